Background: an optimization exercise with open tools, aiming at small area, a short achievable clock period and few clock cycles per item. Do not read the settings as production practice. RTL that was checked went through simulation tests only; none was proved equivalent to the original. Order is by start time. A run may have started before the one above it ended, and the first run may already hold edits. Some runs may be left out. An edit can pass the tests and still lose a function that they never use. The RTL of runs 2 to 8, 14, 15 and 18 was laid out without a check of its function. Power is estimated from default activity; no workload was simulated.

==> flow/design.v <==
`default_nettype none
package arp_pkg;
  localparam int unsigned PACKET_FRAMES = 960;
  localparam int unsigned OUTPUT_RATE   = 48000;
  localparam int unsigned MIN_RATE      = 8000;
  localparam int unsigned MAX_RESULTS   = 6;
  localparam int unsigned RATE_W  = 19;
  localparam int unsigned PHASE_W = 20;
  localparam int unsigned FRAME_W = 10;
  localparam int unsigned CFG_W   = 19;
  localparam int unsigned CIDX_W  = 2;
  localparam logic [14:0] FLT_SCALE = 15'd32767;
  localparam logic [CIDX_W-1:0] REG_SOURCE_RATE   = 2'd0;
  localparam logic [CIDX_W-1:0] REG_SAMPLE_FORMAT = 2'd1;
  localparam logic [CIDX_W-1:0] REG_STEREO_SOURCE = 2'd2;
  localparam logic [1:0] FMT_FLOAT = 2'd0;
  localparam logic [1:0] FMT_PCM16 = 2'd1;
  localparam logic [1:0] FMT_PCM32 = 2'd2;
  localparam logic [1:0] FMT_NONE  = 2'd3;
  typedef struct packed {
    logic [31:0] first_channel_raw;
    logic [31:0] second_channel_raw;
    logic        buffer_start;
    logic        silent;
    logic [63:0] time_ns;
  } in_word_t;
  typedef struct packed {
    logic signed [15:0] left_sample;
    logic signed [15:0] right_sample;
    logic [15:0]        packet_sequence;
    logic               first_of_packet;
    logic               last_of_packet;
    logic [63:0]        packet_time_ns;
    logic               last_of_run;
  } out_word_t;
  typedef struct packed {
    logic load;
    logic mul;
    logic rnd;
    logic fin;
    logic chan;
    logic step;
  } cmd_t;
  typedef struct packed {
    logic below;
  } status_t;
endpackage
`default_nettype wire
`default_nettype none
module arp_conv (
  input  wire logic               clk_i,
  input  wire arp_pkg::cmd_t      cmd_i,
  input  wire logic [31:0]        raw_i,
  input  wire logic [1:0]         fmt_i,
  input  wire logic               silent_i,
  output logic signed [15:0]      sample_o
);
  logic [31:0] raw_q;
  logic [38:0] prod_q;
  logic [24:0] q_q, q_d;
  logic        sh_q;
  logic [23:0] hi;
  logic        g1, s1, up1;
  logic [7:0]  ex;
  logic [7:0]  t, s;
  logic [5:0]  sa, sm1;
  logic [24:0] shifted, lowmask;
  logic        g2, s2;
  logic [16:0] mag;
  logic [15:0] magx, fval, conv;
  always_ff @(posedge clk_i) begin
    if (cmd_i.mul) begin
      raw_q  <= raw_i;
      prod_q <= 39'({1'b1, raw_i[22:0]}) * 39'(arp_pkg::FLT_SCALE);
    end
    if (cmd_i.rnd) begin
      q_q  <= q_d;
      sh_q <= prod_q[38];
    end
  end
  always_comb begin
    if (prod_q[38]) begin
      hi = prod_q[38:15];
      g1 = prod_q[14];
      s1 = |prod_q[13:0];
    end else begin
      hi = prod_q[37:14];
      g1 = prod_q[13];
      s1 = |prod_q[12:0];
    end
    up1 = g1 && (s1 || hi[0]);
    q_d = {1'b0, hi} + 25'(up1);
  end
  always_comb begin
    ex      = raw_q[30:23];
    t       = 8'd150 - ex;
    s       = t - (sh_q ? 8'd15 : 8'd14);
    sa      = s[5:0];
    sm1     = sa - 6'd1;
    shifted = q_q >> sa;
    g2      = |((q_q >> sm1) & 25'd1);
    lowmask = (25'd1 << sm1) - 25'd1;
    s2      = |(q_q & lowmask);
    mag     = shifted[16:0] + 17'(g2 && (s2 || shifted[0]));
    magx    = (mag > 17'd32767) ? 16'h7FFF : {1'b0, mag[14:0]};
    if (ex == 8'hFF && raw_q[22:0] != 23'd0) begin
      fval = 16'h7FFF;
    end else if (ex >= 8'd127) begin
      fval = raw_q[31] ? 16'h8001 : 16'h7FFF;
    end else if (ex < 8'd100) begin
      fval = 16'h0000;
    end else begin
      fval = raw_q[31] ? (~magx + 16'd1) : magx;
    end
    case (fmt_i)
      arp_pkg::FMT_FLOAT: conv = fval;
      arp_pkg::FMT_PCM16: conv = raw_q[15:0];
      default:            conv = raw_q[31:16];
    endcase
  end
  assign sample_o = silent_i ? 16'sd0 : $signed(conv);
endmodule
`default_nettype wire
`default_nettype none
module arp_ctrl (
  input  wire logic             clk_i,
  input  wire logic             rst_ni,
  input  wire logic             in_valid_i,
  output logic                  in_ready_o,
  input  wire arp_pkg::status_t status_i,
  output arp_pkg::cmd_t         cmd_o
);
  typedef enum logic [2:0] {
    S_IDLE, S_MUL0, S_RND0, S_FIN0, S_MUL1, S_RND1, S_FIN1, S_LOOP
  } state_e;
  state_e state_q, state_d;
  logic   in_ready_q;
  logic   accept;
  assign accept     = in_valid_i && in_ready_q;
  assign in_ready_o = in_ready_q;
  always_comb begin
    state_d = state_q;
    unique case (state_q)
      S_IDLE: if (accept) state_d = S_MUL0;
      S_MUL0: state_d = S_RND0;
      S_RND0: state_d = S_FIN0;
      S_FIN0: state_d = S_MUL1;
      S_MUL1: state_d = S_RND1;
      S_RND1: state_d = S_FIN1;
      S_FIN1: state_d = S_LOOP;
      S_LOOP: if (!status_i.below) state_d = S_IDLE;
      default: state_d = S_IDLE;
    endcase
  end
  always_comb begin
    cmd_o      = '0;
    cmd_o.load = accept;
    unique case (state_q)
      S_MUL0: cmd_o.mul = 1'b1;
      S_RND0: cmd_o.rnd = 1'b1;
      S_FIN0: cmd_o.fin = 1'b1;
      S_MUL1: begin
        cmd_o.mul  = 1'b1;
        cmd_o.chan = 1'b1;
      end
      S_RND1: begin
        cmd_o.rnd  = 1'b1;
        cmd_o.chan = 1'b1;
      end
      S_FIN1: begin
        cmd_o.fin  = 1'b1;
        cmd_o.chan = 1'b1;
      end
      S_LOOP: cmd_o.step = 1'b1;
      default: ;
    endcase
  end
  always_ff @(posedge clk_i or negedge rst_ni) begin
    if (!rst_ni) begin
      state_q    <= S_IDLE;
      in_ready_q <= 1'b1;
    end else begin
      state_q    <= state_d;
      in_ready_q <= (state_d == S_IDLE);
    end
  end
endmodule
`default_nettype wire
`default_nettype none
module arp_datapath (
  input  wire logic                        clk_i,
  input  wire logic                        rst_ni,
  input  wire logic                        cfg_we_i,
  input  wire logic [arp_pkg::CIDX_W-1:0]  cfg_index_i,
  input  wire logic [arp_pkg::CFG_W-1:0]   cfg_wdata_i,
  input  wire arp_pkg::in_word_t           in_data_i,
  input  wire arp_pkg::cmd_t               cmd_i,
  output arp_pkg::status_t                 status_o,
  output logic                             out_valid_o,
  input  wire logic                        out_ready_i,
  output arp_pkg::out_word_t               out_data_o
);
  logic [arp_pkg::RATE_W-1:0]  src_rate_q;
  logic [1:0]                  fmt_q;
  logic                        stereo_q;
  arp_pkg::in_word_t           item_q;
  logic signed [15:0]          left_q, right_q, sample;
  logic [arp_pkg::RATE_W-1:0]  residue_q, rate;
  logic [arp_pkg::PHASE_W-1:0] p_q, p_next;
  logic [2:0]                  n_q;
  logic [arp_pkg::FRAME_W-1:0] fip_q;
  logic [15:0]                 seq_q;
  logic                        out_valid_q;
  arp_pkg::out_word_t          out_q, out_d;
  logic produce, emit_en, out_free, below, emit, advance, pkt_last;
  always_ff @(posedge clk_i or negedge rst_ni) begin
    if (!rst_ni) begin
      src_rate_q <= arp_pkg::RATE_W'(arp_pkg::OUTPUT_RATE);
      fmt_q      <= arp_pkg::FMT_FLOAT;
      stereo_q   <= 1'b1;
    end else if (cfg_we_i) begin
      unique case (cfg_index_i)
        arp_pkg::REG_SOURCE_RATE:   src_rate_q <= cfg_wdata_i[arp_pkg::RATE_W-1:0];
        arp_pkg::REG_SAMPLE_FORMAT: fmt_q      <= cfg_wdata_i[1:0];
        arp_pkg::REG_STEREO_SOURCE: stereo_q   <= cfg_wdata_i[0];
        default: ;
      endcase
    end
  end
  arp_conv u_conv (
    .clk_i    (clk_i),
    .cmd_i    (cmd_i),
    .raw_i    (cmd_i.chan ? item_q.second_channel_raw : item_q.first_channel_raw),
    .fmt_i    (fmt_q),
    .silent_i (item_q.silent),
    .sample_o (sample)
  );
  assign rate     = (src_rate_q < arp_pkg::RATE_W'(arp_pkg::MIN_RATE))
                  ? arp_pkg::RATE_W'(arp_pkg::MIN_RATE) : src_rate_q;
  assign p_next   = p_q + arp_pkg::PHASE_W'(rate);
  assign below    = p_q < arp_pkg::PHASE_W'(arp_pkg::OUTPUT_RATE);
  assign produce  = item_q.silent || (fmt_q != arp_pkg::FMT_NONE);
  assign emit_en  = produce && (n_q < 3'(arp_pkg::MAX_RESULTS));
  assign out_free = !out_valid_q || out_ready_i;
  assign emit     = cmd_i.step && below && emit_en && out_free;
  assign advance  = cmd_i.step && below && (!emit_en || out_free);
  assign pkt_last = fip_q >= arp_pkg::FRAME_W'(arp_pkg::PACKET_FRAMES - 1);
  always_comb begin
    out_d.left_sample     = left_q;
    out_d.right_sample    = right_q;
    out_d.packet_sequence = seq_q;
    out_d.first_of_packet = (fip_q == '0);
    out_d.last_of_packet  = pkt_last;
    out_d.packet_time_ns  = pkt_last ? item_q.time_ns : 64'd0;
    out_d.last_of_run     = (p_next >= arp_pkg::PHASE_W'(arp_pkg::OUTPUT_RATE))
                         || (n_q == 3'(arp_pkg::MAX_RESULTS - 1));
  end
  always_ff @(posedge clk_i) begin
    if (cmd_i.load) item_q <= in_data_i;
    if (cmd_i.fin && !cmd_i.chan) left_q <= sample;
    if (cmd_i.fin && cmd_i.chan) right_q <= stereo_q ? sample : left_q;
    if (emit) out_q <= out_d;
  end
  always_ff @(posedge clk_i or negedge rst_ni) begin
    if (!rst_ni) begin
      residue_q   <= '0;
      p_q         <= '0;
      n_q         <= '0;
      fip_q       <= '0;
      seq_q       <= '0;
      out_valid_q <= 1'b0;
    end else begin
      if (cmd_i.load) begin
        p_q <= in_data_i.buffer_start ? '0 : {1'b0, residue_q};
        n_q <= '0;
      end else if (advance) begin
        p_q <= p_next;
      end
      if (cmd_i.step && !below) begin
        residue_q <= arp_pkg::RATE_W'(p_q - arp_pkg::PHASE_W'(arp_pkg::OUTPUT_RATE));
      end
      if (emit) begin
        n_q <= n_q + 3'd1;
        if (pkt_last) begin
          fip_q <= '0;
          seq_q <= seq_q + 16'd1;
        end else begin
          fip_q <= fip_q + arp_pkg::FRAME_W'(1);
        end
      end
      if (emit) out_valid_q <= 1'b1;
      else if (out_ready_i) out_valid_q <= 1'b0;
    end
  end
  assign status_o.below = below;
  assign out_valid_o    = out_valid_q;
  assign out_data_o     = out_q;
endmodule
`default_nettype wire
`default_nettype none
module audio_resample_packetizer_unit (
  input  wire logic                       clk_i,
  input  wire logic                       rst_ni,
  input  wire logic                       in_valid_i,
  output logic                            in_ready_o,
  input  wire logic [31:0]                in_first_channel_i,
  input  wire logic [31:0]                in_second_channel_i,
  input  wire logic                       in_buffer_start_i,
  input  wire logic                       in_silent_i,
  input  wire logic [63:0]                in_time_ns_i,
  output logic                            out_valid_o,
  input  wire logic                       out_ready_i,
  output logic [15:0]                     out_left_sample_o,
  output logic [15:0]                     out_right_sample_o,
  output logic [15:0]                     out_packet_sequence_o,
  output logic                            out_first_of_packet_o,
  output logic                            out_last_of_packet_o,
  output logic [63:0]                     out_packet_time_ns_o,
  output logic                            out_last_of_run_o,
  input  wire logic                       cfg_we_i,
  input  wire logic [arp_pkg::CIDX_W-1:0] cfg_index_i,
  input  wire logic [arp_pkg::CFG_W-1:0]  cfg_wdata_i
);
  arp_pkg::cmd_t      cmd;
  arp_pkg::status_t   status;
  arp_pkg::in_word_t  in_data;
  arp_pkg::out_word_t out_data;
  assign in_data.first_channel_raw  = in_first_channel_i;
  assign in_data.second_channel_raw = in_second_channel_i;
  assign in_data.buffer_start       = in_buffer_start_i;
  assign in_data.silent             = in_silent_i;
  assign in_data.time_ns            = in_time_ns_i;
  assign out_left_sample_o     = out_data.left_sample;
  assign out_right_sample_o    = out_data.right_sample;
  assign out_packet_sequence_o = out_data.packet_sequence;
  assign out_first_of_packet_o = out_data.first_of_packet;
  assign out_last_of_packet_o  = out_data.last_of_packet;
  assign out_packet_time_ns_o  = out_data.packet_time_ns;
  assign out_last_of_run_o     = out_data.last_of_run;
  arp_ctrl u_ctrl (
    .clk_i      (clk_i),
    .rst_ni     (rst_ni),
    .in_valid_i (in_valid_i),
    .in_ready_o (in_ready_o),
    .status_i   (status),
    .cmd_o      (cmd)
  );
  arp_datapath u_dp (
    .clk_i       (clk_i),
    .rst_ni      (rst_ni),
    .cfg_we_i    (cfg_we_i),
    .cfg_index_i (cfg_index_i),
    .cfg_wdata_i (cfg_wdata_i),
    .in_data_i   (in_data),
    .cmd_i       (cmd),
    .status_o    (status),
    .out_valid_o (out_valid_o),
    .out_ready_i (out_ready_i),
    .out_data_o  (out_data)
  );
endmodule
`default_nettype wire
==> flow/run.sh <==
#!/bin/bash
# synth_recipe.tcl (not shown) runs the flow's synth.tcl, then flattens the netlist and writes it again
# the make line also repeats each setting of config.mk as NAME=value (left out here)
make -C /OpenROAD-flow-scripts/flow DESIGN_CONFIG=/design/flow/config.mk WORK_HOME=/design/flow/orfs CLKGATE_MAP_FILE= SYNTH_SCRIPT=/design/flow/synth_recipe.tcl finish
==> flow/config.mk <==
export PLATFORM = sky130hd
export DESIGN_NAME = audio_resample_packetizer_unit
export DESIGN_NICKNAME = audio_resample_packetizer_unit
export VERILOG_FILES = /design/flow/design.v
export SDC_FILE = /design/flow/constraint.sdc
export NUM_CORES = 4
export LEC_CHECK = 0
export CAP_MARGIN = 20
export CORE_MARGIN = 2
export CORE_UTILIZATION = 40
export PLACE_DENSITY = 0.6
export SLEW_MARGIN = 20
==> flow/constraint.sdc <==
create_clock -name core_clock -period 8.0 [get_ports {clk_i}]
set_input_delay 1.6000 -clock core_clock [delete_from_list [all_inputs] [get_ports {clk_i}]]
set_output_delay 1.6000 -clock core_clock [all_outputs]
set_load 0.01 [all_outputs]
==> results of run 1 <==
cell families after synthesis:
family,count (synthesis)
AO/OA/AOI/OAI,457
XOR/XNOR,133
adder cells (fa/ha/maj),305
buffers and inverters,294
flip-flops,467
multiplexers,160
AND/OR/NAND/NOR,642
routing by layer:
layer / part of all wire (%) / global-route usage (%) / up-vias
met2: 46 / 32.2 / 698
li1: - / - / 9472
met4: 3.6 / 7.08 / 2
met1: 43 / 26.6 / 9806
met3: 7.2 / 4.58 / 154
met5: 0.014 / 0 / -
how the worst max path moves through the flow:
stage | endpoint | from | depth (start not counted)
after floorplan | u_dp.u_conv.prod_q[37]$_DFFE_PP_ | u_ctrl.state_q[2]$_DFF_PN0_ | 27
after global placement | u_dp.u_conv.prod_q[37]$_DFFE_PP_ | u_ctrl.state_q[2]$_DFF_PN0_ | 26
after detailed placement | u_dp.u_conv.prod_q[37]$_DFFE_PP_ | u_ctrl.state_q[2]$_DFF_PN0_ | 26
after CTS | u_dp.u_conv.prod_q[38]$_DFFE_PP_ | u_ctrl.state_q[2]$_DFF_PN0_ | 23
after global routing | u_dp.u_conv.prod_q[37]$_DFFE_PP_ | u_ctrl.state_q[2]$_DFF_PN0_ | 26
final | u_dp.u_conv.prod_q[38]$_DFFE_PP_ | u_ctrl.state_q[2]$_DFF_PN0_ | 23
worst max-delay path, stage by stage, from the launching register on:
cell and delay, ns:
dfrtp_2 0.44, inv_1 0.13, a21oi_4 0.17, buf_12 0.21, mux2_2 0.44, fa_1 0.59
fa_1 0.59, fa_1 0.57, fa_1 0.52, fa_1 0.52, fa_1 0.49, ha_1 0.38
a21o_1 0.22, a21o_1 0.18, a21o_1 0.19, a21o_1 0.18, a221o_1 0.36, nand2_1 0.07
o31ai_1 0.11, a21oi_1 0.25, a31oi_1 0.19, a211o_1 0.29, a21o_1 0.18, xnor2_1 0.11
cell usage after synthesis (64+ instances only):
cell type | count | share of area (%)
edfxtp_1 | 372 | 38
o21ai_0 | 88 | 1.5
dfrtp_1 | 86 | 7.3
inv_1 | 196 | 2.5
nor2_1 | 116 | 1.5
xnor2_1 | 89 | 2.7
ha_1 | 131 | 5.6
clkbuf_1 | 70 | 0.90
a21oi_1 | 134 | 2.3
nand2_1 | 141 | 1.8
mux2_2 | 89 | 3.4
and2_1 | 79 | 1.7
fa_1 | 174 | 12
nand3_1 | 64 | 1.1
flip-flops by register name (all words and copies together) (netlist names), 16 cells and up:
register            count
u_dp.left_q            16
u_dp.seq_q             16
u_dp.src_rate_q        19
u_dp.right_q           16
u_dp.u_conv.prod_q     38
u_dp.item_q           129
u_dp.out_q            115
u_dp.u_conv.raw_q      32
u_dp.residue_q         19
u_dp.u_conv.q_q        25
u_dp.p_q               20
per-stage QoR:
| step | utilization [%] | instance area, µm² | setup WS, ns |
|---|---|---|---|
| detailed placement | 45.7 | 33300 | 0.295 |
| floorplan | - | 29400 | 0.368 |
| finish | 48.3 | 35200 | 0.334 |
| CTS | 48.3 | 35200 | 0.242 |
| global placement | 45.7 | 33300 | 0.347 |
| global route | 48.3 | 35200 | 0.0109 |
layout make-up:
| cell class | count | area (µm²) |
|---|---|---|
| Clock buffer | 63 | 1390 |
| Clock inverter | 37 | 485 |
| Fill cell | 6481 | 37600 |
| Inverter | 199 | 754 |
| Multi-Input combinational cell | 1697 | 14700 |
| Sequential cell | 467 | 13600 |
| Tap cell | 959 | 1200 |
| Timing Repair Buffer | 323 | 3120 |
placed cells by master (no fill, tap or decap), drive strengths merged, types with 15 or more instances in the layout:
cell type      Yosys  routed
a211oi            15      15
a21o              28      28
a21oi            135     135
a31oi             36      36
and2              80      80
and3              24      24
buf               25      52
clkbuf            70      63
clkdlybuf4s50      0     271
clkinv             3      19
dfrtp             86      86
edfxtp           372     372
fa               174     174
ha               131     131
inv              196     204
mux2              89      89
mux2i             46      46
mux4              25      25
nand2            141     141
nand2b            23      23
nand3             64      64
nand4             29      29
nor2             116     116
nor2b             38      38
nor3              39      39
nor4              22      22
o21a              15      15
o21ai             90      90
o22ai             21      21
xnor2             91      91
xor2              42      42
==> flow_metrics.py, run 1 <==
metrics = {
    "outcome": {
        "status": "finished clean",
    },
    "clocking": {
        "post_cts_buffers": 0,
        "root_buffer": "clkbuf_16",
        "insertion_delay_ns": 0.63,
        "path_clk_slew_ns": 0.06,
        "cts-hold-fix-buffers": 0,
        "clk_path_buf_depth": 3,
        "cts_sinks": 467,
        "cts_max_level": 2,
        "cts_tree": "done",
        "cts_inserted_buffers": 53,
        "cts_resized": 0,
    },
    "synthesis": {
        "synthAdderAreaFrac_pct": 17.5,
        "synth-compound-area-share_pct": 10.1,
        "synth-simple-area-share_pct": 11.4,
        "avgSynthCellArea_um2": 11.9,
        "synth_mux_area_share_pct": 6.93,
        "synth.yosys.seq_area_share_pct": 46.2,
        "ys_seq_elements": 467,
        "synth_cells": 2458,
        "ys.warnings.count": 3,
        "synth_nets": 2919,
        "synth_edf_count": 372,
        "syn_area_um2": 29400,
        "synthXorXnorAreaFrac_pct": 4.05,
        "async_reset_ff_share_pct": 20.3,
        "synth_comb_area_leader": "adder cells",
        "ys_dominant_reg_cell": "edfxtp_1",
        "synth.distinct_cells": 87,
    },
    "sta": {
        "final_hold_viol_count": 0,
        "period_needed_ns": 7.67,
        "slew_violations": 0,
        "tns_ns": 0,
        "hold_ws_ns": 0.418,
        "rsz0062_at_grt": "no",
        "period_share_pct": 95.8,
        "slew_headroom_pct": 29.4,
        "setup_viol": 0,
        "fmax_ghz": 0.130,
        "skew_ns": 0.0560,
        "tightest_slew_ns": 1.06,
    },
    "cells_and_area": {
        "antenna_cells": 0,
        "instances_no_fill": 3745,
        "drive_gt1_share_pct": 10.7,
        "syn_to_final_growth_pct": 20.0,
        "final_nets": 3202,
    },
    "global_routing": {
        "grt_overflow_total": 0,
        "grt_pass1_vias": 20492,
        "antenna_found_initial": 1,
        "grt_max_degree": 82,
        "track_usage_pct": 20.0,
        "grt_pass1_wl_um": 117000,
    },
    "floorplanning": {
        "core-area_um2": 72800,
        "start_util_pct": 40.3,
        "num_rows": 99,
        "dieWidth_um": 275,
        "die_y_um": 275,
        "io_pins": 273,
        "fp.dieArea_um2": 75600,
    },
    "route": {
        "wire_per_inst_um": 20.4,
        "ant_nets": 0,
        "firstDrtPassIters": 5,
        "remaining_drc_errors": 0,
        "vias": 20132,
        "drt_iter0_drc": 1374,
        "viasPerCell": 5.38,
        "wirelength_um": 76300,
    },
    "hold_path": {
        "hold_path_depth": 0,
        "hold_path_class": "flip-flop to flip-flop",
        "holdPathEnd": "u_dp.out_q[85]$_DFFE_PP_",
        "hp-start": "u_dp.right_q[2]$_DFFE_PP_",
    },
    "run": {
        "drv_cap": 0,
    },
    "placement": {
        "dp_cells": 3645,
        "dp_hpwl_um": 59300,
        "io_buffer_count": 272,
        "place_congestion": 0.943,
    },
    "setup_path": {
        "ff2ff_path_depth": 23,
        "arrival_ns": 8.03,
        "rr_endpoint": "u_dp.u_conv.prod_q[38]$_DFFE_PP_",
        "path_class": "flip-flop to flip-flop",
        "r2r_slack_ns": 0.33,
        "critPathMaxFanout": 27,
        "endpoint_kind": "flip-flop",
        "cp-start-kind": "flip-flop",
        "crit-reg2reg-launch": "u_ctrl.state_q[2]$_DFF_PN0_",
        "crit_required_ns": 8.37,
    },
}
Testbench counts, summed over its fixed seeds: cycles 61,458, items 6,400.
Power of run 1 is not shown: default switching activity piles up to over one toggle a cycle in this logic, so the estimate is an artifact.
==> run 2, diff against run 1 <==
==> flow/design.v (replaced) <==
`default_nettype none
package arp_pkg;
  localparam int unsigned PACKET_FRAMES = 960;
  localparam int unsigned OUTPUT_RATE   = 48000;
  localparam int unsigned MIN_RATE      = 8000;
  localparam int unsigned RATE_W  = 19;
  localparam int unsigned PHASE_W = 21;   
  localparam int unsigned FRAME_W = 10;
  localparam int unsigned CFG_W   = 19;
  localparam int unsigned CIDX_W  = 2;
  localparam logic [CIDX_W-1:0] REG_SOURCE_RATE   = 2'd0;
  localparam logic [CIDX_W-1:0] REG_SAMPLE_FORMAT = 2'd1;
  localparam logic [CIDX_W-1:0] REG_STEREO_SOURCE = 2'd2;
  localparam logic [1:0] FMT_FLOAT = 2'd0;
  localparam logic [1:0] FMT_PCM16 = 2'd1;
  localparam logic [1:0] FMT_PCM32 = 2'd2;
  localparam logic [1:0] FMT_NONE  = 2'd3;
endpackage
`default_nettype wire
`default_nettype none
module arp_conv (
  input  wire logic [31:0] raw_i,
  input  wire logic [1:0]  fmt_i,
  output logic      [15:0] sample_o
);
  logic        sgn;
  logic [7:0]  ex;
  logic [23:0] mant;
  logic [14:0] ml;
  logic        nz14, nz13;
  logic [23:0] phi;
  logic        top;
  logic [23:0] hi;
  logic        g1, s1, up1;
  logic [24:0] q;
  logic [5:0]  sh;
  logic [4:0]  u;
  logic [24:0] t, lmask;
  logic [15:0] a;
  logic        g2, s2, r2;
  logic [15:0] fval;
  always_comb begin
    sgn  = raw_i[31];
    ex   = raw_i[30:23];
    mant = {1'b1, raw_i[22:0]};
    ml   = mant[14:0];
    nz14 = |ml[13:0];
    nz13 = |ml[12:0];
    phi  = mant - 24'(mant[23:15]) - 24'(nz14 | ml[14]);
    top  = phi[23];
    if (top) begin
      hi = phi;
      g1 = ml[14] ^ nz14;
      s1 = nz14;
    end else begin
      hi = {phi[22:0], ml[14] ^ nz14};
      g1 = ml[13] ^ nz13;
      s1 = nz13;
    end
    up1 = g1 & (s1 | hi[0]);
    q   = {1'b0, hi} + 25'(up1);
    sh    = 6'(8'd135 - ex) + 6'(!top);
    u     = 5'(sh - 6'd9);
    t     = q >> u;
    lmask = ~(25'h1FFFFFF << u);
    a     = t[24:9];
    g2    = t[8];
    s2    = (|t[7:0]) | (|(q & lmask));
    r2    = g2 & (s2 | a[0]);
    if (ex == 8'hFF && raw_i[22:0] != 23'd0) begin
      fval = 16'h7FFF;
    end else if (ex >= 8'd127) begin
      fval = sgn ? 16'h8001 : 16'h7FFF;
    end else if (ex < 8'd100) begin
      fval = 16'h0000;
    end else begin
      fval = (a ^ {16{sgn}}) + 16'(r2 ^ sgn);
    end
    case (fmt_i)
      arp_pkg::FMT_FLOAT: sample_o = fval;
      arp_pkg::FMT_PCM16: sample_o = raw_i[15:0];
      default:            sample_o = raw_i[31:16];
    endcase
  end
endmodule
`default_nettype wire
`default_nettype none
module audio_resample_packetizer_unit (
  input  wire logic                       clk_i,
  input  wire logic                       rst_ni,
  input  wire logic                       in_valid_i,
  output logic                            in_ready_o,
  input  wire logic [31:0]                in_first_channel_i,
  input  wire logic [31:0]                in_second_channel_i,
  input  wire logic                       in_buffer_start_i,
  input  wire logic                       in_silent_i,
  input  wire logic [63:0]                in_time_ns_i,
  output logic                            out_valid_o,
  input  wire logic                       out_ready_i,
  output logic [15:0]                     out_left_sample_o,
  output logic [15:0]                     out_right_sample_o,
  output logic [15:0]                     out_packet_sequence_o,
  output logic                            out_first_of_packet_o,
  output logic                            out_last_of_packet_o,
  output logic [63:0]                     out_packet_time_ns_o,
  output logic                            out_last_of_run_o,
  input  wire logic                       cfg_we_i,
  input  wire logic [arp_pkg::CIDX_W-1:0] cfg_index_i,
  input  wire logic [arp_pkg::CFG_W-1:0]  cfg_wdata_i
);
  localparam int unsigned PW = arp_pkg::PHASE_W;
  localparam logic signed [PW-1:0] NEG_OUT = -PW'(arp_pkg::OUTPUT_RATE);
  logic [arp_pkg::RATE_W-1:0] src_rate_q;
  logic [1:0]                 fmt_q;
  logic                       stereo_q;
  always_ff @(posedge clk_i or negedge rst_ni) begin
    if (!rst_ni) begin
      src_rate_q <= arp_pkg::RATE_W'(arp_pkg::OUTPUT_RATE);
      fmt_q      <= arp_pkg::FMT_FLOAT;
      stereo_q   <= 1'b1;
    end else if (cfg_we_i) begin
      unique case (cfg_index_i)
        arp_pkg::REG_SOURCE_RATE:   src_rate_q <= cfg_wdata_i[arp_pkg::RATE_W-1:0];
        arp_pkg::REG_SAMPLE_FORMAT: fmt_q      <= cfg_wdata_i[1:0];
        arp_pkg::REG_STEREO_SOURCE: stereo_q   <= cfg_wdata_i[0];
        default: ;
      endcase
    end
  end
  logic [PW-1:0] rate;
  assign rate = (src_rate_q < arp_pkg::RATE_W'(arp_pkg::MIN_RATE))
              ? PW'(arp_pkg::MIN_RATE) : PW'(src_rate_q);
  logic        i_v;
  logic [31:0] i_x1, i_x2;
  logic        i_start, i_silent;
  logic [63:0] i_tns;
  logic               e_v, e_prod;
  logic [15:0]        e_l, e_r;
  logic [63:0]        e_tns;
  logic [PW-1:0]      d_q, dn_q;
  logic [arp_pkg::FRAME_W-1:0] fip_q;
  logic [15:0]        seq_q;
  logic               first_q, plast_q;
  logic below, last, ov, take, step, fin, e_free, load_e;
  logic [PW-1:0] res, base, d0, dn0;
  logic [15:0]   cl, cr;
  logic          i_prod;
  assign below  = d_q[PW-1];
  assign last   = !dn_q[PW-1];
  assign ov     = e_v && below && e_prod;
  assign take   = ov && out_ready_i;
  assign step   = e_v && below && (take || !e_prod);
  assign fin    = e_v && (!below || (last && step));
  assign e_free = !e_v || fin;
  assign load_e = e_free && i_v;
  assign in_ready_o = (!i_v || e_free) && !(i_v && !i_prod)
                   && !(e_v && below && !e_prod && !last);
  assign res  = below ? dn_q : d_q;
  assign base = i_start ? '0 : res;
  assign d0   = base + NEG_OUT;
  assign dn0  = base + rate + NEG_OUT;
  arp_conv u_conv_l (.raw_i(i_x1), .fmt_i(fmt_q), .sample_o(cl));
  arp_conv u_conv_r (.raw_i(i_x2), .fmt_i(fmt_q), .sample_o(cr));
  assign i_prod = i_silent || (fmt_q != arp_pkg::FMT_NONE);
  always_ff @(posedge clk_i) begin
    if (in_ready_o) begin
      i_x1     <= in_first_channel_i;
      i_x2     <= in_second_channel_i;
      i_start  <= in_buffer_start_i;
      i_silent <= in_silent_i;
      i_tns    <= in_time_ns_i;
    end
    if (load_e) begin
      e_l    <= i_silent ? 16'd0 : cl;
      e_r    <= i_silent ? 16'd0 : (stereo_q ? cr : cl);
      e_tns  <= i_tns;
      e_prod <= i_prod;
    end
  end
  always_ff @(posedge clk_i or negedge rst_ni) begin
    if (!rst_ni) begin
      i_v     <= 1'b0;
      e_v     <= 1'b0;
      d_q     <= '0;
      dn_q    <= '0;
      fip_q   <= '0;
      seq_q   <= '0;
      first_q <= 1'b1;
      plast_q <= 1'b0;
    end else begin
      if (in_ready_o) i_v <= in_valid_i;
      else if (load_e) i_v <= 1'b0;
      if (load_e) begin
        e_v  <= 1'b1;
        d_q  <= d0;
        dn_q <= dn0;
      end else if (fin) begin
        e_v  <= 1'b0;
        d_q  <= res;
      end else if (step) begin
        d_q  <= dn_q;
        dn_q <= dn_q + rate;
      end
      if (take) begin
        if (plast_q) begin
          fip_q <= '0;
          seq_q <= seq_q + 16'd1;
        end else begin
          fip_q <= fip_q + arp_pkg::FRAME_W'(1);
        end
        first_q <= plast_q;
        plast_q <= (fip_q == arp_pkg::FRAME_W'(arp_pkg::PACKET_FRAMES - 2));
      end
    end
  end
  assign out_valid_o           = ov;
  assign out_left_sample_o     = e_l;
  assign out_right_sample_o    = e_r;
  assign out_packet_sequence_o = seq_q;
  assign out_first_of_packet_o = first_q;
  assign out_last_of_packet_o  = plast_q;
  assign out_packet_time_ns_o  = plast_q ? e_tns : 64'd0;
  assign out_last_of_run_o     = last;
endmodule
`default_nettype wire
==> run 2 against run 1 <==
The layout now fails its checks (setup timing); final cell count is 12% higher; global-route usage is 8.3 points higher; synthesized area is 17% lower; clock-buffer cell count is 16 lower; critical path depth is 17 higher; first-iteration DRC count is 35% higher; worst setup slack worse by 1.0 ns; register-to-register slack worse by 1.0 ns; highest routed layer unchanged; hold slack worse by 0.020 ns.
==> flow_metrics.py, run 2 <==
metrics = {
    "global_routing": {
        "grt_max_degree": 78,
        "grt_overflow_total": 0,
        "track_usage_pct": 28.3,
        "grt_pass1_vias": 23638,
        "antenna_found_initial": 2,
        "grt_pass1_wl_um": 139000,
    },
    "cells_and_area": {
        "reg.largest.list": "e_tns x64, i_tns x64",
        "final_common_cell": "buf_4",
        "utilization_pct": 56.9,
        "syn_to_final_growth_pct": 40.7,
        "final_nets": 3666,
        "drive_gt1_share_pct": 26.6,
        "final_cell_mix": "buf_4 (511), clkdlybuf4s50_1 (271), edfxtp_1 (227)",
        "design_area_um2": 34300,
        "antenna_cells": 0,
        "fill_cells": 5350,
    },
    "pwr": {
        "peakVddDrop_uv": 194,
        "powerDensity_nw_per_um2": 255,
        "p_leak_uw": 0.0138,
    },
    "clocking": {
        "root_buffer": "clkbuf_16",
        "cts_tree": "done",
        "cts_max_level": 2,
        "cts_inserted_buffers": 39,
        "cts_sinks": 321,
        "clk_path_buf_depth": 3,
        "path_clk_slew_ns": 0.07,
        "cts-hold-fix-buffers": 0,
        "insertion_delay_ns": 0.59,
    },
    "placement": {
        "place_congestion": 1.03,
        "dp_hpwl_um": 70700,
        "dp_slack_ns": -0.981,
        "placed_cell_area_um2": 31500,
        "io_buffer_count": 272,
    },
    "setup_path": {
        "rr_endpoint": "e_r[14]$_SDFFCE_PP0P_",
        "max_stage_delay_ns": 0.52,
        "r2r_slack_ns": -0.67,
        "cp-start-kind": "flip-flop",
        "endpoint_kind": "flip-flop",
        "ff2ff_path_depth": 40,
        "crit_path_end": "e_r[14]$_SDFFCE_PP0P_",
        "path_class": "flip-flop to flip-flop",
        "crit-reg2reg-launch": "i_x2[9]$_DFFE_PP_",
        "arrival_ns": 9.06,
        "crit_required_ns": 8.39,
        "critPathMaxFanout": 6,
        "crit_path_start": "i_x2[9]$_DFFE_PP_",
        "crit_top_cell": "ha_2",
        "cp_slowest_cell": "fa_1",
    },
    "outcome": {
        "so.violations": "setup timing",
        "status": "complete, but fails checks",
    },
    "sta": {
        "hold_ws_ns": 0.398,
        "period_needed_ns": 8.67,
        "setup_viol": 27,
        "rsz0062_at_grt": "yes",
        "fmax_ghz": 0.115,
        "setup_ws_ns": -0.666,
        "slew_headroom_pct": 19.3,
        "slew_violations": 0,
        "final_hold_viol_count": 0,
        "skew_ns": 0.0364,
        "period_share_pct": 108,
        "tightest_slew_ns": 1.20,
    },
    "floorplanning": {
        "core-area_um2": 60200,
        "start_util_pct": 40.4,
        "die_y_um": 251,
        "fp.dieArea_um2": 62900,
        "num_rows": 90,
        "dieWidth_um": 251,
        "io_pins": 273,
    },
    "route": {
        "wirelength_um": 91100,
        "firstDrtPassIters": 6,
        "viasPerCell": 5.73,
        "vias": 24129,
        "drt_iter0_drc": 1849,
        "ant_nets": 0,
        "wire_per_inst_um": 21.6,
        "remaining_drc_errors": 0,
    },
    "hold_path": {
        "hold_path_class": "flip-flop to flip-flop",
    },
    "synthesis": {
        "synth_top_cell_area_share_pct": 28.0,
        "synth_edf_count": 227,
        "ys_seq_elements": 321,
        "async_reset_ff_share_pct": 29.3,
        "synth.yosys.seq_area_share_pct": 37.7,
        "ys.warnings.count": 2,
        "synth.largest_area_cell": "edfxtp_1",
        "synth.distinct_cells": 113,
        "synthTopCellsByArea": "edfxtp_1 (28%), dfrtp_1 (8.7%), ha_1 (5.5%), xnor2_1 (4.3%), nand2_1 (3.6%)",
        "syn_area_um2": 24400,
        "synth_cells": 2688,
        "synth_nets": 2957,
        "synth.most_common_cell": "nand2_1",
        "avgSynthCellArea_um2": 9.06,
        "synth_common_cells": "nand2_1 (231), edfxtp_1 (227), nor2_1 (225)",
        "ys_dominant_reg_cell": "edfxtp_1",
    },
    "run": {
        "drv_cap": 0,
    },
}
run 2: where the power goes:
| part | switching (µW) | total, µW | internal, µW | leakage, µW |
|---|---|---|---|---|
| clock network | 764 | 1900 | 1140 | 0.000667 |
| registers | 246 | 2360 | 2120 | 0.00343 |
| logic | 2440 | 4460 | 2020 | 0.00974 |
| total | 3450 | 8720 | 5270 | 0.0138 |
run 2: kinds of logic after synthesis:
kind of cell	after synthesis	share of synthesized area (%)
and+or+nand+nor	1008	21.3
AOI/OAI and AO/OA	692	19.5
DFF	321	37.7
buffers and inverters	275	4.28
xor gates and xnor gates	173	6.22
adders and majority gates	115	6.07
muxes	104	4.93
run 2: area by class of cell:
class,instances,area (µm²),area share (%)
Sequential cell,321,9190,26.8
Timing Repair Buffer,808,6890,20.1
Multi-Input combinational cell,2092,15300,44.8
Clock inverter,25,322,0.938
Tap cell,782,978,2.86
Inverter,135,509,1.49
Clock buffer,47,1050,3.06
run 2: worst min path at each step:
| stage | from | end | slack, ns | cells after the start |
|---|---|---|---|---|
| 6_report | i_tns[23]$_DFFE_PP_ | e_tns[23]$_DFFE_PP_ | 0.40 | 0 |
| 3_3_place_gp | i_tns[47]$_DFFE_PP_ | e_tns[47]$_DFFE_PP_ | 0.40 | 0 |
| 2_1_floorplan | i_tns[0]$_DFFE_PP_ | e_tns[0]$_DFFE_PP_ | 0.40 | 0 |
| 3_5_place_dp | i_tns[17]$_DFFE_PP_ | e_tns[17]$_DFFE_PP_ | 0.40 | 0 |
| 5_1_grt | i_tns[23]$_DFFE_PP_ | e_tns[23]$_DFFE_PP_ | 0.42 | 0 |
| 4_1_cts | i_tns[23]$_DFFE_PP_ | e_tns[23]$_DFFE_PP_ | 0.40 | 0 |
run 2: per-layer routing:
| layer | vias to the layer above | part of all wire, % | GRT usage [%] |
|---|---|---|---|
| li1 | 11391 | - | - |
| met1 | 11694 | 43 | 38.1 |
| met2 | 872 | 47 | 47.0 |
| met3 | 170 | 6.3 | 4.07 |
| met4 | 2 | 3.3 | 9.07 |
| met5 | - | 0.011 | 0 |
run 2: metrics by stage:
| stage | instances | setup TNS [ns] | power (µW) |
|---|---|---|---|
| 2_1_floorplan | 2688 | -8.63 | 4870 |
| 3_3_place_gp | 4092 | -16.47 | 6450 |
| 3_5_place_dp | 4092 | -21.76 | 6500 |
| 4_1_cts | 4197 | -7.61 | 8600 |
| 5_1_grt | 4210 | -21.48 | 9240 |
| 6_report | 4210 | -9.85 | 8720 |
run 2: worst max-delay path, delay by kind of cell (launching register included):
| kind | cells | cell delay (ns) |
|---|---|---|
| AND/OR/NAND/NOR | 18 | 3.23 |
| adder cells (fa/ha/maj) | 6 | 1.65 |
| AO/OA/AOI/OAI | 6 | 1.47 |
| buffers and inverters | 7 | 0.80 |
| multiplexers | 1 | 0.52 |
| flip-flops | 1 | 0.41 |
| XOR/XNOR | 2 | 0.38 |
run 2: timing repair:
item / in CTS / in global routing
endpoints found under the setup margin: 32 / 32
pin swaps: 93 / 59
resized for setup: 147 / 83
setup buffers: 43 / 16
==> run 3, diff against run 2 <==
--- a/flow/design.v
+++ b/flow/design.v
@@ -23,64 +23,106 @@
   input  wire logic [1:0]  fmt_i,
   output logic      [15:0] sample_o
 );
-  logic        sgn;
+  logic        sgn, nan, big, tiny;
   logic [7:0]  ex;
   logic [23:0] mant;
-  logic [14:0] ml;
-  logic        nz14, nz13;
-  logic [23:0] phi;
-  logic        top;
-  logic [23:0] hi;
-  logic        g1, s1, up1;
-  logic [24:0] q;
-  logic [5:0]  sh;
-  logic [4:0]  u;
-  logic [24:0] t, lmask;
-  logic [15:0] a;
-  logic        g2, s2, r2;
-  logic [15:0] fval;
+  logic [8:0]  mh;
+  logic        nz, nz14, g1, up1, b;
+  logic [23:0] q;
+  logic [15:0] fin;
+  logic [3:0]  u;
+  logic [15:0] sh1, sh2, sh3, sh4;
+  logic [15:0] lmask;
+  logic        g2, s2, r2, sf, rf;
+  logic [14:0] a;
+  logic [15:0] af;
+  arp_add #(.W(24)) u_sub (
+    .a_i (mant),
+    .b_i ({15'h7FFF, ~mh}),
+    .c_i (!b),
+    .s_o (q)
+  );
+  arp_add #(.W(16)) u_inc (
+    .a_i (af ^ {16{sf}}),
+    .b_i (16'd0),
+    .c_i (rf ^ sf),
+    .s_o (fin)
+  );
   always_comb begin
-    sgn  = raw_i[31];
-    ex   = raw_i[30:23];
-    mant = {1'b1, raw_i[22:0]};
-    ml   = mant[14:0];
-    nz14 = |ml[13:0];
-    nz13 = |ml[12:0];
-    phi  = mant - 24'(mant[23:15]) - 24'(nz14 | ml[14]);
-    top  = phi[23];
-    if (top) begin
-      hi = phi;
-      g1 = ml[14] ^ nz14;
-      s1 = nz14;
+    sgn   = raw_i[31];
+    ex    = raw_i[30:23];
+    mant  = {1'b1, raw_i[22:0]};
+    nan   = (ex == 8'hFF) && (raw_i[22:0] != 23'd0);
+    big   = ex >= 8'd127;
+    tiny = ex <= 8'd110;
+    mh   = mant[23:15];
+    nz14 = |mant[13:0];
+    nz   = nz14 | mant[14];
+    g1   = mant[14] ^ nz14;
+    up1  = g1 && (nz14 || (mant[0] ^ mh[0] ^ nz));
+    b    = nz && !up1;
+    u    = 4'(8'd126 - ex);
+    sh1  = u[3] ? {8'd0, q[23:16]} : q[23:8];
+    sh2  = u[2] ? {4'd0, sh1[15:4]} : sh1;
+    sh3  = u[1] ? {2'd0, sh2[15:2]} : sh2;
+    sh4  = u[0] ? {1'd0, sh3[15:1]} : sh3;
+    a    = sh4[15:1];
+    g2   = sh4[0];
+    lmask = ~(16'hFFFF << u);
+    s2   = (|q[7:0]) | (|(q[23:8] & lmask));
+    r2   = g2 && (s2 || a[0]);
+    sf = sgn && !nan;
+    if (big) begin
+      af = 16'h7FFF;
+      rf = 1'b0;
+    end else if (tiny) begin
+      af = 16'h0000;
+      rf = 1'b0;
     end else begin
-      hi = {phi[22:0], ml[14] ^ nz14};
-      g1 = ml[13] ^ nz13;
-      s1 = nz13;
-    end
-    up1 = g1 & (s1 | hi[0]);
-    q   = {1'b0, hi} + 25'(up1);
-    sh    = 6'(8'd135 - ex) + 6'(!top);
-    u     = 5'(sh - 6'd9);
-    t     = q >> u;
-    lmask = ~(25'h1FFFFFF << u);
-    a     = t[24:9];
-    g2    = t[8];
-    s2    = (|t[7:0]) | (|(q & lmask));
-    r2    = g2 & (s2 | a[0]);
-    if (ex == 8'hFF && raw_i[22:0] != 23'd0) begin
-      fval = 16'h7FFF;
-    end else if (ex >= 8'd127) begin
-      fval = sgn ? 16'h8001 : 16'h7FFF;
-    end else if (ex < 8'd100) begin
-      fval = 16'h0000;
-    end else begin
-      fval = (a ^ {16{sgn}}) + 16'(r2 ^ sgn);
+      af = {1'b0, a};
+      rf = r2;
     end
     case (fmt_i)
-      arp_pkg::FMT_FLOAT: sample_o = fval;
+      arp_pkg::FMT_FLOAT: sample_o = fin;
       arp_pkg::FMT_PCM16: sample_o = raw_i[15:0];
       default:            sample_o = raw_i[31:16];
     endcase
+  end
+endmodule
+`default_nettype wire
+`default_nettype none
+module arp_add #(
+  parameter int unsigned W = 8
+) (
+  input  wire logic [W-1:0] a_i,
+  input  wire logic [W-1:0] b_i,
+  input  wire logic         c_i,
+  output logic      [W-1:0] s_o
+);
+  localparam int unsigned L = (W > 1) ? $clog2(W) : 1;
+  logic [W-1:0] p, g0;
+  logic [W-1:0] gg [L+1];
+  logic [W-1:0] pp [L+1];
+  logic [W-1:0] cy;
+  always_comb begin
+    p  = a_i ^ b_i;
+    g0 = a_i & b_i;
+    gg[0] = g0;
+    pp[0] = p;
+    gg[0][0] = g0[0] | (p[0] & c_i);
+    for (int l = 0; l < L; l++) begin
+      gg[l+1] = gg[l];
+      pp[l+1] = pp[l];
+      for (int i = 0; i < W; i++) begin
+        if ((i >> l) & 1) begin
+          gg[l+1][i] = gg[l][i] | (pp[l][i] & gg[l][((i >> l) << l) - 1]);
+          pp[l+1][i] = pp[l][i] & pp[l][((i >> l) << l) - 1];
+        end
+      end
+    end
+    cy[0] = c_i;
+    for (int i = 1; i < W; i++) cy[i] = gg[L][i-1];
+    s_o = p ^ cy;
   end
 endmodule
 `default_nettype wire
==> run 3 against run 2 <==
Utilization fell by 6.8 points; the run now finishes clean; final cell count fell by 31%; critical endpoint is now e_r[9]$_SDFFCE_PP0P_; wire length fell by 33%; highest routed layer unchanged.
==> flow_metrics.py, run 3 <==
metrics = {
    "sta": {
        "tns_ns": 0,
        "fmax_ghz": 0.132,
        "slew_violations": 0,
        "setup_viol": 0,
        "tightest_slew_ns": 0.950,
        "skew_ns": 0.0247,
        "final_hold_viol_count": 0,
        "period_share_pct": 94.5,
        "rsz0062_at_grt": "no",
        "slew_headroom_pct": 36.4,
        "period_needed_ns": 7.56,
    },
    "pwr": {
        "p_leak_uw": 0.00953,
        "powerDensity_nw_per_um2": 238,
        "peakVddDrop_uv": 159,
    },
    "synthesis": {
        "synth_top_cell_area_share_pct": 34.4,
        "synth.distinct_cells": 97,
        "async_reset_ff_share_pct": 29.3,
        "synth_cells": 1951,
        "syn_area_um2": 19800,
        "ys_seq_elements": 321,
        "synth.most_common_cell": "edfxtp_1",
        "synth.largest_area_cell": "edfxtp_1",
        "synthTopCellsByArea": "edfxtp_1 (34%), dfrtp_1 (11%), ha_1 (6.4%), xnor2_1 (4.1%), nor2_1 (3.7%)",
        "ys_dominant_reg_cell": "edfxtp_1",
        "ys.warnings.count": 8,
        "avgSynthCellArea_um2": 10.2,
        "synth_common_cells": "edfxtp_1 (227), nor2_1 (194), a21oi_1 (129)",
        "synth_edf_count": 227,
        "synth_nets": 2218,
        "synth.yosys.seq_area_share_pct": 46.3,
    },
    "setup_path": {
        "max_stage_delay_ns": 0.54,
        "rr_endpoint": "e_r[9]$_SDFFCE_PP0P_",
        "arrival_ns": 7.83,
        "critPathMaxFanout": 5,
        "crit_top_cell": "ha_1",
        "cp-start-kind": "flip-flop",
        "endpoint_kind": "flip-flop",
        "path_buf_inv": 1,
        "r2r_slack_ns": 0.44,
        "crit-reg2reg-launch": "i_x2[4]$_DFFE_PP_",
        "path_class": "flip-flop to flip-flop",
        "crit_family": "compound AO/OA/AOI/OAI gates",
        "crit_required_ns": 8.27,
        "cp_slowest_cell": "or4_1",
        "ff2ff_path_depth": 33,
    },
    "route": {
        "remaining_drc_errors": 0,
        "drt_iter0_drc": 1328,
        "wire_per_inst_um": 21.0,
        "firstDrtPassIters": 5,
        "vias": 16177,
        "wirelength_um": 60700,
        "ant_nets": 0,
        "viasPerCell": 5.59,
    },
    "placement": {
        "dp_hpwl_um": 44600,
        "io_buffer_count": 272,
        "place_congestion": 0.915,
        "dp_cells": 2826,
    },
    "clocking": {
        "cts_tree": "done",
        "cts_sinks": 321,
        "insertion_delay_ns": 0.57,
        "cts_max_level": 2,
        "root_buffer": "clkbuf_16",
        "cts_inserted_buffers": 37,
        "path_clk_slew_ns": 0.06,
        "clk_path_buf_depth": 3,
    },
    "global_routing": {
        "track_usage_pct": 23.4,
        "grt_pass1_vias": 15679,
        "grt_max_degree": 131,
        "grt_pass1_wl_um": 92100,
        "antenna_found_initial": 1,
        "grt_overflow_total": 0,
    },
    "cells_and_area": {
        "final_nets": 2472,
        "final_common_cell": "clkdlybuf4s50_1",
        "instances_no_fill": 2893,
        "antenna_cells": 0,
        "syn_to_final_growth_pct": 23.7,
        "drive_gt1_share_pct": 8.57,
        "reg.largest.list": "e_tns x64, i_tns x64",
        "final_cell_mix": "clkdlybuf4s50_1 (271), edfxtp_1 (227), nor2_1 (192)",
    },
    "outcome": {
        "status": "finished clean",
    },
    "floorplanning": {
        "io_pins": 273,
        "num_rows": 81,
        "start_util_pct": 40.5,
        "die_y_um": 227,
        "dieWidth_um": 227,
        "core-area_um2": 49000,
        "fp.dieArea_um2": 51400,
    },
    "hold_path": {
        "hold_path_class": "flip-flop to flip-flop",
        "hp-start": "i_tns[21]$_DFFE_PP_",
        "hold_path_depth": 0,
        "holdPathEnd": "e_tns[21]$_DFFE_PP_",
    },
    "run": {
        "drv_cap": 0,
    },
}
-- run 3: worst max path at each step --
stage	startpoint	to	slack (ns)	cells past startpoint
5_1_grt	i_x2[4]$_DFFE_PP_	e_r[9]$_SDFFCE_PP0P_	0.0001	33
2_1_floorplan	i_x2[10]$_DFFE_PP_	e_r[9]$_SDFFCE_PP0P_	0.44	34
6_report	i_x2[4]$_DFFE_PP_	e_r[9]$_SDFFCE_PP0P_	0.44	33
4_1_cts	i_x2[4]$_DFFE_PP_	e_r[9]$_SDFFCE_PP0P_	0.28	34
3_5_place_dp	i_x1[10]$_DFFE_PP_	e_r[5]$_SDFFCE_PP0P_	0.31	34
3_3_place_gp	i_x1[10]$_DFFE_PP_	e_r[5]$_SDFFCE_PP0P_	0.49	34
-- run 3: layout make-up --
type / count / area, µm²
flip-flops and latches: 321 / 9180
repair buffers: 314 / 3050
inverters: 98 / 370
well taps: 664 / 831
clock inverters: 16 / 156
fillers: 4492 / 24400
clock buffers: 47 / 1000
multi-input cells: 1433 / 9940
-- run 3: routing by layer --
layer  up-vias  GRT usage (%)  share of wire (%)
met5         -              0              0.018
met4         2           8.62                3.3
met3       118           3.97                5.8
met2       494           37.6                 47
met1      7889           31.7                 44
li1       7674              -                  -
-- run 3: worst reg2reg max path, delay by kind of cell (launching register included) --
kind	cells	cell delay [ns]
flip-flops	1	0.42
AND/OR/NAND/NOR	10	2.00
XOR/XNOR	3	0.41
adder cells (fa/ha/maj)	7	1.95
AO/OA/AOI/OAI	11	2.30
multiplexers	1	0.13
buffers and inverters	1	0.07
-- run 3: what timing repair did --
| action | in CTS | in global routing |
|---|---|---|
| setup endpoints to repair | 0 | 19 |
| gates resized for setup | 0 | 9 |
| hold buffers | 0 | 0 |
| setup buffers | 0 | 3 |
-- run 3: logic make-up after synthesis --
family,synth area share [%]
adders and majority gates,7.38
buffers and inverters,3.98
xor gates and xnor gates,5.56
and+or+nand+nor,15.8
DFF,46.3
muxes,4.73
AOI/OAI and AO/OA,16.2
-- run 3: through the flow --
| stage | hold slack, ns | util (%) | total power [µW] | instance area (µm²) | worst slack, ns |
|---|---|---|---|---|---|
| after floorplan | 0.400 | - | 3590 | 19800 | 0.443 |
| after global placement | 0.400 | 47.6 | 4140 | 23300 | 0.492 |
| after detailed placement | 0.405 | 47.6 | 4180 | 23300 | 0.310 |
| after CTS | 0.418 | 49.9 | 5870 | 24400 | 0.281 |
| after global routing | 0.420 | 50.1 | 6190 | 24500 | 0.000127 |
| final | 0.417 | 50.1 | 5830 | 24500 | 0.441 |
-- run 3: where the power goes --
| group | switching [µW] | leakage, µW | internal [µW] | total (µW) |
|---|---|---|---|---|
| logic | 1110 | 0.00550 | 847 | 1960 |
| clock network | 697 | 0.000565 | 955 | 1650 |
| registers | 191 | 0.00347 | 2030 | 2220 |
| total | 2000 | 0.00953 | 3830 | 5830 |
==> run 4, diff against run 3 <==
--- a/flow/design.v
+++ b/flow/design.v
@@ -18,75 +18,91 @@
 endpackage
 `default_nettype wire
 `default_nettype none
-module arp_conv (
+module arp_conv_pre (
   input  wire logic [31:0] raw_i,
   input  wire logic [1:0]  fmt_i,
-  output logic      [15:0] sample_o
+  output logic      [15:0] v_o,      
+  output logic      [3:0]  u_o,      
+  output logic             st_o,     
+  output logic             sgn_o,    
+  output logic             big_o,    
+  output logic             tiny_o    
 );
-  logic        sgn, nan, big, tiny;
   logic [7:0]  ex;
-  logic [23:0] mant;
+  logic [23:0] mant, q;
   logic [8:0]  mh;
   logic        nz, nz14, g1, up1, b;
-  logic [23:0] q;
-  logic [15:0] fin;
-  logic [3:0]  u;
-  logic [15:0] sh1, sh2, sh3, sh4;
-  logic [15:0] lmask;
-  logic        g2, s2, r2, sf, rf;
-  logic [14:0] a;
-  logic [15:0] af;
+  logic [7:0]  x8, y8;
+  logic        eq_ff, eq_00;
   arp_add #(.W(24)) u_sub (
     .a_i (mant),
     .b_i ({15'h7FFF, ~mh}),
     .c_i (!b),
     .s_o (q)
   );
-  arp_add #(.W(16)) u_inc (
-    .a_i (af ^ {16{sf}}),
-    .b_i (16'd0),
-    .c_i (rf ^ sf),
-    .s_o (fin)
-  );
   always_comb begin
-    sgn   = raw_i[31];
-    ex    = raw_i[30:23];
-    mant  = {1'b1, raw_i[22:0]};
-    nan   = (ex == 8'hFF) && (raw_i[22:0] != 23'd0);
-    big   = ex >= 8'd127;
-    tiny = ex <= 8'd110;
+    ex   = raw_i[30:23];
+    mant = {1'b1, raw_i[22:0]};
     mh   = mant[23:15];
     nz14 = |mant[13:0];
     nz   = nz14 | mant[14];
     g1   = mant[14] ^ nz14;
     up1  = g1 && (nz14 || (mant[0] ^ mh[0] ^ nz));
     b    = nz && !up1;
-    u    = 4'(8'd126 - ex);
-    sh1  = u[3] ? {8'd0, q[23:16]} : q[23:8];
-    sh2  = u[2] ? {4'd0, sh1[15:4]} : sh1;
-    sh3  = u[1] ? {2'd0, sh2[15:2]} : sh2;
-    sh4  = u[0] ? {1'd0, sh3[15:1]} : sh3;
-    a    = sh4[15:1];
-    g2   = sh4[0];
-    lmask = ~(16'hFFFF << u);
-    s2   = (|q[7:0]) | (|(q[23:8] & lmask));
-    r2   = g2 && (s2 || a[0]);
-    sf = sgn && !nan;
-    if (big) begin
+    x8    = mant[7:0];
+    y8    = ~mh[7:0];
+    eq_ff = &(x8 ^ y8);
+    eq_00 = (x8 ^ y8) == {x8[6:0] | y8[6:0], 1'b0};
+    st_o  = b ? !eq_00 : !eq_ff;
+    u_o    = 4'(8'd126 - ex);
+    sgn_o  = raw_i[31] && !((ex == 8'hFF) && (raw_i[22:0] != 23'd0));
+    big_o  = ex >= 8'd127;
+    tiny_o = ex <= 8'd110;
+    case (fmt_i)
+      arp_pkg::FMT_FLOAT: v_o = q[23:8];
+      arp_pkg::FMT_PCM16: v_o = raw_i[15:0];
+      default:            v_o = raw_i[31:16];
+    endcase
+  end
+endmodule
+module arp_conv_post (
+  input  wire logic [15:0] v_i,
+  input  wire logic [3:0]  u_i,
+  input  wire logic        st_i,
+  input  wire logic        sgn_i,
+  input  wire logic        big_i,
+  input  wire logic        tiny_i,
+  input  wire logic        float_i,
+  output logic      [15:0] sample_o
+);
+  logic [15:0] sh1, sh2, sh3, sh4, lmask, af, fin;
+  logic        g2, s2, r2, rf;
+  arp_add #(.W(16)) u_inc (
+    .a_i (af ^ {16{sgn_i}}),
+    .b_i (16'd0),
+    .c_i (rf ^ sgn_i),
+    .s_o (fin)
+  );
+  always_comb begin
+    sh1   = u_i[3] ? {8'd0, v_i[15:8]} : v_i;
+    sh2   = u_i[2] ? {4'd0, sh1[15:4]} : sh1;
+    sh3   = u_i[1] ? {2'd0, sh2[15:2]} : sh2;
+    sh4   = u_i[0] ? {1'd0, sh3[15:1]} : sh3;
+    g2    = sh4[0];
+    lmask = ~(16'hFFFF << u_i);
+    s2    = st_i | (|(v_i & lmask));
+    r2    = g2 && (s2 || sh4[1]);
+    if (big_i) begin
       af = 16'h7FFF;
       rf = 1'b0;
-    end else if (tiny) begin
+    end else if (tiny_i) begin
       af = 16'h0000;
       rf = 1'b0;
     end else begin
-      af = {1'b0, a};
+      af = {1'b0, sh4[15:1]};
       rf = r2;
     end
-    case (fmt_i)
-      arp_pkg::FMT_FLOAT: sample_o = fin;
-      arp_pkg::FMT_PCM16: sample_o = raw_i[15:0];
-      default:            sample_o = raw_i[31:16];
-    endcase
+    sample_o = float_i ? fin : v_i;
   end
 endmodule
 `default_nettype wire
@@ -100,16 +116,14 @@
   output logic      [W-1:0] s_o
 );
   localparam int unsigned L = (W > 1) ? $clog2(W) : 1;
-  logic [W-1:0] p, g0;
+  logic [W-1:0] p;
   logic [W-1:0] gg [L+1];
   logic [W-1:0] pp [L+1];
   logic [W-1:0] cy;
   always_comb begin
-    p  = a_i ^ b_i;
-    g0 = a_i & b_i;
-    gg[0] = g0;
+    p     = a_i ^ b_i;
+    gg[0] = a_i & b_i;
     pp[0] = p;
-    gg[0][0] = g0[0] | (p[0] & c_i);
     for (int l = 0; l < L; l++) begin
       gg[l+1] = gg[l];
       pp[l+1] = pp[l];
@@ -121,7 +135,7 @@
       end
     end
     cy[0] = c_i;
-    for (int i = 1; i < W; i++) cy[i] = gg[L][i-1];
+    for (int i = 1; i < W; i++) cy[i] = gg[L][i-1] | (pp[L][i-1] & c_i);
     s_o = p ^ cy;
   end
 endmodule
@@ -151,31 +165,42 @@
   input  wire logic [arp_pkg::CFG_W-1:0]  cfg_wdata_i
 );
   localparam int unsigned PW = arp_pkg::PHASE_W;
-  localparam logic signed [PW-1:0] NEG_OUT = -PW'(arp_pkg::OUTPUT_RATE);
-  logic [arp_pkg::RATE_W-1:0] src_rate_q;
-  logic [1:0]                 fmt_q;
-  logic                       stereo_q;
+  localparam int unsigned RW = arp_pkg::RATE_W;
+  localparam logic [PW-1:0] NEG_OUT = -PW'(arp_pkg::OUTPUT_RATE);
+  logic [RW-1:0] rate_q;
+  logic [1:0]    fmt_q;
+  logic          stereo_q;
+  logic [RW-1:0] wrate;
+  assign wrate = (cfg_wdata_i[RW-1:0] < RW'(arp_pkg::MIN_RATE))
+               ? RW'(arp_pkg::MIN_RATE) : cfg_wdata_i[RW-1:0];
   always_ff @(posedge clk_i or negedge rst_ni) begin
     if (!rst_ni) begin
-      src_rate_q <= arp_pkg::RATE_W'(arp_pkg::OUTPUT_RATE);
-      fmt_q      <= arp_pkg::FMT_FLOAT;
-      stereo_q   <= 1'b1;
+      rate_q   <= RW'(arp_pkg::OUTPUT_RATE);
+      fmt_q    <= arp_pkg::FMT_FLOAT;
+      stereo_q <= 1'b1;
     end else if (cfg_we_i) begin
       unique case (cfg_index_i)
-        arp_pkg::REG_SOURCE_RATE:   src_rate_q <= cfg_wdata_i[arp_pkg::RATE_W-1:0];
-        arp_pkg::REG_SAMPLE_FORMAT: fmt_q      <= cfg_wdata_i[1:0];
-        arp_pkg::REG_STEREO_SOURCE: stereo_q   <= cfg_wdata_i[0];
+        arp_pkg::REG_SOURCE_RATE:   rate_q   <= wrate;
+        arp_pkg::REG_SAMPLE_FORMAT: fmt_q    <= cfg_wdata_i[1:0];
+        arp_pkg::REG_STEREO_SOURCE: stereo_q <= cfg_wdata_i[0];
         default: ;
       endcase
     end
   end
-  logic [PW-1:0] rate;
-  assign rate = (src_rate_q < arp_pkg::RATE_W'(arp_pkg::MIN_RATE))
-              ? PW'(arp_pkg::MIN_RATE) : PW'(src_rate_q);
-  logic        i_v;
-  logic [31:0] i_x1, i_x2;
-  logic        i_start, i_silent;
+  logic [15:0] pv1, pv2, i_v1, i_v2;
+  logic [3:0]  pu1, pu2, i_u1, i_u2;
+  logic        pst1, pst2, psg1, psg2, pbg1, pbg2, ptn1, ptn2;
+  logic        i_st1, i_st2, i_sg1, i_sg2, i_bg1, i_bg2, i_tn1, i_tn2;
+  logic        i_v, i_start, i_silent;
   logic [63:0] i_tns;
+  arp_conv_pre u_pre1 (
+    .raw_i (in_first_channel_i), .fmt_i (fmt_q),
+    .v_o (pv1), .u_o (pu1), .st_o (pst1), .sgn_o (psg1), .big_o (pbg1), .tiny_o (ptn1)
+  );
+  arp_conv_pre u_pre2 (
+    .raw_i (in_second_channel_i), .fmt_i (fmt_q),
+    .v_o (pv2), .u_o (pu2), .st_o (pst2), .sgn_o (psg2), .big_o (pbg2), .tiny_o (ptn2)
+  );
   logic               e_v, e_prod;
   logic [15:0]        e_l, e_r;
   logic [63:0]        e_tns;
@@ -183,10 +208,9 @@
   logic [arp_pkg::FRAME_W-1:0] fip_q;
   logic [15:0]        seq_q;
   logic               first_q, plast_q;
-  logic below, last, ov, take, step, fin, e_free, load_e;
-  logic [PW-1:0] res, base, d0, dn0;
+  logic below, last, ov, take, step, fin, e_free, load_e, i_prod;
+  logic [PW-1:0] res, rm, res_m, res_r, dn_r;
   logic [15:0]   cl, cr;
-  logic          i_prod;
   assign below  = d_q[PW-1];
   assign last   = !dn_q[PW-1];
   assign ov     = e_v && below && e_prod;
@@ -195,19 +219,36 @@
   assign fin    = e_v && (!below || (last && step));
   assign e_free = !e_v || fin;
   assign load_e = e_free && i_v;
+  assign i_prod = i_silent || (fmt_q != arp_pkg::FMT_NONE);
   assign in_ready_o = (!i_v || e_free) && !(i_v && !i_prod)
                    && !(e_v && below && !e_prod && !last);
-  assign res  = below ? dn_q : d_q;
-  assign base = i_start ? '0 : res;
-  assign d0   = base + NEG_OUT;
-  assign dn0  = base + rate + NEG_OUT;
-  arp_conv u_conv_l (.raw_i(i_x1), .fmt_i(fmt_q), .sample_o(cl));
-  arp_conv u_conv_r (.raw_i(i_x2), .fmt_i(fmt_q), .sample_o(cr));
-  assign i_prod = i_silent || (fmt_q != arp_pkg::FMT_NONE);
+  assign res = below ? dn_q : d_q;
+  assign rm  = PW'(rate_q) + NEG_OUT;
+  arp_add #(.W(PW)) u_res_m (.a_i(res),  .b_i(NEG_OUT),     .c_i(1'b0), .s_o(res_m));
+  arp_add #(.W(PW)) u_res_r (.a_i(res),  .b_i(rm),          .c_i(1'b0), .s_o(res_r));
+  arp_add #(.W(PW)) u_dn_r  (.a_i(dn_q), .b_i(PW'(rate_q)), .c_i(1'b0), .s_o(dn_r));
+  arp_conv_post u_post1 (
+    .v_i (i_v1), .u_i (i_u1), .st_i (i_st1), .sgn_i (i_sg1), .big_i (i_bg1), .tiny_i (i_tn1),
+    .float_i (fmt_q == arp_pkg::FMT_FLOAT), .sample_o (cl)
+  );
+  arp_conv_post u_post2 (
+    .v_i (i_v2), .u_i (i_u2), .st_i (i_st2), .sgn_i (i_sg2), .big_i (i_bg2), .tiny_i (i_tn2),
+    .float_i (fmt_q == arp_pkg::FMT_FLOAT), .sample_o (cr)
+  );
   always_ff @(posedge clk_i) begin
     if (in_ready_o) begin
-      i_x1     <= in_first_channel_i;
-      i_x2     <= in_second_channel_i;
+      i_v1     <= pv1;
+      i_u1     <= pu1;
+      i_st1    <= pst1;
+      i_sg1    <= psg1;
+      i_bg1    <= pbg1;
+      i_tn1    <= ptn1;
+      i_v2     <= pv2;
+      i_u2     <= pu2;
+      i_st2    <= pst2;
+      i_sg2    <= psg2;
+      i_bg2    <= pbg2;
+      i_tn2    <= ptn2;
       i_start  <= in_buffer_start_i;
       i_silent <= in_silent_i;
       i_tns    <= in_time_ns_i;
@@ -234,14 +275,14 @@
       else if (load_e) i_v <= 1'b0;
       if (load_e) begin
         e_v  <= 1'b1;
-        d_q  <= d0;
-        dn_q <= dn0;
+        d_q  <= i_start ? NEG_OUT : res_m;
+        dn_q <= i_start ? rm : res_r;
       end else if (fin) begin
         e_v  <= 1'b0;
         d_q  <= res;
       end else if (step) begin
         d_q  <= dn_q;
-        dn_q <= dn_q + rate;
+        dn_q <= dn_r;
       end
       if (take) begin
         if (plast_q) begin
==> run 4 against run 3 <==
Sequential power increased by 19%; clock-buffer cell count unchanged; register-to-register slack improved by 3.2 ns; maximum frequency increased by 42%; clock skew decreased by 0.0054 ns; global-route usage decreased by 1.0 points; final cell count decreased by 0.62%; clock power decreased by 5%; highest routed layer is now met4.
==> flow_metrics.py, run 4 <==
metrics = {
    "pwr": {
        "powerDensity_nw_per_um2": 308,
        "internal_power_uw": 4510,
        "p_sw_uw": 2910,
        "p_clk_share_pct": 21.0,
        "pwr-share-seq_pct": 35.8,
        "combPwrFrac_pct": 43.2,
        "peakVddDrop_uv": 152,
        "swShare_pct": 39.2,
        "p_leak_uw": 0.00937,
    },
    "clocking": {
        "cts-hold-fix-buffers": 0,
        "insertion_delay_ns": 0.56,
        "post_cts_buffers": 0,
        "cts_inserted_buffers": 36,
        "cts_tree": "done",
        "cts_max_level": 2,
        "cts_resized": 0,
        "root_buffer": "clkbuf_16",
        "path_clk_slew_ns": 0.05,
        "clk_path_buf_depth": 3,
        "cts_sinks": 305,
    },
    "run": {
        "drv_cap": 0,
    },
    "setup_path": {
        "r2r_slack_ns": 3.61,
        "cp-start-kind": "input pin",
        "critPathMaxFanout": 9,
        "max_stage_delay_ns": 0.55,
        "crit_path_start": "out_ready_i",
        "crit-reg2reg-launch": "i_u1[3]$_DFFE_PP_",
        "endpoint_kind": "primary output",
        "cp_slowest_cell": "nor2b_1",
        "ff2ff_path_depth": 9,
        "crit_required_ns": 6.40,
        "rr_endpoint": "e_r[12]$_SDFFCE_PP0P_",
        "crit_chain": "clkdlybuf4s50_1 > nor2b_1 > o211ai_1 > a21oi_1 > nor2_4 > clkdlybuf4s50_1",
        "crit_top_cell": "clkdlybuf4s50_1",
        "path_class": "input pin to primary output",
        "arrival_ns": 3.72,
        "crit_path_end": "in_ready_o",
    },
    "outcome": {
        "status": "finished clean",
    },
    "synthesis": {
        "avgSynthCellArea_um2": 10.0,
        "ys_seq_elements": 305,
        "synth_nets": 2211,
        "synth_top_cell_area_share_pct": 32.2,
        "ys_dominant_reg_cell": "edfxtp_1",
        "ys.warnings.count": 12,
        "async_reset_ff_share_pct": 30.8,
        "synth_edf_count": 211,
        "synth_common_cells": "edfxtp_1 (211), nand2_1 (187), nor2_1 (137)",
        "synth.distinct_cells": 93,
        "synth_cells": 1962,
        "synth.most_common_cell": "edfxtp_1",
        "syn_area_um2": 19700,
        "synthTopCellsByArea": "edfxtp_1 (32%), dfrtp_1 (11%), ha_1 (5.3%), xnor2_1 (4.0%), nand2_1 (3.6%)",
        "synth.largest_area_cell": "edfxtp_1",
        "synth.yosys.seq_area_share_pct": 44.2,
    },
    "cells_and_area": {
        "design_area_um2": 24100,
        "instances_no_fill": 2875,
        "final_common_cell": "clkdlybuf4s50_1",
        "final_nets": 2434,
        "final_cell_mix": "clkdlybuf4s50_1 (271), edfxtp_1 (211), nand2_1 (187)",
        "reg.largest.list": "e_tns x64, i_tns x64",
        "utilization_pct": 49.4,
        "antenna_cells": 0,
        "drive_gt1_share_pct": 8.10,
        "syn_to_final_growth_pct": 22.2,
    },
    "sta": {
        "rsz0062_at_grt": "no",
        "slew_headroom_pct": 20.6,
        "final_hold_viol_count": 0,
        "period_share_pct": 66.5,
        "tightest_slew_ns": 1.16,
        "skew_ns": 0.0193,
        "period_needed_ns": 5.32,
        "setup_viol": 0,
        "tns_ns": 0,
        "slew_violations": 0,
        "fmax_ghz": 0.188,
    },
    "global_routing": {
        "track_usage_pct": 22.3,
        "antenna_found_initial": 0,
        "grt_overflow_total": 0,
        "grt_max_degree": 81,
        "grt_pass1_vias": 15707,
        "grt_pass1_wl_um": 89300,
    },
    "route": {
        "vias": 16045,
        "firstDrtPassIters": 5,
        "drt_iter0_drc": 1113,
        "ant_nets": 0,
        "wire_per_inst_um": 20.0,
        "viasPerCell": 5.58,
        "wirelength_um": 57600,
        "remaining_drc_errors": 0,
    },
    "floorplanning": {
        "num_rows": 81,
        "fp.dieArea_um2": 51000,
        "start_util_pct": 40.4,
        "die_y_um": 226,
        "dieWidth_um": 226,
        "io_pins": 273,
        "core-area_um2": 48700,
    },
    "placement": {
        "io_buffer_count": 272,
        "dp_cells": 2811,
        "placed_cell_area_um2": 23000,
        "place_congestion": 0.916,
        "dp_hpwl_um": 41700,
    },
    "hold_path": {
        "hold_path_class": "flip-flop to flip-flop",
    },
}
run 4: changes by cell type after synthesis, sizes merged, moves of 12 or more:
cell	delta
o21ai	+33
a21oi	-35
a211oi	-20
ha	-18
nand3	-12
nor2	-57
nand2	+60
o211ai	+12
edfxtp	-16
mux2	+27
o22ai	-15
run 4: worst max-delay path, delay by kind of cell:
kind                   cells  cell delay, ns
buffers and inverters      2            0.95
and+or+nand+nor            2            0.64
AOI/OAI and AO/OA          2            0.52
run 4: cells by family (layout without fill, tap and decap cells):
logic type	count (synthesis)	count (layout)	share of synthesized area, %
xor gates and xnor gates	127	127	5.65
muxes	125	125	7.83
adders and majority gates	94	94	6.34
and+or+nand+nor	623	623	15.5
DFF	305	305	44.2
buffers and inverters	207	456	4.19
AOI/OAI and AO/OA	481	481	16.3
run 4: worst min path at each step:
stage,slack (ns),to,startpoint,depth (start not counted)
floorplan,0.40,e_tns[0]$_DFFE_PP_,i_tns[0]$_DFFE_PP_,0
finish,0.42,e_tns[3]$_DFFE_PP_,i_tns[3]$_DFFE_PP_,0
detailed placement,0.40,e_tns[12]$_DFFE_PP_,i_tns[12]$_DFFE_PP_,0
global route,0.42,e_tns[60]$_DFFE_PP_,i_tns[60]$_DFFE_PP_,0
global placement,0.40,e_tns[52]$_DFFE_PP_,i_tns[52]$_DFFE_PP_,0
CTS,0.42,e_tns[63]$_DFFE_PP_,i_tns[63]$_DFFE_PP_,0
run 4: through the flow:
stage	setup slack [ns]	total power, µW	hold slack, ns
floorplan	1.23	4900	0.400
global placement	2.44	5780	0.400
detailed placement	2.37	5860	0.405
CTS	2.71	7470	0.418
global route	2.56	7930	0.422
finish	2.68	7420	0.416
run 4: power by group through the flow:
| stage | clock [µW] | combinational [µW] | sequential, µW |
|---|---|---|---|
| final | 1560 | 3210 | 2650 |
| after detailed placement | 0 | 3180 | 2670 |
| after floorplan | 0 | 2410 | 2490 |
| after global routing | 1660 | 3560 | 2700 |
| after global placement | 0 | 3120 | 2660 |
| after CTS | 1610 | 3210 | 2650 |
run 4: cell type report:
| type | count | area, µm² |
|---|---|---|
| fill | 4497 | 24700 |
| clock inverter | 17 | 146 |
| timing repair buffer | 292 | 2870 |
| multi-input combinational | 1450 | 10200 |
| clock buffer | 47 | 952 |
| tap | 664 | 831 |
| inverter | 100 | 378 |
| sequential | 305 | 8700 |
run 4: routing by layer:
metal	vias up	wire, µm	GRT usage (%)
met4	0	1800	8.37
met2	496	27700	37.1
met1	7777	24800	29.3
li1	7675	-	-
met3	97	3310	3.62
met5	-	0	0
==> run 5, diff against run 4 <==
--- a/flow/config.mk
+++ b/flow/config.mk
@@ -9,4 +9,5 @@
 export CORE_MARGIN = 2
 export CORE_UTILIZATION = 40
 export PLACE_DENSITY = 0.6
+export SETUP_SLACK_MARGIN = 3
 export SLEW_MARGIN = 20
==> run 5 against run 4 <==
Still clean; first-iteration DRC count rose by 2.2%; clock power about the same; sequential power barely moved; non-clock buffer count up 1; global-route usage is 0.25 points lower; final cell count grew 0.10%.
==> flow_metrics.py, run 5 <==
metrics = {
    "sta": {
        "period_needed_ns": 4.89,
        "fmax_ghz": 0.205,
        "final_hold_viol_count": 0,
        "tightest_slew_ns": 1.03,
        "slew_violations": 0,
        "slew_headroom_pct": 31.5,
        "setup_viol": 0,
        "tns_ns": 0,
        "rsz0062_at_grt": "yes",
        "period_share_pct": 61.1,
        "skew_ns": 0.0158,
    },
    "pwr": {
        "pwr-share-seq_pct": 35.7,
        "swShare_pct": 39.1,
        "combPwrFrac_pct": 43.2,
        "internal_power_uw": 4530,
        "p_leak_uw": 0.00939,
        "powerDensity_nw_per_um2": 309,
        "p_clk_share_pct": 21.1,
        "peakVddDrop_uv": 154,
        "p_sw_uw": 2920,
    },
    "synthesis": {
        "synth_mux_area_share_pct": 7.83,
        "synth_comb_area_leader": "compound AO/OA/AOI/OAI gates",
        "synth_nets": 2211,
        "synth_top_cell_area_share_pct": 32.2,
        "synth.yosys.seq_area_share_pct": 44.2,
        "ys_seq_elements": 305,
        "ys.warnings.count": 12,
        "synth_edf_count": 211,
        "synth-compound-area-share_pct": 16.3,
        "synthXorXnorAreaFrac_pct": 5.65,
        "synth-simple-area-share_pct": 15.5,
        "synth_common_cells": "edfxtp_1 (211), nand2_1 (187), nor2_1 (137)",
        "synth.most_common_cell": "edfxtp_1",
        "synth.distinct_cells": 93,
        "syn_area_um2": 19700,
        "synth.largest_area_cell": "edfxtp_1",
        "ys_dominant_reg_cell": "edfxtp_1",
        "synth_cells": 1962,
        "synthAdderAreaFrac_pct": 6.34,
        "avgSynthCellArea_um2": 10.0,
        "synthTopCellsByArea": "edfxtp_1 (32%), dfrtp_1 (11%), ha_1 (5.3%), xnor2_1 (4.0%), nand2_1 (3.6%)",
        "async_reset_ff_share_pct": 30.8,
    },
    "clocking": {
        "cts_sinks": 305,
        "clk_path_buf_depth": 3,
        "cts_tree": "done",
        "path_clk_slew_ns": 0.06,
        "cts_max_level": 2,
        "root_buffer": "clkbuf_16",
        "insertion_delay_ns": 0.56,
        "cts_inserted_buffers": 36,
        "cts-hold-fix-buffers": 0,
    },
    "cells_and_area": {
        "final_nets": 2435,
        "final_cell_mix": "clkdlybuf4s50_1 (270), edfxtp_1 (211), nand2_1 (187)",
        "reg.largest.list": "e_tns x64, i_tns x64",
        "design_area_um2": 24100,
        "final_common_cell": "clkdlybuf4s50_1",
        "utilization_pct": 49.5,
        "drive_gt1_share_pct": 8.27,
        "syn_to_final_growth_pct": 22.6,
    },
    "route": {
        "drt_iter0_drc": 1138,
        "ant_nets": 0,
        "remaining_drc_errors": 0,
        "firstDrtPassIters": 5,
        "wirelength_um": 57400,
        "wire_per_inst_um": 19.9,
        "vias": 16139,
        "viasPerCell": 5.61,
    },
    "global_routing": {
        "grt_max_degree": 115,
        "track_usage_pct": 22.1,
        "antenna_found_initial": 1,
        "grt_pass1_vias": 15742,
        "grt_pass1_wl_um": 88400,
        "grt_overflow_total": 0,
    },
    "setup_path": {
        "cp-start-kind": "input pin",
        "path_class": "input pin to primary output",
        "max_stage_delay_ns": 0.55,
        "critPathMaxFanout": 9,
        "cp_slowest_cell": "clkdlybuf4s50_1",
        "endpoint_kind": "primary output",
        "crit_path_start": "out_ready_i",
        "crit_chain": "clkdlybuf4s50_1 > nor2b_4 > o211ai_1 > a21oi_1 > nor2_4 > dlygate4sd2_1",
        "crit_required_ns": 6.40,
        "crit-reg2reg-launch": "i_u1[3]$_DFFE_PP_",
        "arrival_ns": 3.29,
    },
    "floorplanning": {
        "dieWidth_um": 226,
        "io_pins": 273,
        "num_rows": 81,
        "start_util_pct": 40.4,
        "core-area_um2": 48700,
        "die_y_um": 226,
        "fp.dieArea_um2": 51000,
    },
    "placement": {
        "io_buffer_count": 272,
        "dp_hpwl_um": 41300,
        "place_congestion": 0.903,
        "placed_cell_area_um2": 23000,
    },
    "hold_path": {
        "hold_path_class": "flip-flop to flip-flop",
        "hp-start": "i_tns[22]$_DFFE_PP_",
    },
    "run": {
        "drv_cap": 0,
    },
    "outcome": {
        "status": "finished clean",
    },
}
==> run 5: critical path, delay by kind of cell <==
family | cells | cell delay [ns]
AO/OA/AOI/OAI | 2 | 0.45
AND/OR/NAND/NOR | 2 | 0.37
buffers and inverters | 2 | 0.86
==> run 5: path summary, 6_finish.rpt <==
kind	cells after the start	slack, ns	endpoint
hold reg to reg	0	0.41	e_tns[22]$_DFFE_PP_
min in group asynchronous	1	0.92	rate_q[16]$_DFFE_PN0P_
setup reg to reg	10	3.66	e_r[11]$_SDFFCE_PP0P_
setup / recovery	6	3.11	in_ready_o
max in group asynchronous	2	5.67	plast_q$_DFFE_PN0P_
hold / removal	0	0.41	e_tns[22]$_DFFE_PP_
==> run 5: logic make-up after synthesis <==
| family | after synthesis |
|---|---|
| compound gates | 481 |
| xor+xnor | 127 |
| fa+ha+maj | 94 |
| buf+inv | 207 |
| flops | 305 |
| mux | 125 |
| simple gates | 623 |
==> run 5: area by class of cell <==
class,instances,area [µm²]
well taps,664,831
flip-flops and latches,305,8700
inverters,100,378
diodes,1,2.50
clock inverters,20,171
fillers,4474,24600
multi-input cells,1450,10200
repair buffers,293,2890
clock buffers,45,935
==> run 5: per-layer routing <==
| metal | GRT usage (%) | up-vias | wire length [µm] |
|---|---|---|---|
| met1 | 29.4 | 7864 | 24800 |
| met5 | 0 | - | 0 |
| met4 | 7.16 | 0 | 1500 |
| li1 | - | 7660 | - |
| met3 | 3.94 | 92 | 3470 |
| met2 | 36.5 | 523 | 27600 |
==> run 5: power groups by stage <==
stage / logic (µW) / registers [µW] / clock network [µW]
after floorplan: 2410 / 2480 / 0
after global placement: 3120 / 2660 / 0
after detailed placement: 3190 / 2670 / 0
after CTS: 3210 / 2650 / 1620
after global routing: 3570 / 2710 / 1670
final: 3220 / 2660 / 1570
==> run 5: metrics by stage <==
stage | setup slack (ns) | hold WS (ns) | power [µW] | std cells
final | 3.11 | 0.413 | 7450 | 2878
after floorplan | 2.46 | 0.400 | 4890 | 1962
after global placement | 2.44 | 0.400 | 5780 | 2810
after detailed placement | 2.31 | 0.405 | 5860 | 2810
after CTS | 3.06 | 0.416 | 7480 | 2877
after global routing | 2.98 | 0.417 | 7950 | 2878
==> run 5: timing repair <==
item	4_1_cts	5_1_grt
pin swaps	3	1
setup endpoints to repair	3	4
resized for setup	3	4
setup buffers	2	0
==> run 6, diff against run 5 <==
--- a/flow/config.mk
+++ b/flow/config.mk
@@ -9,5 +9,5 @@
 export CORE_MARGIN = 2
 export CORE_UTILIZATION = 40
 export PLACE_DENSITY = 0.6
-export SETUP_SLACK_MARGIN = 3
+export SETUP_SLACK_MARGIN = 4.5
 export SLEW_MARGIN = 20
==> run 6 against run 5 <==
Design area is 10% higher; clock skew increased by 0.0027 ns; non-clock buffer count up 139; global-route usage grew 1.6 points; power is 8.2% higher; flip-flop and latch count did not move; sequential share of layout area fell by 3.3 points; wire length increased by 8.6%; clock power about the same; critical path type is now input pin to flip-flop; largest cell class unchanged; largest power group unchanged.
==> flow_metrics.py, run 6 <==
metrics = {
    "placement": {
        "io_buffer_count": 272,
        "placed_cell_area_um2": 23100,
        "dp_hpwl_um": 41900,
        "dp_cells": 2811,
        "place_congestion": 0.913,
    },
    "route": {
        "drt_iter0_drc": 1224,
        "dr_wl_met2_um": 30100,
        "wirelength_um": 62300,
        "wl_met1_um": 26000,
        "firstDrtPassIters": 7,
        "maxUsedRoutingLayer": "met4",
        "ant_nets": 0,
        "viasPerCell": 5.62,
        "vias": 16961,
        "wire_per_inst_um": 20.7,
        "remaining_drc_errors": 0,
        "wl_met3_um": 3790,
    },
    "synthesis": {
        "synth_nets": 2211,
        "synth_top_cell_area_share_pct": 32.2,
        "avgSynthCellArea_um2": 10.0,
        "ys.warnings.count": 12,
        "ys_seq_elements": 305,
        "synth.distinct_cells": 93,
        "synth_edf_count": 211,
        "syn_area_um2": 19700,
        "synth.yosys.seq_area_share_pct": 44.2,
        "async_reset_ff_share_pct": 30.8,
        "synth.most_common_cell": "edfxtp_1",
        "synth_common_cells": "edfxtp_1 (211), nand2_1 (187), nor2_1 (137)",
        "synth_cells": 1962,
        "synth.largest_area_cell": "edfxtp_1",
        "ys_dominant_reg_cell": "edfxtp_1",
        "synthTopCellsByArea": "edfxtp_1 (32%), dfrtp_1 (11%), ha_1 (5.3%), xnor2_1 (4.0%), nand2_1 (3.6%)",
    },
    "floorplanning": {
        "fp.dieArea_um2": 51000,
        "io_pins": 273,
        "start_util_pct": 40.4,
        "die_y_um": 226,
        "num_rows": 81,
        "core-area_um2": 48700,
        "dieWidth_um": 226,
    },
    "setup_path": {
        "ff2ff_path_depth": 13,
        "r2r_slack_ns": 4.33,
        "path_class": "input pin to flip-flop",
        "arrival_ns": 4.58,
        "endpoint_kind": "flip-flop",
        "critPathMaxFanout": 7,
        "crit_required_ns": 8.41,
        "cp-start-kind": "input pin",
    },
    "sta": {
        "skew_ns": 0.0185,
        "slew_headroom_pct": 30.8,
        "fmax_ghz": 0.240,
        "period_share_pct": 52.0,
        "final_hold_viol_count": 0,
        "tns_ns": 0,
        "setup_viol": 0,
        "slew_violations": 0,
        "period_needed_ns": 4.16,
        "tightest_slew_ns": 1.04,
        "rsz0062_at_grt": "yes",
    },
    "outcome": {
        "status": "finished clean",
    },
    "global_routing": {
        "grt_pass1_wl_um": 93900,
        "grt_pass1_vias": 16423,
        "grt_overflow_total": 0,
        "track_usage_pct": 23.7,
        "antenna_found_initial": 0,
        "grt_max_degree": 81,
    },
    "cells_and_area": {
        "final_nets": 2574,
        "instances_no_fill": 3017,
        "design_area_um2": 26600,
        "final_cell_mix": "edfxtp_1 (211), nand2_1 (181), clkdlybuf4s50_1 (176)",
        "final_common_cell": "edfxtp_1",
        "fill_cells": 4269,
        "drive_gt1_share_pct": 20.5,
        "antenna_cells": 0,
        "reg.largest.list": "e_tns x64, i_tns x64",
        "syn_to_final_growth_pct": 35.0,
    },
    "clocking": {
        "cts_inserted_buffers": 36,
        "cts_tree": "done",
        "root_buffer": "clkbuf_16",
        "cts-hold-fix-buffers": 0,
        "path_clk_slew_ns": 0.06,
        "insertion_delay_ns": 0.56,
        "cts_sinks": 305,
        "cts_max_level": 2,
        "clk_path_buf_depth": 3,
    },
    "pwr": {
        "p_leak_uw": 0.0110,
        "combPwrFrac_pct": 48.0,
        "pwr-share-seq_pct": 32.4,
        "powerDensity_nw_per_um2": 303,
        "p_sw_uw": 3170,
        "internal_power_uw": 4890,
        "swShare_pct": 39.3,
        "peakVddDrop_uv": 161,
        "p_clk_share_pct": 19.6,
    },
    "hold_path": {
        "hold_path_depth": 0,
        "hold_path_class": "flip-flop to flip-flop",
    },
    "run": {
        "drv_cap": 0,
    },
}
[run 6: cell types whose count changed in the layout (fill, tap and decap cells not counted), sizes merged, moves of 5 or more]
cell           delta
buf             +147
clkdlybuf4s50    -94
dlygate4sd2      +33
clkinvlp          +5
dlymetal6s2s     +24
clkdlybuf4s15    +20
[run 6: power groups by stage]
stage / combinational [µW] / clock [µW] / sequential, µW
2_1_floorplan: 2460 / 0 / 2470
3_3_place_gp: 3130 / 0 / 2670
3_5_place_dp: 3200 / 0 / 2680
4_1_cts: 3540 / 1630 / 2600
5_1_grt: 4230 / 1680 / 2660
6_report: 3870 / 1580 / 2610
[run 6: through the flow]
stage | hold WS, ns | setup WS, ns | util [%] | total power [µW]
after floorplan | 0.400 | 2.47 | - | 4930
after global placement | 0.401 | 2.77 | 47.5 | 5810
after detailed placement | 0.405 | 2.69 | 47.5 | 5880
after CTS | 0.417 | 3.88 | 52.4 | 7770
after global routing | 0.424 | 3.73 | 54.5 | 8580
final | 0.418 | 3.84 | 54.5 | 8060
[run 6: layer usage]
metal | global-route usage (%) | vias up
met2 | 39.4 | 602
met4 | 8.74 | 0
li1 | - | 7953
met5 | 0 | -
met1 | 30.8 | 8255
met3 | 4.18 | 151
[run 6: area by class of cell]
class	count	area, µm²	share of cell area, %
Clock inverter	22	189	0.711
Clock buffer	44	931	3.50
Inverter	100	403	1.52
Multi-Input combinational cell	1450	11200	42.0
Sequential cell	305	8700	32.7
Timing Repair Buffer	432	4350	16.4
Tap cell	664	831	3.13
[run 6: critical path: stages]
cell and delay, ns:
buf_8 0.10, or3_4 0.38, or3_4 0.34, or3_4 0.39
inv_4 0.07, ha_4 0.19, o41ai_4 0.06, a211oi_2 0.13
or2_4 0.26, nand2_4 0.06, o211ai_1 0.12, buf_6 0.17
or3_1 0.31, a311o_1 0.32, nand2_1 0.07
[run 6: what timing repair did]
item | in CTS | in global routing
setup buffers | 82 | 47
pin swaps | 57 | 63
gates resized for setup | 259 | 157
endpoints found under the setup margin | 322 | 191
cloned | 8 | 3
endpoints found under the hold margin | 0 | 0
[run 6: logic make-up (layout without fill, tap and decap cells)]
group	after synthesis	after routing	synth area share, %
buffers and inverters	207	598	4.19
AND/OR/NAND/NOR	623	623	15.5
flip-flops	305	305	44.2
adder cells (fa/ha/maj)	94	94	6.34
multiplexers	125	125	7.83
XOR/XNOR	127	127	5.65
AO/OA/AOI/OAI	481	481	16.3
[run 6: worst paths after layout]
kind / endpoint / start
setup / recovery: i_v1[7]$_DFFE_PP_ / in_first_channel_i[11]
hold / removal: e_tns[46]$_DFFE_PP_ / i_tns[46]$_DFFE_PP_
setup reg to reg: e_r[13]$_SDFFCE_PP0P_ / i_u2[2]$_DFFE_PP_
hold reg to reg: e_tns[46]$_DFFE_PP_ / i_tns[46]$_DFFE_PP_
max in group asynchronous: d_q[20]$_DFFE_PN0P_ / rst_ni
min in group asynchronous: rate_q[5]$_DFFE_PN0P_ / rst_ni
==> run 7, diff against run 6 <==
--- a/flow/design.v
+++ b/flow/design.v
@@ -31,7 +31,7 @@
   logic [7:0]  ex;
   logic [23:0] mant, q;
   logic [8:0]  mh;
-  logic        nz, nz14, g1, up1, b;
+  logic        nz14, b;
   logic [7:0]  x8, y8;
   logic        eq_ff, eq_00;
   arp_add #(.W(24)) u_sub (
@@ -45,10 +45,7 @@
     mant = {1'b1, raw_i[22:0]};
     mh   = mant[23:15];
     nz14 = |mant[13:0];
-    nz   = nz14 | mant[14];
-    g1   = mant[14] ^ nz14;
-    up1  = g1 && (nz14 || (mant[0] ^ mh[0] ^ nz));
-    b    = nz && !up1;
+    b    = mant[14] && (nz14 || mh[0]);
     x8    = mant[7:0];
     y8    = ~mh[7:0];
     eq_ff = &(x8 ^ y8);
@@ -192,7 +189,7 @@
   logic        pst1, pst2, psg1, psg2, pbg1, pbg2, ptn1, ptn2;
   logic        i_st1, i_st2, i_sg1, i_sg2, i_bg1, i_bg2, i_tn1, i_tn2;
   logic        i_v, i_start, i_silent;
-  logic [63:0] i_tns;
+  logic [63:0] t_q;
   arp_conv_pre u_pre1 (
     .raw_i (in_first_channel_i), .fmt_i (fmt_q),
     .v_o (pv1), .u_o (pu1), .st_o (pst1), .sgn_o (psg1), .big_o (pbg1), .tiny_o (ptn1)
@@ -203,12 +200,12 @@
   );
   logic               e_v, e_prod;
   logic [15:0]        e_l, e_r;
-  logic [63:0]        e_tns;
   logic [PW-1:0]      d_q, dn_q;
   logic [arp_pkg::FRAME_W-1:0] fip_q;
   logic [15:0]        seq_q;
-  logic               first_q, plast_q;
+  logic               first_q, plast_q, near_q;
   logic below, last, ov, take, step, fin, e_free, load_e, i_prod;
+  logic hw, ef_now, ef_take, rdy_now, rdy_take;
   logic [PW-1:0] res, rm, res_m, res_r, dn_r;
   logic [15:0]   cl, cr;
   assign below  = d_q[PW-1];
@@ -220,8 +217,12 @@
   assign e_free = !e_v || fin;
   assign load_e = e_free && i_v;
   assign i_prod = i_silent || (fmt_q != arp_pkg::FMT_NONE);
-  assign in_ready_o = (!i_v || e_free) && !(i_v && !i_prod)
-                   && !(e_v && below && !e_prod && !last);
+  assign hw       = !(i_v && !i_prod) && !(e_v && below && !e_prod && !last);
+  assign ef_now   = !e_v || !below || (last && !e_prod);
+  assign ef_take  = ov && last;
+  assign rdy_now  = hw && (i_v ? (!near_q && ef_now) : (!near_q || ef_now));
+  assign rdy_take = hw && ef_take && !(i_v && near_q);
+  assign in_ready_o = rdy_now || (rdy_take && out_ready_i);
   assign res = below ? dn_q : d_q;
   assign rm  = PW'(rate_q) + NEG_OUT;
   arp_add #(.W(PW)) u_res_m (.a_i(res),  .b_i(NEG_OUT),     .c_i(1'b0), .s_o(res_m));
@@ -251,12 +252,11 @@
       i_tn2    <= ptn2;
       i_start  <= in_buffer_start_i;
       i_silent <= in_silent_i;
-      i_tns    <= in_time_ns_i;
+      t_q      <= in_time_ns_i;
     end
     if (load_e) begin
       e_l    <= i_silent ? 16'd0 : cl;
       e_r    <= i_silent ? 16'd0 : (stereo_q ? cr : cl);
-      e_tns  <= i_tns;
       e_prod <= i_prod;
     end
   end
@@ -270,6 +270,7 @@
       seq_q   <= '0;
       first_q <= 1'b1;
       plast_q <= 1'b0;
+      near_q  <= 1'b0;
     end else begin
       if (in_ready_o) i_v <= in_valid_i;
       else if (load_e) i_v <= 1'b0;
@@ -293,6 +294,7 @@
         end
         first_q <= plast_q;
         plast_q <= (fip_q == arp_pkg::FRAME_W'(arp_pkg::PACKET_FRAMES - 2));
+        near_q  <= !plast_q && (fip_q >= arp_pkg::FRAME_W'(arp_pkg::PACKET_FRAMES - 13));
       end
     end
   end
@@ -302,7 +304,7 @@
   assign out_packet_sequence_o = seq_q;
   assign out_first_of_packet_o = first_q;
   assign out_last_of_packet_o  = plast_q;
-  assign out_packet_time_ns_o  = plast_q ? e_tns : 64'd0;
+  assign out_packet_time_ns_o  = plast_q ? t_q : 64'd0;
   assign out_last_of_run_o     = last;
 endmodule
 `default_nettype wire
==> run 7 against run 6 <==
Wire length decreased by 7.7%; largest cell class unchanged; via count down 4.3%; sequential share of layout area is 3.7 points lower; combinational power shrank 43%; die area shrank 9.8%; power down 33%.
==> flow_metrics.py, run 7 <==
metrics = {
    "setup_path": {
        "critPathMaxFanout": 4,
        "crit-reg2reg-launch": "i_u1[1]$_DFFE_PP_",
        "rr_endpoint": "e_r[1]$_SDFFCE_PP0P_",
        "r2r_slack_ns": 4.51,
        "ff2ff_path_depth": 13,
        "path_class": "input pin to primary output",
        "crit_required_ns": 6.40,
        "arrival_ns": 2.59,
        "max_stage_delay_ns": 0.26,
        "cp_slowest_cell": "o21ai_4",
        "cp-start-kind": "input pin",
        "endpoint_kind": "primary output",
        "crit_chain": "buf_8 > nor2b_4 > o211ai_1 > buf_4 > a21oi_2 > o21ai_4 > buf_6",
    },
    "floorplanning": {
        "start_util_pct": 40.3,
        "core-area_um2": 44000,
        "dieWidth_um": 215,
        "num_rows": 77,
        "die_y_um": 215,
        "io_pins": 273,
        "fp.dieArea_um2": 46000,
    },
    "clocking": {
        "cts_tree": "done",
        "cts_sinks": 242,
        "cts_max_level": 1,
        "clk_path_buf_depth": 3,
        "root_buffer": "clkbuf_16",
        "insertion_delay_ns": 0.59,
        "cts_inserted_buffers": 28,
        "path_clk_slew_ns": 0.06,
    },
    "placement": {
        "dp_cells": 2656,
        "place_congestion": 0.902,
        "io_buffer_count": 272,
        "dp_slack_ns": 2.72,
        "dp_hpwl_um": 40500,
    },
    "cells_and_area": {
        "final_cell_mix": "clkdlybuf4s50_1 (165), nand2_1 (151), edfxtp_1 (147)",
        "reg.largest.list": "t_q x64, d_q x21, dn_q x21",
        "syn_to_final_growth_pct": 32.1,
        "instances_no_fill": 2827,
        "final_common_cell": "clkdlybuf4s50_1",
        "drive_gt1_share_pct": 19.6,
        "final_nets": 2452,
        "largest_reg_flops": 64,
        "top_register": "t_q",
    },
    "global_routing": {
        "antenna_found_initial": 13,
        "track_usage_pct": 23.9,
        "grt_pass1_vias": 15444,
        "grt_max_degree": 72,
        "grt_overflow_total": 0,
        "grt_pass1_wl_um": 88100,
    },
    "synthesis": {
        "synth_nets": 2127,
        "syn_area_um2": 17700,
        "async_reset_ff_share_pct": 39.3,
        "ys_dominant_reg_cell": "edfxtp_1",
        "ys.warnings.count": 12,
        "synth_common_cells": "nand2_1 (154), edfxtp_1 (147), o21ai_0 (142)",
        "synthTopCellsByArea": "edfxtp_1 (25%), dfrtp_1 (12%), ha_1 (5.7%), o21ai_0 (4.0%), xnor2_1 (3.6%)",
        "synth.distinct_cells": 97,
        "avgSynthCellArea_um2": 9.43,
        "synth_top_cell_area_share_pct": 24.9,
        "synth.yosys.seq_area_share_pct": 38.4,
        "synth_cells": 1880,
        "synth.most_common_cell": "nand2_1",
        "synth.largest_area_cell": "edfxtp_1",
        "ys_seq_elements": 242,
        "synth_edf_count": 147,
    },
    "route": {
        "viasPerCell": 5.74,
        "firstDrtPassIters": 7,
        "wirelength_um": 57500,
        "ant_nets": 0,
        "drt_iter0_drc": 1273,
        "remaining_drc_errors": 0,
        "vias": 16240,
        "wire_per_inst_um": 20.3,
    },
    "pwr": {
        "combPwrFrac_pct": 41.3,
        "fin_total_pwr_uw": 5380,
        "pwr-share-seq_pct": 34.0,
        "swShare_pct": 37.0,
        "p_sw_uw": 1990,
        "peakVddDrop_uv": 161,
        "p_leak_uw": 0.00964,
        "powerDensity_nw_per_um2": 230,
        "p_clk_share_pct": 24.7,
        "internal_power_uw": 3390,
    },
    "outcome": {
        "status": "finished clean",
    },
    "sta": {
        "hold_ws_ns": 0.481,
        "skew_ns": 0.0191,
        "period_share_pct": 52.4,
        "tns_ns": 0,
        "fmax_ghz": 0.239,
        "rsz0062_at_grt": "yes",
        "setup_ws_ns": 3.81,
        "final_hold_viol_count": 0,
        "slew_violations": 0,
        "period_needed_ns": 4.19,
        "slew_headroom_pct": 46.7,
        "tightest_slew_ns": 0.799,
        "setup_viol": 0,
    },
    "hold_path": {
        "hp-start": "seq_q[15]$_DFFE_PN0P_",
        "holdPathEnd": "seq_q[15]$_DFFE_PN0P_",
        "hold_path_class": "flip-flop to flip-flop",
        "hold_path_depth": 1,
    },
    "run": {
        "drv_cap": 0,
    },
}
-- run 7: per-stage QoR --
stage,util [%],cell area [µm²]
floorplan,-,17900
global placement,47.7,21000
detailed placement,47.7,21000
CTS,51.5,22700
global route,53.2,23400
finish,53.2,23400
-- run 7: worst max path at each step --
| stage | startpoint | endpoint | slack [ns] |
|---|---|---|---|
| 6_report | out_ready_i | in_ready_o | 3.81 |
| 3_3_place_gp | out_ready_i | in_ready_o | 2.76 |
| 5_1_grt | out_ready_i | in_ready_o | 3.78 |
| 3_5_place_dp | out_ready_i | in_ready_o | 2.72 |
| 2_1_floorplan | out_ready_i | in_ready_o | 2.46 |
| 4_1_cts | out_ready_i | in_ready_o | 3.72 |
-- run 7: kinds of logic (layout without fill, tap and decap cells) --
kind of cell / after synthesis / in the layout / synth area share, %
and+or+nand+nor: 618 / 618 / 17.9
AOI/OAI and AO/OA: 515 / 515 / 19.3
DFF: 242 / 242 / 38.4
buffers and inverters: 204 / 551 / 5.12
xor gates and xnor gates: 115 / 115 / 5.68
muxes: 95 / 95 / 6.75
adders and majority gates: 91 / 91 / 6.85
other: 0 / 8 / 0
-- run 7: cell type report --
class,count,area [µm²]
Fill cell,4037,20600
Multi-Input combinational cell,1434,10800
Sequential cell,242,6810
Timing Repair Buffer,402,3710
Clock buffer,39,792
Tap cell,592,741
Inverter,97,372
Clock inverter,13,165
Antenna cell,8,20.0
-- run 7: power by group through the flow --
stage | Combinational (µW) | Sequential (µW) | Clock [µW]
after CTS | 2050 | 1820 | 1360
after global routing | 2440 | 1850 | 1410
after detailed placement | 1900 | 1880 | 0
final | 2220 | 1830 | 1330
after floorplan | 1430 | 1740 | 0
after global placement | 1860 | 1880 | 0
-- run 7: timing repair --
action                                  CTS  global route
hold buffers                              0             0
resized for setup                       207           211
setup buffers                            54            50
gates cloned                              5             2
endpoints found under the setup margin  275           170
pin swaps                                28            55
-- run 7: layer usage --
| layer | wire (µm) | up-vias | GRT usage, % |
|---|---|---|---|
| met5 | 64 | - | 0 |
| met1 | 24400 | 7803 | 31.8 |
| met2 | 26300 | 652 | 37.8 |
| met3 | 4820 | 132 | 5.70 |
| met4 | 1940 | 10 | 9.03 |
| li1 | - | 7643 | - |
-- run 7: worst max-delay path, delay by kind of cell --
family / cells / cell delay [ns]
buf+inv: 3 / 0.42
compound gates: 3 / 0.52
simple gates: 1 / 0.04
==> run 8, diff against run 7 <==
--- a/flow/design.v
+++ b/flow/design.v
@@ -112,7 +112,7 @@
   input  wire logic         c_i,
   output logic      [W-1:0] s_o
 );
-  localparam int unsigned L = (W > 1) ? $clog2(W) : 1;
+  localparam int unsigned L = (W > 16) ? 5 : (W > 8) ? 4 : (W > 4) ? 3 : (W > 2) ? 2 : 1;
   logic [W-1:0] p;
   logic [W-1:0] gg [L+1];
   logic [W-1:0] pp [L+1];
@@ -205,7 +205,6 @@
   logic [15:0]        seq_q;
   logic               first_q, plast_q, near_q;
   logic below, last, ov, take, step, fin, e_free, load_e, i_prod;
-  logic hw, ef_now, ef_take, rdy_now, rdy_take;
   logic [PW-1:0] res, rm, res_m, res_r, dn_r;
   logic [15:0]   cl, cr;
   assign below  = d_q[PW-1];
@@ -217,12 +216,22 @@
   assign e_free = !e_v || fin;
   assign load_e = e_free && i_v;
   assign i_prod = i_silent || (fmt_q != arp_pkg::FMT_NONE);
-  assign hw       = !(i_v && !i_prod) && !(e_v && below && !e_prod && !last);
-  assign ef_now   = !e_v || !below || (last && !e_prod);
-  assign ef_take  = ov && last;
-  assign rdy_now  = hw && (i_v ? (!near_q && ef_now) : (!near_q || ef_now));
-  assign rdy_take = hw && ef_take && !(i_v && near_q);
-  assign in_ready_o = rdy_now || (rdy_take && out_ready_i);
+  function automatic logic [1:0] ready_terms(
+    input logic iv, input logic iprod, input logic ev, input logic bel,
+    input logic lst, input logic eprod, input logic nr
+  );
+    logic h, en, et;
+    h  = !(iv && !iprod) && !(ev && bel && !eprod && !lst);
+    en = !ev || !bel || (lst && !eprod);
+    et = ev && bel && eprod && lst;
+    ready_terms = {h && (iv ? (!nr && en) : (!nr || en)),
+                   h && et && !(iv && nr)};
+  endfunction
+  logic          rdy_now_q, rdy_take_q;
+  logic          nx_iv, nx_isil, nx_iprod, nx_ev, nx_eprod, nx_near;
+  logic [1:0]    nx_fmt, nx_rdy;
+  logic [PW-1:0] nx_d, nx_dn;
+  assign in_ready_o = rdy_now_q || (rdy_take_q && out_ready_i);
   assign res = below ? dn_q : d_q;
   assign rm  = PW'(rate_q) + NEG_OUT;
   arp_add #(.W(PW)) u_res_m (.a_i(res),  .b_i(NEG_OUT),     .c_i(1'b0), .s_o(res_m));
@@ -236,6 +245,29 @@
     .v_i (i_v2), .u_i (i_u2), .st_i (i_st2), .sgn_i (i_sg2), .big_i (i_bg2), .tiny_i (i_tn2),
     .float_i (fmt_q == arp_pkg::FMT_FLOAT), .sample_o (cr)
   );
+  always_comb begin
+    nx_iv    = in_ready_o ? in_valid_i : (i_v && !load_e);
+    nx_isil  = in_ready_o ? in_silent_i : i_silent;
+    nx_fmt   = (cfg_we_i && cfg_index_i == arp_pkg::REG_SAMPLE_FORMAT)
+             ? cfg_wdata_i[1:0] : fmt_q;
+    nx_iprod = nx_isil || (nx_fmt != arp_pkg::FMT_NONE);
+    nx_ev    = load_e || (e_v && !fin);
+    nx_eprod = load_e ? i_prod : e_prod;
+    nx_near  = take ? (!plast_q && (fip_q >= arp_pkg::FRAME_W'(arp_pkg::PACKET_FRAMES - 13)))
+                    : near_q;
+    nx_d  = d_q;
+    nx_dn = dn_q;
+    if (load_e) begin
+      nx_d  = i_start ? NEG_OUT : res_m;
+      nx_dn = i_start ? rm : res_r;
+    end else if (fin) begin
+      nx_d  = res;
+    end else if (step) begin
+      nx_d  = dn_q;
+      nx_dn = dn_r;
+    end
+    nx_rdy = ready_terms(nx_iv, nx_iprod, nx_ev, nx_d[PW-1], !nx_dn[PW-1], nx_eprod, nx_near);
+  end
   always_ff @(posedge clk_i) begin
     if (in_ready_o) begin
       i_v1     <= pv1;
@@ -271,20 +303,17 @@
       first_q <= 1'b1;
       plast_q <= 1'b0;
       near_q  <= 1'b0;
+      rdy_now_q  <= 1'b1;
+      rdy_take_q <= 1'b0;
     end else begin
+      rdy_now_q  <= nx_rdy[1];
+      rdy_take_q <= nx_rdy[0];
+      near_q     <= nx_near;
       if (in_ready_o) i_v <= in_valid_i;
       else if (load_e) i_v <= 1'b0;
-      if (load_e) begin
-        e_v  <= 1'b1;
-        d_q  <= i_start ? NEG_OUT : res_m;
-        dn_q <= i_start ? rm : res_r;
-      end else if (fin) begin
-        e_v  <= 1'b0;
-        d_q  <= res;
-      end else if (step) begin
-        d_q  <= dn_q;
-        dn_q <= dn_r;
-      end
+      e_v  <= nx_ev;
+      d_q  <= nx_d;
+      dn_q <= nx_dn;
       if (take) begin
         if (plast_q) begin
           fip_q <= '0;
@@ -294,7 +323,6 @@
         end
         first_q <= plast_q;
         plast_q <= (fip_q == arp_pkg::FRAME_W'(arp_pkg::PACKET_FRAMES - 2));
-        near_q  <= !plast_q && (fip_q >= arp_pkg::FRAME_W'(arp_pkg::PACKET_FRAMES - 13));
       end
     end
   end
--- a/flow/config.mk
+++ b/flow/config.mk
@@ -9,5 +9,5 @@
 export CORE_MARGIN = 2
 export CORE_UTILIZATION = 40
 export PLACE_DENSITY = 0.6
-export SETUP_SLACK_MARGIN = 4.5
+export SETUP_SLACK_MARGIN = 4.8
 export SLEW_MARGIN = 20
==> run 8 against run 7 <==
Final cell count increased by 1.3%; design area rose by 9.5%; maximum frequency increased by 9.3%; sequential power about the same; flip-flop and latch count rose by 2; clock power rose by 3%; largest cell class unchanged; synthesized cell count down 1.8%; global-route usage increased by 0.21 points; critical path depth down 2; critical endpoint unchanged.
==> flow_metrics.py, run 8 <==
metrics = {
    "pwr": {
        "pwr-share-seq_pct": 35.0,
        "swShare_pct": 35.7,
        "peakVddDrop_uv": 165,
        "p_sw_uw": 1840,
        "p_leak_uw": 0.0104,
        "powerDensity_nw_per_um2": 201,
        "fin_total_pwr_uw": 5160,
        "p_clk_share_pct": 26.6,
        "combPwrFrac_pct": 38.4,
        "internal_power_uw": 3320,
    },
    "sta": {
        "slew_violations": 0,
        "setup_viol": 0,
        "rsz0062_at_grt": "yes",
        "fmax_ghz": 0.261,
        "skew_ns": 0.0186,
        "tns_ns": 0,
        "slew_headroom_pct": 34.1,
        "final_hold_viol_count": 0,
        "setup_ws_ns": 4.16,
        "period_needed_ns": 3.84,
        "period_share_pct": 47.9,
        "tightest_slew_ns": 0.989,
        "hold_ws_ns": 0.465,
    },
    "synthesis": {
        "ys_dominant_reg_cell": "edfxtp_1",
        "synth_edf_count": 145,
        "synth_cells": 1846,
        "synth.most_common_cell": "nand2_1",
        "synth.distinct_cells": 94,
        "ys.warnings.count": 12,
        "synth_top_cell_area_share_pct": 24.8,
        "synthTopCellsByArea": "edfxtp_1 (25%), dfrtp_1 (12%), ha_1 (5.8%), xnor2_1 (4.7%), nand2_1 (3.5%)",
        "synth_nets": 2093,
        "syn_area_um2": 17600,
        "async_reset_ff_share_pct": 39.8,
        "synth.yosys.seq_area_share_pct": 38.9,
        "avgSynthCellArea_um2": 9.53,
        "synth_common_cells": "nand2_1 (163), edfxtp_1 (145), nor2_1 (119)",
        "ys_seq_elements": 244,
        "synth.largest_area_cell": "edfxtp_1",
    },
    "global_routing": {
        "grt_max_degree": 76,
        "grt_pass1_vias": 15866,
        "antenna_found_initial": 0,
        "grt_overflow_total": 0,
        "track_usage_pct": 24.1,
        "grt_pass1_wl_um": 86700,
    },
    "route": {
        "ant_nets": 0,
        "drt_iter0_drc": 1216,
        "viasPerCell": 5.62,
        "remaining_drc_errors": 0,
        "vias": 16098,
        "wirelength_um": 58300,
        "wire_per_inst_um": 20.3,
        "firstDrtPassIters": 5,
    },
    "placement": {
        "dp_cells": 2622,
        "dp_slack_ns": 2.91,
        "io_buffer_count": 272,
        "dp_hpwl_um": 37800,
        "place_congestion": 0.918,
    },
    "clocking": {
        "cts_sinks": 244,
        "root_buffer": "clkbuf_16",
        "insertion_delay_ns": 0.57,
        "path_clk_slew_ns": 0.06,
        "cts_inserted_buffers": 31,
        "clk_path_buf_depth": 3,
        "cts_tree": "done",
        "cts_max_level": 1,
    },
    "floorplanning": {
        "dieWidth_um": 214,
        "fp.dieArea_um2": 45700,
        "io_pins": 273,
        "start_util_pct": 40.7,
        "die_y_um": 214,
        "num_rows": 76,
        "core-area_um2": 43300,
    },
    "setup_path": {
        "path_class": "input pin to primary output",
        "r2r_slack_ns": 4.31,
        "crit_chain": "buf_8 > a21oi_4 > clkinvlp_4 > buf_12 > buf_6",
        "crit_family": "buffers and inverters",
        "cp-start-kind": "input pin",
        "cp_slowest_cell": "a21oi_4",
        "endpoint_kind": "primary output",
        "arrival_ns": 2.24,
        "path_buf_inv": 4,
        "critPathMaxFanout": 3,
        "crit_required_ns": 6.40,
        "max_stage_delay_ns": 0.15,
    },
    "cells_and_area": {
        "seq_area_um2": 6840,
        "top_register": "t_q",
        "drive_gt1_share_pct": 32.1,
        "reg.largest.list": "t_q x64, d_q x21, dn_q x21",
        "fill_cells": 3593,
        "final_nets": 2505,
        "multiInputGateArea_um2": 11600,
        "final_common_cell": "nand2_1",
        "largest_reg_flops": 64,
        "instances_no_fill": 2865,
        "syn_to_final_growth_pct": 45.8,
        "antenna_cells": 0,
        "final_cell_mix": "nand2_1 (157), clkdlybuf4s50_1 (155), edfxtp_1 (145)",
    },
    "outcome": {
        "status": "finished clean",
    },
    "run": {
        "drv_cap": 0,
    },
    "hold_path": {
        "hold_path_class": "flip-flop to flip-flop",
    },
}
-- run 8: cell count changes in the layout (fill, tap and decap cells not counted), sizes merged, moves of 22 or more --
cell / change
buf: +160
clkbuf: -43
o21ai: -34
a21oi: +26
dlygate4sd2: -24
xnor2: +22
-- run 8: path summary, 6_finish.rpt --
check | start | endpoint | depth (start not counted)
worst max-delay path | out_ready_i | in_ready_o | 5
worst min-delay path | seq_q[15]$_DFFE_PN0P_ | seq_q[15]$_DFFE_PN0P_ | 1
worst max register to register | i_u1[2]$_DFFE_PP_ | e_r[9]$_SDFFCE_PP0P_ | 12
worst min register to register | seq_q[15]$_DFFE_PN0P_ | seq_q[15]$_DFFE_PN0P_ | 1
max in group asynchronous | rst_ni | fmt_q[1]$_DFFE_PN0P_ | 2
min in group asynchronous | rst_ni | rate_q[1]$_DFFE_PN0P_ | 1
-- run 8: metal layers --
layer / wire [µm] / global-route usage (%)
met5: 0 / 0
met4: 1950 / 7.83
met1: 24900 / 31.9
met3: 3050 / 3.44
met2: 28400 / 40.7
-- run 8: logic make-up (layout without fill, tap and decap cells) --
family,Yosys count,in the layout,synth area share (%)
AND/OR/NAND/NOR,611,611,17.6
AO/OA/AOI/OAI,459,459,17.4
flip-flops,244,244,38.9
buffers and inverters,193,627,4.30
XOR/XNOR,132,132,6.57
multiplexers,115,115,8.29
adder cells (fa/ha/maj),92,92,6.96
-- run 8: power groups by stage --
stage	sequential, µW	combinational, µW	clock [µW]
after floorplan	1680	1190	0
after global routing	1820	2140	1450
after detailed placement	1820	1580	0
after CTS	1790	1840	1400
final	1800	1980	1370
after global placement	1810	1550	0
-- run 8: repair_timing --
action,4_1_cts,5_1_grt
gates cloned,13,0
endpoints found under the setup margin,280,162
hold buffers,0,0
setup buffers,136,39
gates resized for setup,752,191
pin swaps,98,71
-- run 8: per-stage QoR --
step                util [%]  area (µm²)
floorplan                  -       18000
global placement        48.9       21100
finish                  59.3       25600
global route            59.3       25600
CTS                     56.7       24500
detailed placement      48.9       21100
-- run 8: layout make-up --
class                      count  share of cell area [%]
clock buffer                  41                    3.41
inverter                      95                    1.61
sequential                   244                    26.7
tap                          585                    2.85
multi-input combinational   1409                    45.4
clock inverter                14                   0.488
timing repair buffer         477                    19.5
==> run 9, diff against run 8 <==
--- a/flow/design.v
+++ b/flow/design.v
@@ -114,8 +114,8 @@
 );
   localparam int unsigned L = (W > 16) ? 5 : (W > 8) ? 4 : (W > 4) ? 3 : (W > 2) ? 2 : 1;
   logic [W-1:0] p;
-  logic [W-1:0] gg [L+1];
-  logic [W-1:0] pp [L+1];
+  logic [L:0][W-1:0] gg;
+  logic [L:0][W-1:0] pp;
   logic [W-1:0] cy;
   always_comb begin
     p     = a_i ^ b_i;
@@ -163,7 +163,7 @@
 );
   localparam int unsigned PW = arp_pkg::PHASE_W;
   localparam int unsigned RW = arp_pkg::RATE_W;
-  localparam logic [PW-1:0] NEG_OUT = -PW'(arp_pkg::OUTPUT_RATE);
+  localparam logic [PW-1:0] NEG_OUT = 21'h1F4480;
   logic [RW-1:0] rate_q;
   logic [1:0]    fmt_q;
   logic          stereo_q;
==> run 9 against run 8 <==
Still clean; worst setup slack gained 0.13 ns; flip-flop and latch count is the same; wire length grew 2.9%; utilization shrank 1.0 points; clock-buffer cell count shrank 5; combinational power grew 120%; clock power is essentially flat; synthesized area grew 0.18%; hold slack lost 0.0079 ns; clock skew shrank 0.00069 ns; synthesized cell count grew 2.2%; non-clock buffer count shrank 31; critical path type unchanged; largest cell class unchanged.
==> flow_metrics.py, run 9 <==
metrics = {
    "outcome": {
        "status": "finished clean",
    },
    "synthesis": {
        "avgSynthCellArea_um2": 9.34,
        "ys_seq_elements": 244,
        "syn_area_um2": 17600,
        "synthTopCellsByArea": "edfxtp_1 (25%), dfrtp_1 (12%), ha_1 (5.8%), xnor2_1 (5.0%), nand2_1 (3.8%)",
        "synth_edf_count": 145,
        "synth_nets": 2133,
        "synth.yosys.seq_area_share_pct": 38.8,
        "synth.most_common_cell": "nand2_1",
        "synth_cells": 1886,
        "synth.distinct_cells": 94,
        "ys.warnings.count": 6,
        "synth.largest_area_cell": "edfxtp_1",
        "ys_dominant_reg_cell": "edfxtp_1",
        "synth_top_cell_area_share_pct": 24.7,
        "synth_common_cells": "nand2_1 (178), edfxtp_1 (145), nor2_1 (142)",
        "async_reset_ff_share_pct": 39.8,
    },
    "cells_and_area": {
        "final_common_cell": "nand2_1",
        "final_nets": 2510,
        "syn_to_final_growth_pct": 43.0,
        "drive_gt1_share_pct": 30.4,
        "utilization_pct": 58.2,
        "design_area_um2": 25200,
        "top_register": "t_q",
        "instances_no_fill": 2874,
        "final_cell_mix": "nand2_1 (168), edfxtp_1 (145), clkdlybuf4s50_1 (141)",
        "largest_reg_flops": 64,
        "reg.largest.list": "t_q x64, d_q x21, dn_q x21",
    },
    "setup_path": {
        "max_stage_delay_ns": 0.14,
        "arrival_ns": 2.11,
        "path_buf_inv": 3,
        "crit_family": "buffers and inverters",
        "path_class": "input pin to primary output",
        "critPathMaxFanout": 3,
        "endpoint_kind": "primary output",
        "cp_slowest_cell": "a21oi_4",
        "crit_chain": "buf_8 > a21oi_4 > clkinvlp_4 > buf_6",
        "cp-start-kind": "input pin",
        "crit_required_ns": 6.40,
    },
    "pwr": {
        "p_clk_share_pct": 17.8,
        "pwr-share-seq_pct": 28.2,
        "powerDensity_nw_per_um2": 313,
        "peakVddDrop_uv": 184,
        "internal_power_uw": 4590,
        "swShare_pct": 41.9,
        "p_sw_uw": 3310,
        "p_leak_uw": 0.0104,
        "combPwrFrac_pct": 54.0,
    },
    "floorplanning": {
        "num_rows": 76,
        "die_y_um": 214,
        "io_pins": 273,
        "core-area_um2": 43300,
        "dieWidth_um": 214,
        "start_util_pct": 40.7,
        "fp.dieArea_um2": 45700,
    },
    "route": {
        "wire_per_inst_um": 20.9,
        "remaining_drc_errors": 0,
        "drt_iter0_drc": 1325,
        "vias": 16391,
        "viasPerCell": 5.70,
        "firstDrtPassIters": 6,
        "wirelength_um": 60000,
        "ant_nets": 0,
    },
    "clocking": {
        "cts_sinks": 244,
        "path_clk_slew_ns": 0.05,
        "clk_path_buf_depth": 3,
        "insertion_delay_ns": 0.58,
        "cts_max_level": 1,
        "root_buffer": "clkbuf_16",
        "cts_tree": "done",
        "cts_inserted_buffers": 30,
    },
    "sta": {
        "skew_ns": 0.0180,
        "rsz0062_at_grt": "yes",
        "hold_ws_ns": 0.457,
        "slew_headroom_pct": 34.1,
        "period_needed_ns": 3.71,
        "tightest_slew_ns": 0.989,
        "slew_violations": 0,
        "tns_ns": 0,
        "fmax_ghz": 0.270,
        "period_share_pct": 46.3,
        "final_hold_viol_count": 0,
        "setup_viol": 0,
    },
    "placement": {
        "dp_cells": 2659,
        "place_congestion": 0.904,
        "dp_hpwl_um": 40000,
        "io_buffer_count": 272,
        "placed_cell_area_um2": 21300,
    },
    "hold_path": {
        "hold_path_class": "flip-flop to flip-flop",
    },
    "run": {
        "drv_cap": 0,
    },
    "global_routing": {
        "grt_overflow_total": 0,
        "grt_max_degree": 73,
        "grt_pass1_wl_um": 92300,
        "grt_pass1_vias": 16386,
        "track_usage_pct": 25.7,
        "antenna_found_initial": 4,
    },
}
-- run 9: cell types whose count changed after synthesis, moves of 8 or more --
cell / previous run / this run
nor2_1: 119 / 142
a22oi_1: 2 / 12
nand2_1: 163 / 178
inv_1: 93 / 83
nand3_1: 30 / 48
nor2b_1: 29 / 21
nor4_1: 13 / 22
o21ai_0: 112 / 124
nor3_1: 53 / 42
a221oi_1: 19 / 9
-- run 9: routing by layer --
metal | vias up | wire (µm) | track usage [%]
met5 | - | 13 | 0
met1 | 7928 | 24900 | 33.8
li1 | 7651 | - | -
met2 | 683 | 28500 | 42.1
met4 | 2 | 1680 | 8.19
met3 | 127 | 4860 | 6.00
-- run 9: cell type report --
type / count / area (µm²)
sequential: 244 / 6840
inverter: 86 / 345
timing repair buffer: 446 / 4580
tap: 585 / 732
clock inverter: 20 / 223
multi-input combinational: 1455 / 11700
antenna: 2 / 5.00
fill: 3654 / 18100
clock buffer: 36 / 783
-- run 9: final timing paths --
kind                       depth (start not counted)                   end                start  slack, ns
max in group asynchronous                          2   plast_q$_DFFE_PN0P_               rst_ni       5.65
max reg2reg                                       12  e_r[5]$_SDFFCE_PP0P_    i_u1[2]$_DFFE_PP_       4.33
min                                                2   first_q$_DFFE_PN1P_  first_q$_DFFE_PN1P_       0.46
min reg2reg                                        2   first_q$_DFFE_PN1P_  first_q$_DFFE_PN1P_       0.46
min in group asynchronous                          1    d_q[6]$_DFFE_PN0P_               rst_ni       0.93
max                                                4            in_ready_o          out_ready_i       4.29
-- run 9: worst reg2reg max path, cell delays in order (launching register included) --
cell and delay (ns):
edfxtp_1 0.47, buf_12 0.18, mux2_4 0.30, mux4_2 0.51, buf_6 0.15, nor2_4 0.16
o2111ai_4 0.15, a21o_1 0.26, a2111o_1 0.49, mux2i_1 0.24, xor2_1 0.13, mux2i_2 0.26
o32ai_1 0.11
-- run 9: repair_timing --
| item | 4_1_cts | 5_1_grt |
|---|---|---|
| hold buffers | 0 | 0 |
| setup buffers | 107 | 39 |
| gates cloned | 9 | 1 |
| gates resized for setup | 688 | 272 |
| pin swaps | 92 | 88 |
| endpoints found under the setup margin | 296 | 163 |
-- run 9: power by group through the flow --
stage / registers [µW] / clock network (µW) / logic (µW)
after floorplan: 2080 / 0 / 2690
after global placement: 2270 / 0 / 3470
after detailed placement: 2270 / 0 / 3540
after CTS: 2210 / 1440 / 4030
after global routing: 2280 / 1480 / 4670
final: 2230 / 1400 / 4260
-- run 9: stage by stage --
| stage | setup slack [ns] | total power (µW) |
|---|---|---|
| finish | 4.29 | 7900 |
| CTS | 4.26 | 7690 |
| detailed placement | 3.07 | 5810 |
| floorplan | 3.31 | 4770 |
| global route | 4.18 | 8430 |
| global placement | 3.14 | 5740 |
-- run 9: cells by family after synthesis --
logic type               share of synthesized area, %
AO/OA/AOI/OAI                                    17.2
AND/OR/NAND/NOR                                  18.1
XOR/XNOR                                         6.91
flip-flops                                       38.8
buffers and inverters                            4.14
multiplexers                                     7.92
adder cells (fa/ha/maj)                          6.94
Testbench counts for the RTL of run 9, summed over its fixed seeds: cycles 10,882, items 6,400.
==> run 10, diff against run 9 <==
--- a/flow/config.mk
+++ b/flow/config.mk
@@ -8,6 +8,7 @@
 export CAP_MARGIN = 20
 export CORE_MARGIN = 2
 export CORE_UTILIZATION = 40
+export CTS_BUF_LIST = sky130_fd_sc_hd__clkbuf_8
 export PLACE_DENSITY = 0.6
 export SETUP_SLACK_MARGIN = 4.8
 export SLEW_MARGIN = 20
==> run 10 against run 9 <==
Clock skew rose by 0.0097 ns; critical path depth rose by 10; register-to-register slack got worse by 0.04 ns; largest cell class unchanged; final cell count rose by 1.4%; global-route usage rose by 0.30 points; largest power group unchanged; synthesized cell count did not move; sequential power barely moved; clock-buffer cell count rose by 14; wire length rose by 0.18%; hold slack improved by 0.0011 ns; maximum frequency fell by 0.17%.
==> flow_metrics.py, run 10 <==
metrics = {
    "floorplanning": {
        "die_y_um": 214,
        "num_rows": 76,
        "io_pins": 273,
        "dieWidth_um": 214,
        "fp.dieArea_um2": 45700,
        "start_util_pct": 40.7,
        "core-area_um2": 43300,
    },
    "placement": {
        "place_congestion": 0.904,
        "dp_hpwl_um": 40000,
        "dp_slack_ns": 3.07,
        "dp_cells": 2659,
        "io_buffer_count": 272,
    },
    "cells_and_area": {
        "instances_no_fill": 2914,
        "top_register": "t_q",
        "final_common_cell": "nand2_1",
        "reg.largest.list": "t_q x64, d_q x21, dn_q x21",
        "syn_to_final_growth_pct": 42.8,
        "final_nets": 2537,
        "utilization_pct": 58.2,
        "largest_reg_flops": 64,
        "final_cell_mix": "nand2_1 (168), edfxtp_1 (145), clkdlybuf4s50_1 (141)",
        "drive_gt1_share_pct": 31.1,
    },
    "sta": {
        "period_share_pct": 46.4,
        "setup_ws_ns": 4.29,
        "slew_headroom_pct": 33.5,
        "period_needed_ns": 3.71,
        "tightest_slew_ns": 0.998,
        "rsz0062_at_grt": "yes",
        "skew_ns": 0.0277,
        "tns_ns": 0,
        "slew_violations": 0,
        "setup_viol": 0,
        "fmax_ghz": 0.269,
        "final_hold_viol_count": 0,
    },
    "global_routing": {
        "grt_pass1_wl_um": 93000,
        "grt_pass1_vias": 16595,
        "antenna_found_initial": 4,
        "track_usage_pct": 26.0,
        "grt_overflow_total": 0,
        "grt_max_degree": 73,
    },
    "clocking": {
        "insertion_delay_ns": 0.62,
        "path_clk_slew_ns": 0.07,
        "cts-hold-fix-buffers": 0,
        "root_buffer": "clkbuf_8",
        "cts_tree": "done",
        "clk_path_buf_depth": 3,
        "cts_inserted_buffers": 45,
        "cts_max_level": 2,
        "cts_sinks": 244,
    },
    "outcome": {
        "status": "finished clean",
    },
    "setup_path": {
        "cp-start-kind": "flip-flop",
        "path_class": "flip-flop to flip-flop",
        "endpoint_kind": "flip-flop",
        "arrival_ns": 4.04,
        "crit_required_ns": 8.33,
        "critPathMaxFanout": 8,
    },
    "synthesis": {
        "synth.most_common_cell": "nand2_1",
        "synth_nets": 2133,
        "synth.yosys.seq_area_share_pct": 38.8,
        "synth-simple-area-share_pct": 18.1,
        "async_reset_ff_share_pct": 39.8,
        "synthXorXnorAreaFrac_pct": 6.91,
        "ys.warnings.count": 6,
        "ys_seq_elements": 244,
        "synth_comb_area_leader": "simple AND/OR/NAND/NOR gates",
        "ys_dominant_reg_cell": "edfxtp_1",
        "synthTopCellsByArea": "edfxtp_1 (25%), dfrtp_1 (12%), ha_1 (5.8%), xnor2_1 (5.0%), nand2_1 (3.8%)",
        "synthAdderAreaFrac_pct": 6.94,
        "synth_cells": 1886,
        "synth_top_cell_area_share_pct": 24.7,
        "avgSynthCellArea_um2": 9.34,
        "synth_common_cells": "nand2_1 (178), edfxtp_1 (145), nor2_1 (142)",
        "synth-compound-area-share_pct": 17.2,
        "synth.largest_area_cell": "edfxtp_1",
        "synth_edf_count": 145,
        "synth_mux_area_share_pct": 7.92,
        "synth.distinct_cells": 94,
        "syn_area_um2": 17600,
    },
    "route": {
        "ant_nets": 0,
        "viasPerCell": 5.67,
        "wire_per_inst_um": 20.6,
        "drt_iter0_drc": 1416,
        "remaining_drc_errors": 0,
        "wirelength_um": 60100,
        "vias": 16534,
        "firstDrtPassIters": 6,
    },
    "run": {
        "drv_cap": 0,
    },
    "pwr": {
        "powerDensity_nw_per_um2": 309,
        "fin_total_pwr_uw": 7770,
        "peakVddDrop_uv": 155,
        "p_leak_uw": 0.0104,
    },
    "hold_path": {
        "hold_path_class": "flip-flop to flip-flop",
    },
}
-- run 10: cell counts after synthesis --
No cell type changed its count.
-- run 10: report_power, final --
| group | leakage (µW) | switching (µW) | internal, µW |
|---|---|---|---|
| registers | 0.00267 | 414 | 1820 |
| logic | 0.00724 | 2340 | 1980 |
| clock network | 0.000503 | 577 | 643 |
-- run 10: layer usage --
metal,share of wire [%],GRT usage (%)
met5,0.025,0
met4,3.0,10.2
met3,8.0,6.20
met2,47,42.0
met1,42,33.9
-- run 10: kinds of logic after synthesis --
| kind of cell | after synthesis |
|---|---|
| muxes | 114 |
| xor gates and xnor gates | 139 |
| DFF | 244 |
| buffers and inverters | 188 |
| adders and majority gates | 92 |
| AOI/OAI and AO/OA | 466 |
| and+or+nand+nor | 643 |
-- run 10: metrics by stage --
| stage | hold slack (ns) | area, µm² |
|---|---|---|
| 3_5_place_dp | 0.452 | 21300 |
| 6_report | 0.458 | 25200 |
| 4_1_cts | 0.459 | 24100 |
| 2_1_floorplan | 0.463 | 18100 |
| 5_1_grt | 0.484 | 25200 |
| 3_3_place_gp | 0.452 | 21300 |
-- run 10: area by class of cell --
cell class              instances  area, µm²
clock buffers                  50        688
clock inverters                34        204
diodes                          2       5.00
inverters                      86        343
fillers                      3658      18100
multi-input cells            1455      11700
repair buffers                458       4680
well taps                     585        732
flip-flops and latches        244       6850
-- run 10: critical path, stage by stage (launching register included) --
cell	delay (ns)
edfxtp_1	0.48
buf_12	0.18
buf_8	0.14
nor2b_1	0.22
mux4_2	0.34
buf_6	0.12
nor2_4	0.05
o2111ai_4	0.24
buf_4	0.16
nand3_2	0.21
a2111oi_4	0.53
nand2_2	0.19
mux2_4	0.37
a21oi_4	0.14
a21oi_2	0.08
-- run 10: worst paths after layout --
kind / from / to / slack, ns / cells after the start
max: i_u1[2]$_DFFE_PP_ / e_r[12]$_SDFFCE_PP0P_ / 4.29 / 14
max reg2reg: i_u1[2]$_DFFE_PP_ / e_r[12]$_SDFFCE_PP0P_ / 4.29 / 14
min: first_q$_DFFE_PN1P_ / first_q$_DFFE_PN1P_ / 0.46 / 2
min in group asynchronous: rst_ni / dn_q[6]$_DFFE_PN0P_ / 0.90 / 1
min reg2reg: first_q$_DFFE_PN1P_ / first_q$_DFFE_PN1P_ / 0.46 / 2
max in group asynchronous: rst_ni / plast_q$_DFFE_PN0P_ / 5.65 / 2
-- run 10: timing repair --
action                                  CTS  global route
cloned                                   10             1
gates resized for setup                 734           224
pin swaps                                93            87
setup buffers                           119            38
endpoints found under the setup margin  298           156
==> run 11, diff against run 10 <==
==> flow/flow/run.sh (new file) <==
#!/bin/bash
# Own layout flow: the standard flow, with every input and output port
# buffered by the smallest buffer (sky130_fd_sc_hd__buf_1) instead of the
# resizer's default choice. Everything else is standard.sh.
set -euo pipefail
export BUFFER_PORTS_ARGS="-buffer_cell sky130_fd_sc_hd__buf_1"
bash standard.sh finish > flow_standard.log 2>&1 || { tail -50 flow_standard.log; exit 1; }
tail -5 flow_standard.log
==> flow/standard.sh (new file) <==
#!/bin/bash
# synth_recipe.tcl (not shown) runs the flow's synth.tcl, then flattens the netlist and writes it again
# the make line also repeats each setting of config.mk as NAME=value (left out here)
make -C /OpenROAD-flow-scripts/flow DESIGN_CONFIG=/design/flow/config.mk WORK_HOME=/design/flow/orfs CLKGATE_MAP_FILE= SYNTH_SCRIPT=/design/flow/synth_recipe.tcl "${@:-finish}"
--- a/flow/config.mk
+++ b/flow/config.mk
@@ -8,7 +8,6 @@
 export CAP_MARGIN = 20
 export CORE_MARGIN = 2
 export CORE_UTILIZATION = 40
-export CTS_BUF_LIST = sky130_fd_sc_hd__clkbuf_8
 export PLACE_DENSITY = 0.6
 export SETUP_SLACK_MARGIN = 4.8
 export SLEW_MARGIN = 20
removed: flow/run.sh
==> run 11 against run 10 <==
Worst setup slack worse by 0.025 ns; non-clock buffer count down 32; first-iteration DRC count down 17%; sequential share of layout area up 1.4 points; clock skew down 0.013 ns; power down 0.77%; hold slack better by 0.0058 ns; design area down 5.0%; combinational power down 4.9%; wire length down 2.1%; flip-flop and latch count unchanged; largest cell class unchanged; largest power group unchanged.
==> flow_metrics.py, run 11 <==
metrics = {
    "setup_path": {
        "critPathMaxFanout": 3,
        "path_class": "input pin to primary output",
        "crit_chain": "buf_8 > a21oi_4 > clkinvlp_4 > buf_6",
        "cp-start-kind": "input pin",
        "max_stage_delay_ns": 0.17,
        "crit_required_ns": 6.40,
        "crit-reg2reg-launch": "i_u1[2]$_DFFE_PP_",
        "rr_endpoint": "e_r[6]$_SDFFCE_PP0P_",
        "r2r_slack_ns": 4.34,
        "cp_slowest_cell": "a21oi_4",
        "ff2ff_path_depth": 12,
        "arrival_ns": 2.14,
        "endpoint_kind": "primary output",
    },
    "cells_and_area": {
        "largest_reg_flops": 64,
        "instances_no_fill": 2850,
        "syn_to_final_growth_pct": 35.6,
        "reg.largest.list": "t_q x64, d_q x21, dn_q x21",
        "top_register": "t_q",
        "final_common_cell": "buf_1",
        "final_nets": 2488,
        "drive_gt1_share_pct": 29.5,
        "final_cell_mix": "buf_1 (175), nand2_1 (170), edfxtp_1 (145)",
        "design_area_um2": 23900,
        "fill_cells": 3745,
    },
    "synthesis": {
        "synth-compound-area-share_pct": 17.2,
        "synth-simple-area-share_pct": 18.1,
        "synthTopCellsByArea": "edfxtp_1 (25%), dfrtp_1 (12%), ha_1 (5.8%), xnor2_1 (5.0%), nand2_1 (3.8%)",
        "ys_seq_elements": 244,
        "synth_cells": 1886,
        "async_reset_ff_share_pct": 39.8,
        "ys.warnings.count": 6,
        "synth_nets": 2133,
        "synth_top_cell_area_share_pct": 24.7,
        "ys_dominant_reg_cell": "edfxtp_1",
        "synth_common_cells": "nand2_1 (178), edfxtp_1 (145), nor2_1 (142)",
        "synth.yosys.seq_area_share_pct": 38.8,
        "synth_comb_area_leader": "simple AND/OR/NAND/NOR gates",
        "synth.most_common_cell": "nand2_1",
        "synthAdderAreaFrac_pct": 6.94,
        "synth.distinct_cells": 94,
        "synth_edf_count": 145,
        "synth.largest_area_cell": "edfxtp_1",
        "avgSynthCellArea_um2": 9.34,
        "synthXorXnorAreaFrac_pct": 6.91,
        "syn_area_um2": 17600,
        "synth_mux_area_share_pct": 7.92,
    },
    "clocking": {
        "cts_inserted_buffers": 29,
        "root_buffer": "clkbuf_16",
        "clk_path_buf_depth": 3,
        "cts_sinks": 244,
        "path_clk_slew_ns": 0.06,
        "cts_tree": "done",
        "insertion_delay_ns": 0.57,
        "cts-hold-fix-buffers": 0,
        "cts_max_level": 1,
    },
    "pwr": {
        "combPwrFrac_pct": 53.3,
        "p_clk_share_pct": 17.9,
        "pwr-share-seq_pct": 28.8,
        "internal_power_uw": 4440,
        "swShare_pct": 42.4,
        "p_sw_uw": 3270,
        "fin_total_pwr_uw": 7710,
        "powerDensity_nw_per_um2": 323,
        "p_leak_uw": 0.00965,
        "peakVddDrop_uv": 222,
    },
    "sta": {
        "tns_ns": 0,
        "period_needed_ns": 3.74,
        "slew_violations": 0,
        "setup_viol": 0,
        "period_share_pct": 46.7,
        "fmax_ghz": 0.268,
        "final_hold_viol_count": 0,
        "tightest_slew_ns": 0.961,
        "rsz0062_at_grt": "yes",
        "slew_headroom_pct": 35.9,
        "skew_ns": 0.0150,
    },
    "hold_path": {
        "hold_path_depth": 2,
        "hold_path_class": "flip-flop to flip-flop",
        "hp-start": "first_q$_DFFE_PN1P_",
        "holdPathEnd": "first_q$_DFFE_PN1P_",
    },
    "global_routing": {
        "grt_max_degree": 72,
        "grt_pass1_vias": 16011,
        "grt_overflow_total": 0,
        "track_usage_pct": 24.3,
        "grt_pass1_wl_um": 87300,
        "antenna_found_initial": 2,
    },
    "placement": {
        "place_congestion": 0.922,
        "io_buffer_count": 272,
        "dp_hpwl_um": 38800,
        "placed_cell_area_um2": 19600,
        "dp_cells": 2659,
    },
    "floorplanning": {
        "core-area_um2": 43300,
        "num_rows": 76,
        "die_y_um": 214,
        "dieWidth_um": 214,
        "start_util_pct": 40.7,
        "io_pins": 273,
        "fp.dieArea_um2": 45700,
    },
    "route": {
        "vias": 16274,
        "wire_per_inst_um": 20.6,
        "drt_iter0_drc": 1179,
        "remaining_drc_errors": 0,
        "ant_nets": 0,
        "viasPerCell": 5.71,
        "wirelength_um": 58800,
        "firstDrtPassIters": 5,
    },
    "outcome": {
        "status": "finished clean",
    },
    "run": {
        "drv_cap": 0,
    },
}
## run 11: cell counts after synthesis
Identical to the previous run, type by type.
## run 11: final cells by class
type,instances,area [µm²],share of cell area [%]
Inverter,86,349,1.46
Timing Repair Buffer,426,3290,13.8
Sequential cell,244,6840,28.6
Clock buffer,31,733,3.07
Multi-Input combinational cell,1454,11700,48.9
Antenna cell,1,2.50,0.0105
Tap cell,585,732,3.06
Clock inverter,23,269,1.13
## run 11: power groups by stage
stage	Sequential [µW]	Clock (µW)	Combinational, µW
after CTS	2200	1420	3880
after global placement	2270	0	3310
final	2220	1380	4110
after global routing	2270	1460	4500
after detailed placement	2270	0	3380
after floorplan	2080	0	2690
## run 11: how the worst max path moves through the flow
stage                             from            endpoint  slack [ns]  cells after the start
2_1_floorplan              out_ready_i          in_ready_o        3.31                      2
3_3_place_gp   in_second_channel_i[16]  i_v2[15]$_DFFE_PP_        3.49                     13
3_5_place_dp   in_second_channel_i[16]  i_v2[15]$_DFFE_PP_        3.46                     13
4_1_cts                    out_ready_i          in_ready_o        4.20                      4
5_1_grt                    out_ready_i          in_ready_o        4.21                      4
6_report                   out_ready_i          in_ready_o        4.26                      4
## run 11: kinds of logic (layout without fill, tap and decap cells)
family,after synthesis,count (layout)
AO/OA/AOI/OAI,466,466
XOR/XNOR,139,139
adder cells (fa/ha/maj),92,92
buffers and inverters,188,566
flip-flops,244,244
multiplexers,114,114
other,0,1
AND/OR/NAND/NOR,643,643
## run 11: worst max-delay path, delay by kind of cell
| kind | cells | cell delay (ns) |
|---|---|---|
| compound gates | 1 | 0.17 |
| buf+inv | 3 | 0.37 |
## run 11: what timing repair did
action	CTS	global route
hold endpoints to repair	0	0
gates cloned	6	9
resized for setup	209	390
pin swaps	83	64
setup endpoints to repair	197	154
setup buffers	93	28
## run 11: layer usage
metal | track usage, % | part of all wire, % | up-vias
li1 | - | - | 7587
met1 | 32.4 | 42 | 7910
met2 | 39.7 | 48 | 641
met3 | 4.44 | 7.1 | 134
met4 | 8.07 | 3.8 | 2
met5 | 0 | 0.012 | -
## run 11: metrics by stage
stage	utilization, %	setup slack [ns]	hold WS (ns)
CTS	51.4	4.20	0.466
finish	55.2	4.26	0.464
global route	55.2	4.21	0.504
global placement	45.3	3.49	0.451
detailed placement	45.3	3.46	0.453
floorplan	-	3.31	0.463
==> run 12, diff against run 11 <==
--- a/flow/design.v
+++ b/flow/design.v
@@ -286,6 +286,7 @@
       i_silent <= in_silent_i;
       t_q      <= in_time_ns_i;
     end
+    dn_q <= nx_dn;
     if (load_e) begin
       e_l    <= i_silent ? 16'd0 : cl;
       e_r    <= i_silent ? 16'd0 : (stereo_q ? cr : cl);
@@ -297,7 +298,6 @@
       i_v     <= 1'b0;
       e_v     <= 1'b0;
       d_q     <= '0;
-      dn_q    <= '0;
       fip_q   <= '0;
       seq_q   <= '0;
       first_q <= 1'b1;
@@ -313,7 +313,6 @@
       else if (load_e) i_v <= 1'b0;
       e_v  <= nx_ev;
       d_q  <= nx_d;
-      dn_q <= nx_dn;
       if (take) begin
         if (plast_q) begin
           fip_q <= '0;
--- a/flow/config.mk
+++ b/flow/config.mk
@@ -8,6 +8,7 @@
 export CAP_MARGIN = 20
 export CORE_MARGIN = 2
 export CORE_UTILIZATION = 40
+export CTS_BUF_LIST = sky130_fd_sc_hd__clkbuf_8
 export PLACE_DENSITY = 0.6
 export SETUP_SLACK_MARGIN = 4.8
 export SLEW_MARGIN = 20
==> run 12 against run 11 <==
Still clean on timing, DRC and antenna; clock-buffer cell count up 16; design area down 0.18%; hold slack better by 0.021 ns; clock skew up 0.018 ns; final cell count down 0.11%; power down 2.2%; critical path depth down 1; synthesized cell count down 3.0%; synthesized area up 0.70%; clock power down 7%; utilization down 1.1 points; critical endpoint unchanged; largest cell class unchanged.
==> flow_metrics.py, run 12 <==
metrics = {
    "route": {
        "dr_wl_met2_um": 27300,
        "wirelength_um": 58700,
        "remaining_drc_errors": 0,
        "wl_met1_um": 25500,
        "vias": 16444,
        "wire_per_inst_um": 20.6,
        "viasPerCell": 5.78,
        "maxUsedRoutingLayer": "met4",
        "firstDrtPassIters": 6,
        "drt_iter0_drc": 1381,
        "ant_nets": 0,
        "wl_met3_um": 3800,
    },
    "pwr": {
        "pwr-share-seq_pct": 29.9,
        "p_clk_share_pct": 17.2,
        "swShare_pct": 42.3,
        "p_sw_uw": 3190,
        "powerDensity_nw_per_um2": 316,
        "p_leak_uw": 0.00968,
        "combPwrFrac_pct": 52.9,
        "internal_power_uw": 4350,
        "peakVddDrop_uv": 136,
    },
    "cells_and_area": {
        "largest_reg_flops": 64,
        "final_cell_mix": "buf_1 (178), edfxtp_1 (165), nand2_1 (138)",
        "syn_to_final_growth_pct": 34.4,
        "final_nets": 2466,
        "top_register": "t_q",
        "drive_gt1_share_pct": 30.1,
        "final_common_cell": "buf_1",
        "utilization_pct": 54.2,
        "reg.largest.list": "t_q x64, d_q x21, dn_q x21",
    },
    "sta": {
        "tns_ns": 0,
        "period_share_pct": 46.1,
        "period_needed_ns": 3.69,
        "tightest_slew_ns": 1.01,
        "slew_violations": 0,
        "fmax_ghz": 0.271,
        "slew_headroom_pct": 32.4,
        "final_hold_viol_count": 0,
        "setup_viol": 0,
        "rsz0062_at_grt": "yes",
        "skew_ns": 0.0326,
    },
    "clocking": {
        "cts_max_level": 2,
        "clk_path_buf_depth": 3,
        "cts_sinks": 244,
        "cts-hold-fix-buffers": 0,
        "cts_tree": "done",
        "cts_inserted_buffers": 45,
        "root_buffer": "clkbuf_8",
        "path_clk_slew_ns": 0.06,
        "insertion_delay_ns": 0.61,
    },
    "setup_path": {
        "rr_endpoint": "dn_q[20]$_DFF_P_",
        "crit-reg2reg-launch": "d_q[20]$_DFF_PN0_",
        "arrival_ns": 2.09,
        "critPathMaxFanout": 2,
        "path_class": "input pin to primary output",
        "r2r_slack_ns": 4.34,
        "crit_required_ns": 6.40,
        "cp-start-kind": "input pin",
        "crit_chain": "buf_12 > a21o_4 > buf_6",
        "ff2ff_path_depth": 14,
        "max_stage_delay_ns": 0.24,
        "endpoint_kind": "primary output",
        "cp_slowest_cell": "a21o_4",
    },
    "global_routing": {
        "grt_pass1_vias": 15486,
        "grt_overflow_total": 0,
        "grt_max_degree": 77,
        "antenna_found_initial": 1,
        "track_usage_pct": 23.3,
        "grt_pass1_wl_um": 86500,
    },
    "floorplanning": {
        "die_y_um": 215,
        "fp.dieArea_um2": 46100,
        "io_pins": 273,
        "num_rows": 77,
        "start_util_pct": 40.3,
        "core-area_um2": 44000,
        "dieWidth_um": 215,
    },
    "synthesis": {
        "synth_nets": 2076,
        "ys.warnings.count": 6,
        "synth_cells": 1829,
        "syn_area_um2": 17700,
        "synthTopCellsByArea": "edfxtp_1 (28%), dfrtp_1 (9.3%), ha_1 (5.7%), xnor2_1 (3.8%), nand2_1 (3.1%)",
        "synth_edf_count": 165,
        "synth.most_common_cell": "edfxtp_1",
        "ys_seq_elements": 244,
        "ys_dominant_reg_cell": "edfxtp_1",
        "synth_top_cell_area_share_pct": 27.9,
        "synth.distinct_cells": 97,
        "synth.largest_area_cell": "edfxtp_1",
        "async_reset_ff_share_pct": 31.1,
        "avgSynthCellArea_um2": 9.70,
        "synth.yosys.seq_area_share_pct": 39.0,
        "synth_common_cells": "edfxtp_1 (165), nand2_1 (145), nor2_1 (121)",
    },
    "hold_path": {
        "holdPathEnd": "seq_q[15]$_DFFE_PN0P_",
        "hold_path_depth": 1,
        "hp-start": "seq_q[15]$_DFFE_PN0P_",
        "hold_path_class": "flip-flop to flip-flop",
    },
    "placement": {
        "io_buffer_count": 272,
        "place_congestion": 0.924,
        "dp_hpwl_um": 37300,
    },
    "outcome": {
        "status": "finished clean",
    },
    "run": {
        "drv_cap": 0,
    },
}
[run 12: cell types whose count changed after synthesis, sizes merged, moves of 13 or more]
cell,previous run,this run
a21oi,115,84
dfrtp,87,66
edfxtp,145,165
inv,83,96
nand2,179,145
nand2b,21,7
nor2,142,121
nor4,23,10
o21ai,125,110
xnor2,100,77
[run 12: final cells by class]
cell class              instances  area [µm²]
clock buffers                  47         647
flip-flops and latches        244        6940
fillers                      3833       20200
well taps                     592         741
inverters                      99         407
repair buffers                442        3450
multi-input cells            1387       11400
diodes                          1        2.50
clock inverters                35         308
[run 12: how the worst max path moves through the flow]
stage	endpoint	cells past startpoint	start
after floorplan	in_ready_o	1	out_ready_i
after global placement	i_v2[5]$_DFFE_PP_	10	in_second_channel_i[10]
after detailed placement	i_v2[5]$_DFFE_PP_	10	in_second_channel_i[10]
after CTS	in_ready_o	3	out_ready_i
after global routing	dn_q[20]$_DFF_P_	14	rate_q[7]$_DFFE_PN1P_
final	in_ready_o	3	out_ready_i
[run 12: what timing repair did]
action                                  CTS  global route
pin swaps                                84            77
endpoints found under the hold margin     0             0
endpoints found under the setup margin  166           153
setup buffers                            94            39
gates resized for setup                 215           340
cloned                                   14             9
[run 12: logic make-up after synthesis]
family / share of synthesized area, %
AOI/OAI and AO/OA: 18.3
xor gates and xnor gates: 5.97
adders and majority gates: 6.84
buffers and inverters: 4.82
DFF: 39.0
muxes: 7.97
and+or+nand+nor: 17.0
[run 12: per-stage QoR]
| stage | instances | total power [µW] | hold slack [ns] | setup WS [ns] | area (µm²) |
|---|---|---|---|---|---|
| 2_1_floorplan | 1829 | 4600 | 0.449 | 3.97 | 18100 |
| 3_3_place_gp | 2608 | 5330 | 0.462 | 3.58 | 19500 |
| 3_5_place_dp | 2608 | 5390 | 0.477 | 3.51 | 19500 |
| 4_1_cts | 2798 | 7210 | 0.490 | 4.30 | 22300 |
| 5_1_grt | 2847 | 7990 | 0.508 | 4.26 | 23900 |
| 6_report | 2847 | 7540 | 0.485 | 4.31 | 23900 |
[run 12: power by group through the flow]
stage | logic [µW] | registers, µW | clock network, µW
floorplan | 2530 | 2060 | 0
CTS | 3660 | 2230 | 1330
global route | 4320 | 2290 | 1390
global placement | 3040 | 2290 | 0
finish | 3990 | 2260 | 1290
detailed placement | 3100 | 2290 | 0
[run 12: routing by layer]
layer	track usage, %	vias to the layer above
met5	0	-
met4	8.94	0
met3	4.01	123
met2	36.7	702
met1	32.2	8012
li1	-	7607
[run 12: critical path, delay by kind of cell]
kind            cells  cell delay, ns
buf+inv             2            0.24
compound gates      1            0.24
Testbench counts for the RTL of run 12, summed over its fixed seeds: cycles 10,882, items 6,400.
==> run 13, diff against run 12 <==
--- a/flow/config.mk
+++ b/flow/config.mk
@@ -10,5 +10,5 @@
 export CORE_UTILIZATION = 40
 export CTS_BUF_LIST = sky130_fd_sc_hd__clkbuf_8
 export PLACE_DENSITY = 0.6
-export SETUP_SLACK_MARGIN = 4.8
+export SETUP_SLACK_MARGIN = 4.3
 export SLEW_MARGIN = 20
==> run 13 against run 12 <==
Still clean on timing, DRC and antenna; clock skew decreased by 0.0058 ns; global-route usage hardly changed; power is 9.6% lower; final cell count shrank 3.5%; maximum frequency is 0.40% lower; critical endpoint unchanged; largest power group unchanged.
==> flow_metrics.py, run 13 <==
metrics = {
    "outcome": {
        "status": "finished clean",
    },
    "synthesis": {
        "async_reset_ff_share_pct": 31.1,
        "synth_cells": 1829,
        "ys.warnings.count": 6,
        "synth.largest_area_cell": "edfxtp_1",
        "syn_area_um2": 17700,
        "synth_nets": 2076,
        "synthTopCellsByArea": "edfxtp_1 (28%), dfrtp_1 (9.3%), ha_1 (5.7%), xnor2_1 (3.8%), nand2_1 (3.1%)",
        "ys_seq_elements": 244,
        "synth_edf_count": 165,
        "synthAdderAreaFrac_pct": 6.84,
        "synth_comb_area_leader": "compound AO/OA/AOI/OAI gates",
        "synth_top_cell_area_share_pct": 27.9,
        "synthXorXnorAreaFrac_pct": 5.97,
        "synth.yosys.seq_area_share_pct": 39.0,
        "synth-simple-area-share_pct": 17.0,
        "synth.distinct_cells": 97,
        "synth_common_cells": "edfxtp_1 (165), nand2_1 (145), nor2_1 (121)",
        "synth_mux_area_share_pct": 7.97,
        "synth-compound-area-share_pct": 18.3,
        "ys_dominant_reg_cell": "edfxtp_1",
        "avgSynthCellArea_um2": 9.70,
        "synth.most_common_cell": "edfxtp_1",
    },
    "setup_path": {
        "max_stage_delay_ns": 0.25,
        "cp_slowest_cell": "a21o_4",
        "crit_path_start": "out_ready_i",
        "r2r_slack_ns": 4.40,
        "crit_path_end": "in_ready_o",
        "cp-start-kind": "input pin",
        "crit_chain": "buf_12 > a21o_4 > buf_6",
        "crit_required_ns": 6.40,
        "endpoint_kind": "primary output",
        "arrival_ns": 2.10,
        "ff2ff_path_depth": 11,
        "crit-reg2reg-launch": "i_u1[2]$_DFFE_PP_",
        "critPathMaxFanout": 4,
        "rr_endpoint": "e_r[7]$_SDFFCE_PP0P_",
        "path_class": "input pin to primary output",
    },
    "cells_and_area": {
        "largest_reg_flops": 64,
        "final_nets": 2359,
        "syn_to_final_growth_pct": 18.2,
        "final_common_cell": "buf_1",
        "drive_gt1_share_pct": 14.4,
        "reg.largest.list": "t_q x64, d_q x21, dn_q x21",
        "top_register": "t_q",
        "utilization_pct": 47.7,
        "final_cell_mix": "buf_1 (262), edfxtp_1 (165), nand2_1 (144)",
    },
    "global_routing": {
        "grt_max_degree": 71,
        "grt_pass1_vias": 15244,
        "grt_overflow_total": 0,
        "antenna_found_initial": 12,
        "track_usage_pct": 23.4,
        "grt_pass1_wl_um": 85600,
    },
    "sta": {
        "hold_ws_ns": 0.473,
        "fmax_ghz": 0.270,
        "slew_violations": 0,
        "skew_ns": 0.0268,
        "slew_headroom_pct": 35.6,
        "period_needed_ns": 3.70,
        "setup_viol": 0,
        "period_share_pct": 46.3,
        "tns_ns": 0,
        "final_hold_viol_count": 0,
        "rsz0062_at_grt": "yes",
        "tightest_slew_ns": 0.962,
    },
    "floorplanning": {
        "core-area_um2": 44000,
        "num_rows": 77,
        "start_util_pct": 40.3,
        "dieWidth_um": 215,
        "die_y_um": 215,
        "fp.dieArea_um2": 46100,
        "io_pins": 273,
    },
    "placement": {
        "place_congestion": 0.902,
        "dp_hpwl_um": 39000,
        "io_buffer_count": 272,
    },
    "clocking": {
        "cts_inserted_buffers": 45,
        "cts-hold-fix-buffers": 0,
        "path_clk_slew_ns": 0.06,
        "cts_sinks": 244,
        "insertion_delay_ns": 0.61,
        "cts_tree": "done",
        "cts_max_level": 2,
        "root_buffer": "clkbuf_8",
        "clk_path_buf_depth": 3,
    },
    "run": {
        "drv_cap": 0,
    },
    "pwr": {
        "powerDensity_nw_per_um2": 325,
        "peakVddDrop_uv": 185,
        "p_leak_uw": 0.00835,
    },
    "route": {
        "ant_nets": 0,
        "firstDrtPassIters": 5,
        "remaining_drc_errors": 0,
        "drt_iter0_drc": 1313,
        "wire_per_inst_um": 20.0,
        "viasPerCell": 5.71,
        "vias": 15689,
        "wirelength_um": 54900,
    },
    "hold_path": {
        "hold_path_class": "flip-flop to flip-flop",
    },
}
-- run 13: cells by family (layout without fill, tap and decap cells) --
group | count (synthesis) | after routing
AND/OR/NAND/NOR | 594 | 594
AO/OA/AOI/OAI | 464 | 468
flip-flops | 244 | 244
buffers and inverters | 202 | 514
XOR/XNOR | 121 | 121
multiplexers | 113 | 113
adder cells (fa/ha/maj) | 91 | 91
other | 0 | 10
-- run 13: worst max-delay path, delay by kind of cell --
family	cells	cell delay (ns)
buffers and inverters	2	0.24
AOI/OAI and AO/OA	1	0.25
-- run 13: layer usage --
layer | vias up | global-route usage [%] | routed length (µm)
met2 | 672 | 35.4 | 24500
met4 | 6 | 10.6 | 1790
met3 | 111 | 5.40 | 4620
met5 | - | 0 | 41
met1 | 7527 | 31.8 | 23900
li1 | 7373 | - | -
-- run 13: per-stage QoR --
stage / setup WS, ns / area [µm²] / std cells / power, µW
6_report: 4.30 / 21000 / 2747 / 6820
5_1_grt: 4.29 / 21000 / 2746 / 7320
4_1_cts: 4.18 / 20400 / 2702 / 6690
3_5_place_dp: 3.46 / 19300 / 2607 / 5370
3_3_place_gp: 3.52 / 19300 / 2607 / 5290
2_1_floorplan: 3.97 / 18000 / 1829 / 4570
-- run 13: layout make-up --
type | count | area [µm²]
inverters | 99 | 380
clock inverters | 27 | 140
well taps | 592 | 741
flip-flops and latches | 244 | 6930
diodes | 10 | 25.0
clock buffers | 53 | 729
repair buffers | 335 | 1620
fillers | 4268 | 23000
multi-input cells | 1387 | 10400
-- run 13: repair_timing --
action	4_1_cts	5_1_grt
endpoints found under the setup margin	54	72
pin swaps	2	17
setup buffers	11	34
resized for setup	18	51
cloned	4	1
-- run 13: worst min-delay path by stage --
stage / startpoint / end / cells past startpoint
after floorplan: d_q[16]$_DFFE_PN0P_ / d_q[16]$_DFFE_PN0P_ / 1
after global routing: seq_q[15]$_DFFE_PN0P_ / seq_q[15]$_DFFE_PN0P_ / 1
after detailed placement: seq_q[15]$_DFFE_PN0P_ / seq_q[15]$_DFFE_PN0P_ / 1
final: seq_q[15]$_DFFE_PN0P_ / seq_q[15]$_DFFE_PN0P_ / 1
after global placement: d_q[16]$_DFFE_PN0P_ / d_q[16]$_DFFE_PN0P_ / 1
after CTS: seq_q[15]$_DFFE_PN0P_ / seq_q[15]$_DFFE_PN0P_ / 1
-- run 13: report_power, final --
group / leakage [µW] / internal (µW) / switching (µW) / total, µW
clock: 0.000511 / 631 / 547 / 1180
sequential: 0.00265 / 1850 / 399 / 2240
combinational: 0.00519 / 1430 / 1970 / 3400
==> run 14, diff against run 13 <==
--- a/flow/design.v
+++ b/flow/design.v
@@ -232,6 +232,10 @@
   logic [1:0]    nx_fmt, nx_rdy;
   logic [PW-1:0] nx_d, nx_dn;
   assign in_ready_o = rdy_now_q || (rdy_take_q && out_ready_i);
+  logic          i_load;
+  logic [1:0]    cur_rdy;
+  assign cur_rdy = ready_terms(i_v, i_prod, e_v, below, last, e_prod, near_q);
+  assign i_load  = cur_rdy[1] || (cur_rdy[0] && out_ready_i);
   assign res = below ? dn_q : d_q;
   assign rm  = PW'(rate_q) + NEG_OUT;
   arp_add #(.W(PW)) u_res_m (.a_i(res),  .b_i(NEG_OUT),     .c_i(1'b0), .s_o(res_m));
@@ -246,8 +250,8 @@
     .float_i (fmt_q == arp_pkg::FMT_FLOAT), .sample_o (cr)
   );
   always_comb begin
-    nx_iv    = in_ready_o ? in_valid_i : (i_v && !load_e);
-    nx_isil  = in_ready_o ? in_silent_i : i_silent;
+    nx_iv    = i_load ? in_valid_i : (i_v && !load_e);
+    nx_isil  = i_load ? in_silent_i : i_silent;
     nx_fmt   = (cfg_we_i && cfg_index_i == arp_pkg::REG_SAMPLE_FORMAT)
              ? cfg_wdata_i[1:0] : fmt_q;
     nx_iprod = nx_isil || (nx_fmt != arp_pkg::FMT_NONE);
@@ -269,7 +273,7 @@
     nx_rdy = ready_terms(nx_iv, nx_iprod, nx_ev, nx_d[PW-1], !nx_dn[PW-1], nx_eprod, nx_near);
   end
   always_ff @(posedge clk_i) begin
-    if (in_ready_o) begin
+    if (i_load) begin
       i_v1     <= pv1;
       i_u1     <= pu1;
       i_st1    <= pst1;
@@ -309,7 +313,7 @@
       rdy_now_q  <= nx_rdy[1];
       rdy_take_q <= nx_rdy[0];
       near_q     <= nx_near;
-      if (in_ready_o) i_v <= in_valid_i;
+      if (i_load) i_v <= in_valid_i;
       else if (load_e) i_v <= 1'b0;
       e_v  <= nx_ev;
       d_q  <= nx_d;
--- a/flow/config.mk
+++ b/flow/config.mk
@@ -7,8 +7,8 @@
 export LEC_CHECK = 0
 export CAP_MARGIN = 20
 export CORE_MARGIN = 2
-export CORE_UTILIZATION = 40
+export CORE_UTILIZATION = 55
 export CTS_BUF_LIST = sky130_fd_sc_hd__clkbuf_8
-export PLACE_DENSITY = 0.6
+export PLACE_DENSITY = 0.7
 export SETUP_SLACK_MARGIN = 4.3
 export SLEW_MARGIN = 20
==> run 14 against run 13 <==
Hold slack gained 0.0016 ns; largest cell class unchanged; synthesized cell count shrank 0.27%; still clean; combinational power rose by 55%; critical path type unchanged; critical endpoint unchanged; flip-flop and latch count unchanged.
==> flow_metrics.py, run 14 <==
metrics = {
    "synthesis": {
        "ys_seq_elements": 244,
        "synth.distinct_cells": 97,
        "syn_area_um2": 17400,
        "async_reset_ff_share_pct": 31.1,
        "ys_dominant_reg_cell": "edfxtp_1",
        "synth_nets": 2071,
        "synth_common_cells": "edfxtp_1 (165), nand2_1 (153), nor2_1 (151)",
        "avgSynthCellArea_um2": 9.56,
        "synth.most_common_cell": "edfxtp_1",
        "synth_edf_count": 165,
        "ys.warnings.count": 6,
        "synthTopCellsByArea": "edfxtp_1 (28%), dfrtp_1 (9.5%), ha_1 (5.8%), xnor2_1 (4.6%), a21oi_1 (3.3%)",
        "synth.yosys.seq_area_share_pct": 39.8,
        "synth.largest_area_cell": "edfxtp_1",
        "synth_cells": 1824,
        "synth_top_cell_area_share_pct": 28.4,
    },
    "clocking": {
        "cts_inserted_buffers": 43,
        "path_clk_slew_ns": 0.06,
        "cts_tree": "done",
        "cts_sinks": 244,
        "insertion_delay_ns": 0.58,
        "cts_max_level": 2,
        "clk_path_buf_depth": 3,
        "cts-hold-fix-buffers": 0,
        "root_buffer": "clkbuf_8",
    },
    "cells_and_area": {
        "seq_area_um2": 6940,
        "top_register": "t_q",
        "final_cell_mix": "buf_1 (261), edfxtp_1 (165), nand2_1 (148)",
        "final_nets": 2368,
        "syn_to_final_growth_pct": 17.9,
        "utilization_pct": 65.5,
        "antenna_cells": 0,
        "reg.largest.list": "t_q x64, d_q x21, dn_q x21",
        "final_common_cell": "buf_1",
        "drive_gt1_share_pct": 14.2,
        "largest_reg_flops": 64,
        "fill_cells": 2606,
        "multiInputGateArea_um2": 10200,
    },
    "setup_path": {
        "path_class": "input pin to primary output",
        "ff2ff_path_depth": 14,
        "endpoint_kind": "primary output",
        "cp-start-kind": "input pin",
        "r2r_slack_ns": 4.33,
        "critPathMaxFanout": 5,
        "crit-reg2reg-launch": "rate_q[8]$_DFFE_PN1P_",
        "crit_required_ns": 6.40,
        "rr_endpoint": "rdy_now_q$_DFF_PN1_",
        "arrival_ns": 2.08,
    },
    "sta": {
        "period_share_pct": 46.0,
        "fmax_ghz": 0.272,
        "period_needed_ns": 3.68,
        "rsz0062_at_grt": "yes",
        "final_hold_viol_count": 0,
        "slew_headroom_pct": 31.7,
        "tightest_slew_ns": 1.02,
        "hold_ws_ns": 0.475,
        "setup_viol": 0,
        "tns_ns": 0,
        "skew_ns": 0.0205,
        "slew_violations": 0,
    },
    "pwr": {
        "powerDensity_nw_per_um2": 444,
        "p_clk_share_pct": 12.0,
        "p_leak_uw": 0.00827,
        "fin_total_pwr_uw": 9120,
        "pwr-share-seq_pct": 30.1,
        "peakVddDrop_uv": 241,
        "internal_power_uw": 5000,
        "swShare_pct": 45.2,
        "p_sw_uw": 4120,
        "combPwrFrac_pct": 57.9,
    },
    "placement": {
        "place_congestion": 0.941,
        "dp_hpwl_um": 34800,
        "io_buffer_count": 272,
    },
    "outcome": {
        "status": "finished clean",
    },
    "global_routing": {
        "grt_pass1_wl_um": 76800,
        "grt_max_degree": 77,
        "antenna_found_initial": 0,
        "track_usage_pct": 28.9,
        "grt_overflow_total": 0,
        "grt_pass1_vias": 14645,
    },
    "hold_path": {
        "hold_path_class": "flip-flop to flip-flop",
        "holdPathEnd": "seq_q[15]$_DFFE_PN0P_",
        "hold_path_depth": 1,
        "hp-start": "seq_q[15]$_DFFE_PN0P_",
    },
    "run": {
        "drv_cap": 0,
    },
    "floorplanning": {
        "die_y_um": 182,
        "dieWidth_um": 182,
        "core-area_um2": 31400,
        "num_rows": 65,
        "io_pins": 273,
        "start_util_pct": 55.5,
        "fp.dieArea_um2": 33100,
    },
    "route": {
        "firstDrtPassIters": 7,
        "vias": 15374,
        "remaining_drc_errors": 0,
        "wire_per_inst_um": 19.3,
        "wirelength_um": 49500,
        "viasPerCell": 6.01,
        "drt_iter0_drc": 1176,
        "ant_nets": 0,
    },
}
## run 14: cells by family (layout without fill, tap and decap cells)
family	after synthesis	after routing	synth area share (%)
AND/OR/NAND/NOR	616	616	17.6
buffers and inverters	194	525	4.51
flip-flops	244	244	39.8
adder cells (fa/ha/maj)	91	91	6.96
AO/OA/AOI/OAI	446	446	17.1
multiplexers	99	99	7.38
XOR/XNOR	134	134	6.73
## run 14: how the worst max path moves through the flow
| stage | depth (start not counted) | slack, ns | from | to |
|---|---|---|---|---|
| floorplan | 9 | 2.12 | out_ready_i | rdy_take_q$_DFF_PN0_ |
| global placement | 11 | 3.42 | in_second_channel_i[10] | i_v2[6]$_DFFE_PP_ |
| detailed placement | 11 | 3.38 | in_second_channel_i[10] | i_v2[6]$_DFFE_PP_ |
| CTS | 14 | 4.11 | d_q[20]$_DFF_PN0_ | rdy_now_q$_DFF_PN1_ |
| global route | 15 | 4.14 | rate_q[7]$_DFFE_PN1P_ | rdy_now_q$_DFF_PN1_ |
| finish | 3 | 4.32 | out_ready_i | in_ready_o |
## run 14: cell type report
type,count,area share (%)
flip-flops and latches,244,33.8
inverters,96,1.80
multi-input cells,1386,49.6
clock inverters,33,0.883
clock buffers,46,3.08
repair buffers,350,8.45
well taps,402,2.45
## run 14: through the flow
step                instances  cell area, µm²  worst slack (ns)
floorplan                1824           17600              2.12
global placement         2414           18800              3.42
detailed placement       2414           18800              3.38
CTS                      2515           19800              4.11
global route             2557           20500              4.14
finish                   2557           20500              4.32
## run 14: timing repair
| action | in CTS | in global routing |
|---|---|---|
| setup buffers | 22 | 39 |
| resized for setup | 21 | 66 |
| endpoints found under the setup margin | 145 | 46 |
| pin swaps | 3 | 33 |
| gates cloned | 0 | 3 |
## run 14: per-layer routing
layer	part of all wire, %	track usage [%]	vias up
met5	0	0	-
met4	3.3	11.6	0
met3	7.7	5.70	111
met2	46	46.5	686
met1	43	38.5	7299
li1	-	-	7278
## run 14: power groups by stage
stage	registers (µW)	logic (µW)	clock network (µW)
after floorplan	2480	3760	0
after global placement	2840	4370	0
after detailed placement	2860	4480	0
after CTS	2730	4770	1120
after global routing	2800	5770	1180
final	2740	5280	1100
## run 14: critical path, cell delays in order
cell	delay, ns
buf_6	0.12
a21o_1	0.20
buf_2	0.16
==> run 15, diff against run 14 <==
--- a/flow/config.mk
+++ b/flow/config.mk
@@ -10,5 +10,5 @@
 export CORE_UTILIZATION = 55
 export CTS_BUF_LIST = sky130_fd_sc_hd__clkbuf_8
 export PLACE_DENSITY = 0.7
-export SETUP_SLACK_MARGIN = 4.3
+export SETUP_SLACK_MARGIN = 4.45
 export SLEW_MARGIN = 20
==> run 15 against run 14 <==
Critical endpoint is now rdy_now_q$_DFF_PN1_; critical path depth up 11; largest cell class unchanged; highest routed layer unchanged; largest power group unchanged; still clean; die area unchanged; maximum frequency is 1.3% lower; synthesized area did not move; synthesized cell count unchanged.
==> flow_metrics.py, run 15 <==
metrics = {
    "outcome": {
        "status": "finished clean",
    },
    "synthesis": {
        "synth_top_cell_area_share_pct": 28.4,
        "synth_edf_count": 165,
        "synth.largest_area_cell": "edfxtp_1",
        "ys_dominant_reg_cell": "edfxtp_1",
        "synth_common_cells": "edfxtp_1 (165), nand2_1 (153), nor2_1 (151)",
        "synth.distinct_cells": 97,
        "avgSynthCellArea_um2": 9.56,
        "synth_nets": 2071,
        "synth_cells": 1824,
        "synth.yosys.seq_area_share_pct": 39.8,
        "ys_seq_elements": 244,
        "ys.warnings.count": 6,
        "synthTopCellsByArea": "edfxtp_1 (28%), dfrtp_1 (9.5%), ha_1 (5.8%), xnor2_1 (4.6%), a21oi_1 (3.3%)",
        "syn_area_um2": 17400,
        "synth.most_common_cell": "edfxtp_1",
        "async_reset_ff_share_pct": 31.1,
    },
    "sta": {
        "setup_ws_ns": 4.27,
        "period_needed_ns": 3.73,
        "rsz0062_at_grt": "yes",
        "slew_violations": 0,
        "final_hold_viol_count": 0,
        "setup_viol": 0,
        "fmax_ghz": 0.268,
        "slew_headroom_pct": 24.7,
        "tns_ns": 0,
        "period_share_pct": 46.6,
        "skew_ns": 0.0377,
        "hold_ws_ns": 0.480,
        "tightest_slew_ns": 1.13,
    },
    "clocking": {
        "cts_sinks": 244,
        "cts_max_level": 2,
        "cts-hold-fix-buffers": 0,
        "clk_path_buf_depth": 3,
        "path_clk_slew_ns": 0.06,
        "insertion_delay_ns": 0.60,
        "root_buffer": "clkbuf_8",
        "cts_inserted_buffers": 45,
        "cts_tree": "done",
    },
    "cells_and_area": {
        "top_register": "t_q",
        "drive_gt1_share_pct": 19.7,
        "final_common_cell": "buf_1",
        "final_cell_mix": "buf_1 (248), edfxtp_1 (165), nand2_1 (146)",
        "fill_cells": 2496,
        "design_area_um2": 21500,
        "largest_reg_flops": 64,
        "antenna_cells": 0,
        "syn_to_final_growth_pct": 23.5,
        "final_nets": 2423,
        "reg.largest.list": "t_q x64, d_q x21, dn_q x21",
    },
    "floorplanning": {
        "start_util_pct": 55.5,
        "io_pins": 273,
        "die_y_um": 182,
        "num_rows": 65,
        "core-area_um2": 31400,
        "dieWidth_um": 182,
        "fp.dieArea_um2": 33100,
    },
    "setup_path": {
        "cp-start-kind": "flip-flop",
        "crit_path_start": "d_q[20]$_DFF_PN0_",
        "crit_chain": "buf_6 > buf_16 > buf_4 > mux2_4 > ha_4 > a21o_1 > a21oi_2 > o21bai_1 > o311a_1 > o41ai_2 > xor2_1 > mux2i_1 > o211ai_1 > o311ai_1",
        "crit-reg2reg-launch": "d_q[20]$_DFF_PN0_",
        "endpoint_kind": "flip-flop",
        "critPathMaxFanout": 5,
        "arrival_ns": 4.22,
        "max_stage_delay_ns": 0.43,
        "cp_slowest_cell": "dfrtp_2",
        "r2r_slack_ns": 4.27,
        "crit_required_ns": 8.49,
        "path_class": "flip-flop to flip-flop",
    },
    "placement": {
        "placed_cell_area_um2": 18900,
        "place_congestion": 0.913,
        "dp_hpwl_um": 35400,
        "dp_slack_ns": 3.71,
        "io_buffer_count": 272,
    },
    "global_routing": {
        "grt_overflow_total": 0,
        "antenna_found_initial": 0,
        "grt_pass1_vias": 15081,
        "track_usage_pct": 30.0,
        "grt_max_degree": 75,
        "grt_pass1_wl_um": 79800,
    },
    "route": {
        "viasPerCell": 6.09,
        "wirelength_um": 52600,
        "ant_nets": 0,
        "firstDrtPassIters": 7,
        "vias": 15932,
        "wire_per_inst_um": 20.1,
        "remaining_drc_errors": 0,
        "drt_iter0_drc": 1525,
    },
    "pwr": {
        "p_leak_uw": 0.00872,
        "powerDensity_nw_per_um2": 448,
        "fin_total_pwr_uw": 9640,
        "peakVddDrop_uv": 245,
    },
    "hold_path": {
        "hold_path_class": "flip-flop to flip-flop",
        "hp-start": "d_q[19]$_DFFE_PN0P_",
    },
    "run": {
        "drv_cap": 0,
    },
}
==> run 15: cell counts after synthesis <==
No cell type changed its count.
==> run 15: through the flow <==
stage,utilization [%],instances
4_1_cts,65.1,2539
3_3_place_gp,60.2,2414
2_1_floorplan,-,1824
5_1_grt,68.6,2615
6_report,68.6,2615
3_5_place_dp,60.2,2414
==> run 15: kinds of logic after synthesis <==
group	after synthesis	share of synthesized area, %
buffers and inverters	194	4.51
multiplexers	99	7.38
flip-flops	244	39.8
XOR/XNOR	134	6.73
adder cells (fa/ha/maj)	91	6.96
AO/OA/AOI/OAI	446	17.1
AND/OR/NAND/NOR	616	17.6
==> run 15: area by class of cell <==
| class | count | area, µm² | area share (%) |
|---|---|---|---|
| Clock inverter | 33 | 169 | 0.785 |
| Inverter | 96 | 378 | 1.76 |
| Multi-Input combinational cell | 1386 | 10600 | 49.2 |
| Sequential cell | 244 | 6940 | 32.2 |
| Clock buffer | 51 | 702 | 3.26 |
| Timing Repair Buffer | 403 | 2250 | 10.5 |
| Tap cell | 402 | 503 | 2.34 |
==> run 15: per-layer routing <==
metal / GRT usage (%) / up-vias / routed length [µm]
li1: - / 7387 / -
met1: 41.8 / 7560 / 22100
met2: 47.2 / 840 / 24000
met3: 5.80 / 145 / 4680
met4: 10.4 / 0 / 1790
met5: 0 / - / 0
==> run 15: timing repair <==
item                                    CTS  global route
gates resized for setup                  58           117
setup buffers                            39            74
pin swaps                                22            58
cloned                                    2             2
endpoints found under the setup margin  118            69
==> run 15: where the power goes <==
part / switching (µW) / internal (µW)
Combinational: 3240 / 2520
Clock: 559 / 593
Sequential: 555 / 2170
Total: 4360 / 5290
==> run 15: final timing paths <==
check	to	cells past startpoint
min reg2reg	d_q[19]$_DFFE_PN0P_	1
max	rdy_now_q$_DFF_PN1_	14
max reg2reg	rdy_now_q$_DFF_PN1_	14
min	d_q[19]$_DFFE_PN0P_	1
max in group asynchronous	plast_q$_DFFE_PN0P_	2
min in group asynchronous	d_q[13]$_DFFE_PN0P_	1
==> run 15: critical path, delay by kind of cell (launching register included) <==
kind	cells	cell delay, ns
compound gates	7	1.67
fa+ha+maj	1	0.27
flops	1	0.43
buf+inv	3	0.43
mux	2	0.55
xor+xnor	1	0.24
==> run 16, diff against run 15 <==
--- a/flow/design.v
+++ b/flow/design.v
@@ -4,7 +4,7 @@
   localparam int unsigned OUTPUT_RATE   = 48000;
   localparam int unsigned MIN_RATE      = 8000;
   localparam int unsigned RATE_W  = 19;
-  localparam int unsigned PHASE_W = 21;   
+  localparam int unsigned PHASE_W = 20;   
   localparam int unsigned FRAME_W = 10;
   localparam int unsigned CFG_W   = 19;
   localparam int unsigned CIDX_W  = 2;
@@ -72,7 +72,7 @@
   input  wire logic        float_i,
   output logic      [15:0] sample_o
 );
-  logic [15:0] sh1, sh2, sh3, sh4, lmask, af, fin;
+  logic [15:0] sh1, sh2, sh3, sh4, af, fin;
   logic        g2, s2, r2, rf;
   arp_add #(.W(16)) u_inc (
     .a_i (af ^ {16{sgn_i}}),
@@ -86,8 +86,8 @@
     sh3   = u_i[1] ? {2'd0, sh2[15:2]} : sh2;
     sh4   = u_i[0] ? {1'd0, sh3[15:1]} : sh3;
     g2    = sh4[0];
-    lmask = ~(16'hFFFF << u_i);
-    s2    = st_i | (|(v_i & lmask));
+    s2    = st_i | (u_i[3] && (|v_i[7:0])) | (u_i[2] && (|sh1[3:0]))
+          | (u_i[1] && (|sh2[1:0])) | (u_i[0] && sh3[0]);
     r2    = g2 && (s2 || sh4[1]);
     if (big_i) begin
       af = 16'h7FFF;
@@ -163,7 +163,7 @@
 );
   localparam int unsigned PW = arp_pkg::PHASE_W;
   localparam int unsigned RW = arp_pkg::RATE_W;
-  localparam logic [PW-1:0] NEG_OUT = 21'h1F4480;
+  localparam logic [PW-1:0] NEG_OUT = 20'hF4480;
   logic [RW-1:0] rate_q;
   logic [1:0]    fmt_q;
   logic          stereo_q;
--- a/flow/config.mk
+++ b/flow/config.mk
@@ -7,8 +7,8 @@
 export LEC_CHECK = 0
 export CAP_MARGIN = 20
 export CORE_MARGIN = 2
-export CORE_UTILIZATION = 55
+export CORE_UTILIZATION = 65
 export CTS_BUF_LIST = sky130_fd_sc_hd__clkbuf_8
-export PLACE_DENSITY = 0.7
-export SETUP_SLACK_MARGIN = 4.45
+export PLACE_DENSITY = 0.8
+export SETUP_SLACK_MARGIN = 4.3
 export SLEW_MARGIN = 20
==> run 16 against run 15 <==
Still clean on timing, DRC and antenna; final cell count down 7.2%; flip-flop and latch count down 2; combinational power down about 30%; critical path type is now input pin to flip-flop.
==> flow_metrics.py, run 16 <==
metrics = {
    "floorplanning": {
        "io_pins": 273,
        "num_rows": 59,
        "dieWidth_um": 167,
        "core-area_um2": 26000,
        "die_y_um": 167,
        "fp.dieArea_um2": 27700,
        "start_util_pct": 66.1,
    },
    "setup_path": {
        "crit_family": "compound AO/OA/AOI/OAI gates",
        "path_class": "input pin to flip-flop",
        "cp-start-kind": "input pin",
        "critPathMaxFanout": 4,
        "crit_chain": "buf_8 > inv_4 > ha_4 > a21o_1 > a21o_1 > a21oi_2 > o211ai_1 > a21bo_2 > or4_4 > nor4_4 > nand2_1 > xnor2_2 > a221oi_2",
        "crit_top_cell": "a21o_1",
        "arrival_ns": 4.27,
        "endpoint_kind": "flip-flop",
        "crit_required_ns": 8.38,
        "path_buf_inv": 2,
        "cp_slowest_cell": "or4_4",
        "max_stage_delay_ns": 0.52,
    },
    "clocking": {
        "cts_inserted_buffers": 41,
        "clk_path_buf_depth": 3,
        "cts_sinks": 242,
        "root_buffer": "clkbuf_8",
        "cts_tree": "done",
        "cts-hold-fix-buffers": 0,
        "insertion_delay_ns": 0.57,
        "cts_max_level": 2,
        "path_clk_slew_ns": 0.07,
    },
    "synthesis": {
        "ys_dominant_reg_cell": "edfxtp_1",
        "synth.yosys.seq_area_share_pct": 40.0,
        "async_reset_ff_share_pct": 31.0,
        "avgSynthCellArea_um2": 9.86,
        "synth.most_common_cell": "edfxtp_1",
        "synth_edf_count": 164,
        "synth_cells": 1742,
        "synthTopCellsByArea": "edfxtp_1 (29%), dfrtp_1 (9.5%), ha_1 (5.8%), xnor2_1 (5.5%), mux4_2 (3.8%)",
        "synthXorXnorAreaFrac_pct": 6.88,
        "synth_nets": 1987,
        "synth-simple-area-share_pct": 17.2,
        "synth_top_cell_area_share_pct": 28.7,
        "synth_common_cells": "edfxtp_1 (164), nand2_1 (138), nor2_1 (126)",
        "synth-compound-area-share_pct": 15.3,
        "synth_comb_area_leader": "simple AND/OR/NAND/NOR gates",
        "synth_mux_area_share_pct": 9.64,
        "syn_area_um2": 17200,
        "synthAdderAreaFrac_pct": 6.92,
        "synth.distinct_cells": 84,
        "ys_seq_elements": 242,
        "ys.warnings.count": 6,
        "synth.largest_area_cell": "edfxtp_1",
    },
    "global_routing": {
        "grt_max_degree": 76,
        "antenna_found_initial": 4,
        "grt_overflow_total": 0,
        "grt_pass1_wl_um": 77500,
        "track_usage_pct": 34.4,
        "grt_pass1_vias": 14808,
    },
    "route": {
        "maxUsedRoutingLayer": "met4",
        "firstDrtPassIters": 6,
        "wire_per_inst_um": 20.5,
        "wl_met3_um": 4420,
        "vias": 15436,
        "drt_iter0_drc": 1556,
        "wl_met1_um": 19600,
        "remaining_drc_errors": 0,
        "ant_nets": 0,
        "wirelength_um": 49800,
        "viasPerCell": 6.36,
        "dr_wl_met2_um": 23600,
    },
    "cells_and_area": {
        "design_area_um2": 20400,
        "drive_gt1_share_pct": 17.0,
        "final_nets": 2302,
        "largest_reg_flops": 64,
        "instances_no_fill": 2428,
        "reg.largest.list": "t_q x64, d_q x20, dn_q x20",
        "final_cell_mix": "buf_1 (244), edfxtp_1 (164), nand2_1 (134)",
        "syn_to_final_growth_pct": 19.0,
        "final_common_cell": "buf_1",
        "top_register": "t_q",
    },
    "sta": {
        "tightest_slew_ns": 1.06,
        "setup_viol": 0,
        "hold_ws_ns": 0.493,
        "rsz0062_at_grt": "yes",
        "slew_headroom_pct": 29.5,
        "slew_violations": 0,
        "skew_ns": 0.0237,
        "tns_ns": 0,
        "final_hold_viol_count": 0,
        "fmax_ghz": 0.257,
        "period_needed_ns": 3.89,
        "period_share_pct": 48.6,
    },
    "outcome": {
        "status": "finished clean",
    },
    "placement": {
        "dp_hpwl_um": 34500,
        "io_buffer_count": 272,
        "dp_cells": 2271,
        "placed_cell_area_um2": 18500,
        "place_congestion": 0.925,
    },
    "run": {
        "drv_cap": 0,
    },
    "pwr": {
        "powerDensity_nw_per_um2": 374,
        "p_leak_uw": 0.00816,
        "peakVddDrop_uv": 243,
    },
    "hold_path": {
        "hold_path_class": "flip-flop to flip-flop",
    },
}
-- run 16: cell count changes after synthesis, moves of 12 or more --
cell,before,now
nor2_1,151,126
inv_1,94,76
nand2b_1,16,33
o21ai_0,101,84
xnor2_1,91,108
xor2_1,43,27
a21o_1,38,23
nand2_1,153,138
nor3_1,41,26
nand3_1,49,36
nor4_1,13,25
-- run 16: routing by layer --
layer	vias to the layer above	global-route usage, %
met5	-	0
met1	7381	46.0
met2	855	55.3
li1	7032	-
met4	0	14.2
met3	168	6.87
-- run 16: tightest hold or removal path: cells and delay by family, from the launching register on --
kind	cells	cell delay [ns]
flops	1	0.39
simple gates	2	0.10
-- run 16: logic make-up (layout without fill, tap and decap cells) --
logic type               Yosys count  in the layout
AND/OR/NAND/NOR                  576            576
other                              0              4
AO/OA/AOI/OAI                    404            404
adder cells (fa/ha/maj)           89             89
flip-flops                       242            242
XOR/XNOR                         135            135
multiplexers                     123            124
buffers and inverters            173            519
-- run 16: final timing paths --
check	from	end	slack [ns]	cells past startpoint
max	in_first_channel_i[5]	i_v1[12]$_DFFE_PP_	4.11	13
max reg2reg	d_q[19]$_DFF_PN0_	dn_q[9]$_DFFE_PP_	4.39	16
min in group asynchronous	rst_ni	rate_q[10]$_DFFE_PN0P_	0.97	1
max in group asynchronous	rst_ni	fmt_q[0]$_DFFE_PN0P_	5.98	2
min	rate_q[12]$_DFFE_PN1P_	rate_q[12]$_DFFE_PN1P_	0.49	2
min reg2reg	rate_q[12]$_DFFE_PN1P_	rate_q[12]$_DFFE_PN1P_	0.49	2
-- run 16: cell type report --
cell class              count  area (µm²)
diodes                      4        10.0
clock buffers              48         661
clock inverters            27         188
fillers                  1703        5550
inverters                  79         308
multi-input cells        1328       10100
flip-flops and latches    242        6880
well taps                 335         419
repair buffers            365        1910
-- run 16: report_power, final --
part	internal (µW)	switching [µW]	total, µW
clock	620	538	1160
sequential	1970	463	2430
combinational	1780	2270	4050
-- run 16: repair_timing --
item,in CTS,in global routing
cloned,1,1
setup buffers,22,54
endpoints found under the setup margin,83,59
pin swaps,23,21
resized for setup,67,59
-- run 16: per-stage QoR --
step / setup WS [ns] / power, µW / utilization [%]
after global routing: 4.07 / 8110 / 78.6
after detailed placement: 2.94 / 5990 / 71.2
after CTS: 4.17 / 7260 / 76.1
after global placement: 3.12 / 5840 / 71.2
after floorplan: 2.46 / 5120 / -
final: 4.11 / 7640 / 78.6
Testbench counts for the RTL of run 16, summed over its fixed seeds: cycles 10,882, items 6,400.
==> run 17, diff against run 16 <==
--- a/flow/config.mk
+++ b/flow/config.mk
@@ -7,8 +7,8 @@
 export LEC_CHECK = 0
 export CAP_MARGIN = 20
 export CORE_MARGIN = 2
-export CORE_UTILIZATION = 65
+export CORE_UTILIZATION = 55
 export CTS_BUF_LIST = sky130_fd_sc_hd__clkbuf_8
-export PLACE_DENSITY = 0.8
+export PLACE_DENSITY = 0.7
 export SETUP_SLACK_MARGIN = 4.3
 export SLEW_MARGIN = 20
==> run 17 against run 16 <==
Still clean; clock skew rose by 0.0034 ns; combinational power fell by 4%; sequential power barely moved; final cell count rose by 2.0%; critical endpoint is now i_v1[15]$_DFFE_PP_; largest power group unchanged.
==> flow_metrics.py, run 17 <==
metrics = {
    "synthesis": {
        "synth-compound-area-share_pct": 15.3,
        "synth_comb_area_leader": "simple AND/OR/NAND/NOR gates",
        "synth.most_common_cell": "edfxtp_1",
        "synthAdderAreaFrac_pct": 6.92,
        "avgSynthCellArea_um2": 9.86,
        "synth_mux_area_share_pct": 9.64,
        "synth.yosys.seq_area_share_pct": 40.0,
        "synth.distinct_cells": 84,
        "synthTopCellsByArea": "edfxtp_1 (29%), dfrtp_1 (9.5%), ha_1 (5.8%), xnor2_1 (5.5%), mux4_2 (3.8%)",
        "synthXorXnorAreaFrac_pct": 6.88,
        "synth_top_cell_area_share_pct": 28.7,
        "synth_nets": 1987,
        "synth_common_cells": "edfxtp_1 (164), nand2_1 (138), nor2_1 (126)",
        "ys_seq_elements": 242,
        "synth_cells": 1742,
        "synth-simple-area-share_pct": 17.2,
        "ys_dominant_reg_cell": "edfxtp_1",
        "syn_area_um2": 17200,
        "synth_edf_count": 164,
        "async_reset_ff_share_pct": 31.0,
        "ys.warnings.count": 6,
        "synth.largest_area_cell": "edfxtp_1",
    },
    "pwr": {
        "swShare_pct": 42.8,
        "pwr-share-seq_pct": 32.9,
        "p_sw_uw": 3170,
        "internal_power_uw": 4250,
        "combPwrFrac_pct": 52.5,
        "p_leak_uw": 0.00807,
        "p_clk_share_pct": 14.6,
        "peakVddDrop_uv": 174,
        "fin_total_pwr_uw": 7420,
        "powerDensity_nw_per_um2": 366,
    },
    "placement": {
        "io_buffer_count": 272,
        "dp_hpwl_um": 34400,
        "placed_cell_area_um2": 18600,
        "place_congestion": 0.930,
    },
    "sta": {
        "slew_violations": 0,
        "setup_viol": 0,
        "fmax_ghz": 0.267,
        "rsz0062_at_grt": "yes",
        "tns_ns": 0,
        "tightest_slew_ns": 1.00,
        "skew_ns": 0.0271,
        "period_needed_ns": 3.74,
        "final_hold_viol_count": 0,
        "period_share_pct": 46.8,
        "slew_headroom_pct": 33.3,
    },
    "clocking": {
        "cts_inserted_buffers": 43,
        "cts_max_level": 2,
        "path_clk_slew_ns": 0.06,
        "cts_tree": "done",
        "cts_sinks": 242,
        "clk_path_buf_depth": 3,
        "root_buffer": "clkbuf_8",
        "cts-hold-fix-buffers": 0,
        "insertion_delay_ns": 0.61,
    },
    "route": {
        "wirelength_um": 48300,
        "viasPerCell": 6.00,
        "drt_iter0_drc": 1305,
        "firstDrtPassIters": 5,
        "vias": 14849,
        "remaining_drc_errors": 0,
        "wire_per_inst_um": 19.5,
        "ant_nets": 0,
    },
    "global_routing": {
        "grt_pass1_vias": 14124,
        "grt_max_degree": 75,
        "grt_overflow_total": 0,
        "antenna_found_initial": 3,
        "grt_pass1_wl_um": 75800,
        "track_usage_pct": 28.6,
    },
    "hold_path": {
        "hp-start": "seq_q[15]$_DFFE_PN0P_",
        "hold_path_class": "flip-flop to flip-flop",
    },
    "setup_path": {
        "crit_required_ns": 8.32,
        "cp_slowest_cell": "or4_4",
        "crit_top_cell": "a21o_1",
        "crit_path_end": "i_v1[15]$_DFFE_PP_",
        "endpoint_kind": "flip-flop",
        "cp-start-kind": "input pin",
        "crit_path_start": "in_first_channel_i[0]",
        "ff2ff_path_depth": 11,
        "path_class": "input pin to flip-flop",
        "r2r_slack_ns": 4.37,
        "critPathMaxFanout": 4,
        "max_stage_delay_ns": 0.52,
        "rr_endpoint": "e_r[11]$_SDFFCE_PP0P_",
        "crit_chain": "clkbuf_2 > ha_1 > a21o_1 > a21o_1 > a21oi_2 > o211ai_1 > a21bo_2 > or4_4 > buf_6 > nor3_4 > nand2_2 > o31ai_2 > o21ai_1",
        "arrival_ns": 4.06,
        "crit-reg2reg-launch": "i_u2[2]$_DFFE_PP_",
    },
    "cells_and_area": {
        "multiInputGateArea_um2": 10000,
        "reg.largest.list": "t_q x64, d_q x20, dn_q x20",
        "seq_area_um2": 6880,
        "drive_gt1_share_pct": 15.4,
        "syn_to_final_growth_pct": 18.1,
        "largest_reg_flops": 64,
        "fill_cells": 2509,
        "final_nets": 2289,
        "final_cell_mix": "buf_1 (244), edfxtp_1 (164), nand2_1 (133)",
        "top_register": "t_q",
        "design_area_um2": 20300,
        "final_common_cell": "buf_1",
    },
    "run": {
        "drv_cap": 0,
    },
    "floorplanning": {
        "io_pins": 273,
        "start_util_pct": 56.0,
        "num_rows": 64,
        "dieWidth_um": 181,
        "die_y_um": 181,
        "core-area_um2": 30700,
        "fp.dieArea_um2": 32700,
    },
    "outcome": {
        "status": "finished clean",
    },
}
==> run 17: repair_timing <==
action                     4_1_cts  5_1_grt
pin swaps                       12       27
setup endpoints to repair       65       56
cloned                           1        1
setup buffers                   24       36
resized for setup               53       66
==> run 17: layout make-up <==
type / instances / share of cell area, %
diodes: 2 / 0.0247
clock buffers: 44 / 2.98
clock inverters: 35 / 0.956
inverters: 79 / 1.52
multi-input cells: 1328 / 49.3
flip-flops and latches: 242 / 33.9
well taps: 396 / 2.44
repair buffers: 350 / 8.86
==> run 17: logic make-up after synthesis <==
kind of cell | count (synthesis)
buf+inv | 173
flops | 242
mux | 123
fa+ha+maj | 89
simple gates | 576
compound gates | 404
xor+xnor | 135
==> run 17: per-layer routing <==
| layer | global-route usage (%) | wire, µm |
|---|---|---|
| met4 | 7.52 | 1040 |
| met3 | 6.19 | 3930 |
| met5 | 0 | 16 |
| met2 | 45.9 | 22800 |
| met1 | 39.4 | 20500 |
==> run 17: per-stage QoR <==
step	std cells	utilization, %	hold WS (ns)	setup WS [ns]
detailed placement	2333	60.6	0.465	3.07
CTS	2437	64.5	0.481	4.31
floorplan	1742	-	0.463	2.46
finish	2476	66.2	0.480	4.26
global placement	2333	60.6	0.462	3.12
global route	2474	66.1	0.512	4.19
==> run 17: how the worst min path moves through the flow <==
stage               depth (start not counted)               endpoint  slack, ns
floorplan                                   2  rate_q[9]$_DFFE_PN1P_       0.46
global placement                            1  seq_q[15]$_DFFE_PN0P_       0.46
detailed placement                          1  seq_q[15]$_DFFE_PN0P_       0.47
CTS                                         1  seq_q[15]$_DFFE_PN0P_       0.48
global route                                1  seq_q[15]$_DFFE_PN0P_       0.51
finish                                      1  seq_q[15]$_DFFE_PN0P_       0.48
==> run 17: critical path, delay by kind of cell <==
| kind | cells | cell delay (ns) |
|---|---|---|
| buffers and inverters | 2 | 0.27 |
| AND/OR/NAND/NOR | 3 | 0.75 |
| adder cells (fa/ha/maj) | 1 | 0.21 |
| AO/OA/AOI/OAI | 7 | 1.21 |
==> run 17: power groups by stage <==
stage | registers [µW] | logic, µW | clock network [µW]
after detailed placement | 2490 | 3490 | 0
after global routing | 2490 | 4290 | 1170
after CTS | 2440 | 3650 | 1110
after global placement | 2480 | 3400 | 0
after floorplan | 2250 | 2860 | 0
final | 2440 | 3900 | 1090
==> run 18, diff against run 17 <==
--- a/flow/design.v
+++ b/flow/design.v
@@ -30,16 +30,25 @@
 );
   logic [7:0]  ex;
   logic [23:0] mant, q;
+  logic [9:0]  lo;
+  logic [14:0] hd;
   logic [8:0]  mh;
   logic        nz14, b;
   logic [7:0]  x8, y8;
   logic        eq_ff, eq_00;
-  arp_add #(.W(24)) u_sub (
-    .a_i (mant),
-    .b_i ({15'h7FFF, ~mh}),
+  arp_add #(.W(10)) u_lo (
+    .a_i ({1'b0, mant[8:0]}),
+    .b_i ({1'b0, ~mh}),
     .c_i (!b),
-    .s_o (q)
+    .s_o (lo)
   );
+  arp_add #(.W(15)) u_dec (
+    .a_i (mant[23:9]),
+    .b_i (15'h7FFF),
+    .c_i (1'b0),
+    .s_o (hd)
+  );
+  assign q = {lo[9] ? mant[23:9] : hd, lo[8:0]};
   always_comb begin
     ex   = raw_i[30:23];
     mant = {1'b1, raw_i[22:0]};
==> run 18 against run 17 <==
Maximum frequency shrank 2.2%; synthesized cell count grew 4.6%; clock power grew about 10%; register-to-register slack lost 0.19 ns; sequential power shrank 3%; global-route usage grew 2.6 points; die area grew 3.2%; wire length grew 9.8%; clock skew grew 0.019 ns; critical path type is now flip-flop to flip-flop.
==> flow_metrics.py, run 18 <==
metrics = {
    "synthesis": {
        "synth_common_cells": "edfxtp_1 (164), nand2_1 (152), nor2_1 (129)",
        "synth.distinct_cells": 86,
        "synth_edf_count": 164,
        "synth.most_common_cell": "edfxtp_1",
        "synth_top_cell_area_share_pct": 27.8,
        "avgSynthCellArea_um2": 9.73,
        "synth.yosys.seq_area_share_pct": 38.8,
        "ys.warnings.count": 7,
        "synth.largest_area_cell": "edfxtp_1",
        "async_reset_ff_share_pct": 31.0,
        "syn_area_um2": 17700,
        "ys_seq_elements": 242,
        "synthTopCellsByArea": "edfxtp_1 (28%), dfrtp_1 (9.2%), ha_1 (6.1%), xnor2_1 (3.9%), nand2_1 (3.2%)",
        "synth_nets": 2075,
        "synth_cells": 1822,
        "ys_dominant_reg_cell": "edfxtp_1",
    },
    "clocking": {
        "path_clk_slew_ns": 0.06,
        "cts_max_level": 2,
        "cts_sinks": 242,
        "insertion_delay_ns": 0.60,
        "cts_tree": "done",
        "root_buffer": "clkbuf_8",
        "cts-hold-fix-buffers": 0,
        "clk_path_buf_depth": 3,
        "cts_inserted_buffers": 44,
    },
    "global_routing": {
        "met1_usage_pct": 43.2,
        "grt_max_degree": 84,
        "grt.busiest_layer": "met2",
        "antenna_found_initial": 1,
        "grtUsageMet3_pct": 5.55,
        "grt_pass1_vias": 15443,
        "grtUsageMet2_pct": 49.1,
        "track_usage_pct": 31.2,
        "grt_pass1_wl_um": 83300,
        "grt_overflow_total": 0,
    },
    "floorplanning": {
        "io_pins": 273,
        "die_y_um": 184,
        "dieWidth_um": 184,
        "num_rows": 65,
        "core-area_um2": 31600,
        "fp.dieArea_um2": 33700,
        "start_util_pct": 56.1,
    },
    "cells_and_area": {
        "fill_cells": 2588,
        "largest_reg_flops": 64,
        "seq_area_um2": 6880,
        "antenna_cells": 0,
        "top_register": "t_q",
        "final_common_cell": "buf_1",
        "final_nets": 2372,
        "syn_to_final_growth_pct": 17.9,
        "multiInputGateArea_um2": 10500,
        "utilization_pct": 66.1,
        "final_cell_mix": "buf_1 (268), edfxtp_1 (164), nand2_1 (151)",
        "instances_no_fill": 2557,
        "drive_gt1_share_pct": 14.6,
        "reg.largest.list": "t_q x64, d_q x20, dn_q x20",
    },
    "sta": {
        "rsz0062_at_grt": "yes",
        "setup_ws_ns": 4.18,
        "slew_violations": 0,
        "slew_headroom_pct": 22.8,
        "period_needed_ns": 3.82,
        "period_share_pct": 47.8,
        "fmax_ghz": 0.262,
        "tightest_slew_ns": 1.16,
        "skew_ns": 0.0457,
        "final_hold_viol_count": 0,
        "tns_ns": 0,
        "setup_viol": 0,
        "hold_ws_ns": 0.474,
    },
    "route": {
        "wirelength_um": 53000,
        "wire_per_inst_um": 20.7,
        "remaining_drc_errors": 0,
        "ant_nets": 0,
        "viasPerCell": 6.24,
        "firstDrtPassIters": 6,
        "vias": 15959,
        "drt_iter0_drc": 1622,
    },
    "setup_path": {
        "cp-start-kind": "flip-flop",
        "crit_required_ns": 8.41,
        "ff2ff_path_depth": 11,
        "arrival_ns": 4.24,
        "endpoint_kind": "flip-flop",
        "critPathMaxFanout": 16,
        "path_class": "flip-flop to flip-flop",
    },
    "placement": {
        "io_buffer_count": 272,
        "dp_cells": 2414,
        "dp_hpwl_um": 37500,
        "place_congestion": 0.978,
        "dp_slack_ns": 3.62,
    },
    "run": {
        "drv_cap": 0,
    },
    "hold_path": {
        "hold_path_class": "flip-flop to flip-flop",
        "hold_path_depth": 1,
    },
    "pwr": {
        "powerDensity_nw_per_um2": 367,
        "p_leak_uw": 0.00836,
        "peakVddDrop_uv": 216,
    },
    "outcome": {
        "status": "finished clean",
    },
}
## run 18: cell count changes in the layout (fill, tap and decap cells not counted), sizes merged, moves of 9 or more
cell and change:
a21oi -14, o21ai -12, nand2b -15, nand4 +15, inv +13, xor2 +13, and3 +9, nor3 +15
xnor2 -29, nor3b +9, nand2 +14, o211ai -9
## run 18: final timing paths
check | slack [ns] | end | from
min in group asynchronous | 1.00 | rate_q[17]$_DFFE_PN0P_ | rst_ni
min reg2reg | 0.47 | seq_q[15]$_DFFE_PN0P_ | seq_q[15]$_DFFE_PN0P_
min | 0.47 | seq_q[15]$_DFFE_PN0P_ | seq_q[15]$_DFFE_PN0P_
max | 4.18 | e_r[7]$_SDFFCE_PP0P_ | i_u1[2]$_DFFE_PP_
max in group asynchronous | 5.98 | plast_q$_DFFE_PN0P_ | rst_ni
max reg2reg | 4.18 | e_r[7]$_SDFFCE_PP0P_ | i_u1[2]$_DFFE_PP_
## run 18: cells by family after synthesis
family | share of synthesized area [%]
flops | 38.8
compound gates | 16.5
mux | 9.02
xor+xnor | 5.88
simple gates | 18.1
fa+ha+maj | 7.27
buf+inv | 4.48
## run 18: what timing repair did
action | 4_1_cts | 5_1_grt
pin swaps | 13 | 19
setup buffers | 42 | 17
setup endpoints to repair | 46 | 41
gates cloned | 2 | 0
resized for setup | 40 | 52
## run 18: area by class of cell
class                           instances  area share [%]
Clock buffer                           50            3.29
Clock inverter                         32           0.969
Inverter                               99            1.87
Multi-Input combinational cell       1382            50.4
Sequential cell                       242            32.9
Tap cell                              402            2.41
Timing Repair Buffer                  350            8.14
## run 18: metrics by stage
step	cell area (µm²)	total power, µW
after floorplan	17900	5060
after global placement	19100	5910
after detailed placement	19100	6010
after CTS	20500	7460
after global routing	20900	8180
final	20900	7680
## run 18: worst max-delay path, stage by stage, from the launching register on
cell and delay (ns):
edfxtp_1 0.45, buf_6 0.16, bufbuf_16 0.28, nand2b_1 0.16, mux4_2 0.51, or3_4 0.38, a311oi_4 0.24, o21ai_2 0.15
mux2_4 0.36, or3_1 0.39, a311oi_2 0.36, a21o_1 0.20
## run 18: where the power goes
part	internal (µW)	switching (µW)
clock	643	557
combinational	1730	2380
sequential	1950	420
## run 18: metal layers
layer / vias up / wire length (µm)
met2: 792 / 24300
met5: - / 14
met1: 7654 / 22400
li1: 7393 / -
met3: 118 / 4480
met4: 2 / 1800
==> run 19, diff against run 18 <==
--- a/flow/design.v
+++ b/flow/design.v
@@ -30,25 +30,16 @@
 );
   logic [7:0]  ex;
   logic [23:0] mant, q;
-  logic [9:0]  lo;
-  logic [14:0] hd;
   logic [8:0]  mh;
   logic        nz14, b;
   logic [7:0]  x8, y8;
   logic        eq_ff, eq_00;
-  arp_add #(.W(10)) u_lo (
-    .a_i ({1'b0, mant[8:0]}),
-    .b_i ({1'b0, ~mh}),
+  arp_add #(.W(24)) u_sub (
+    .a_i (mant),
+    .b_i ({15'h7FFF, ~mh}),
     .c_i (!b),
-    .s_o (lo)
+    .s_o (q)
   );
-  arp_add #(.W(15)) u_dec (
-    .a_i (mant[23:9]),
-    .b_i (15'h7FFF),
-    .c_i (1'b0),
-    .s_o (hd)
-  );
-  assign q = {lo[9] ? mant[23:9] : hd, lo[8:0]};
   always_comb begin
     ex   = raw_i[30:23];
     mant = {1'b1, raw_i[22:0]};
--- a/flow/config.mk
+++ b/flow/config.mk
@@ -9,6 +9,7 @@
 export CORE_MARGIN = 2
 export CORE_UTILIZATION = 55
 export CTS_BUF_LIST = sky130_fd_sc_hd__clkbuf_8
+export GPL_TIMING_DRIVEN = 0
 export PLACE_DENSITY = 0.7
 export SETUP_SLACK_MARGIN = 4.3
 export SLEW_MARGIN = 20
==> run 19 against run 18 <==
Critical path depth is 1 higher; sequential share of layout area decreased by 0.15 points; final cell count down 0.20%; via count decreased by 3.8%; largest cell class unchanged.
==> flow_metrics.py, run 19 <==
metrics = {
    "cells_and_area": {
        "drive_gt1_share_pct": 17.1,
        "fill_cells": 2476,
        "syn_to_final_growth_pct": 22.2,
        "final_cell_mix": "buf_1 (248), edfxtp_1 (164), nand2_1 (135)",
        "final_nets": 2368,
        "final_common_cell": "buf_1",
        "antenna_cells": 0,
        "design_area_um2": 21000,
        "largest_reg_flops": 64,
        "top_register": "t_q",
        "reg.largest.list": "t_q x64, d_q x20, dn_q x20",
    },
    "sta": {
        "tns_ns": 0,
        "final_hold_viol_count": 0,
        "hold_ws_ns": 0.476,
        "slew_headroom_pct": 30.2,
        "rsz0062_at_grt": "yes",
        "skew_ns": 0.0445,
        "slew_violations": 0,
        "setup_viol": 0,
        "tightest_slew_ns": 1.05,
        "fmax_ghz": 0.260,
        "period_share_pct": 48.1,
        "period_needed_ns": 3.85,
    },
    "clocking": {
        "clk_path_buf_depth": 3,
        "insertion_delay_ns": 0.58,
        "cts_inserted_buffers": 44,
        "cts_max_level": 2,
        "cts_tree": "done",
        "cts_sinks": 242,
        "cts-hold-fix-buffers": 0,
        "path_clk_slew_ns": 0.06,
        "root_buffer": "clkbuf_8",
    },
    "synthesis": {
        "synth_edf_count": 164,
        "ys.warnings.count": 6,
        "ys_dominant_reg_cell": "edfxtp_1",
        "synth.most_common_cell": "edfxtp_1",
        "synth_nets": 1987,
        "synth_common_cells": "edfxtp_1 (164), nand2_1 (138), nor2_1 (126)",
        "synth_top_cell_area_share_pct": 28.7,
        "synthTopCellsByArea": "edfxtp_1 (29%), dfrtp_1 (9.5%), ha_1 (5.8%), xnor2_1 (5.5%), mux4_2 (3.8%)",
        "synth_cells": 1742,
        "syn_area_um2": 17200,
        "synth.yosys.seq_area_share_pct": 40.0,
        "synth.distinct_cells": 84,
        "async_reset_ff_share_pct": 31.0,
        "synth.largest_area_cell": "edfxtp_1",
        "ys_seq_elements": 242,
        "avgSynthCellArea_um2": 9.86,
    },
    "placement": {
        "dp_hpwl_um": 38900,
        "placed_cell_area_um2": 19000,
        "io_buffer_count": 271,
        "place_congestion": 0.927,
    },
    "global_routing": {
        "grt_max_degree": 42,
        "track_usage_pct": 30.8,
        "grt_pass1_vias": 15167,
        "antenna_found_initial": 2,
        "grt_pass1_wl_um": 81100,
        "grt_overflow_total": 0,
    },
    "route": {
        "vias": 15345,
        "drt_iter0_drc": 1295,
        "viasPerCell": 6.01,
        "wire_per_inst_um": 20.3,
        "firstDrtPassIters": 6,
        "wirelength_um": 51700,
        "ant_nets": 0,
        "remaining_drc_errors": 0,
    },
    "floorplanning": {
        "num_rows": 64,
        "start_util_pct": 56.0,
        "io_pins": 273,
        "fp.dieArea_um2": 32700,
        "dieWidth_um": 181,
        "die_y_um": 181,
        "core-area_um2": 30700,
    },
    "setup_path": {
        "path_buf_inv": 2,
        "rr_endpoint": "dn_q[12]$_DFFE_PP_",
        "crit_family": "simple AND/OR/NAND/NOR gates",
        "crit-reg2reg-launch": "d_q[19]$_DFF_PN0_",
        "crit_required_ns": 8.39,
        "r2r_slack_ns": 4.20,
        "arrival_ns": 4.23,
        "endpoint_kind": "flip-flop",
        "crit_chain": "clkbuf_4 > inv_1 > ha_4 > a21o_1 > a21oi_2 > o211ai_1 > a21bo_2 > or4_4 > nor4_4 > nand3_2 > xnor2_2 > a221oi_2",
        "ff2ff_path_depth": 21,
        "critPathMaxFanout": 4,
        "cp-start-kind": "input pin",
        "path_class": "input pin to flip-flop",
        "max_stage_delay_ns": 0.51,
        "cp_slowest_cell": "or4_4",
    },
    "pwr": {
        "powerDensity_nw_per_um2": 375,
        "peakVddDrop_uv": 185,
        "p_leak_uw": 0.00833,
    },
    "hold_path": {
        "hp-start": "seq_q[15]$_DFFE_PN0P_",
        "hold_path_class": "flip-flop to flip-flop",
        "holdPathEnd": "seq_q[15]$_DFFE_PN0P_",
        "hold_path_depth": 1,
    },
    "run": {
        "drv_cap": 0,
    },
    "outcome": {
        "status": "finished clean",
    },
}
## run 19: area by class of cell
type	count	area, µm²	share of cell area [%]
plain buffers	94	469	2.24
clock buffers	49	674	3.21
clock inverters	30	224	1.07
inverters	79	307	1.46
multi-input cells	1327	10200	48.5
flip-flops and latches	242	6870	32.8
well taps	396	495	2.36
repair buffers	335	1770	8.44
## run 19: repair_timing
action	in CTS	in global routing
resized for setup	74	98
pin swaps	28	28
setup buffers	25	30
setup endpoints to repair	101	73
## run 19: cells by family after synthesis
logic type / Yosys count / share of synthesized area, %
fa+ha+maj: 89 / 6.92
compound gates: 404 / 15.3
xor+xnor: 135 / 6.88
simple gates: 576 / 17.2
buf+inv: 173 / 4.04
mux: 123 / 9.64
flops: 242 / 40.0
## run 19: per-stage QoR
step / util, % / cells / worst slack [ns] / total power (µW)
after CTS: 66.6 / 2522 / 4.22 / 7580
after floorplan: - / 1742 / 2.46 / 5120
after global routing: 68.4 / 2552 / 4.02 / 8390
final: 68.4 / 2552 / 4.15 / 7870
after detailed placement: 62.1 / 2418 / 2.84 / 6190
after global placement: 61.6 / 2409 / 1.09 / 6050
## run 19: power breakdown
group          internal [µW]  leakage (µW)  switching, µW
Combinational           1890       0.00520           2420
Clock                    664      0.000506            549
Sequential              1970       0.00263            375
Total                   4520       0.00833           3350
## run 19: how the worst max path moves through the flow
stage | start | depth (start not counted) | slack, ns | to
2_1_floorplan | out_ready_i | 7 | 2.46 | rdy_take_q$_DFF_PN0_
3_3_place_gp | out_ready_i | 8 | 1.09 | rdy_take_q$_DFF_PN0_
3_5_place_dp | in_first_channel_i[16] | 13 | 2.84 | i_v1[13]$_DFFE_PP_
4_1_cts | in_first_channel_i[5] | 13 | 4.22 | i_v1[12]$_DFFE_PP_
5_1_grt | in_first_channel_i[2] | 12 | 4.02 | i_v1[13]$_DFFE_PP_
6_report | in_first_channel_i[2] | 12 | 4.15 | i_v1[13]$_DFFE_PP_
## run 19: routing by layer
layer | routed length (µm) | GRT usage (%) | vias up
met1 | 21600 | 41.3 | 7363
met2 | 24100 | 50.2 | 701
li1 | - | - | 7155
met4 | 1560 | 10.1 | 4
met5 | 27 | 0 | -
met3 | 4360 | 6.35 | 122
## run 19: worst reg2reg max path, cell delays in order, from the launching register on
cell       delay [ns]
dfrtp_1          0.38
clkbuf_8         0.14
clkbuf_16        0.15
clkbuf_16        0.15
buf_12           0.14
buf_12           0.13
mux2_2           0.28
ha_4             0.28
o21ai_0          0.07
nand2b_1         0.08
o2111ai_1        0.15
o211ai_1         0.27
nand3_1          0.15
buf_4            0.15
buf_4            0.13
buf_4            0.12
buf_4            0.12
buf_4            0.12
buf_4            0.12
buf_4            0.12
a31oi_2          0.18
o22ai_1          0.10
Testbench counts for the RTL of run 19, summed over its fixed seeds: cycles 10,882, items 6,400.
==> run 20, diff against run 19 <==
--- a/flow/config.mk
+++ b/flow/config.mk
@@ -9,7 +9,7 @@
 export CORE_MARGIN = 2
 export CORE_UTILIZATION = 55
 export CTS_BUF_LIST = sky130_fd_sc_hd__clkbuf_8
-export GPL_TIMING_DRIVEN = 0
+export CTS_CLUSTER_SIZE = 20
 export PLACE_DENSITY = 0.7
 export SETUP_SLACK_MARGIN = 4.3
 export SLEW_MARGIN = 20
==> run 20 against run 19 <==
Via count decreased by 2.7%; synthesized cell count unchanged; still clean on timing, DRC and antenna; critical endpoint is now i_v1[15]$_DFFE_PP_; non-clock buffer count decreased by 79; critical path type unchanged; first-iteration DRC count increased by 5.3%.
==> flow_metrics.py, run 20 <==
metrics = {
    "sta": {
        "final_hold_viol_count": 0,
        "hold_ws_ns": 0.480,
        "fmax_ghz": 0.266,
        "tightest_slew_ns": 1.01,
        "tns_ns": 0,
        "period_needed_ns": 3.76,
        "slew_headroom_pct": 32.7,
        "setup_viol": 0,
        "rsz0062_at_grt": "yes",
        "skew_ns": 0.0403,
        "slew_violations": 0,
        "period_share_pct": 47.0,
    },
    "setup_path": {
        "path_class": "input pin to flip-flop",
        "crit_required_ns": 8.34,
        "endpoint_kind": "flip-flop",
        "cp-start-kind": "input pin",
        "critPathMaxFanout": 4,
        "max_stage_delay_ns": 0.52,
        "cp_slowest_cell": "or4_4",
        "crit_family": "compound AO/OA/AOI/OAI gates",
        "crit_chain": "clkbuf_2 > ha_2 > a21o_1 > a21o_1 > a21oi_2 > o211ai_1 > a21bo_2 > or4_4 > buf_6 > nor3_4 > nand2_2 > o31ai_2 > o21ai_1",
        "path_buf_inv": 2,
        "crit_top_cell": "a21o_1",
        "arrival_ns": 4.10,
    },
    "pwr": {
        "p_leak_uw": 0.00810,
        "peakVddDrop_uv": 182,
        "powerDensity_nw_per_um2": 363,
    },
    "synthesis": {
        "synth_nets": 1987,
        "synth.largest_area_cell": "edfxtp_1",
        "ys_dominant_reg_cell": "edfxtp_1",
        "synth_edf_count": 164,
        "synth.most_common_cell": "edfxtp_1",
        "ys.warnings.count": 6,
        "synth.yosys.seq_area_share_pct": 40.0,
        "async_reset_ff_share_pct": 31.0,
        "syn_area_um2": 17200,
        "synth_top_cell_area_share_pct": 28.7,
        "synth_cells": 1742,
        "synth_common_cells": "edfxtp_1 (164), nand2_1 (138), nor2_1 (126)",
        "synthTopCellsByArea": "edfxtp_1 (29%), dfrtp_1 (9.5%), ha_1 (5.8%), xnor2_1 (5.5%), mux4_2 (3.8%)",
        "ys_seq_elements": 242,
        "synth.distinct_cells": 84,
        "avgSynthCellArea_um2": 9.86,
    },
    "placement": {
        "place_congestion": 0.930,
        "dp_hpwl_um": 34400,
        "io_buffer_count": 272,
    },
    "floorplanning": {
        "dieWidth_um": 181,
        "core-area_um2": 30700,
        "io_pins": 273,
        "start_util_pct": 56.0,
        "die_y_um": 181,
        "fp.dieArea_um2": 32700,
        "num_rows": 64,
    },
    "route": {
        "viasPerCell": 6.03,
        "vias": 14924,
        "remaining_drc_errors": 0,
        "drt_iter0_drc": 1363,
        "ant_nets": 0,
        "wirelength_um": 48200,
        "firstDrtPassIters": 6,
        "wire_per_inst_um": 19.5,
    },
    "global_routing": {
        "grt_pass1_wl_um": 75800,
        "grt_pass1_vias": 14133,
        "track_usage_pct": 28.6,
        "antenna_found_initial": 3,
        "grt_max_degree": 75,
        "grt_overflow_total": 0,
    },
    "clocking": {
        "cts_sinks": 242,
        "cts_max_level": 2,
        "cts_tree": "done",
        "root_buffer": "clkbuf_8",
        "cts-hold-fix-buffers": 0,
        "path_clk_slew_ns": 0.06,
        "clk_path_buf_depth": 3,
        "cts_inserted_buffers": 43,
        "insertion_delay_ns": 0.62,
    },
    "hold_path": {
        "hold_path_class": "flip-flop to flip-flop",
    },
    "cells_and_area": {
        "final_nets": 2289,
        "final_common_cell": "buf_1",
        "multiInputGateArea_um2": 10100,
        "largest_reg_flops": 64,
        "seq_area_um2": 6880,
        "drive_gt1_share_pct": 16.1,
        "fill_cells": 2497,
        "final_cell_mix": "buf_1 (241), edfxtp_1 (164), nand2_1 (132)",
        "reg.largest.list": "t_q x64, d_q x20, dn_q x20",
        "syn_to_final_growth_pct": 18.6,
        "top_register": "t_q",
    },
    "outcome": {
        "status": "finished clean",
    },
    "run": {
        "drv_cap": 0,
    },
}
-- run 20: power breakdown --
group / internal (µW) / leakage (µW) / total [µW] / switching, µW
Combinational: 1730 / 0.00500 / 3900 / 2170
Clock: 522 / 0.000475 / 1060 / 540
Sequential: 1970 / 0.00263 / 2440 / 469
-- run 20: area by class of cell --
type / instances / share of cell area [%]
antenna: 3 / 0.0369
clock buffer: 44 / 2.97
clock inverter: 35 / 0.860
inverter: 79 / 1.51
multi-input combinational: 1328 / 49.6
sequential: 242 / 33.8
tap: 396 / 2.43
timing repair buffer: 350 / 8.85
-- run 20: worst paths after layout --
check / startpoint / to / slack [ns] / depth (start not counted)
setup / recovery: in_first_channel_i[0] / i_v1[15]$_DFFE_PP_ / 4.24 / 13
hold / removal: seq_q[15]$_DFFE_PN0P_ / seq_q[15]$_DFFE_PN0P_ / 0.48 / 1
setup reg to reg: i_u2[2]$_DFFE_PP_ / e_r[11]$_SDFFCE_PP0P_ / 4.37 / 11
hold reg to reg: seq_q[15]$_DFFE_PN0P_ / seq_q[15]$_DFFE_PN0P_ / 0.48 / 1
max in group asynchronous: rst_ni / fmt_q[0]$_DFFE_PN0P_ / 6.01 / 2
min in group asynchronous: rst_ni / seq_q[8]$_DFFE_PN0P_ / 0.82 / 1
-- run 20: per-layer routing --
metal	part of all wire, %	GRT usage, %	up-vias
met1	42	39.4	7148
met2	47	45.6	651
met4	2.6	8.06	2
met3	8.0	6.15	112
li1	-	-	7011
met5	0.027	0	-
-- run 20: through the flow --
step / utilization, % / cell area, µm² / instances / total power, µW / setup WS (ns)
floorplan: - / 17400 / 1742 / 5120 / 2.46
global placement: 60.6 / 18600 / 2333 / 5880 / 3.12
detailed placement: 60.6 / 18600 / 2333 / 5990 / 3.07
CTS: 64.4 / 19800 / 2438 / 7180 / 4.30
global route: 66.4 / 20400 / 2474 / 7920 / 4.17
finish: 66.4 / 20400 / 2477 / 7400 / 4.24
-- run 20: worst register-to-register path: stages, from the launching register on --
cell	delay (ns)
edfxtp_1	0.38
buf_12	0.21
mux2_2	0.37
mux4_2	0.51
mux2_1	0.33
o21ai_0	0.31
nand2_2	0.14
mux2i_4	0.22
or3b_1	0.42
a22o_1	0.22
mux2i_1	0.15
o22ai_1	0.11
-- run 20: logic make-up (layout without fill, tap and decap cells) --
logic type,Yosys count,after routing,synth area share (%)
buffers and inverters,173,508,4.04
and+or+nand+nor,576,576,17.2
xor gates and xnor gates,135,135,6.88
AOI/OAI and AO/OA,404,404,15.3
muxes,123,124,9.64
DFF,242,242,40.0
adders and majority gates,89,89,6.92
other,0,3,0
-- run 20: timing repair --
item | 4_1_cts | 5_1_grt
gates resized for setup | 53 | 84
pin swaps | 12 | 33
setup buffers | 25 | 35
endpoints found under the setup margin | 64 | 56
cloned | 1 | 1
==> run 21, diff against run 20 <==
==> flow/design.v: back to that of run 12 <==
--- a/flow/config.mk
+++ b/flow/config.mk
@@ -9,7 +9,6 @@
 export CORE_MARGIN = 2
 export CORE_UTILIZATION = 55
 export CTS_BUF_LIST = sky130_fd_sc_hd__clkbuf_8
-export CTS_CLUSTER_SIZE = 20
 export PLACE_DENSITY = 0.7
 export SETUP_SLACK_MARGIN = 4.3
 export SLEW_MARGIN = 20
==> run 21 against run 20 <==
Wire length is 7.6% higher; clock skew is 0.0016 ns lower; worst setup slack better by 0.079 ns; synthesized cell count is 5.0% higher; die area is 3.3% higher; sequential share of layout area hardly changed; synthesized area is 3.3% higher; first-iteration DRC count is 9.6% lower; largest cell class unchanged; still clean on timing, DRC and antenna; maximum frequency is 2.1% higher; hold slack worse by 0.0073 ns.
==> flow_metrics.py, run 21 <==
metrics = {
    "sta": {
        "skew_ns": 0.0387,
        "fmax_ghz": 0.271,
        "final_hold_viol_count": 0,
        "hold_ws_ns": 0.473,
        "slew_headroom_pct": 32.6,
        "rsz0062_at_grt": "yes",
        "period_share_pct": 46.1,
        "slew_violations": 0,
        "tns_ns": 0,
        "setup_viol": 0,
        "tightest_slew_ns": 1.01,
        "period_needed_ns": 3.68,
    },
    "placement": {
        "dp_cells": 2417,
        "io_buffer_count": 272,
        "dp_hpwl_um": 37300,
        "place_congestion": 0.919,
    },
    "cells_and_area": {
        "syn_to_final_growth_pct": 15.5,
        "final_nets": 2338,
        "drive_gt1_share_pct": 13.7,
        "largest_reg_flops": 64,
        "final_cell_mix": "buf_1 (264), edfxtp_1 (165), nand2_1 (143)",
        "top_register": "t_q",
        "instances_no_fill": 2535,
        "multiInputGateArea_um2": 10300,
        "seq_area_um2": 6930,
        "fill_cells": 2638,
        "utilization_pct": 64.8,
        "reg.largest.list": "t_q x64, d_q x21, dn_q x21",
        "final_common_cell": "buf_1",
    },
    "outcome": {
        "status": "finished clean",
    },
    "global_routing": {
        "antenna_found_initial": 6,
        "grt_overflow_total": 0,
        "track_usage_pct": 30.7,
        "grt_pass1_wl_um": 81800,
        "grt_max_degree": 71,
        "grt_pass1_vias": 15203,
    },
    "floorplanning": {
        "io_pins": 273,
        "core-area_um2": 31600,
        "dieWidth_um": 184,
        "die_y_um": 184,
        "start_util_pct": 56.1,
        "fp.dieArea_um2": 33700,
        "num_rows": 65,
    },
    "synthesis": {
        "ys_dominant_reg_cell": "edfxtp_1",
        "synth.yosys.seq_area_share_pct": 39.0,
        "synth.most_common_cell": "edfxtp_1",
        "synth_cells": 1829,
        "synth.largest_area_cell": "edfxtp_1",
        "synth_top_cell_area_share_pct": 27.9,
        "synth_edf_count": 165,
        "synthTopCellsByArea": "edfxtp_1 (28%), dfrtp_1 (9.3%), ha_1 (5.7%), xnor2_1 (3.8%), nand2_1 (3.1%)",
        "synth_nets": 2076,
        "synth.distinct_cells": 97,
        "syn_area_um2": 17700,
        "synth_common_cells": "edfxtp_1 (165), nand2_1 (145), nor2_1 (121)",
        "async_reset_ff_share_pct": 31.1,
        "ys.warnings.count": 6,
        "avgSynthCellArea_um2": 9.70,
        "ys_seq_elements": 244,
    },
    "pwr": {
        "peakVddDrop_uv": 273,
        "p_leak_uw": 0.00820,
        "powerDensity_nw_per_um2": 328,
        "fin_total_pwr_uw": 6730,
    },
    "route": {
        "ant_nets": 0,
        "viasPerCell": 6.20,
        "wirelength_um": 51900,
        "wire_per_inst_um": 20.5,
        "firstDrtPassIters": 5,
        "remaining_drc_errors": 0,
        "vias": 15729,
        "drt_iter0_drc": 1232,
    },
    "setup_path": {
        "crit_chain": "buf_6 > a21o_4 > buf_2",
        "crit_required_ns": 6.40,
        "ff2ff_path_depth": 11,
        "cp-start-kind": "input pin",
        "crit-reg2reg-launch": "i_u2[1]$_DFFE_PP_",
        "crit_family": "buffers and inverters",
        "crit_path_end": "in_ready_o",
        "crit_path_start": "out_ready_i",
        "path_class": "input pin to primary output",
        "arrival_ns": 2.08,
        "critPathMaxFanout": 7,
        "cp_slowest_cell": "a21o_4",
        "cp.depth": 3,
        "max_stage_delay_ns": 0.22,
        "r2r_slack_ns": 4.34,
        "path_buf_inv": 2,
        "rr_endpoint": "e_r[14]$_SDFFCE_PP0P_",
        "endpoint_kind": "primary output",
    },
    "clocking": {
        "cts_tree": "done",
        "cts_inserted_buffers": 44,
        "clk_path_buf_depth": 3,
        "path_clk_slew_ns": 0.05,
        "root_buffer": "clkbuf_8",
        "cts_sinks": 244,
        "cts_max_level": 2,
        "insertion_delay_ns": 0.59,
        "cts-hold-fix-buffers": 0,
    },
    "run": {
        "drv_cap": 0,
    },
    "hold_path": {
        "hold_path_class": "flip-flop to flip-flop",
    },
}
==> run 21: cell types whose count changed after synthesis, moves of 17 or more <==
cell	previous run	this run
inv_1	76	95
xor2_1	27	44
xnor2_1	108	77
nand2b_1	33	7
nor3_1	26	52
o21ai_0	84	105
a21oi_1	112	84
==> run 21: worst min-delay path by stage <==
stage	slack [ns]	end	cells after the start	start
after detailed placement	0.46	seq_q[15]$_DFFE_PN0P_	1	seq_q[15]$_DFFE_PN0P_
after global routing	0.51	seq_q[15]$_DFFE_PN0P_	1	seq_q[15]$_DFFE_PN0P_
after floorplan	0.45	d_q[16]$_DFFE_PN0P_	1	d_q[16]$_DFFE_PN0P_
after global placement	0.46	seq_q[15]$_DFFE_PN0P_	1	seq_q[15]$_DFFE_PN0P_
final	0.47	seq_q[15]$_DFFE_PN0P_	1	seq_q[15]$_DFFE_PN0P_
after CTS	0.48	seq_q[15]$_DFFE_PN0P_	1	seq_q[15]$_DFFE_PN0P_
==> run 21: per-stage QoR <==
stage	setup WS, ns	instance area, µm²
after CTS	4.24	20200
after global routing	4.24	20500
after global placement	3.34	19100
final	4.32	20500
after detailed placement	3.22	19100
after floorplan	3.97	18000
==> run 21: routing by layer <==
metal	up-vias	share of wire, %	wire [µm]	track usage [%]
li1	7326	-	-	-
met1	7565	41	21300	40.2
met2	711	47	24200	50.2
met3	127	8.4	4360	5.94
met4	0	3.9	2040	12.6
met5	-	0	0	0
==> run 21: kinds of logic (layout without fill, tap and decap cells) <==
| family | after synthesis | after routing | share of synthesized area, % |
|---|---|---|---|
| AND/OR/NAND/NOR | 594 | 594 | 17.0 |
| AO/OA/AOI/OAI | 464 | 466 | 18.3 |
| flip-flops | 244 | 244 | 39.0 |
| buffers and inverters | 202 | 497 | 4.82 |
| XOR/XNOR | 121 | 121 | 5.97 |
| multiplexers | 113 | 113 | 7.97 |
| adder cells (fa/ha/maj) | 91 | 91 | 6.84 |
| other | 0 | 7 | 0 |
==> run 21: where the power goes <==
group | switching [µW] | internal (µW) | leakage (µW) | total, µW
sequential | 405 | 1840 | 0.00265 | 2250
combinational | 1930 | 1410 | 0.00507 | 3350
clock | 543 | 588 | 0.000484 | 1130
==> run 21: repair_timing <==
item                                    CTS  global route
gates resized for setup                  20            40
setup buffers                            12            15
pin swaps                                 3             9
gates cloned                              2             1
endpoints found under the setup margin   69            63
==> run 21: area by class of cell <==
cell class | instances | area share (%)
multi-input cells | 1385 | 50.4
flip-flops and latches | 244 | 33.8
repair buffers | 317 | 7.24
clock buffers | 51 | 3.42
well taps | 402 | 2.45
inverters | 99 | 1.90
clock inverters | 30 | 0.720
diodes | 7 | 0.0854
Testbench counts for the RTL of run 21, summed over its fixed seeds: cycles 10,882, items 6,400.

[separate check: timing with driven ports]
The flow's constraints put no driver on any port. The routed layouts listed below were extracted and timed again, unchanged, in two steps.
Step 1 (the two cells are an assumption about what drives the block):
set clk [get_ports {clk_i}]
set_driving_cell -lib_cell sky130_fd_sc_hd__clkbuf_16 $clk
set_driving_cell -lib_cell sky130_fd_sc_hd__buf_2 [delete_from_list [all_inputs] $clk]
Step 2 adds t to the input delays and takes it off the output delays; t is the mean of the earliest and latest rising clock arrival at the registers after step 1. Input paths then give back, and output paths get back, about the clock's delay inside the block.
Slacks: no drivers / after step 1 / after step 2; pairs: no drivers / after step 1.
| run | shift t [ns] | setup WS [ns] | worst slew at a driven data input, ns |
|---|---|---|---|
| run 1 | 0.671 | 0.334 / 0.334 / 0.334 | 0.08 |
| run 2 | 0.633 | -0.666 / -0.666 / -0.666 | 0.08 |
| run 3 | 0.615 | 0.441 / 0.441 / 0.441 | 0.11 |
| run 4 | 0.607 | 2.681 / 2.630 / 2.280 | 0.12 |
| run 5 | 0.605 | 3.113 / 3.056 / 2.621 | 0.10 |
| run 6 | 0.603 | 3.839 / 3.855 / 3.252 | 0.10 |
| run 7 | 0.635 | 3.809 / 3.757 / 3.757 | 0.16 |
| run 8 | 0.623 | 4.164 / 4.119 / 3.854 | 0.07 |
| run 9 | 0.631 | 4.295 / 4.224 / 3.703 | 0.14 |
| run 10 | 0.657 | 4.288 / 4.224 / 3.733 | 0.13 |
| run 11 | 0.623 | 4.263 / 4.196 / 3.760 | 0.14 |
| run 12 | 0.645 | 4.314 / 4.255 / 3.864 | 0.10 |
| run 13 | 0.645 | 4.299 / 4.230 / 3.753 | 0.10 |
| run 14 | 0.618 | 4.318 / 4.285 / 3.789 | 0.10 |
| run 15 | 0.631 | 4.271 / 4.271 / 3.904 | 0.09 |
| run 16 | 0.609 | 4.110 / 4.098 / 3.490 | 0.11 |
| run 17 | 0.634 | 4.260 / 4.264 / 3.630 | 0.09 |
| run 18 | 0.630 | 4.177 / 4.177 / 3.755 | 0.09 |
| run 19 | 0.611 | 4.153 / 4.142 / 3.532 | 0.11 |
| run 20 | 0.644 | 4.236 / 4.238 / 3.594 | 0.11 |
| run 21 | 0.617 | 4.315 / 4.248 / 3.821 | 0.11 |
For run 20, which loses most, drivers alone change the setup slack by +0.002 ns; drivers and shift together by -0.642 ns.
